This is an optimization exercise on Yosys and OpenROAD, whose aim is small area, a short achievable clock period and few clock cycles, not a production implementation.
Where RTL was checked, it was by simulation tests only, not by an equivalence proof against the original.
The runs stand in the order in which they began. Some may have run side by side, so a run need not build on the results above it, and the first need not be the original design.
The series may have gaps, and a smaller design here may also do less where the tests do not look.
Function not checked in runs 2, 3 and 9: the RTL went through the layout flow alone.

==> flow/design.v <==
package csd_pkg;
    typedef enum logic [1:0] {
        ST_IDLE,
        ST_RUN,
        ST_DRAIN,
        ST_DONE
    } state_e;
    localparam int DEF_NUM_LANES   = 8;
    localparam int DEF_DATA_WIDTH  = 8;
    localparam int DEF_ACCUM_WIDTH = 48;
    localparam int DEF_LEN_WIDTH   = 16;
    function automatic integer lane_lo(input integer lane, input integer width);
        lane_lo = lane * width;
    endfunction
endpackage
module csd_lane_mac #(
    parameter int DATA_WIDTH  = 8,
    parameter int ACCUM_WIDTH = 48
) (
    input  logic                          clk,
    input  logic                          rst_n,
    input  logic                          clr_i,
    input  logic                          en_i,
    input  logic                          nz_i,
    input  logic signed [DATA_WIDTH-1:0]  act_i,
    input  logic signed [DATA_WIDTH-1:0]  wgt_i,
    output logic [ACCUM_WIDTH-1:0]        acc_o
);
    logic signed [2*DATA_WIDTH-1:0]  prod;
    logic signed [ACCUM_WIDTH-1:0]   acc_q;
    logic signed [ACCUM_WIDTH-1:0]   acc_d;
    assign prod = act_i * wgt_i;
    always_comb begin
        acc_d = acc_q;
        if (clr_i)
            acc_d = '0;
        else if (en_i && nz_i)
            acc_d = acc_q + ACCUM_WIDTH'(prod);
    end
    always_ff @(posedge clk or negedge rst_n) begin
        if (!rst_n)
            acc_q <= '0;
        else
            acc_q <= acc_d;
    end
    assign acc_o = acc_q;
endmodule
import csd_pkg::*;
module csd_vector_unit #(
    parameter int NUM_LANES   = DEF_NUM_LANES,
    parameter int DATA_WIDTH  = DEF_DATA_WIDTH,
    parameter int ACCUM_WIDTH = DEF_ACCUM_WIDTH,
    parameter int LEN_WIDTH   = DEF_LEN_WIDTH
) (
    input  logic                              clk,
    input  logic                              rst_n,
    input  logic                              cfg_valid,
    output logic                              cfg_ready,
    input  logic [LEN_WIDTH-1:0]              cfg_len,
    input  logic                              cfg_mode,
    input  logic [NUM_LANES-1:0]              cfg_break_mask,
    input  logic                              in_valid,
    output logic                              in_ready,
    input  logic [NUM_LANES*DATA_WIDTH-1:0]   in_act,
    input  logic [NUM_LANES*DATA_WIDTH-1:0]   in_wgt,
    input  logic [NUM_LANES-1:0]              in_nz_mask,
    output logic                              out_valid,
    input  logic                              out_ready,
    output logic [NUM_LANES*ACCUM_WIDTH-1:0]  out_data,
    output logic [NUM_LANES-1:0]              out_seg_mask,
    output logic                              busy
);
    localparam int KW = $clog2(NUM_LANES);
    localparam logic [KW-1:0]        K1   = KW'(1);
    localparam logic [KW-1:0]        KEND = KW'(NUM_LANES - 1);
    localparam logic [LEN_WIDTH-1:0] L1   = LEN_WIDTH'(1);
    csd_pkg::state_e        st_q;
    csd_pkg::state_e        st_d;
    logic [LEN_WIDTH-1:0]   len_q, cnt_q;
    logic                   mode_q;
    logic [NUM_LANES-1:0]   brk_q, eff_brk;
    logic [KW-1:0]          k_q;
    logic [ACCUM_WIDTH-1:0] acc    [NUM_LANES];
    logic [ACCUM_WIDTH-1:0] casc_q [NUM_LANES];
    logic [ACCUM_WIDTH-1:0] casc_in;
    logic                   cfg_hs, beat_hs, last_beat, last_lane;
    assign cfg_hs    = cfg_valid && (st_q == ST_IDLE);
    assign beat_hs   = in_valid && (st_q == ST_RUN);
    assign last_beat = beat_hs && ((cnt_q + L1) == len_q);
    assign last_lane = (k_q == KEND);
    assign eff_brk   = mode_q ? brk_q : '0;
    for (genvar g = 0; g < NUM_LANES; g++) begin : g_lane
        csd_lane_mac #(
            .DATA_WIDTH (DATA_WIDTH),
            .ACCUM_WIDTH(ACCUM_WIDTH)
        ) u_mac (
            .clk  (clk),
            .rst_n(rst_n),
            .clr_i(cfg_hs),
            .en_i (beat_hs),
            .nz_i (in_nz_mask[g]),
            .act_i(in_act[g * DATA_WIDTH +: DATA_WIDTH]),
            .wgt_i(in_wgt[g * DATA_WIDTH +: DATA_WIDTH]),
            .acc_o(acc[g])
        );
        assign out_data[g * ACCUM_WIDTH +: ACCUM_WIDTH] =
            out_seg_mask[g] ? casc_q[g] : '0;
    end
    always_ff @(posedge clk or negedge rst_n) begin
        if (!rst_n)
            st_q <= ST_IDLE;
        else
            st_q <= st_d;
    end
    always_comb begin
        st_d = st_q;
        unique case (st_q)
            ST_IDLE:  if (cfg_valid)
                          st_d = (cfg_len == '0) ? ST_DRAIN : ST_RUN;
            ST_RUN:   if (last_beat) st_d = ST_DRAIN;
            ST_DRAIN: if (last_lane) st_d = ST_DONE;
            ST_DONE:  if (out_ready) st_d = ST_IDLE;
            default:  st_d = ST_IDLE;
        endcase
    end
    always_comb begin
        cfg_ready    = (st_q == ST_IDLE);
        in_ready     = (st_q == ST_RUN);
        out_valid    = (st_q == ST_DONE);
        busy         = (st_q != ST_IDLE);
        out_seg_mask = '0;
        if (st_q == ST_DONE)
            out_seg_mask = {1'b1, eff_brk[NUM_LANES-2:0]};
    end
    always_comb begin
        casc_in = '0;
        if ((k_q != '0) && !eff_brk[k_q - K1])
            casc_in = casc_q[k_q - K1];
    end
    always_ff @(posedge clk or negedge rst_n) begin
        if (!rst_n) begin
            len_q  <= '0;
            cnt_q  <= '0;
            mode_q <= 1'b0;
            brk_q  <= '0;
            k_q    <= '0;
            for (int i = 0; i < NUM_LANES; i++)
                casc_q[i] <= '0;
        end else begin
            if (cfg_hs) begin
                len_q  <= cfg_len;
                mode_q <= cfg_mode;
                brk_q  <= cfg_break_mask;
                cnt_q  <= '0;
                k_q    <= '0;
            end
            if (beat_hs)
                cnt_q <= cnt_q + L1;
            if (st_q == ST_DRAIN) begin
                casc_q[k_q] <= acc[k_q] + casc_in;
                k_q         <= k_q + K1;
            end
        end
    end
endmodule
==> flow/run.sh <==
#!/bin/bash
# synth_recipe.tcl (not shown) runs the flow's synth.tcl, then flattens the netlist and writes it again
# the make line also repeats each setting of config.mk as NAME=value (left out here)
make -C /OpenROAD-flow-scripts/flow DESIGN_CONFIG=/design/flow/config.mk WORK_HOME=/design/flow/orfs CLKGATE_MAP_FILE= SYNTH_SCRIPT=/design/flow/synth_recipe.tcl finish
==> flow/config.mk <==
export PLATFORM = sky130hd
export DESIGN_NAME = csd_vector_unit
export DESIGN_NICKNAME = csd_vector_unit
export VERILOG_FILES = /design/flow/design.v
export SDC_FILE = /design/flow/constraint.sdc
export NUM_CORES = 4
export LEC_CHECK = 0
export CAP_MARGIN = 20
export CORE_MARGIN = 2
export CORE_UTILIZATION = 45
export SLEW_MARGIN = 20
==> flow/constraint.sdc <==
create_clock -name core_clock -period 7.5 [get_ports {clk}]
set_input_delay 1.5000 -clock core_clock [delete_from_list [all_inputs] [get_ports {clk}]]
set_output_delay 1.5000 -clock core_clock [all_outputs]
set_load 0.01 [all_outputs]
==> reports/metrics.csv, run 1 <==
stage,metric,value,unit
routing,1st-iter DRT viols,6858,
cts,Skew-Pair Late Insertion Delay,0.79,ns
synthesis,synthesized area,102400,um2
cts,clk root buf,clkbuf_16,
cts,cts hold-fix bufs,0,
critical_path,CP required,8.11,ns
cts,cts bufs inserted,102,
timing,Tmin final,7.233,ns
routing,Routed WL per cell,24.74,um
cts,CTS tree,built,
die,total die area,231400,um2
global_route,All-Layer GR Usage,31.95,%
cells_and_area,share of layout cells above drive strength 1,12.58,%
synthesis,number of flops mapped to enable cells by yosys,0,
cells_and_area,Area Growth Syn to Fin,20.38,%
timing,period utilisation layout,96.44,%
global_route,largest net degree at the start of global routing,154,
die,Ports,562,
placement,DP HPWL,299.7,mm
synthesis,ys flop type,dfrtp_1,
timing,RSZ-0062 raised after global routing,false,
critical_path,family with the most delay on the worst path,adder cells,
timing,Max Clk Rate,138.3,MHz
die,core area,226800,um2
cells_and_area,Finished Layout Cells,14760,
timing,Fin. Hold Viols,0,
synthesis,Syn Nets,12990,
run_status,run status,"complete, no violations",
timing,sum of negative setup slack,0,ns
timing,max_slew headroom,21.09,%
timing,skew final,0.07504,ns
critical_path,"most used cell, CP",fa_1,
placement,Placed Cells,14550,
die,Starting Density,45.13,%
synthesis,Synth Register Bits,814,
critical_path,Worst EP arrival,7.84,ns
routing,Total Routed Length,365.1,mm
global_route,first-pass GRT wire length,559.6,mm
synthesis,ys async rst share,100.0,%
cells_and_area,"commonest non-fill, non-tap cell in the layout",fa_1,
critical_path,Startpoint Class,input pin,
timing,"Slew Viols, Final",0,
critical_path,CP Capture Type,flop,
cts,clock sinks,814,
critical_path,CP max FO,5,
critical_path,CP Cell Sequence,clkdlybuf4s50_1 -> and2_2 -> inv_1 -> fa_1 -> inv_1 -> fa_1 -> fa_1 -> fa_1 -> fa_1 -> ha_1 -> o21ai_0 -> nor3_1 -> o21ai_0 -> a21oi_1 -> a21oi_1 -> buf_4 -> o21ai_1 -> a31oi_1 -> buf_4 -> o21ai_0 -> o41ai_1 -> a41o_1,
cells_and_area,Fillers,20360,
timing,Worst-Margin Slew,1.168,ns
routing,via count,84650,
critical_path,Bufs and invs on worst path,5,
critical_path,CP max stage delay,0.65,ns
die,chip height,481.0,um
cells_and_area,Final Core Density,54.33,%
placement,Place WS,-0.3265,ns
cts,clock-pin slew on the worst setup and hold paths,0.06,ns
flow_run,maxcap violations,0,
synthesis,register area share after synthesis,19.90,%
synthesis,Syn Inst Count,10350,
cts,clk buf depth,3,
global_route,vias in the first global route,88450,
timing,setup violators final,0,
global_route,antenna violations before repair,26,
cts,number of H-tree levels,3,
routing,Antenna Violating Nets Remaining,0,
routing,routed vias/inst,5.736,
synthesis,Yosys cell types,97,
die,FP Rows,175,
critical_path,Setup Crit Path Kind,input pin to flop,
placement,GPL Wtd Cong,0.9940,
synthesis,synthesized area per cell,9.895,um2
cells_and_area,Final #Nets,14290,
worst_hold_path,hold crit path type,flop to flop,
die,Die Wd,481.0,um
global_route,overflow left after global routing,0,
routing,Pre-antenna DRT Iters,10,
routing,DRC Markers,0,
timing,Worst Slack Setup Final,0.2670,ns
synthesis,Ys Warns,5,
cells_and_area,most frequent cells in the layout,"1597 x fa_1, 1219 x nand2_1, 1005 x buf_4",
critical_path,Slowest cell on crit path,clkdlybuf4s50_1,
placement,Port Buf Inserts,561,
==> metrics by stage <==
step                      hold slack [ns]  cell area, um2
final                              0.4860          123200
after floorplan                    0.4410          102400
after CTS                          0.4840          123100
after global routing               0.5146          123200
after detailed placement           0.4647          119400
after global placement             0.4623          119400
==> synthesized netlist by cell type, drive strengths merged (45+ instances only) <==
cell type	count	area share (%)
a41oi	54	0.46
o21bai	64	0.47
mux2	100	1.1
a22oi	72	0.53
nand4	73	0.45
nand2	1228	4.5
a221oi	61	0.52
a31oi	62	0.38
nand3	119	0.58
and3	77	0.47
nand2b	52	0.32
fa	1601	31
clkbuf	411	1.5
mux2i	45	0.44
a222oi	86	0.84
nor2	329	1.2
xnor2	244	2.1
a21o	281	2.1
a22o	81	0.69
a21oi	433	2.1
and2	668	4.1
o21ai	861	4.2
nor3	60	0.29
xor2	184	1.6
ha	877	11
inv	900	3.3
dfrtp	814	20
==> worst reg2reg max path, cell delays in order, from the launching register on <==
cell and delay [ns]:
dfrtp_1 0.71, inv_1 0.22, ha_1 0.31, xor2_4 0.61, buf_4 0.52, mux2_2 0.39
a221oi_1 0.26, nor2_1 0.12, ha_1 0.41, a211o_1 0.33, a31oi_1 0.22, o211ai_1 0.15
o2111ai_1 0.20, buf_4 0.19, o211ai_1 0.18, a21o_1 0.32, a21oi_1 0.30, o21bai_1 0.16
xnor2_1 0.89, o21ai_0 0.24
==> final timing paths <==
kind / cells past startpoint / end / start / slack [ns]
max: 22 / g_lane[3].u_mac.acc_q[39] / in_wgt[24] / 0.27
min: 2 / g_lane[0].u_mac.acc_q[47] / g_lane[0].u_mac.acc_q[47] / 0.49
max reg2reg: 19 / casc_q[7][34] / k_q[0] / 0.59
min reg2reg: 2 / g_lane[0].u_mac.acc_q[47] / g_lane[0].u_mac.acc_q[47] / 0.49
max in group asynchronous: 3 / casc_q[6][12] / rst_n / 4.97
min in group asynchronous: 1 / g_lane[1].u_mac.acc_q[10] / rst_n / 0.75
==> sequential cells by signal, indices dropped and copies added, names as in the netlist <==
signal	flops
brk_q	8
mode_q	1
k_q	3
cnt_q	16
st_q	2
casc_q	384
g_lane.u_mac.acc_q	384
len_q	16
==> final cells by class <==
class                   instances  area [um2]  share of cell area, %
well taps                    3009        3765                  3.055
clock buffers                 135        2888                  2.343
diodes                         12       30.03                0.02436
repair buffers               1640       14670                  11.90
inverters                     909        3431                  2.784
multi-input cells            8182       77220                  62.65
flip-flops and latches        814       20370                  16.53
clock inverters                57       873.3                 0.7086
==> logic make-up (layout without fill, tap and decap cells) <==
family	after synthesis	in the layout	share of synthesized area [%]
fa+ha+maj	2478	2478	42.02
mux	147	147	1.584
xor+xnor	428	428	3.676
simple gates	2754	2754	12.93
compound gates	2375	2375	14.93
other cells	0	12	0
flops	814	814	19.90
buf+inv	1351	2741	4.962
==> routing by layer <==
metal  track usage [%]  share of wire [%]  vias up
met4             15.04                5.6       22
met3             5.871                7.5      694
met5                 0              0.052        -
li1                  -                  -    37750
met2             50.70                 46     3211
met1             42.39                 41    42980
==> repair_timing <==
action                     4_1_cts  5_1_grt
setup endpoints to repair        0        1
setup buffers                    0        0
resized for setup                0        1
Testbench counts, summed over its fixed seeds: cycles 41,910.
Power of run 1 is left out: the tool's default activity adds up to more than one toggle a clock period on the data nets, which glitch-free logic cannot reach.
==> inputs of run 2 (changes only) <==
==> flow/design.v (replaced) <==
package csd_pkg;
    localparam int DEF_NUM_LANES   = 8;
    localparam int DEF_DATA_WIDTH  = 8;
    localparam int DEF_ACCUM_WIDTH = 48;
    localparam int DEF_LEN_WIDTH   = 16;
endpackage
module csd_mul8 (
    input  logic [7:0]  a,
    input  logic [7:0]  b,
    output logic [15:0] p
);
logic m1;
logic m2;
logic m3;
logic m4;
logic m5;
logic m6;
logic m7;
logic m8;
logic m9;
logic m10;
logic m11;
logic m12;
logic m13;
logic m14;
logic m15;
logic m16;
logic m17;
logic m18;
logic m19;
logic m20;
logic m21;
logic m22;
logic m23;
logic m24;
logic m25;
logic m26;
logic m27;
logic m28;
logic m29;
logic m30;
logic m31;
logic m32;
logic m33;
logic m34;
logic m35;
logic m36;
logic m37;
logic m38;
logic m39;
logic m40;
logic m41;
logic m42;
logic m43;
logic m44;
logic m45;
logic m46;
logic m47;
logic m48;
logic m49;
logic m50;
logic m51;
logic m52;
logic m53;
logic m54;
logic m55;
logic m56;
logic m57;
logic m58;
logic m59;
logic m60;
logic m61;
logic m62;
logic m63;
logic m64;
logic m65;
logic m66;
logic m67;
logic m68;
logic m69;
logic m70;
logic m71;
logic m72;
logic m73;
logic m74;
logic m75;
logic m76;
logic m77;
logic m78;
logic m79;
logic m80;
logic m81;
logic m82;
logic m83;
logic m84;
assign m1 = (a[0] & b[6]) ^ (a[1] & b[5]);
assign m2 = (a[0] & b[6]) & (a[1] & b[5]);
assign m3 = ~(a[0] & b[7]) ^ (a[1] & b[6]) ^ (a[2] & b[5]);
assign m4 = (~(a[0] & b[7]) & (a[1] & b[6])) | (~(a[0] & b[7]) & (a[2] & b[5])) | ((a[1] & b[6]) & (a[2] & b[5]));
assign m5 = (a[3] & b[4]) ^ (a[4] & b[3]);
assign m6 = (a[3] & b[4]) & (a[4] & b[3]);
assign m7 = ~(a[1] & b[7]) ^ (a[2] & b[6]) ^ (a[3] & b[5]);
assign m8 = (~(a[1] & b[7]) & (a[2] & b[6])) | (~(a[1] & b[7]) & (a[3] & b[5])) | ((a[2] & b[6]) & (a[3] & b[5]));
assign m9 = (a[4] & b[4]) ^ (a[5] & b[3]) ^ (a[6] & b[2]);
assign m10 = ((a[4] & b[4]) & (a[5] & b[3])) | ((a[4] & b[4]) & (a[6] & b[2])) | ((a[5] & b[3]) & (a[6] & b[2]));
assign m11 = ~(a[2] & b[7]) ^ (a[3] & b[6]) ^ (a[4] & b[5]);
assign m12 = (~(a[2] & b[7]) & (a[3] & b[6])) | (~(a[2] & b[7]) & (a[4] & b[5])) | ((a[3] & b[6]) & (a[4] & b[5]));
assign m13 = (a[0] & b[4]) ^ (a[1] & b[3]);
assign m14 = (a[0] & b[4]) & (a[1] & b[3]);
assign m15 = (a[0] & b[5]) ^ (a[1] & b[4]) ^ (a[2] & b[3]);
assign m16 = ((a[0] & b[5]) & (a[1] & b[4])) | ((a[0] & b[5]) & (a[2] & b[3])) | ((a[1] & b[4]) & (a[2] & b[3]));
assign m17 = (a[3] & b[2]) ^ (a[4] & b[1]);
assign m18 = (a[3] & b[2]) & (a[4] & b[1]);
assign m19 = m1 ^ (a[2] & b[4]) ^ (a[3] & b[3]);
assign m20 = (m1 & (a[2] & b[4])) | (m1 & (a[3] & b[3])) | ((a[2] & b[4]) & (a[3] & b[3]));
assign m21 = (a[4] & b[2]) ^ (a[5] & b[1]) ^ (a[6] & b[0]);
assign m22 = ((a[4] & b[2]) & (a[5] & b[1])) | ((a[4] & b[2]) & (a[6] & b[0])) | ((a[5] & b[1]) & (a[6] & b[0]));
assign m23 = m2 ^ m3 ^ m5;
assign m24 = (m2 & m3) | (m2 & m5) | (m3 & m5);
assign m25 = (a[5] & b[2]) ^ (a[6] & b[1]) ^ ~(a[7] & b[0]);
assign m26 = ((a[5] & b[2]) & (a[6] & b[1])) | ((a[5] & b[2]) & ~(a[7] & b[0])) | ((a[6] & b[1]) & ~(a[7] & b[0]));
assign m27 = m4 ^ m6 ^ m7;
assign m28 = (m4 & m6) | (m4 & m7) | (m6 & m7);
assign m29 = m9 ^ ~(a[7] & b[1]) ^ 1'b1;
assign m30 = (m9 & ~(a[7] & b[1])) | (m9 & 1'b1) | (~(a[7] & b[1]) & 1'b1);
assign m31 = m8 ^ m10 ^ m11;
assign m32 = (m8 & m10) | (m8 & m11) | (m10 & m11);
assign m33 = (a[5] & b[4]) ^ (a[6] & b[3]) ^ ~(a[7] & b[2]);
assign m34 = ((a[5] & b[4]) & (a[6] & b[3])) | ((a[5] & b[4]) & ~(a[7] & b[2])) | ((a[6] & b[3]) & ~(a[7] & b[2]));
assign m35 = m12 ^ ~(a[3] & b[7]) ^ (a[4] & b[6]);
assign m36 = (m12 & ~(a[3] & b[7])) | (m12 & (a[4] & b[6])) | (~(a[3] & b[7]) & (a[4] & b[6]));
assign m37 = (a[5] & b[5]) ^ (a[6] & b[4]) ^ ~(a[7] & b[3]);
assign m38 = ((a[5] & b[5]) & (a[6] & b[4])) | ((a[5] & b[5]) & ~(a[7] & b[3])) | ((a[6] & b[4]) & ~(a[7] & b[3]));
assign m39 = ~(a[4] & b[7]) ^ (a[5] & b[6]) ^ (a[6] & b[5]);
assign m40 = (~(a[4] & b[7]) & (a[5] & b[6])) | (~(a[4] & b[7]) & (a[6] & b[5])) | ((a[5] & b[6]) & (a[6] & b[5]));
assign m41 = (a[0] & b[3]) ^ (a[1] & b[2]);
assign m42 = (a[0] & b[3]) & (a[1] & b[2]);
assign m43 = m13 ^ (a[2] & b[2]) ^ (a[3] & b[1]);
assign m44 = (m13 & (a[2] & b[2])) | (m13 & (a[3] & b[1])) | ((a[2] & b[2]) & (a[3] & b[1]));
assign m45 = m14 ^ m15 ^ m17;
assign m46 = (m14 & m15) | (m14 & m17) | (m15 & m17);
assign m47 = m16 ^ m18 ^ m19;
assign m48 = (m16 & m18) | (m16 & m19) | (m18 & m19);
assign m49 = m20 ^ m22 ^ m23;
assign m50 = (m20 & m22) | (m20 & m23) | (m22 & m23);
assign m51 = m24 ^ m26 ^ m27;
assign m52 = (m24 & m26) | (m24 & m27) | (m26 & m27);
assign m53 = m28 ^ m30 ^ m31;
assign m54 = (m28 & m30) | (m28 & m31) | (m30 & m31);
assign m55 = m32 ^ m34 ^ m35;
assign m56 = (m32 & m34) | (m32 & m35) | (m34 & m35);
assign m57 = m36 ^ m38 ^ m39;
assign m58 = (m36 & m38) | (m36 & m39) | (m38 & m39);
assign m59 = m40 ^ ~(a[5] & b[7]) ^ (a[6] & b[6]);
assign m60 = (m40 & ~(a[5] & b[7])) | (m40 & (a[6] & b[6])) | (~(a[5] & b[7]) & (a[6] & b[6]));
assign m61 = (a[0] & b[2]) ^ (a[1] & b[1]);
assign m62 = (a[0] & b[2]) & (a[1] & b[1]);
assign m63 = m41 ^ (a[2] & b[1]) ^ (a[3] & b[0]);
assign m64 = (m41 & (a[2] & b[1])) | (m41 & (a[3] & b[0])) | ((a[2] & b[1]) & (a[3] & b[0]));
assign m65 = m42 ^ m43 ^ (a[4] & b[0]);
assign m66 = (m42 & m43) | (m42 & (a[4] & b[0])) | (m43 & (a[4] & b[0]));
assign m67 = m44 ^ m45 ^ (a[5] & b[0]);
assign m68 = (m44 & m45) | (m44 & (a[5] & b[0])) | (m45 & (a[5] & b[0]));
assign m69 = m46 ^ m47 ^ m21;
assign m70 = (m46 & m47) | (m46 & m21) | (m47 & m21);
assign m71 = m48 ^ m49 ^ m25;
assign m72 = (m48 & m49) | (m48 & m25) | (m49 & m25);
assign m73 = m50 ^ m51 ^ m29;
assign m74 = (m50 & m51) | (m50 & m29) | (m51 & m29);
assign m75 = m52 ^ m53 ^ m33;
assign m76 = (m52 & m53) | (m52 & m33) | (m53 & m33);
assign m77 = m54 ^ m55 ^ m37;
assign m78 = (m54 & m55) | (m54 & m37) | (m55 & m37);
assign m79 = m56 ^ m57 ^ ~(a[7] & b[4]);
assign m80 = (m56 & m57) | (m56 & ~(a[7] & b[4])) | (m57 & ~(a[7] & b[4]));
assign m81 = m58 ^ m59 ^ ~(a[7] & b[5]);
assign m82 = (m58 & m59) | (m58 & ~(a[7] & b[5])) | (m59 & ~(a[7] & b[5]));
assign m83 = m60 ^ ~(a[6] & b[7]) ^ ~(a[7] & b[6]);
assign m84 = (m60 & ~(a[6] & b[7])) | (m60 & ~(a[7] & b[6])) | (~(a[6] & b[7]) & ~(a[7] & b[6]));
logic [15:0] r0, r1;
assign r0 = {1'b1, m84, m82, m80, m78, m76, m74, m72, m70, m68, m66, m64, m62, m61, (a[0] & b[1]), (a[0] & b[0])};
assign r1 = {1'b0, (a[7] & b[7]), m83, m81, m79, m77, m75, m73, m71, m69, m67, m65, m63, (a[2] & b[0]), (a[1] & b[0]), 1'b0};
assign p = r0 + r1;
endmodule
import csd_pkg::*;
module csd_vector_unit #(
    parameter int NUM_LANES   = DEF_NUM_LANES,
    parameter int DATA_WIDTH  = DEF_DATA_WIDTH,
    parameter int ACCUM_WIDTH = DEF_ACCUM_WIDTH,
    parameter int LEN_WIDTH   = DEF_LEN_WIDTH
) (
    input  logic                              clk,
    input  logic                              rst_n,
    input  logic                              cfg_valid,
    output logic                              cfg_ready,
    input  logic [LEN_WIDTH-1:0]              cfg_len,
    input  logic                              cfg_mode,
    input  logic [NUM_LANES-1:0]              cfg_break_mask,
    input  logic                              in_valid,
    output logic                              in_ready,
    input  logic [NUM_LANES*DATA_WIDTH-1:0]   in_act,
    input  logic [NUM_LANES*DATA_WIDTH-1:0]   in_wgt,
    input  logic [NUM_LANES-1:0]              in_nz_mask,
    output logic                              out_valid,
    input  logic                              out_ready,
    output logic [NUM_LANES*ACCUM_WIDTH-1:0]  out_data,
    output logic [NUM_LANES-1:0]              out_seg_mask,
    output logic                              busy
);
    localparam int BW0 = 31, BW1 = 32, BW2 = 33, BW3 = 33;
    localparam int BW4 = 34, BW5 = 34, BW6 = 34, BW7 = 34;
    logic                 cur_v, cur_zero, cur_first, cur_one;
    logic [LEN_WIDTH-1:0] cur_rem;
    logic [6:0]           cur_mask;
    logic                 nxt_v;
    logic [LEN_WIDTH-1:0] nxt_len;
    logic [6:0]           nxt_mask;
    logic [6:0]           cfg_eff;
    logic                 p_v, p_first, p_last;
    logic [6:0]           p_mask;
    logic signed [15:0]   p_d [8];
    logic                 ov_q;
    logic [6:0]           om_q;
    logic [2:0]           njobs;
    logic go, beat_hs, pseudo, cfg_hs, out_hs, cur_adv;
    assign cfg_eff   = cfg_mode ? cfg_break_mask[6:0] : 7'd0;
    assign cfg_ready = !nxt_v;
    assign cfg_hs    = cfg_valid && !nxt_v;
    assign out_hs    = ov_q && out_ready;
    assign go        = cur_v && !(p_v && p_last) && !(ov_q && !out_ready);
    assign in_ready  = go && !cur_zero;
    assign beat_hs   = in_valid && in_ready;
    assign pseudo    = go && cur_zero;
    assign cur_adv   = pseudo || (beat_hs && cur_one);
    always_ff @(posedge clk or negedge rst_n) begin
        if (!rst_n) begin
            cur_v     <= 1'b0;
            cur_zero  <= 1'b0;
            cur_first <= 1'b0;
            cur_one   <= 1'b0;
            cur_rem   <= '0;
            cur_mask  <= '0;
            nxt_v     <= 1'b0;
            nxt_len   <= '0;
            nxt_mask  <= '0;
        end else begin
            if (cur_adv || !cur_v) begin
                if (nxt_v) begin
                    cur_v     <= 1'b1;
                    cur_zero  <= (nxt_len == '0);
                    cur_one   <= (nxt_len == LEN_WIDTH'(1));
                    cur_first <= 1'b1;
                    cur_rem   <= nxt_len;
                    cur_mask  <= nxt_mask;
                    nxt_v     <= 1'b0;
                end else if (cfg_hs) begin
                    cur_v     <= 1'b1;
                    cur_zero  <= (cfg_len == '0);
                    cur_one   <= (cfg_len == LEN_WIDTH'(1));
                    cur_first <= 1'b1;
                    cur_rem   <= cfg_len;
                    cur_mask  <= cfg_eff;
                end else begin
                    cur_v     <= 1'b0;
                end
            end else begin
                if (beat_hs) begin
                    cur_rem   <= cur_rem - LEN_WIDTH'(1);
                    cur_one   <= (cur_rem == LEN_WIDTH'(2));
                    cur_first <= 1'b0;
                end
                if (cfg_hs) begin
                    nxt_v    <= 1'b1;
                    nxt_len  <= cfg_len;
                    nxt_mask <= cfg_eff;
                end
            end
        end
    end
    logic signed [15:0] prod [8];
    for (genvar g = 0; g < 8; g++) begin : g_mul
        logic [7:0] a_g;
        assign a_g = in_act[g*8 +: 8] & {8{beat_hs && in_nz_mask[g]}};
        csd_mul8 u_mul (
            .a(a_g),
            .b(in_wgt[g*8 +: 8]),
            .p(prod[g])
        );
    end
    always_ff @(posedge clk or negedge rst_n) begin
        if (!rst_n) begin
            p_v     <= 1'b0;
            p_first <= 1'b0;
            p_last  <= 1'b0;
            p_mask  <= '0;
        end else begin
            p_v     <= beat_hs || pseudo;
            p_first <= pseudo || (beat_hs && cur_first);
            p_last  <= cur_adv;
            p_mask  <= cur_mask;
        end
    end
    always_ff @(posedge clk) begin
        for (int i = 0; i < 8; i++)
            p_d[i] <= prod[i];
    end
    logic [6:0] c;
    assign c = ~p_mask;
    logic signed [16:0] s1, x23, x45, x67;
    logic signed [17:0] s3, y6, y7;
    assign s1  = 17'(p_d[1]) + (c[0] ? 17'(p_d[0]) : 17'sd0);
    assign x23 = 17'(p_d[3]) + (c[2] ? 17'(p_d[2]) : 17'sd0);
    assign x45 = 17'(p_d[5]) + (c[4] ? 17'(p_d[4]) : 17'sd0);
    assign x67 = 17'(p_d[7]) + (c[6] ? 17'(p_d[6]) : 17'sd0);
    assign s3  = 18'(x23) + ((c[1] & c[2]) ? 18'(s1) : 18'sd0);
    assign y6  = 18'(p_d[6]) + (c[5] ? 18'(x45) : 18'sd0);
    assign y7  = 18'(x67) + ((c[5] & c[6]) ? 18'(x45) : 18'sd0);
    logic signed [17:0] t2, t4, t5, t6, t7;
    assign t2 = (c[1] ? 18'(s1) : 18'sd0);
    assign t4 = (c[3] ? s3 : 18'sd0);
    assign t5 = ((c[3] & c[4]) ? s3 : 18'sd0);
    assign t6 = ((c[3] & c[4] & c[5]) ? s3 : 18'sd0);
    assign t7 = ((c[3] & c[4] & c[5] & c[6]) ? s3 : 18'sd0);
    logic signed [BW0-1:0] b0;
    logic signed [BW1-1:0] b1;
    logic signed [BW2-1:0] b2;
    logic signed [BW3-1:0] b3;
    logic signed [BW4-1:0] b4;
    logic signed [BW5-1:0] b5;
    logic signed [BW6-1:0] b6;
    logic signed [BW7-1:0] b7;
    always_ff @(posedge clk) begin
        b0 <= (p_first ? BW0'(0) : b0) + BW0'(p_d[0]);
        b1 <= (p_first ? BW1'(0) : b1) + BW1'(s1);
        b2 <= (p_first ? BW2'(0) : b2) + BW2'(p_d[2]) + BW2'(t2);
        b3 <= (p_first ? BW3'(0) : b3) + BW3'(s3);
        b4 <= (p_first ? BW4'(0) : b4) + BW4'(p_d[4]) + BW4'(t4);
        b5 <= (p_first ? BW5'(0) : b5) + BW5'(x45) + BW5'(t5);
        b6 <= (p_first ? BW6'(0) : b6) + BW6'(y6) + BW6'(t6);
        b7 <= (p_first ? BW7'(0) : b7) + BW7'(y7) + BW7'(t7);
    end
    always_ff @(posedge clk or negedge rst_n) begin
        if (!rst_n) begin
            ov_q  <= 1'b0;
            om_q  <= '0;
            njobs <= '0;
        end else begin
            ov_q  <= (p_v && p_last) || (ov_q && !out_ready);
            if (p_v && p_last)
                om_q <= p_mask;
            njobs <= njobs + 3'(cfg_hs) - 3'(out_hs);
        end
    end
    assign out_valid    = ov_q;
    assign busy         = (njobs != 3'd0);
    assign out_seg_mask = {1'b1, om_q};
    assign out_data[0*48 +: 48] = om_q[0] ? 48'(b0) : 48'd0;
    assign out_data[1*48 +: 48] = om_q[1] ? 48'(b1) : 48'd0;
    assign out_data[2*48 +: 48] = om_q[2] ? 48'(b2) : 48'd0;
    assign out_data[3*48 +: 48] = om_q[3] ? 48'(b3) : 48'd0;
    assign out_data[4*48 +: 48] = om_q[4] ? 48'(b4) : 48'd0;
    assign out_data[5*48 +: 48] = om_q[5] ? 48'(b5) : 48'd0;
    assign out_data[6*48 +: 48] = om_q[6] ? 48'(b6) : 48'd0;
    assign out_data[7*48 +: 48] = 48'(b7);
endmodule
==> reports/metrics.csv, run 2 <==
stage,metric,value,unit,change
cells_and_area,Final #Nets,7732,,-46%
timing,setup violators final,0,,unchanged
routing,DRC Markers,0,,unchanged
die,chip height,346.1,um,-28%
cells_and_area,footprint of the multi-input gates,39360,um2,-49%
die,Ports,562,,unchanged
cells_and_area,Fillers,10990,,-46%
synthesis,register area share after synthesis,18.36,%,-1.5 points
cells_and_area,max reg flops,128,,
cells_and_area,most frequent cells in the layout,"640 x inv_1, 558 x clkdlybuf4s50_1, 543 x ha_1",,
routing,routed vias/inst,5.394,,-6.0%
synthesis,Synth Register Bits,465,,-43%
timing,Max Clk Rate,139.7,MHz,+1.1%
routing,Antenna Violating Nets Remaining,0,,unchanged
routing,1st-iter DRT viols,2425,,-65%
global_route,All-Layer GR Usage,24.80,%,-7.2 points
routing,Routed WL per cell,18.49,um,-25%
synthesis,largest family of logic cells by synthesized area,adder cells,,
synthesis,"count leader, synth",inv_1,,
timing,Tmin final,7.157,ns,-0.07566 ns
global_route,first-pass GRT wire length,239.3,mm,-57%
placement,DP HPWL,120.8,mm,-60%
critical_path,CP max stage delay,0.54,ns,-0.11 ns
cts,clock sinks,465,,-43%
timing,Worst Slack Setup Final,0.3427,ns,+0.07566 ns
synthesis,Syn Nets,7262,,-44%
cts,cts bufs inserted,60,,-41%
synthesis,share of the synthesized area in the top cell type,17.79,%,-14 points
synthesis,Syn Inst Count,6084,,-41%
placement,Port Buf Inserts,559,,-0.36%
critical_path,Worst EP arrival,7.72,ns,-0.12 ns
die,Starting Density,45.37,%,+0.24 points
cts,cts hold-fix bufs,0,,unchanged
synthesis,synthesized area per cell,8.654,um2,-13%
placement,DP Area,59690,um2,-50%
flow_run,maxcap violations,0,,unchanged
cts,clk root buf,clkbuf_16,,
synthesis,xor and xnor area share after synthesis,6.621,%,+2.9 points
synthesis,simple-gate portion of the synthesized area,22.03,%,+9.1 points
synthesis,mux contribution to synthesized area,0.9410,%,-0.64 points
global_route,vias in the first global route,43760,,-51%
die,total die area,119800,um2,-48%
timing,sum of negative setup slack,0,ns,unchanged
cells_and_area,Final Core Density,53.44,%,-0.89 points
cells_and_area,Final Cell Area,62010,um2,-50%
timing,Worst-Margin Slew,0.9223,ns,-0.2459 ns
critical_path,Bufs and invs on worst path,4,,-1
cells_and_area,register area,9676,um2,-53%
timing,Fin. Hold Viols,0,,unchanged
cells_and_area,register with the most flip-flops,p_d,,
timing,"Slew Viols, Final",0,,unchanged
synthesis,Synth area leaders,"fa_1 18%, dfxtp_1 15%, ha_1 13%",,
cts,clock-pin slew on the worst setup and hold paths,0.06,ns,about the same
synthesis,number of flops mapped to enable cells by yosys,0,,unchanged
routing,Pre-antenna DRT Iters,7,,-3
routing,via count,43830,,-48%
run_status,run status,"complete, no violations",,
critical_path,CP Capture Type,flop,,
synthesis,"area leader, netlist",fa_1,,
synthesis,ys async rst share,15.48,%,-85 points
synthesis,complex-gate fraction of the synthesized area,13.92,%,-1.0 points
synthesis,post-synthesis adder-cell area fraction,30.72,%,-11 points
placement,Place WS,0.07442,ns,+0.4009 ns
routing,Total Routed Length,150.3,mm,-59%
die,core area,116000,um2,-49%
timing,max_slew headroom,38.51,%,+17 points
global_route,largest net degree at the start of global routing,83,,-46%
synthesis,ys flop type,dfxtp_1,,
cells_and_area,"commonest non-fill, non-tap cell in the layout",inv_1,,
die,FP Rows,125,,-29%
cells_and_area,share of layout cells above drive strength 1,5.529,%,-7.1 points
synthesis,Ys Warns,4,,-1
timing,period utilisation layout,95.43,%,-1.0 points
critical_path,Setup Crit Path Kind,flop to flop,,
critical_path,family with the most delay on the worst path,compound AO/OA/AOI/OAI gates,,
cts,clk buf depth,3,,unchanged
critical_path,CP required,8.06,ns,-0.05 ns
worst_hold_path,hold crit path type,flop to flop,,
critical_path,CP max FO,7,,+2
critical_path,Startpoint Class,flop,,
cells_and_area,Area Growth Syn to Fin,17.78,%,
timing,skew final,0.02216,ns,-0.05288 ns
synthesis,Yosys cell types,97,,unchanged
placement,GPL Wtd Cong,0.9259,,-6.9%
cts,Skew-Pair Late Insertion Delay,0.70,ns,-0.09 ns
global_route,antenna violations before repair,7,,-73%
synthesis,synthesized area,52650,um2,-49%
cts,CTS tree,built,,
critical_path,"most used cell, CP",ha_1,,
die,Die Wd,346.1,um,-28%
critical_path,Slowest cell on crit path,fa_1,,
synthesis,synth cell count leaders,"640 x inv_1, 544 x ha_1, 468 x fa_1",,
global_route,overflow left after global routing,0,,unchanged
cts,number of H-tree levels,2,,-1
-- run 2: kinds of logic (layout without fill, tap and decap cells) --
logic type / Yosys count / in the layout
xor+xnor: 398 / 398
simple gates: 2125 / 2125
compound gates: 1120 / 1120
mux: 46 / 46
fa+ha+maj: 1012 / 1012
other cells: 1 / 2
buf+inv: 917 / 1434
flops: 465 / 465
-- run 2: routing by layer --
metal  GRT usage (%)  routed length, um  vias to the layer above
li1                -                  -                    21530
met1           31.99              66070                    21160
met2           42.71              71550                      954
met3           3.819               8048                      185
met4           7.334               4597                        0
met5               0                  0                        -
-- run 2: layout make-up --
class	instances	area share, %
multi-input cells	4702	63.46
flip-flops and latches	465	15.60
repair buffers	685	10.64
inverters	640	3.874
well taps	1524	3.075
clock buffers	83	2.770
clock inverters	26	0.5710
diodes	1	0.004035
-- run 2: final timing paths --
check | from | to | slack (ns) | cells after the start
max | p_mask[0] | b5[33] | 0.34 | 31
min | cur_mask[0] | p_mask[0] | 0.38 | 0
max reg2reg | p_mask[0] | b5[33] | 0.34 | 31
min reg2reg | cur_mask[0] | p_mask[0] | 0.38 | 0
max in group asynchronous | rst_n | p_first | 5.66 | 2
min in group asynchronous | rst_n | nxt_len[12] | 0.71 | 1
-- run 2: what timing repair did --
| action | CTS | global route |
|---|---|---|
| gates resized for setup | 0 | 46 |
| setup buffers | 0 | 4 |
| setup endpoints to repair | 0 | 41 |
-- run 2: per-stage QoR --
| stage | hold slack (ns) | std cells |
|---|---|---|
| global placement | 0.3721 | 8012 |
| global route | 0.4026 | 8125 |
| CTS | 0.3835 | 8121 |
| finish | 0.3802 | 8126 |
| floorplan | 0.3535 | 6084 |
| detailed placement | 0.3598 | 8012 |
Power of run 2 is left out for the same reason.
==> inputs of run 3 (changes only) <==
--- a/flow/design.v
+++ b/flow/design.v
@@ -208,158 +208,238 @@
     output logic                              busy
 );
-    localparam int BW0 = 31, BW1 = 32, BW2 = 33, BW3 = 33;
-    localparam int BW4 = 34, BW5 = 34, BW6 = 34, BW7 = 34;
-    logic                 cur_v, cur_zero, cur_first, cur_one;
-    logic [LEN_WIDTH-1:0] cur_rem;
-    logic [6:0]           cur_mask;
-    logic                 nxt_v;
-    logic [LEN_WIDTH-1:0] nxt_len;
-    logic [6:0]           nxt_mask;
-    logic [6:0]           cfg_eff;
-    logic                 p_v, p_first, p_last;
-    logic [6:0]           p_mask;
-    logic signed [15:0]   p_d [8];
-    logic                 ov_q;
-    logic [6:0]           om_q;
-    logic [2:0]           njobs;
-    logic go, beat_hs, pseudo, cfg_hs, out_hs, cur_adv;
+    logic                 cur_v, nxt_v;
+    logic                 cur_zero, cur_first, cur_one;
+    logic [LEN_WIDTH-1:0] cur_rem, nxt_len;
+    logic [6:0]           cur_mask, nxt_mask, cfg_eff;
+    logic       adv, go, beat_hs, pseudo, cfg_hs, out_hs, cur_adv, cur_load;
+    logic       r_v, r_first, r_last, p_v, p_first, p_last, q_v, q_first, q_last;
+    logic [6:0] r_mask, p_mask, q_mask;
+    logic       ov_q;
+    logic [6:0] om_q;
+    logic [2:0] njobs;
+    assign adv       = !(ov_q && !out_ready);
     assign cfg_eff   = cfg_mode ? cfg_break_mask[6:0] : 7'd0;
     assign cfg_ready = !nxt_v;
     assign cfg_hs    = cfg_valid && !nxt_v;
     assign out_hs    = ov_q && out_ready;
-    assign go        = cur_v && !(p_v && p_last) && !(ov_q && !out_ready);
+    assign go        = adv && cur_v && !(r_v && r_last);
     assign in_ready  = go && !cur_zero;
     assign beat_hs   = in_valid && in_ready;
     assign pseudo    = go && cur_zero;
     assign cur_adv   = pseudo || (beat_hs && cur_one);
+    assign cur_load  = cur_adv || !cur_v;
     always_ff @(posedge clk or negedge rst_n) begin
         if (!rst_n) begin
-            cur_v     <= 1'b0;
-            cur_zero  <= 1'b0;
-            cur_first <= 1'b0;
-            cur_one   <= 1'b0;
-            cur_rem   <= '0;
-            cur_mask  <= '0;
-            nxt_v     <= 1'b0;
-            nxt_len   <= '0;
-            nxt_mask  <= '0;
+            cur_v <= 1'b0;
+            nxt_v <= 1'b0;
         end else begin
-            if (cur_adv || !cur_v) begin
-                if (nxt_v) begin
-                    cur_v     <= 1'b1;
-                    cur_zero  <= (nxt_len == '0);
-                    cur_one   <= (nxt_len == LEN_WIDTH'(1));
-                    cur_first <= 1'b1;
-                    cur_rem   <= nxt_len;
-                    cur_mask  <= nxt_mask;
-                    nxt_v     <= 1'b0;
-                end else if (cfg_hs) begin
-                    cur_v     <= 1'b1;
-                    cur_zero  <= (cfg_len == '0);
-                    cur_one   <= (cfg_len == LEN_WIDTH'(1));
-                    cur_first <= 1'b1;
-                    cur_rem   <= cfg_len;
-                    cur_mask  <= cfg_eff;
-                end else begin
-                    cur_v     <= 1'b0;
-                end
-            end else begin
-                if (beat_hs) begin
-                    cur_rem   <= cur_rem - LEN_WIDTH'(1);
-                    cur_one   <= (cur_rem == LEN_WIDTH'(2));
-                    cur_first <= 1'b0;
-                end
-                if (cfg_hs) begin
-                    nxt_v    <= 1'b1;
-                    nxt_len  <= cfg_len;
-                    nxt_mask <= cfg_eff;
-                end
+            if (cur_load) begin
+                cur_v <= nxt_v || cfg_hs;
+                nxt_v <= 1'b0;
+            end else if (cfg_hs) begin
+                nxt_v <= 1'b1;
             end
         end
     end
-    logic signed [15:0] prod [8];
-    for (genvar g = 0; g < 8; g++) begin : g_mul
-        logic [7:0] a_g;
-        assign a_g = in_act[g*8 +: 8] & {8{beat_hs && in_nz_mask[g]}};
-        csd_mul8 u_mul (
-            .a(a_g),
-            .b(in_wgt[g*8 +: 8]),
-            .p(prod[g])
-        );
+    always_ff @(posedge clk) begin
+        if (cur_load) begin
+            cur_first <= 1'b1;
+            if (nxt_v) begin
+                cur_zero <= (nxt_len == '0);
+                cur_one  <= (nxt_len == LEN_WIDTH'(1));
+                cur_rem  <= nxt_len;
+                cur_mask <= nxt_mask;
+            end else begin
+                cur_zero <= (cfg_len == '0);
+                cur_one  <= (cfg_len == LEN_WIDTH'(1));
+                cur_rem  <= cfg_len;
+                cur_mask <= cfg_eff;
+            end
+        end else if (beat_hs) begin
+            cur_rem   <= cur_rem - LEN_WIDTH'(1);
+            cur_one   <= (cur_rem == LEN_WIDTH'(2));
+            cur_first <= 1'b0;
+        end
+        if (cfg_hs && !cur_load) begin
+            nxt_len  <= cfg_len;
+            nxt_mask <= cfg_eff;
+        end
     end
     always_ff @(posedge clk or negedge rst_n) begin
         if (!rst_n) begin
-            p_v     <= 1'b0;
-            p_first <= 1'b0;
-            p_last  <= 1'b0;
-            p_mask  <= '0;
+            r_v <= 1'b0; r_first <= 1'b0; r_last <= 1'b0;
+            p_v <= 1'b0; p_first <= 1'b0; p_last <= 1'b0;
+            q_v <= 1'b0; q_first <= 1'b0; q_last <= 1'b0;
+        end else if (adv) begin
+            r_v     <= beat_hs || pseudo;
+            r_first <= pseudo || (beat_hs && cur_first);
+            r_last  <= cur_adv;
+            p_v     <= r_v;
+            p_first <= r_first;
+            p_last  <= r_last;
+            q_v     <= p_v;
+            q_first <= p_first;
+            q_last  <= p_last;
         end else begin
-            p_v     <= beat_hs || pseudo;
-            p_first <= pseudo || (beat_hs && cur_first);
-            p_last  <= cur_adv;
-            p_mask  <= cur_mask;
+            q_v     <= 1'b0;
+            q_first <= 1'b0;
+            q_last  <= 1'b0;
+        end
+    end
+    always_ff @(posedge clk) begin
+        if (adv) begin
+            r_mask <= cur_mask;
+            p_mask <= r_mask;
+            q_mask <= p_mask;
+        end
+    end
+    logic [63:0] r_a, r_w;
+    always_ff @(posedge clk) begin
+        if (adv) begin
+            for (int i = 0; i < 8; i++)
+                r_a[i*8 +: 8] <= in_act[i*8 +: 8] & {8{beat_hs && in_nz_mask[i]}};
+            r_w <= in_wgt;
         end
     end
+    logic [15:0] prod [8];
+    logic [15:0] p_d  [8];
+    for (genvar g = 0; g < 8; g++) begin : g_mul
+        csd_mul8 u_mul (
+            .a(r_a[g*8 +: 8]),
+            .b(r_w[g*8 +: 8]),
+            .p(prod[g])
+        );
+    end
     always_ff @(posedge clk) begin
-        for (int i = 0; i < 8; i++)
-            p_d[i] <= prod[i];
+        if (adv)
+            for (int i = 0; i < 8; i++)
+                p_d[i] <= prod[i];
     end
-    logic [6:0] c;
-    assign c = ~p_mask;
+    logic [6:0] pc;
+    assign pc = ~p_mask;
     logic signed [16:0] s1, x23, x45, x67;
     logic signed [17:0] s3, y6, y7;
-    assign s1  = 17'(p_d[1]) + (c[0] ? 17'(p_d[0]) : 17'sd0);
-    assign x23 = 17'(p_d[3]) + (c[2] ? 17'(p_d[2]) : 17'sd0);
-    assign x45 = 17'(p_d[5]) + (c[4] ? 17'(p_d[4]) : 17'sd0);
-    assign x67 = 17'(p_d[7]) + (c[6] ? 17'(p_d[6]) : 17'sd0);
-    assign s3  = 18'(x23) + ((c[1] & c[2]) ? 18'(s1) : 18'sd0);
-    assign y6  = 18'(p_d[6]) + (c[5] ? 18'(x45) : 18'sd0);
-    assign y7  = 18'(x67) + ((c[5] & c[6]) ? 18'(x45) : 18'sd0);
-    logic signed [17:0] t2, t4, t5, t6, t7;
-    assign t2 = (c[1] ? 18'(s1) : 18'sd0);
-    assign t4 = (c[3] ? s3 : 18'sd0);
-    assign t5 = ((c[3] & c[4]) ? s3 : 18'sd0);
-    assign t6 = ((c[3] & c[4] & c[5]) ? s3 : 18'sd0);
-    assign t7 = ((c[3] & c[4] & c[5] & c[6]) ? s3 : 18'sd0);
-    logic signed [BW0-1:0] b0;
-    logic signed [BW1-1:0] b1;
-    logic signed [BW2-1:0] b2;
-    logic signed [BW3-1:0] b3;
-    logic signed [BW4-1:0] b4;
-    logic signed [BW5-1:0] b5;
-    logic signed [BW6-1:0] b6;
-    logic signed [BW7-1:0] b7;
-    always_ff @(posedge clk) begin
-        b0 <= (p_first ? BW0'(0) : b0) + BW0'(p_d[0]);
-        b1 <= (p_first ? BW1'(0) : b1) + BW1'(s1);
-        b2 <= (p_first ? BW2'(0) : b2) + BW2'(p_d[2]) + BW2'(t2);
-        b3 <= (p_first ? BW3'(0) : b3) + BW3'(s3);
-        b4 <= (p_first ? BW4'(0) : b4) + BW4'(p_d[4]) + BW4'(t4);
-        b5 <= (p_first ? BW5'(0) : b5) + BW5'(x45) + BW5'(t5);
-        b6 <= (p_first ? BW6'(0) : b6) + BW6'(y6) + BW6'(t6);
-        b7 <= (p_first ? BW7'(0) : b7) + BW7'(y7) + BW7'(t7);
+    assign s1  = 17'($signed(p_d[1])) + (pc[0] ? 17'($signed(p_d[0])) : 17'sd0);
+    assign x23 = 17'($signed(p_d[3])) + (pc[2] ? 17'($signed(p_d[2])) : 17'sd0);
+    assign x45 = 17'($signed(p_d[5])) + (pc[4] ? 17'($signed(p_d[4])) : 17'sd0);
+    assign x67 = 17'($signed(p_d[7])) + (pc[6] ? 17'($signed(p_d[6])) : 17'sd0);
+    assign s3  = 18'(x23) + ((pc[1] & pc[2]) ? 18'(s1) : 18'sd0);
+    assign y6  = 18'($signed(p_d[6])) + (pc[5] ? 18'(x45) : 18'sd0);
+    assign y7  = 18'(x67) + ((pc[5] & pc[6]) ? 18'(x45) : 18'sd0);
+    logic qld;
+    assign qld = adv && p_v;
+    logic signed [15:0] q0, q2, q4;
+    logic signed [16:0] q1, q5;
+    logic signed [17:0] q3, q6, q7;
+    always_ff @(posedge clk) begin
+        q0 <= qld ? p_d[0] : '0;
+        q1 <= qld ? s1     : '0;
+        q2 <= qld ? p_d[2] : '0;
+        q3 <= qld ? s3     : '0;
+        q4 <= qld ? p_d[4] : '0;
+        q5 <= qld ? x45    : '0;
+        q6 <= qld ? y6     : '0;
+        q7 <= qld ? y7     : '0;
+    end
+    logic [7:0] qt, qk;
+    always_ff @(posedge clk) begin
+        qt[0] <= 1'b0;
+        qt[1] <= 1'b0;
+        qt[2] <= pc[1];
+        qt[3] <= 1'b0;
+        qt[4] <= pc[3];
+        qt[5] <= pc[3] & pc[4];
+        qt[6] <= pc[3] & pc[4] & pc[5];
+        qt[7] <= pc[3] & pc[4] & pc[5] & pc[6];
+        qk    <= {1'b0, {7{adv && p_last}} & pc};
+    end
+    logic init_q;
+    always_ff @(posedge clk or negedge rst_n) begin
+        if (!rst_n)
+            init_q <= 1'b1;
+        else
+            init_q <= 1'b0;
+    end
+    logic [7:0] zero;
+    assign zero = {8{out_hs || init_q}} | qk;
+    logic signed [17:0] u [8];
+    logic signed [17:0] t [8];
+    assign u[0] = 18'(q0);
+    assign u[1] = 18'(q1);
+    assign u[2] = 18'(q2);
+    assign u[3] = q3;
+    assign u[4] = 18'(q4);
+    assign u[5] = 18'(q5);
+    assign u[6] = q6;
+    assign u[7] = q7;
+    assign t[0] = 18'sd0;
+    assign t[1] = 18'sd0;
+    assign t[2] = qt[2] ? 18'(q1) : 18'sd0;
+    assign t[3] = 18'sd0;
+    assign t[4] = qt[4] ? q3 : 18'sd0;
+    assign t[5] = qt[5] ? q3 : 18'sd0;
+    assign t[6] = qt[6] ? q3 : 18'sd0;
+    assign t[7] = qt[7] ? q3 : 18'sd0;
+    logic [33:0] b [8];
+    for (genvar g = 0; g < 8; g++) begin : g_acc
+        localparam int W = (g == 0) ? 31 : (g == 1) ? 32 : (g < 4) ? 33 : 34;
+        localparam bit THREE = (g == 2) || (g >= 4);
+        logic [W-1:0]  acc_q;
+        logic [18:0]   lo, lo_n;
+        logic [W-20:0] hi, hi_n;
+        logic          up, dn;
+        assign lo = acc_q[18:0];
+        assign hi = acc_q[W-1:19];
+        if (THREE) begin : g_three
+            logic [18:0] uo, to, cs, cc;
+            logic [20:0] x;
+            assign uo = {~u[g][17], u[g][17], u[g][16:0]};
+            assign to = {~t[g][17], t[g][17], t[g][16:0]};
+            assign cs = lo ^ uo ^ to;
+            assign cc = (lo & uo) | (lo & to) | (uo & to);
+            assign x  = {2'b00, cs} + {1'b0, cc, 1'b0};
+            assign lo_n = x[18:0];
+            assign up = x[20];
+            assign dn = !x[20] && !x[19];
+        end else begin : g_two
+            logic [19:0] x;
+            assign x  = {1'b0, lo} + {1'b0, u[g][17], u[g]};
+            assign lo_n = x[18:0];
+            assign up = x[19] && !u[g][17];
+            assign dn = !x[19] && u[g][17];
+        end
+        logic [W-20:0] all1, all0;
+        for (genvar k = 0; k <= W - 20; k++) begin : g_pre
+            if (k == 0) begin : g_z
+                assign all1[k] = 1'b1;
+                assign all0[k] = 1'b1;
+            end else begin : g_nz
+                assign all1[k] = &hi[k-1:0];
+                assign all0[k] = ~|hi[k-1:0];
+            end
+        end
+        assign hi_n = hi ^ (({(W-19){up}} & all1) | ({(W-19){dn}} & all0));
+        always_ff @(posedge clk)
+            acc_q <= zero[g] ? '0 : {hi_n, lo_n};
+        assign b[g] = 34'($signed(acc_q));
     end
     always_ff @(posedge clk or negedge rst_n) begin
         if (!rst_n) begin
             ov_q  <= 1'b0;
-            om_q  <= '0;
             njobs <= '0;
         end else begin
-            ov_q  <= (p_v && p_last) || (ov_q && !out_ready);
-            if (p_v && p_last)
-                om_q <= p_mask;
+            ov_q  <= (q_v && q_last) || (ov_q && !out_ready);
             njobs <= njobs + 3'(cfg_hs) - 3'(out_hs);
         end
     end
+    always_ff @(posedge clk) begin
+        if (q_v && q_last)
+            om_q <= q_mask;
+    end
     assign out_valid    = ov_q;
     assign busy         = (njobs != 3'd0);
     assign out_seg_mask = {1'b1, om_q};
-    assign out_data[0*48 +: 48] = om_q[0] ? 48'(b0) : 48'd0;
-    assign out_data[1*48 +: 48] = om_q[1] ? 48'(b1) : 48'd0;
-    assign out_data[2*48 +: 48] = om_q[2] ? 48'(b2) : 48'd0;
-    assign out_data[3*48 +: 48] = om_q[3] ? 48'(b3) : 48'd0;
-    assign out_data[4*48 +: 48] = om_q[4] ? 48'(b4) : 48'd0;
-    assign out_data[5*48 +: 48] = om_q[5] ? 48'(b5) : 48'd0;
-    assign out_data[6*48 +: 48] = om_q[6] ? 48'(b6) : 48'd0;
-    assign out_data[7*48 +: 48] = 48'(b7);
+    for (genvar g = 0; g < 8; g++) begin : g_out
+        assign out_data[g*48 +: 48] = 48'($signed(b[g]));
+    end
 endmodule
--- a/flow/config.mk
+++ b/flow/config.mk
@@ -9,3 +9,4 @@
 export CORE_MARGIN = 2
 export CORE_UTILIZATION = 45
+export SETUP_SLACK_MARGIN = 4.0
 export SLEW_MARGIN = 20
==> reports/metrics.csv, run 3 <==
stage,metric,value,unit,change
synthesis,Synth area leaders,"edfxtp_1 18%, dfxtp_1 15%, fa_1 14%",,
critical_path,family with the most delay on the worst path,adder cells,,
cts,clock sinks,758,,+63%
worst_hold_path,hold path depth,0,,unchanged
critical_path,CP max stage delay,0.57,ns,+0.03 ns
global_route,largest net degree at the start of global routing,168,,+100%
critical_path,Setup Crit Path Kind,flop to flop,,
die,Die Wd,359.6,um,+3.9%
critical_path,Bufs and invs on worst path,2,,-2
cells_and_area,Final #Nets,7981,,+3.2%
worst_hold_path,hold endpoint,p_mask[1],,
flow_run,maxcap violations,0,,unchanged
timing,Worst-Margin Slew,1.188,ns,+0.2652 ns
critical_path,start of the worst register-to-register path,r_w[13],,
critical_path,Reg2Reg Setup Slack,2.98,ns,+2.64 ns
synthesis,Syn Nets,7095,,-2.3%
critical_path,Slowest cell on crit path,fa_1,,
synthesis,number of flops mapped to enable cells by yosys,332,,+332
cells_and_area,register area,18670,um2,+93%
critical_path,CP Capture Type,flop,,
timing,Max Clk Rate,221.3,MHz,+58%
synthesis,Yosys cell types,93,,-4.1%
cts,CTS tree,built,,
routing,Total Routed Length,162.2,mm,+8.0%
die,total die area,129300,um2,+8.0%
placement,DP Area,64440,um2,+8.0%
critical_path,CP max FO,6,,-1
cells_and_area,"commonest non-fill, non-tap cell in the layout",inv_1,,
global_route,vias in the first global route,44700,,+2.2%
global_route,first-pass GRT wire length,248.9,mm,+4.0%
placement,Placed Cells,8075,,+0.79%
routing,DRC Markers,0,,unchanged
synthesis,Synth Register Bits,758,,+63%
timing,RSZ-0062 raised after global routing,true,,
routing,routed vias/inst,5.204,,-3.5%
run_status,run status,"complete, no violations",,
cts,Skew-Pair Late Insertion Delay,0.71,ns,about the same
timing,"Slew Viols, Final",0,,unchanged
routing,Routed WL per cell,18.65,um,+0.84%
critical_path,CP Cell Sequence,and2_4 -> fa_1 -> inv_1 -> fa_1 -> inv_1 -> fa_1 -> fa_1 -> ha_4 -> and2_4 -> o21ai_4 -> o31ai_4 -> or4_4 -> a41o_1 -> a21oi_2 -> xnor2_1,,
routing,Pre-antenna DRT Iters,5,,-2
cells_and_area,Largest regs,"g_acc.acc_q (265), p_d (128)",,
worst_hold_path,hold crit path type,flop to flop,,
synthesis,"area leader, netlist",edfxtp_1,,
critical_path,"most used cell, CP",fa_1,,
placement,Port Buf Inserts,559,,unchanged
global_route,overflow left after global routing,0,,unchanged
critical_path,Worst EP arrival,4.97,ns,-2.75 ns
synthesis,synthesized area,56890,um2,+8.1%
routing,1st-iter DRT viols,2195,,-9.5%
synthesis,ys async rst share,1.715,%,-14 points
die,Starting Density,45.31,%,-0.064 points
cts,cts hold-fix bufs,0,,unchanged
cts,clk buf depth,3,,unchanged
timing,sum of negative setup slack,0,ns,unchanged
cells_and_area,footprint of the multi-input gates,38810,um2,-1.4%
worst_hold_path,hold_sp,r_mask[1],,
synthesis,"count leader, synth",inv_1,,
global_route,All-Layer GR Usage,24.23,%,-0.56 points
timing,setup violators final,0,,unchanged
die,FP Rows,130,,+4.0%
synthesis,share of the synthesized area in the top cell type,17.52,%,-0.27 points
cells_and_area,Finished Layout Cells,8700,,+7.1%
global_route,antenna violations before repair,5,,-2
cts,clk root buf,clkbuf_16,,
timing,skew final,0.03286,ns,+0.01070 ns
synthesis,ys flop type,dfxtp_1,,
synthesis,Syn Inst Count,6090,,+0.099%
cells_and_area,max reg flops,265,,+110%
cells_and_area,Fillers,10610,,-3.4%
placement,GPL Wtd Cong,0.8986,,-2.9%
synthesis,synth cell count leaders,"850 x inv_1, 500 x nor2_1, 447 x nand2_1",,
placement,DP HPWL,118.1,mm,-2.2%
timing,Fin. Hold Viols,0,,unchanged
cells_and_area,share of layout cells above drive strength 1,21.12,%,+16 points
cells_and_area,most frequent cells in the layout,"792 x inv_1, 555 x clkdlybuf4s50_1, 459 x nor2_1",,
timing,max_slew headroom,20.10,%,-18 points
critical_path,reg2reg end,p_d[1][14],,
die,Ports,562,,unchanged
cts,cts bufs inserted,91,,+52%
cts,clock-pin slew on the worst setup and hold paths,0.06,ns,about the same
cells_and_area,Final Cell Area,75610,um2,+22%
routing,Antenna Violating Nets Remaining,0,,unchanged
cts,number of H-tree levels,3,,+1
routing,via count,45280,,+3.3%
die,core area,125600,um2,+8.2%
cells_and_area,register with the most flip-flops,g_acc.acc_q,,
critical_path,path depth of the worst reg2reg path,15,,-52%
cells_and_area,Area Growth Syn to Fin,32.89,%,
synthesis,synthesized area per cell,9.342,um2,+7.9%
timing,Tmin final,4.518,ns,-2.639 ns
synthesis,Ys Warns,10,,+6
critical_path,CP required,7.95,ns,-0.11 ns
die,chip height,359.6,um,+3.9%
synthesis,register area share after synthesis,32.63,%,+14 points
critical_path,Startpoint Class,flop,,
timing,period utilisation layout,60.24,%,-35 points
-- run 3: changes by cell type in the layout (fill, tap and decap cells not counted), sizes merged, moves of 129 or more --
cell    change
nor2      +203
a21oi     -129
nor2b     -232
nand3     -141
and2      +129
inv       +213
nand2     +209
buf       +346
edfxtp    +332
and3      -254
-- run 3: area by class of cell --
cell class / count / share of cell area, %
diodes: 1 / 0.003310
clock buffers: 126 / 3.470
clock inverters: 40 / 0.6603
inverters: 850 / 4.232
multi-input cells: 4244 / 51.34
flip-flops and latches: 758 / 24.69
well taps: 1650 / 2.731
repair buffers: 1031 / 12.88
-- run 3: cells by family (layout without fill, tap and decap cells) --
family,Yosys count,in the layout,share of synthesized area (%)
DFF,758,758,32.63
AOI/OAI and AO/OA,856,856,10.13
xor gates and xnor gates,362,362,5.573
and+or+nand+nor,2135,2135,19.03
muxes,50,50,0.9061
other,2,3,0.01320
buffers and inverters,1088,2047,8.003
adders and majority gates,839,839,23.72
-- run 3: worst max-delay path by stage --
stage	startpoint	to	slack, ns	cells past startpoint
5_1_grt	q1[6]	g_acc[1].acc_q[31]	2.77	20
4_1_cts	q1[6]	g_acc[1].acc_q[31]	2.96	20
6_report	r_w[13]	p_d[1][14]	2.98	15
3_3_place_gp	p_mask[4]	q7[16]	2.63	22
2_1_floorplan	r_w[14]	p_d[1][14]	3.12	17
3_5_place_dp	p_mask[4]	q7[16]	2.58	22
-- run 3: per-layer routing --
layer | global-route usage, % | share of wire (%) | wire length [um]
met4 | 8.758 | 3.7 | 5950
met5 | 0 | 0.0074 | 12
met1 | 32.96 | 45 | 73510
met2 | 38.65 | 45 | 73330
met3 | 4.374 | 5.8 | 9440
-- run 3: repair_timing --
| action | in CTS | in global routing |
|---|---|---|
| pin swaps | 331 | 338 |
| endpoints found under the setup margin | 420 | 243 |
| setup buffers | 328 | 128 |
| gates resized for setup | 531 | 430 |
| cloned | 1 | 0 |
-- run 3: worst reg2reg max path, cell delays in order (launching register included) --
cell	delay, ns
edfxtp_1	0.47
and2_4	0.21
fa_1	0.48
inv_1	0.05
fa_1	0.47
inv_1	0.05
fa_1	0.40
fa_1	0.57
ha_4	0.24
and2_4	0.17
o21ai_4	0.14
o31ai_4	0.10
or4_4	0.44
a41o_1	0.24
a21oi_2	0.14
xnor2_1	0.09
-- run 3: per-stage QoR --
stage	hold WS (ns)	util [%]	setup slack, ns
global placement	0.4008	51.31	2.625
global route	0.4025	60.21	2.770
floorplan	0.4003	-	3.123
detailed placement	0.4045	51.32	2.576
finish	0.3923	60.21	2.982
CTS	0.4013	57.74	2.957
Power of run 3 is not shown: the default activity estimate is doubtful for this run.
==> inputs of run 4 (changes only) <==
--- a/flow/design.v
+++ b/flow/design.v
@@ -302,6 +302,6 @@
         end
     end
-    logic [15:0] prod [8];
-    logic [15:0] p_d  [8];
+    logic signed [15:0] prod [8];
+    logic signed [15:0] p_d  [8];
     for (genvar g = 0; g < 8; g++) begin : g_mul
         csd_mul8 u_mul (
@@ -320,10 +320,10 @@
     logic signed [16:0] s1, x23, x45, x67;
     logic signed [17:0] s3, y6, y7;
-    assign s1  = 17'($signed(p_d[1])) + (pc[0] ? 17'($signed(p_d[0])) : 17'sd0);
-    assign x23 = 17'($signed(p_d[3])) + (pc[2] ? 17'($signed(p_d[2])) : 17'sd0);
-    assign x45 = 17'($signed(p_d[5])) + (pc[4] ? 17'($signed(p_d[4])) : 17'sd0);
-    assign x67 = 17'($signed(p_d[7])) + (pc[6] ? 17'($signed(p_d[6])) : 17'sd0);
+    assign s1  = 17'(p_d[1]) + (pc[0] ? 17'(p_d[0]) : 17'sd0);
+    assign x23 = 17'(p_d[3]) + (pc[2] ? 17'(p_d[2]) : 17'sd0);
+    assign x45 = 17'(p_d[5]) + (pc[4] ? 17'(p_d[4]) : 17'sd0);
+    assign x67 = 17'(p_d[7]) + (pc[6] ? 17'(p_d[6]) : 17'sd0);
     assign s3  = 18'(x23) + ((pc[1] & pc[2]) ? 18'(s1) : 18'sd0);
-    assign y6  = 18'($signed(p_d[6])) + (pc[5] ? 18'(x45) : 18'sd0);
+    assign y6  = 18'(p_d[6]) + (pc[5] ? 18'(x45) : 18'sd0);
     assign y7  = 18'(x67) + ((pc[5] & pc[6]) ? 18'(x45) : 18'sd0);
     logic qld;
@@ -381,9 +381,9 @@
     assign t[6] = qt[6] ? q3 : 18'sd0;
     assign t[7] = qt[7] ? q3 : 18'sd0;
-    logic [33:0] b [8];
+    logic signed [33:0] b [8];
     for (genvar g = 0; g < 8; g++) begin : g_acc
         localparam int W = (g == 0) ? 31 : (g == 1) ? 32 : (g < 4) ? 33 : 34;
         localparam bit THREE = (g == 2) || (g >= 4);
-        logic [W-1:0]  acc_q;
+        logic signed [W-1:0] acc_q;
         logic [18:0]   lo, lo_n;
         logic [W-20:0] hi, hi_n;
@@ -422,5 +422,5 @@
         always_ff @(posedge clk)
             acc_q <= zero[g] ? '0 : {hi_n, lo_n};
-        assign b[g] = 34'($signed(acc_q));
+        assign b[g] = 34'(acc_q);
     end
     always_ff @(posedge clk or negedge rst_n) begin
@@ -441,5 +441,5 @@
     assign out_seg_mask = {1'b1, om_q};
     for (genvar g = 0; g < 8; g++) begin : g_out
-        assign out_data[g*48 +: 48] = 48'($signed(b[g]));
+        assign out_data[g*48 +: 48] = 48'(b[g]);
     end
 endmodule
--- a/flow/config.mk
+++ b/flow/config.mk
@@ -9,4 +9,3 @@
 export CORE_MARGIN = 2
 export CORE_UTILIZATION = 45
-export SETUP_SLACK_MARGIN = 4.0
 export SLEW_MARGIN = 20
==> reports/metrics.csv, run 4 <==
stage,metric,value,unit,change
routing,Antenna Violating Nets Remaining,0,,unchanged
cells_and_area,"commonest non-fill, non-tap cell in the layout",inv_1,,
flow_run,maxcap violations,0,,unchanged
cts,number of H-tree levels,3,,unchanged
cells_and_area,register area,18560,um2,-0.56%
critical_path,Worst EP arrival,5.92,ns,+0.95 ns
cts,clock-pin slew on the worst setup and hold paths,0.06,ns,about the same
cells_and_area,Area Growth Syn to Fin,16.88,%,
synthesis,"count leader, synth",inv_1,,
die,core area,125600,um2,unchanged
cts,clk root buf,clkbuf_16,,
cts,cts bufs inserted,93,,+2.2%
timing,worst hold slack,0.4183,ns,+0.02597 ns
cells_and_area,Final #Nets,7530,,-5.7%
cts,clock sinks,758,,unchanged
die,Die Wd,359.6,um,unchanged
timing,period utilisation layout,71.39,%,+11 points
routing,DRC Markers,0,,unchanged
timing,skew final,0.03449,ns,+0.001625 ns
synthesis,"area leader, netlist",edfxtp_1,,
run_status,run status,"complete, no violations",,
synthesis,Syn Inst Count,6090,,unchanged
timing,Max Clk Rate,186.8,MHz,-16%
synthesis,Synth Register Bits,758,,unchanged
timing,Fin. Hold Viols,0,,unchanged
global_route,overflow left after global routing,0,,unchanged
global_route,vias in the first global route,41080,,-8.1%
timing,"Slew Viols, Final",0,,unchanged
routing,Routed WL per cell,17.76,um,-4.7%
synthesis,ys async rst share,1.715,%,unchanged
timing,max_slew headroom,29.00,%,+8.9 points
cells_and_area,most frequent cells in the layout,"850 x inv_1, 559 x clkdlybuf4s50_1, 500 x nor2_1",,
cells_and_area,Fillers,11530,,+8.6%
worst_hold_path,hold crit path type,flop to flop,,
die,total die area,129300,um2,unchanged
routing,Total Routed Length,146.7,mm,-9.6%
placement,GPL Wtd Cong,0.9066,,+0.89%
placement,Port Buf Inserts,559,,unchanged
timing,RSZ-0062 raised after global routing,false,,
timing,setup violators final,0,,unchanged
cells_and_area,footprint of the multi-input gates,33810,um2,-13%
global_route,largest net degree at the start of global routing,84,,-50%
cells_and_area,max reg flops,265,,unchanged
global_route,antenna violations before repair,8,,+3
synthesis,Yosys cell types,93,,unchanged
synthesis,ys flop type,dfxtp_1,,
global_route,first-pass GRT wire length,231.0,mm,-7.2%
cts,cts hold-fix bufs,0,,unchanged
cts,Skew-Pair Late Insertion Delay,0.70,ns,about the same
global_route,All-Layer GR Usage,22.48,%,-1.8 points
timing,Worst-Margin Slew,1.065,ns,-0.1226 ns
critical_path,CP Capture Type,flop,,
timing,sum of negative setup slack,0,ns,unchanged
synthesis,synth cell count leaders,"850 x inv_1, 500 x nor2_1, 447 x nand2_1",,
synthesis,Syn Nets,7095,,unchanged
cells_and_area,Largest regs,"g_acc.acc_q (265), p_d (128)",,
critical_path,Startpoint Class,flop,,
routing,routed vias/inst,5.147,,-1.1%
routing,1st-iter DRT viols,2591,,+18%
placement,DP HPWL,116.6,mm,-1.3%
routing,via count,42520,,-6.1%
synthesis,number of flops mapped to enable cells by yosys,332,,unchanged
cts,postcts setup bufs,0,,-100%
critical_path,Setup Crit Path Kind,flop to flop,,
critical_path,CP required,8.06,ns,+0.11 ns
die,FP Rows,130,,unchanged
die,chip height,359.6,um,unchanged
routing,Pre-antenna DRT Iters,5,,unchanged
synthesis,synthesized area per cell,9.342,um2,unchanged
cells_and_area,register with the most flip-flops,g_acc.acc_q,,
placement,Place WS,2.248,ns,-0.3276 ns
cts,PostCTS Resize Cnt,0,,-100%
critical_path,CP max FO,5,,-1
synthesis,Ys Warns,10,,unchanged
cts,CTS tree,built,,
timing,Worst Slack Setup Final,2.146,ns,-0.8361 ns
synthesis,register area share after synthesis,32.63,%,unchanged
cts,clk buf depth,3,,unchanged
synthesis,share of the synthesized area in the top cell type,17.52,%,unchanged
cells_and_area,share of layout cells above drive strength 1,4.088,%,-17 points
die,Starting Density,45.31,%,unchanged
synthesis,synthesized area,56890,um2,unchanged
synthesis,Synth area leaders,"edfxtp_1 18%, dfxtp_1 15%, fa_1 14%",,
die,Ports,562,,unchanged
timing,Tmin final,5.354,ns,+0.8361 ns
[run 4: area by class of cell]
| class | instances | share of cell area [%] |
|---|---|---|
| inverter | 850 | 4.798 |
| antenna | 5 | 0.01882 |
| tap | 1650 | 3.105 |
| clock inverter | 56 | 0.8260 |
| multi-input combinational | 4244 | 50.84 |
| timing repair buffer | 578 | 8.648 |
| clock buffer | 119 | 3.846 |
| sequential | 758 | 27.92 |
[run 4: kinds of logic (layout without fill, tap and decap cells)]
| kind of cell | after synthesis | in the layout | share of synthesized area [%] |
|---|---|---|---|
| buffers and inverters | 1088 | 1603 | 8.003 |
| multiplexers | 50 | 50 | 0.9061 |
| other | 2 | 7 | 0.01320 |
| AND/OR/NAND/NOR | 2135 | 2135 | 19.03 |
| flip-flops | 758 | 758 | 32.63 |
| adder cells (fa/ha/maj) | 839 | 839 | 23.72 |
| AO/OA/AOI/OAI | 856 | 856 | 10.13 |
| XOR/XNOR | 362 | 362 | 5.573 |
[run 4: final timing paths]
path                              startpoint                  to  slack [ns]  depth (start not counted)
hold reg to reg                    q_mask[1]             om_q[1]        0.42                          0
min in group asynchronous              rst_n               nxt_v        1.27                          1
setup / recovery           g_acc[1].acc_q[6]  g_acc[1].acc_q[31]        2.15                         20
max in group asynchronous              rst_n                 p_v        5.73                          1
hold / removal                     q_mask[1]             om_q[1]        0.42                          0
setup reg to reg           g_acc[1].acc_q[6]  g_acc[1].acc_q[31]        2.15                         20
[run 4: routing by layer]
layer  routed length, um  up-vias  global-route usage, %
met5                  12        -                      0
met4                4081        2                  6.855
met3                8510      174                  3.689
met2               64830     1000                  35.39
met1               69290    20250                  31.70
li1                    -    21090                      -
[run 4: worst max-delay path, stage by stage, from the launching register on]
cell and delay, ns:
dfxtp_1 0.32, ha_1 0.35, a2111oi_0 0.40, o21a_1 0.18, nor3_1 0.06, o41ai_1 0.49
o21ai_0 0.23, o41ai_1 0.47, o21ai_0 0.24, nand3_1 0.14, and2_1 0.13, ha_1 0.16
nand2b_1 0.06, or3_1 0.33, or3_1 0.37, or4_1 0.45, or3_1 0.39, nor3_1 0.16
a31oi_1 0.08, xor2_1 0.16, nor2_1 0.05
[run 4: metrics by stage]
stage / std cells / utilization (%) / instance area, um2
after floorplan: 6090 / - / 56890
after global placement: 8079 / 50.45 / 63350
after detailed placement: 8079 / 50.45 / 63350
after CTS: 8254 / 52.93 / 66460
after global routing: 8259 / 52.95 / 66490
final: 8260 / 52.95 / 66500
Testbench counts for the RTL of run 4, summed over its fixed seeds: cycles 31,142.
Power of run 4 is not shown: the default activity estimate is doubtful for this run.
==> inputs of run 5 (changes only) <==
--- a/flow/design.v
+++ b/flow/design.v
@@ -316,15 +316,48 @@
                 p_d[i] <= prod[i];
     end
+    logic [6:0] rc;
+    assign rc = ~r_mask;
+    logic pm10, pm32, pm31, pm30, pm54, pm65, pm64, pm76, pm75, pm74;
+    always_ff @(posedge clk) begin
+        if (adv) begin
+            pm10 <= rc[0];
+            pm32 <= rc[2];
+            pm31 <= rc[2] & rc[1];
+            pm30 <= rc[2] & rc[1] & rc[0];
+            pm54 <= rc[4];
+            pm65 <= rc[5];
+            pm64 <= rc[5] & rc[4];
+            pm76 <= rc[6];
+            pm75 <= rc[6] & rc[5];
+            pm74 <= rc[6] & rc[5] & rc[4];
+        end
+    end
     logic [6:0] pc;
     assign pc = ~p_mask;
-    logic signed [16:0] s1, x23, x45, x67;
+    logic signed [16:0] s1, x45;
     logic signed [17:0] s3, y6, y7;
-    assign s1  = 17'(p_d[1]) + (pc[0] ? 17'(p_d[0]) : 17'sd0);
-    assign x23 = 17'(p_d[3]) + (pc[2] ? 17'(p_d[2]) : 17'sd0);
-    assign x45 = 17'(p_d[5]) + (pc[4] ? 17'(p_d[4]) : 17'sd0);
-    assign x67 = 17'(p_d[7]) + (pc[6] ? 17'(p_d[6]) : 17'sd0);
-    assign s3  = 18'(x23) + ((pc[1] & pc[2]) ? 18'(s1) : 18'sd0);
-    assign y6  = 18'(p_d[6]) + (pc[5] ? 18'(x45) : 18'sd0);
-    assign y7  = 18'(x67) + ((pc[5] & pc[6]) ? 18'(x45) : 18'sd0);
+    assign s1  = 17'(p_d[1]) + (pm10 ? 17'(p_d[0]) : 17'sd0);
+    assign x45 = 17'(p_d[5]) + (pm54 ? 17'(p_d[4]) : 17'sd0);
+    logic [17:0] e30, e31, e32, e33, e44, e45, e46, e54, e55, e56, e57;
+    assign e33 = 18'(p_d[3]);
+    assign e32 = pm32 ? 18'(p_d[2]) : 18'd0;
+    assign e31 = pm31 ? 18'(p_d[1]) : 18'd0;
+    assign e30 = pm30 ? 18'(p_d[0]) : 18'd0;
+    assign e46 = 18'(p_d[6]);
+    assign e45 = pm65 ? 18'(p_d[5]) : 18'd0;
+    assign e44 = pm64 ? 18'(p_d[4]) : 18'd0;
+    assign e57 = 18'(p_d[7]);
+    assign e56 = pm76 ? 18'(p_d[6]) : 18'd0;
+    assign e55 = pm75 ? 18'(p_d[5]) : 18'd0;
+    assign e54 = pm74 ? 18'(p_d[4]) : 18'd0;
+    logic [17:0] a3s, a3c, b3s, b3c, a6s, a6c, a7s, a7c, b7s, b7c;
+    csd_csa #(.W(18)) u_c3a (.x(e33), .y(e32), .z(e31), .s(a3s), .c(a3c));
+    csd_csa #(.W(18)) u_c3b (.x(a3s), .y(a3c), .z(e30), .s(b3s), .c(b3c));
+    csd_csa #(.W(18)) u_c6  (.x(e46), .y(e45), .z(e44), .s(a6s), .c(a6c));
+    csd_csa #(.W(18)) u_c7a (.x(e57), .y(e56), .z(e55), .s(a7s), .c(a7c));
+    csd_csa #(.W(18)) u_c7b (.x(a7s), .y(a7c), .z(e54), .s(b7s), .c(b7c));
+    assign s3 = b3s + b3c;
+    assign y6 = a6s + a6c;
+    assign y7 = b7s + b7c;
     logic qld;
     assign qld = adv && p_v;
@@ -424,11 +457,16 @@
         assign b[g] = 34'(acc_q);
     end
+    logic [2:0] njobs_n;
+    logic       busy_q;
+    assign njobs_n = njobs + 3'(cfg_hs) - 3'(out_hs);
     always_ff @(posedge clk or negedge rst_n) begin
         if (!rst_n) begin
             ov_q  <= 1'b0;
             njobs <= '0;
+            busy_q <= 1'b0;
         end else begin
             ov_q  <= (q_v && q_last) || (ov_q && !out_ready);
-            njobs <= njobs + 3'(cfg_hs) - 3'(out_hs);
+            njobs <= njobs_n;
+            busy_q <= (njobs_n != 3'd0);
         end
     end
@@ -438,5 +476,5 @@
     end
     assign out_valid    = ov_q;
-    assign busy         = (njobs != 3'd0);
+    assign busy         = busy_q;
     assign out_seg_mask = {1'b1, om_q};
     for (genvar g = 0; g < 8; g++) begin : g_out
@@ -444,2 +482,16 @@
     end
 endmodule
+module csd_csa #(
+    parameter int W = 18
+) (
+    input  logic [W-1:0] x,
+    input  logic [W-1:0] y,
+    input  logic [W-1:0] z,
+    output logic [W-1:0] s,
+    output logic [W-1:0] c
+);
+    logic [W-1:0] m;
+    assign s = x ^ y ^ z;
+    assign m = (x & y) | (x & z) | (y & z);
+    assign c = {m[W-2:0], 1'b0};
+endmodule
==> flow/flow/run.sh (new file) <==
#!/bin/bash
# The standard layout (standard.sh), with port buffers that are plain
# sky130_fd_sc_hd__buf_1 cells rather than the delay buffers buffer_ports
# picks by itself. Every input and output port still gets its buffer.
set -euo pipefail
echo 'export BUFFER_PORTS_ARGS = -buffer_cell sky130_fd_sc_hd__buf_1' >> config.mk
cp config.mk config_mk_used.log
bash standard.sh > standard.log 2>&1
==> flow/standard.sh (new file) <==
#!/bin/bash
# synth_recipe.tcl (not shown) runs the flow's synth.tcl, then flattens the netlist and writes it again
# the make line also repeats each setting of config.mk as NAME=value (left out here)
make -C /OpenROAD-flow-scripts/flow DESIGN_CONFIG=/design/flow/config.mk WORK_HOME=/design/flow/orfs CLKGATE_MAP_FILE= SYNTH_SCRIPT=/design/flow/synth_recipe.tcl "${@:-finish}"
--- a/flow/config.mk
+++ b/flow/config.mk
@@ -8,4 +8,6 @@
 export CAP_MARGIN = 20
 export CORE_MARGIN = 2
-export CORE_UTILIZATION = 45
+export CORE_UTILIZATION = 60
+export SETUP_SLACK_MARGIN = 3.0
 export SLEW_MARGIN = 20
+export BUFFER_PORTS_ARGS = -buffer_cell sky130_fd_sc_hd__buf_1
removed: flow/run.sh
==> reports/metrics.csv, run 5 <==
stage,metric,value,unit,change
timing,skew final,0.03175,ns,-0.002734 ns
routing,Pre-antenna DRT Iters,6,,+1
cells_and_area,Finished Layout Cells,8072,,-2.3%
routing,1st-iter DRT viols,2563,,-1.1%
routing,DRC Markers,0,,unchanged
placement,Place WS,2.627,ns,+0.3793 ns
routing,routed vias/inst,5.394,,+4.8%
timing,Worst-Margin Slew,1.057,ns,-0.008416 ns
placement,DP Area,60790,um2,-4.0%
timing,Tmin final,4.628,ns,-0.7259 ns
die,total die area,99520,um2,-23%
die,FP Rows,114,,-12%
synthesis,Synth Register Bits,769,,+1.5%
synthesis,"area leader, netlist",edfxtp_1,,
synthesis,"count leader, synth",inv_1,,
cts,clk buf depth,3,,unchanged
placement,DP HPWL,111.0,mm,-4.8%
flow_run,maxcap violations,0,,unchanged
cts,clk root buf,clkbuf_16,,
critical_path,"most used cell, CP",fa_1,,
cells_and_area,share of layout cells above drive strength 1,7.140,%,+3.1 points
timing,"Slew Viols, Final",0,,unchanged
global_route,antenna violations before repair,10,,+2
placement,Port Buf Inserts,559,,unchanged
timing,RSZ-0062 raised after global routing,true,,
critical_path,CP max stage delay,0.54,ns,+0.05 ns
critical_path,Startpoint Class,flop,,
cells_and_area,register with the most flip-flops,g_acc.acc_q,,
cts,number of H-tree levels,3,,unchanged
synthesis,largest family of logic cells by synthesized area,adder cells,,
synthesis,number of flops mapped to enable cells by yosys,342,,+3.0%
cts,clock sinks,769,,+1.5%
routing,Routed WL per cell,17.75,um,about the same
critical_path,family with the most delay on the worst path,adder cells,,
run_status,run status,"complete, no violations",,
global_route,overflow left after global routing,0,,unchanged
timing,setup violators final,0,,unchanged
global_route,vias in the first global route,41630,,+1.3%
critical_path,Bufs and invs on worst path,4,,+4
die,core area,96420,um2,-23%
synthesis,xor and xnor area share after synthesis,4.768,%,-0.81 points
placement,Placed Cells,7797,,-3.5%
cells_and_area,Final Cell Area,65590,um2,-1.4%
synthesis,synth cell count leaders,"967 x inv_1, 517 x and2_1, 477 x fa_1",,
cts,clock-pin slew on the worst setup and hold paths,0.06,ns,about the same
routing,Total Routed Length,143.3,mm,-2.3%
global_route,first-pass GRT wire length,224.5,mm,-2.8%
cts,Skew-Pair Late Insertion Delay,0.69,ns,about the same
synthesis,mux contribution to synthesized area,0.9135,%,+0.0074 points
synthesis,register area share after synthesis,32.45,%,-0.18 points
critical_path,Worst EP arrival,5.11,ns,-0.81 ns
synthesis,synthesized area,58210,um2,+2.3%
cells_and_area,max reg flops,265,,unchanged
die,chip height,315.5,um,-12%
global_route,largest net degree at the start of global routing,170,,+100%
synthesis,post-synthesis adder-cell area fraction,25.15,%,+1.4 points
synthesis,share of the synthesized area in the top cell type,17.64,%,+0.12 points
routing,via count,43540,,+2.4%
cells_and_area,"commonest non-fill, non-tap cell in the layout",inv_1,,
cts,cts bufs inserted,88,,-5.4%
synthesis,Yosys cell types,89,,-4.3%
synthesis,ys flop type,dfxtp_1,,
worst_hold_path,hold crit path type,flop to flop,,
die,Ports,562,,unchanged
placement,GPL Wtd Cong,0.9190,,+1.4%
die,Starting Density,60.37,%,+15 points
timing,Worst Slack Setup Final,2.872,ns,+0.7259 ns
cts,CTS tree,built,,
timing,sum of negative setup slack,0,ns,unchanged
cells_and_area,most frequent cells in the layout,"954 x inv_1, 559 x buf_1, 496 x and2_1",,
critical_path,CP Cell Sequence,and2_4 -> fa_1 -> inv_2 -> fa_1 -> inv_1 -> fa_1 -> inv_2 -> fa_1 -> inv_2 -> ha_4 -> and2_4 -> a31oi_4 -> nand2_2 -> or4_4 -> a2111o_1 -> o311ai_2,,
synthesis,Syn Inst Count,6169,,+1.3%
cells_and_area,Final #Nets,7767,,+3.1%
synthesis,ys async rst share,1.821,%,+0.11 points
critical_path,CP required,7.99,ns,-0.07 ns
critical_path,Setup Crit Path Kind,flop to flop,,
timing,Fin. Hold Viols,0,,unchanged
timing,Max Clk Rate,216.1,MHz,+16%
timing,max_slew headroom,29.56,%,+0.56 points
synthesis,synthesized area per cell,9.436,um2,+1.0%
synthesis,Syn Nets,7219,,+1.7%
routing,Antenna Violating Nets Remaining,0,,unchanged
critical_path,CP Capture Type,flop,,
cells_and_area,Area Growth Syn to Fin,12.68,%,
die,Die Wd,315.5,um,-12%
global_route,All-Layer GR Usage,28.62,%,+6.1 points
timing,period utilisation layout,61.71,%,-9.7 points
synthesis,Ys Warns,10,,unchanged
cells_and_area,Largest regs,"g_acc.acc_q (265), p_d (128)",,
critical_path,Slowest cell on crit path,fa_1,,
synthesis,complex-gate fraction of the synthesized area,8.908,%,-1.2 points
synthesis,Synth area leaders,"edfxtp_1 18%, fa_1 16%, dfxtp_1 14%",,
critical_path,CP max FO,5,,unchanged
synthesis,simple-gate portion of the synthesized area,19.33,%,+0.30 points
## run 5: cell count changes in the layout (fill, tap and decap cells not counted), moves of 25 or more
cell             delta
a21oi_1            -31
and2_1            +111
buf_1             +559
buf_4              +94
clkdlybuf4s50_1   -559
fa_1               +78
ha_1               -59
ha_4               +25
inv_1             +104
nor2_1             -78
nor2b_1            -50
xnor2_1            -46
## run 5: path summary, 6_finish.rpt
kind                       slack [ns]  startpoint    endpoint  cells after the start
setup / recovery                 2.87     r_w[38]  p_d[4][14]                     16
hold / removal                   0.40   q_mask[6]     om_q[6]                      0
setup reg to reg                 2.87     r_w[38]  p_d[4][14]                     16
hold reg to reg                  0.40   q_mask[6]     om_q[6]                      0
max in group asynchronous        5.86       rst_n         p_v                      1
min in group asynchronous        1.00       rst_n      busy_q                      1
## run 5: area by class of cell
class	instances	area [um2]
fillers	7969	30840
well taps	1276	1597
clock inverters	47	631.9
diodes	3	7.507
flip-flops and latches	769	18900
clock buffers	119	2480
inverters	968	3633
repair buffers	679	3052
multi-input cells	4211	35280
## run 5: cell families (layout without fill, tap and decap cells)
kind of cell    count (synthesis)  in the layout
fa+ha+maj                     884            884
other cells                     2              5
buf+inv                      1191           1813
compound gates                783            783
xor+xnor                      316            316
mux                            51             51
simple gates                 2173           2175
flops                         769            769
## run 5: per-stage QoR
stage | hold WS (ns) | utilization (%)
after floorplan | 0.4003 | -
after global placement | 0.4011 | 63.03
after detailed placement | 0.4045 | 63.04
after CTS | 0.4089 | 66.80
after global routing | 0.4134 | 68.01
final | 0.4011 | 68.02
## run 5: timing repair
action,in CTS,in global routing
hold buffers,0,0
gates cloned,2,0
endpoints found under the setup margin,38,86
resized for setup,21,159
setup buffers,52,51
pin swaps,3,74
## run 5: per-layer routing
metal / part of all wire, % / GRT usage [%] / vias up
met2: 45 / 45.01 / 1130
met5: 0.036 / 0 / -
met1: 46 / 40.77 / 20860
met4: 2.8 / 8.628 / 8
li1: - / - / 21350
met3: 6.5 / 4.821 / 193
Testbench counts for the RTL of run 5, summed over its fixed seeds: cycles 31,142.
Power of run 5 is not shown: the default activity estimate is doubtful for this run.
==> inputs of run 6 (changes only) <==
--- a/flow/config.mk
+++ b/flow/config.mk
@@ -8,6 +8,7 @@
 export CAP_MARGIN = 20
 export CORE_MARGIN = 2
-export CORE_UTILIZATION = 60
+export CORE_UTILIZATION = 70
 export SETUP_SLACK_MARGIN = 3.0
 export SLEW_MARGIN = 20
+export TNS_END_PERCENT = 5
 export BUFFER_PORTS_ARGS = -buffer_cell sky130_fd_sc_hd__buf_1
==> reports/metrics.csv, run 6 <==
stage,metric,value,unit,change
cts,cts hold-fix bufs,0,,unchanged
global_route,largest net degree at the start of global routing,177,,+4.1%
cells_and_area,most frequent cells in the layout,"965 x inv_1, 558 x buf_1, 507 x and2_1",,
routing,Routed WL per cell,18.26,um,+2.8%
cells_and_area,Final #Nets,7729,,-0.49%
cells_and_area,max reg flops,265,,unchanged
synthesis,"count leader, synth",inv_1,,
routing,1st-iter DRT viols,3111,,+21%
synthesis,synthesized area per cell,9.436,um2,unchanged
synthesis,synthesized area,58210,um2,unchanged
critical_path,family with the most delay on the worst path,adder cells,,
global_route,first-pass GRT wire length,224.5,mm,about the same
cts,CTS tree,built,,
timing,RSZ-0062 raised after global routing,true,,
synthesis,Syn Inst Count,6169,,unchanged
cts,clk buf depth,3,,unchanged
timing,sum of negative setup slack,0,ns,unchanged
timing,max_slew headroom,26.72,%,-2.8 points
routing,routed vias/inst,5.704,,+5.8%
timing,setup violators final,0,,unchanged
global_route,overflow left after global routing,0,,unchanged
global_route,All-Layer GR Usage,33.09,%,+4.5 points
cells_and_area,Area Growth Syn to Fin,10.60,%,
synthesis,ys flop type,dfxtp_1,,
timing,"Slew Viols, Final",0,,unchanged
critical_path,CP required,7.89,ns,-0.10 ns
synthesis,Synth area leaders,"edfxtp_1 18%, fa_1 16%, dfxtp_1 14%",,
placement,Port Buf Inserts,559,,unchanged
critical_path,Bufs and invs on worst path,4,,unchanged
synthesis,Synth Register Bits,769,,unchanged
timing,Worst Slack Setup Final,2.900,ns,+0.02813 ns
flow_run,maxcap violations,0,,unchanged
critical_path,Worst EP arrival,4.99,ns,-0.12 ns
synthesis,Ys Warns,10,,unchanged
cts,cts bufs inserted,84,,-4.5%
synthesis,share of the synthesized area in the top cell type,17.64,%,unchanged
routing,DRC Markers,0,,unchanged
synthesis,Syn Nets,7219,,unchanged
cells_and_area,register with the most flip-flops,g_acc.acc_q,,
cts,clock-pin slew on the worst setup and hold paths,0.06,ns,about the same
cts,number of H-tree levels,3,,unchanged
timing,Worst-Margin Slew,1.099,ns,+0.04259 ns
die,Starting Density,70.78,%,+10 points
placement,DP Area,60480,um2,-0.51%
critical_path,Setup Crit Path Kind,flop to flop,,
die,chip height,292.4,um,-7.3%
critical_path,CP max stage delay,0.53,ns,about the same
cells_and_area,"commonest non-fill, non-tap cell in the layout",inv_1,,
critical_path,Startpoint Class,flop,,
synthesis,ys async rst share,1.821,%,unchanged
cts,clock sinks,769,,unchanged
routing,Antenna Violating Nets Remaining,0,,unchanged
routing,Total Routed Length,142.8,mm,-0.39%
critical_path,CP Capture Type,flop,,
global_route,vias in the first global route,42140,,+1.2%
timing,skew final,0.02587,ns,-0.005880 ns
cells_and_area,share of layout cells above drive strength 1,5.528,%,-1.6 points
placement,DP HPWL,110.0,mm,-0.89%
critical_path,CP max FO,6,,+1
die,core area,82240,um2,-15%
die,Ports,562,,unchanged
synthesis,"area leader, netlist",edfxtp_1,,
routing,via count,44600,,+2.4%
routing,Pre-antenna DRT Iters,6,,unchanged
synthesis,number of flops mapped to enable cells by yosys,342,,unchanged
placement,GPL Wtd Cong,0.9706,,+5.6%
cts,Skew-Pair Late Insertion Delay,0.66,ns,-0.03 ns
cells_and_area,Final Cell Area,64380,um2,-1.8%
die,FP Rows,105,,-7.9%
die,total die area,85480,um2,-14%
cells_and_area,Finished Layout Cells,7819,,-3.1%
critical_path,CP Cell Sequence,and2_4 -> fa_1 -> inv_1 -> fa_1 -> inv_1 -> fa_1 -> inv_1 -> fa_1 -> inv_1 -> ha_2 -> and2_1 -> a31oi_2 -> a31oi_1 -> a21o_1 -> a21oi_1 -> xnor2_1,,
run_status,run status,"complete, no violations",,
timing,Tmin final,4.600,ns,-0.02813 ns
cts,clk root buf,clkbuf_16,,
timing,Max Clk Rate,217.4,MHz,+0.61%
placement,Placed Cells,7587,,-2.7%
die,Die Wd,292.4,um,-7.3%
timing,period utilisation layout,61.33,%,-0.38 points
synthesis,Yosys cell types,89,,unchanged
critical_path,Slowest cell on crit path,fa_1,,
global_route,antenna violations before repair,5,,-5
synthesis,register area share after synthesis,32.45,%,unchanged
timing,Fin. Hold Viols,0,,unchanged
synthesis,synth cell count leaders,"967 x inv_1, 517 x and2_1, 477 x fa_1",,
cells_and_area,Largest regs,"g_acc.acc_q (265), p_d (128)",,
worst_hold_path,hold crit path type,flop to flop,,
placement,Place WS,2.608,ns,-0.01891 ns
## run 6: area by class of cell
class                           instances  area (um2)
Timing Repair Buffer                  647        2773
Fill cell                            5749       17860
Sequential cell                       769       18900
Clock inverter                         34       407.9
Clock buffer                          121        2521
Tap cell                             1070        1339
Multi-Input combinational cell       4209       34800
Antenna cell                            1       2.502
Inverter                              968        3633
## run 6: repair_timing
action | CTS | global route
gates resized for setup | 17 | 70
endpoints found under the setup margin | 37 | 85
hold endpoints to repair | 0 | 0
pin swaps | 7 | 19
setup buffers | 27 | 49
cloned | 0 | 0
## run 6: path summary, 6_finish.rpt
path | start | cells past startpoint | endpoint | slack, ns
hold reg to reg | cur_mask[1] | 0 | r_mask[1] | 0.42
hold / removal | cur_mask[1] | 0 | r_mask[1] | 0.42
min in group asynchronous | rst_n | 1 | nxt_v | 0.79
setup reg to reg | r_w[29] | 16 | p_d[3][14] | 2.90
setup / recovery | r_w[29] | 16 | p_d[3][14] | 2.90
max in group asynchronous | rst_n | 1 | init_q | 6.34
## run 6: cells by family (layout without fill, tap and decap cells)
family	count (synthesis)	in the layout	synth area share (%)
AOI/OAI and AO/OA	783	783	8.908
buffers and inverters	1191	1770	8.458
and+or+nand+nor	2173	2173	19.33
other	2	3	0.01290
xor gates and xnor gates	316	316	4.768
adders and majority gates	884	884	25.15
DFF	769	769	32.45
muxes	51	51	0.9135
## run 6: metrics by stage
stage	hold slack, ns	utilization, %
2_1_floorplan	0.4003	-
3_3_place_gp	0.4017	73.54
3_5_place_dp	0.4054	73.54
4_1_cts	0.4194	77.45
5_1_grt	0.4256	78.28
6_report	0.4180	78.28
## run 6: metal layers
metal,wire (um),GRT usage (%),vias up,share of wire [%]
met1,61720,46.57,21480,43
met2,64510,52.54,1572,45
li1,-,-,21270,-
met4,5412,11.14,8,3.8
met5,51,0,-,0.036
met3,11070,5.463,275,7.8
Power of run 6 is not shown: the default activity estimate is doubtful for this run.
==> inputs of run 7 (changes only) <==
--- a/flow/config.mk
+++ b/flow/config.mk
@@ -8,5 +8,5 @@
 export CAP_MARGIN = 20
 export CORE_MARGIN = 2
-export CORE_UTILIZATION = 70
+export CORE_UTILIZATION = 60
 export SETUP_SLACK_MARGIN = 3.0
 export SLEW_MARGIN = 20
==> reports/metrics.csv, run 7 <==
stage,metric,value,unit,change
run_status,run status,"complete, no violations",,
timing,RSZ-0062 raised after global routing,true,,
cts,cts hold-fix bufs,0,,unchanged
die,total die area,99520,um2,+16%
placement,GPL Wtd Cong,0.9353,,-3.6%
cts,clock-pin slew on the worst setup and hold paths,0.06,ns,about the same
cells_and_area,share of layout cells above drive strength 1,5.104,%,-0.42 points
routing,Antenna Violating Nets Remaining,0,,unchanged
routing,DRC Markers,0,,unchanged
global_route,All-Layer GR Usage,28.39,%,-4.7 points
flow_run,maxcap violations,0,,unchanged
synthesis,share of the synthesized area in the top cell type,17.64,%,unchanged
synthesis,ys async rst share,1.821,%,unchanged
synthesis,Ys Warns,10,,unchanged
cells_and_area,footprint of the multi-input gates,34710,um2,-0.28%
timing,worst hold slack,0.4109,ns,-0.007042 ns
synthesis,register area share after synthesis,32.45,%,unchanged
global_route,met3 Usage GRT,5.542,%,+0.079 points
die,core area,96420,um2,+17%
critical_path,start of the worst register-to-register path,r_w[37],,
routing,routed vias/inst,5.418,,-5.0%
routing,Routed WL per cell,17.75,um,-2.8%
worst_hold_path,hold endpoint,p_mask[3],,
worst_hold_path,hold path depth,0,,unchanged
synthesis,synthesized area per cell,9.436,um2,unchanged
synthesis,synthesized area,58210,um2,unchanged
timing,setup violators final,0,,unchanged
critical_path,CP Capture Type,flop,,
synthesis,synth cell count leaders,"967 x inv_1, 517 x and2_1, 477 x fa_1",,
synthesis,complex-gate fraction of the synthesized area,8.908,%,unchanged
routing,1st-iter DRT viols,2847,,-8.5%
synthesis,Syn Nets,7219,,unchanged
synthesis,Synth area leaders,"edfxtp_1 18%, fa_1 16%, dfxtp_1 14%",,
cells_and_area,Final #Nets,7717,,-0.16%
cells_and_area,most frequent cells in the layout,"963 x inv_1, 559 x buf_1, 510 x and2_1",,
placement,DP HPWL,111.4,mm,+1.2%
cts,Skew-Pair Late Insertion Delay,0.67,ns,about the same
die,Die Wd,315.5,um,+7.9%
synthesis,simple-gate portion of the synthesized area,19.33,%,unchanged
cts,clk buf depth,3,,unchanged
synthesis,"count leader, synth",inv_1,,
cts,cts bufs inserted,90,,+7.1%
timing,max_slew headroom,30.70,%,+4.0 points
placement,Port Buf Inserts,559,,unchanged
global_route,met2 usage,42.67,%,-9.9 points
critical_path,CP Cell Sequence,buf_4 -> nand2_1 -> fa_2 -> inv_1 -> fa_2 -> fa_1 -> fa_1 -> ha_4 -> and3_4 -> nand3_2 -> nand2_2 -> or4_4 -> a2111o_1 -> o311ai_1,,
global_route,overflow left after global routing,0,,unchanged
timing,period utilisation layout,61.88,%,+0.55 points
timing,Max Clk Rate,215.5,MHz,-0.89%
timing,Worst-Margin Slew,1.039,ns,-0.05971 ns
timing,sum of negative setup slack,0,ns,unchanged
critical_path,family with the most delay on the worst path,adder cells,,
global_route,met1 Use GR,41.74,%,-4.8 points
cts,CTS tree,built,,
synthesis,Synth Register Bits,769,,unchanged
synthesis,ys flop type,dfxtp_1,,
synthesis,mux contribution to synthesized area,0.9135,%,unchanged
cells_and_area,register area,18900,um2,about the same
global_route,largest net degree at the start of global routing,147,,-17%
cells_and_area,register with the most flip-flops,g_acc.acc_q,,
cells_and_area,"commonest non-fill, non-tap cell in the layout",inv_1,,
synthesis,Syn Inst Count,6169,,unchanged
synthesis,number of flops mapped to enable cells by yosys,342,,unchanged
timing,Fin. Hold Viols,0,,unchanged
critical_path,Startpoint Class,flop,,
critical_path,Bufs and invs on worst path,2,,-2
die,Ports,562,,unchanged
die,chip height,315.5,um,+7.9%
critical_path,Reg2Reg Setup Slack,2.86,ns,-0.04 ns
critical_path,path depth of the worst reg2reg path,14,,-2
synthesis,largest family of logic cells by synthesized area,adder cells,,
global_route,vias in the first global route,40890,,-3.0%
critical_path,CP max FO,5,,-1
worst_hold_path,hold_sp,r_mask[3],,
cells_and_area,max reg flops,265,,unchanged
global_route,first-pass GRT wire length,222.3,mm,-0.97%
global_route,antenna violations before repair,10,,+5
routing,via count,43440,,-2.6%
synthesis,Yosys cell types,89,,unchanged
worst_hold_path,hold crit path type,flop to flop,,
cells_and_area,Largest regs,"g_acc.acc_q (265), p_d (128)",,
critical_path,reg2reg end,p_d[4][14],,
critical_path,Setup Crit Path Kind,flop to flop,,
synthesis,"area leader, netlist",edfxtp_1,,
timing,"Slew Viols, Final",0,,unchanged
critical_path,Worst EP arrival,5.10,ns,+0.11 ns
die,Starting Density,60.37,%,-10 points
routing,Pre-antenna DRT Iters,6,,unchanged
timing,skew final,0.02899,ns,+0.003114 ns
die,FP Rows,114,,+8.6%
cts,clock sinks,769,,unchanged
global_route,GRT busiest layer,met2,,
critical_path,CP required,7.96,ns,+0.07 ns
timing,Tmin final,4.641,ns,+0.04115 ns
cells_and_area,Fillers,8027,,+40%
cells_and_area,Area Growth Syn to Fin,10.69,%,about the same
synthesis,xor and xnor area share after synthesis,4.768,%,unchanged
synthesis,post-synthesis adder-cell area fraction,25.15,%,unchanged
critical_path,CP max stage delay,0.58,ns,+0.05 ns
cts,number of H-tree levels,3,,unchanged
routing,Total Routed Length,142.3,mm,-0.33%
critical_path,Slowest cell on crit path,fa_2,,
cts,clk root buf,clkbuf_16,,
[run 7: cell counts after synthesis]
No cell type changed its count.
[run 7: per-layer routing]
| metal | part of all wire, % | routed length (um) |
|---|---|---|
| met1 | 47 | 66370 |
| met2 | 43 | 61250 |
| met3 | 7.1 | 10090 |
| met4 | 3.2 | 4488 |
| met5 | 0.060 | 86 |
[run 7: how the worst max path moves through the flow]
| stage | startpoint | to | slack [ns] | cells past startpoint |
|---|---|---|---|---|
| 2_1_floorplan | r_w[37] | p_d[4][14] | 2.93 | 16 |
| 3_3_place_gp | r_w[37] | p_d[4][14] | 2.69 | 16 |
| 3_5_place_dp | pm75 | q7[17] | 2.65 | 15 |
| 4_1_cts | r_w[45] | p_d[5][14] | 2.88 | 16 |
| 5_1_grt | q1[1] | g_acc[1].acc_q[31] | 2.66 | 20 |
| 6_report | r_w[37] | p_d[4][14] | 2.86 | 14 |
[run 7: timing repair]
| action | 4_1_cts | 5_1_grt |
|---|---|---|
| pin swaps | 17 | 8 |
| endpoints found under the setup margin | 40 | 98 |
| gates resized for setup | 28 | 37 |
| hold endpoints to repair | 0 | 0 |
| setup buffers | 24 | 33 |
| cloned | 0 | 0 |
[run 7: kinds of logic (layout without fill, tap and decap cells)]
| kind of cell | Yosys count | after routing |
|---|---|---|
| AO/OA/AOI/OAI | 783 | 783 |
| buffers and inverters | 1191 | 1762 |
| multiplexers | 51 | 51 |
| adder cells (fa/ha/maj) | 884 | 884 |
| AND/OR/NAND/NOR | 2173 | 2173 |
| XOR/XNOR | 316 | 316 |
| flip-flops | 769 | 769 |
| other | 2 | 3 |
[run 7: cell type report]
class,instances,area share [%]
clock buffers,126,4.018
repair buffers,629,4.134
inverters,968,5.639
clock inverters,39,0.5321
diodes,1,0.003884
multi-input cells,4209,53.87
flip-flops and latches,769,29.33
well taps,1276,2.478
[run 7: through the flow]
stage / cells / cell area (um2) / utilization [%] / setup slack [ns]
after CTS: 7981 / 63970 / 66.35 / 2.881
final: 8017 / 64430 / 66.82 / 2.859
after floorplan: 6169 / 58230 / - / 2.926
after global placement: 7792 / 60740 / 62.99 / 2.693
after detailed placement: 7792 / 60740 / 62.99 / 2.654
after global routing: 8016 / 64430 / 66.82 / 2.659
Power of run 7 is not shown: the default activity estimate is doubtful for this run.
==> inputs of run 8 (changes only) <==
--- a/flow/config.mk
+++ b/flow/config.mk
@@ -6,9 +6,10 @@
 export NUM_CORES = 4
 export LEC_CHECK = 0
-export CAP_MARGIN = 20
+export CAP_MARGIN = 0
 export CORE_MARGIN = 2
 export CORE_UTILIZATION = 60
+export CTS_BUF_LIST = sky130_fd_sc_hd__clkbuf_8
 export SETUP_SLACK_MARGIN = 3.0
-export SLEW_MARGIN = 20
+export SLEW_MARGIN = 0
 export TNS_END_PERCENT = 5
 export BUFFER_PORTS_ARGS = -buffer_cell sky130_fd_sc_hd__buf_1
==> reports/metrics.csv, run 8 <==
stage,metric,value,unit,change
critical_path,path depth of the worst reg2reg path,16,,+2
synthesis,synthesized area,58210,um2,unchanged
global_route,overflow left after global routing,0,,unchanged
timing,"Slew Viols, Final",0,,unchanged
worst_hold_path,hold crit path type,flop to flop,,
synthesis,simple-gate portion of the synthesized area,19.33,%,unchanged
cells_and_area,share of layout cells above drive strength 1,6.224,%,+1.1 points
synthesis,ys async rst share,1.821,%,unchanged
critical_path,CP max FO,5,,unchanged
worst_hold_path,hold endpoint,p_mask[3],,
cells_and_area,"commonest non-fill, non-tap cell in the layout",inv_1,,
global_route,largest net degree at the start of global routing,147,,unchanged
synthesis,ys flop type,dfxtp_1,,
synthesis,"area leader, netlist",edfxtp_1,,
cts,cts bufs inserted,140,,+56%
cts,clock sinks,769,,unchanged
synthesis,number of flops mapped to enable cells by yosys,342,,unchanged
cts,clk buf depth,3,,unchanged
critical_path,CP Capture Type,flop,,
global_route,All-Layer GR Usage,28.52,%,+0.12 points
cells_and_area,most frequent cells in the layout,"1003 x inv_1, 559 x buf_1, 509 x and2_1",,
routing,routed vias/inst,5.395,,-0.43%
cells_and_area,Finished Layout Cells,8124,,+1.3%
die,total die area,99520,um2,unchanged
synthesis,"count leader, synth",inv_1,,
die,Die Wd,315.5,um,unchanged
synthesis,mux contribution to synthesized area,0.9135,%,unchanged
cts,clk root buf,clkbuf_8,,
timing,Fin. Hold Viols,0,,unchanged
synthesis,register area share after synthesis,32.45,%,unchanged
synthesis,Syn Inst Count,6169,,unchanged
worst_hold_path,hold_sp,r_mask[3],,
placement,Port Buf Inserts,559,,unchanged
placement,Placed Cells,7792,,unchanged
timing,RSZ-0062 raised after global routing,true,,
routing,Total Routed Length,142.5,mm,+0.14%
synthesis,complex-gate fraction of the synthesized area,8.908,%,unchanged
synthesis,Syn Nets,7219,,unchanged
flow_run,maxcap violations,0,,unchanged
timing,setup violators final,0,,unchanged
global_route,first-pass GRT wire length,223.3,mm,+0.43%
synthesis,post-synthesis adder-cell area fraction,25.15,%,unchanged
timing,Worst-Margin Slew,1.237,ns,+0.1971 ns
cells_and_area,Largest regs,"g_acc.acc_q (265), p_d (128)",,
synthesis,Ys Warns,10,,unchanged
timing,Max Clk Rate,217.5,MHz,+0.95%
synthesis,synthesized area per cell,9.436,um2,unchanged
die,FP Rows,114,,unchanged
timing,period utilisation layout,61.30,%,-0.58 points
routing,Pre-antenna DRT Iters,6,,unchanged
timing,skew final,0.04052,ns,+0.01153 ns
critical_path,Startpoint Class,flop,,
routing,Antenna Violating Nets Remaining,0,,unchanged
cts,CTS tree,built,,
critical_path,Worst EP arrival,5.19,ns,+0.09 ns
placement,GPL Wtd Cong,0.9353,,unchanged
die,chip height,315.5,um,unchanged
cells_and_area,max reg flops,265,,unchanged
synthesis,Yosys cell types,89,,unchanged
routing,via count,43830,,+0.90%
routing,DRC Markers,0,,unchanged
die,Ports,562,,unchanged
synthesis,xor and xnor area share after synthesis,4.768,%,unchanged
timing,max_slew headroom,17.56,%,-13 points
synthesis,largest family of logic cells by synthesized area,adder cells,,
synthesis,synth cell count leaders,"967 x inv_1, 517 x and2_1, 477 x fa_1",,
routing,Routed WL per cell,17.54,um,-1.2%
global_route,antenna violations before repair,6,,-4
routing,1st-iter DRT viols,2857,,+0.35%
cells_and_area,Area Growth Syn to Fin,10.74,%,about the same
worst_hold_path,hold path depth,0,,unchanged
critical_path,CP required,8.10,ns,+0.14 ns
synthesis,share of the synthesized area in the top cell type,17.64,%,unchanged
critical_path,Reg2Reg Setup Slack,2.90,ns,+0.04 ns
synthesis,Synth area leaders,"edfxtp_1 18%, fa_1 16%, dfxtp_1 14%",,
critical_path,start of the worst register-to-register path,r_w[38],,
cells_and_area,Fillers,8144,,+1.5%
cts,number of H-tree levels,4,,+1
cts,clock-pin slew on the worst setup and hold paths,0.06,ns,about the same
cells_and_area,register with the most flip-flops,g_acc.acc_q,,
placement,DP HPWL,111.3,mm,-0.11%
run_status,run status,"complete, no violations",,
global_route,vias in the first global route,41220,,+0.81%
synthesis,Synth Register Bits,769,,unchanged
die,Starting Density,60.37,%,unchanged
cts,Skew-Pair Late Insertion Delay,0.81,ns,+0.14 ns
die,core area,96420,um2,unchanged
timing,Tmin final,4.597,ns,-0.04381 ns
critical_path,reg2reg end,p_d[4][14],,
timing,sum of negative setup slack,0,ns,unchanged
cells_and_area,Final #Nets,7784,,+0.87%
critical_path,Setup Crit Path Kind,flop to flop,,
## run 8: changes by cell type in the layout (fill, tap and decap cells not counted), moves of 4 or more
cell | before | now
clkinv_1 | 4 | 10
a21oi_1 | 211 | 206
a31oi_1 | 43 | 39
or3_1 | 53 | 57
a21oi_2 | 2 | 7
clkinvlp_4 | 5 | 9
inv_1 | 963 | 1003
clkbuf_16 | 91 | 0
buf_4 | 66 | 85
or3_2 | 4 | 0
clkbuf_8 | 18 | 167
clkbuf_1 | 17 | 0
## run 8: through the flow
stage	worst slack, ns	util (%)	hold slack [ns]	cell area, um2
after global placement	2.693	62.99	0.4024	60740
final	2.903	66.85	0.3910	64460
after CTS	2.882	66.15	0.3856	63790
after global routing	2.677	66.85	0.3898	64460
after floorplan	2.926	-	0.4003	58230
after detailed placement	2.652	62.99	0.4057	60740
## run 8: critical path, stage by stage, from the launching register on
cell	delay [ns]
edfxtp_1	0.41
and2_4	0.18
fa_1	0.55
inv_2	0.04
fa_1	0.52
inv_1	0.05
fa_1	0.49
inv_1	0.05
fa_1	0.48
inv_2	0.05
ha_4	0.26
and2_4	0.15
a31oi_4	0.14
nand2_2	0.08
or4_4	0.42
a2111o_1	0.43
o311ai_2	0.08
## run 8: logic make-up after synthesis
kind of cell | Yosys count
and+or+nand+nor | 2173
buffers and inverters | 1191
adders and majority gates | 884
AOI/OAI and AO/OA | 783
DFF | 769
xor gates and xnor gates | 316
muxes | 51
other | 2
## run 8: final cells by class
cell class                      count  area (um2)  area share (%)
Clock inverter                     86       510.5          0.7919
Timing Repair Buffer              646        2768           4.294
Multi-Input combinational cell   4209       34750           53.91
Antenna cell                        3       7.507         0.01165
Clock buffer                      167        2298           3.566
Tap cell                         1276        1597           2.477
Sequential cell                   769       18900           29.32
Inverter                          968        3633           5.637
## run 8: worst max-delay path by stage
stage	from	end	slack, ns	cells after the start
after floorplan	r_w[37]	p_d[4][14]	2.93	16
after global placement	r_w[37]	p_d[4][14]	2.69	16
after detailed placement	pm75	q7[17]	2.65	15
after CTS	g_acc[1].acc_q[1]	g_acc[1].acc_q[31]	2.88	20
after global routing	q1[1]	g_acc[1].acc_q[31]	2.68	20
final	r_w[38]	p_d[4][14]	2.90	16
## run 8: per-layer routing
| layer | vias to the layer above | GRT usage [%] | part of all wire [%] |
|---|---|---|---|
| li1 | 21380 | - | - |
| met1 | 21040 | 42.30 | 47 |
| met2 | 1208 | 43.36 | 44 |
| met3 | 191 | 4.985 | 6.6 |
| met4 | 10 | 7.357 | 2.1 |
| met5 | - | 0 | 0.044 |
## run 8: timing repair
item	in CTS	in global routing
gates resized for setup	16	61
endpoints found under the setup margin	37	102
pin swaps	2	20
hold buffers	0	0
setup buffers	21	55
Power of run 8 is not shown: the default activity estimate is doubtful for this run.
==> inputs of run 9 (changes only) <==
--- a/flow/design.v
+++ b/flow/design.v
@@ -209,9 +209,9 @@
 );
     logic                 cur_v, nxt_v;
-    logic                 cur_zero, cur_first, cur_one;
+    logic                 cur_zero, cur_one;
     logic [LEN_WIDTH-1:0] cur_rem, nxt_len;
     logic [6:0]           cur_mask, nxt_mask, cfg_eff;
     logic       adv, go, beat_hs, pseudo, cfg_hs, out_hs, cur_adv, cur_load;
-    logic       r_v, r_first, r_last, p_v, p_first, p_last, q_v, q_first, q_last;
+    logic       r_v, r_last, p_v, p_last, q_v, q_last;
     logic [6:0] r_mask, p_mask, q_mask;
     logic       ov_q;
@@ -244,5 +244,4 @@
     always_ff @(posedge clk) begin
         if (cur_load) begin
-            cur_first <= 1'b1;
             if (nxt_v) begin
                 cur_zero <= (nxt_len == '0);
@@ -259,5 +258,4 @@
             cur_rem   <= cur_rem - LEN_WIDTH'(1);
             cur_one   <= (cur_rem == LEN_WIDTH'(2));
-            cur_first <= 1'b0;
         end
         if (cfg_hs && !cur_load) begin
@@ -268,21 +266,17 @@
     always_ff @(posedge clk or negedge rst_n) begin
         if (!rst_n) begin
-            r_v <= 1'b0; r_first <= 1'b0; r_last <= 1'b0;
-            p_v <= 1'b0; p_first <= 1'b0; p_last <= 1'b0;
-            q_v <= 1'b0; q_first <= 1'b0; q_last <= 1'b0;
+            r_v <= 1'b0; r_last <= 1'b0;
+            p_v <= 1'b0; p_last <= 1'b0;
+            q_v <= 1'b0; q_last <= 1'b0;
         end else if (adv) begin
-            r_v     <= beat_hs || pseudo;
-            r_first <= pseudo || (beat_hs && cur_first);
-            r_last  <= cur_adv;
-            p_v     <= r_v;
-            p_first <= r_first;
-            p_last  <= r_last;
-            q_v     <= p_v;
-            q_first <= p_first;
-            q_last  <= p_last;
+            r_v    <= beat_hs || pseudo;
+            r_last <= cur_adv;
+            p_v    <= r_v;
+            p_last <= r_last;
+            q_v    <= p_v;
+            q_last <= p_last;
         end else begin
-            q_v     <= 1'b0;
-            q_first <= 1'b0;
-            q_last  <= 1'b0;
+            q_v    <= 1'b0;
+            q_last <= 1'b0;
         end
     end
@@ -375,15 +369,13 @@
         q7 <= qld ? y7     : '0;
     end
-    logic [7:0] qt, qk;
+    logic       qt2, qt4, qt5, qt6, qt7;
+    logic [6:0] qk;
     always_ff @(posedge clk) begin
-        qt[0] <= 1'b0;
-        qt[1] <= 1'b0;
-        qt[2] <= pc[1];
-        qt[3] <= 1'b0;
-        qt[4] <= pc[3];
-        qt[5] <= pc[3] & pc[4];
-        qt[6] <= pc[3] & pc[4] & pc[5];
-        qt[7] <= pc[3] & pc[4] & pc[5] & pc[6];
-        qk    <= {1'b0, {7{adv && p_last}} & pc};
+        qt2 <= pc[1];
+        qt4 <= pc[3];
+        qt5 <= pc[3] & pc[4];
+        qt6 <= pc[3] & pc[4] & pc[5];
+        qt7 <= pc[3] & pc[4] & pc[5] & pc[6];
+        qk  <= {7{adv && p_last}} & pc;
     end
     logic init_q;
@@ -395,5 +387,5 @@
     end
     logic [7:0] zero;
-    assign zero = {8{out_hs || init_q}} | qk;
+    assign zero = {8{out_hs || init_q}} | {1'b0, qk};
     logic signed [17:0] u [8];
     logic signed [17:0] t [8];
@@ -408,10 +400,10 @@
     assign t[0] = 18'sd0;
     assign t[1] = 18'sd0;
-    assign t[2] = qt[2] ? 18'(q1) : 18'sd0;
+    assign t[2] = qt2 ? 18'(q1) : 18'sd0;
     assign t[3] = 18'sd0;
-    assign t[4] = qt[4] ? q3 : 18'sd0;
-    assign t[5] = qt[5] ? q3 : 18'sd0;
-    assign t[6] = qt[6] ? q3 : 18'sd0;
-    assign t[7] = qt[7] ? q3 : 18'sd0;
+    assign t[4] = qt4 ? q3 : 18'sd0;
+    assign t[5] = qt5 ? q3 : 18'sd0;
+    assign t[6] = qt6 ? q3 : 18'sd0;
+    assign t[7] = qt7 ? q3 : 18'sd0;
     logic signed [33:0] b [8];
     for (genvar g = 0; g < 8; g++) begin : g_acc
--- a/flow/config.mk
+++ b/flow/config.mk
@@ -6,10 +6,10 @@
 export NUM_CORES = 4
 export LEC_CHECK = 0
-export CAP_MARGIN = 0
+export CAP_MARGIN = 20
 export CORE_MARGIN = 2
 export CORE_UTILIZATION = 60
 export CTS_BUF_LIST = sky130_fd_sc_hd__clkbuf_8
 export SETUP_SLACK_MARGIN = 3.0
-export SLEW_MARGIN = 0
+export SLEW_MARGIN = 20
 export TNS_END_PERCENT = 5
 export BUFFER_PORTS_ARGS = -buffer_cell sky130_fd_sc_hd__buf_1
==> reports/metrics.csv, run 9 <==
stage,metric,value,unit,change
critical_path,"most used cell, CP",or3_4,,
synthesis,Synth area leaders,"edfxtp_1 18%, fa_1 17%, dfxtp_1 14%",,
global_route,vias in the first global route,40600,,-1.5%
synthesis,Syn Inst Count,6020,,-2.4%
cts,clock sinks,769,,unchanged
critical_path,CP Capture Type,flop,,
timing,"Slew Viols, Final",0,,unchanged
critical_path,Bufs and invs on worst path,0,,-4
critical_path,CP Cell Sequence,ha_4 -> or3_4 -> a311o_1 -> nand4_1 -> a31oi_4 -> o31ai_4 -> nor4b_4 -> nor3_2 -> o21ai_1 -> nor2b_2 -> ha_2 -> or4b_4 -> or2_1 -> nor2_2 -> nand2_2 -> or4_4 -> or3_4 -> mux2i_1 -> xnor2_1 -> nor2_1,,
critical_path,Worst EP arrival,5.55,ns,+0.36 ns
timing,Max Clk Rate,206.1,MHz,-5.2%
cts,number of H-tree levels,4,,unchanged
placement,GPL Wtd Cong,0.9094,,-2.8%
placement,Placed Cells,7638,,-2.0%
die,chip height,312.9,um,-0.80%
routing,Routed WL per cell,17.44,um,-0.59%
timing,RSZ-0062 raised after global routing,true,,
placement,DP HPWL,108.8,mm,-2.2%
timing,max_slew headroom,29.12,%,+12 points
cells_and_area,Area Growth Syn to Fin,10.55,%,
cells_and_area,Finished Layout Cells,7922,,-2.5%
timing,skew final,0.03533,ns,-0.005181 ns
placement,Port Buf Inserts,559,,unchanged
critical_path,crit path from,q3[6],,
cells_and_area,Final #Nets,7590,,-2.5%
routing,Antenna Violating Nets Remaining,0,,unchanged
cells_and_area,register with the most flip-flops,g_acc.acc_q,,
critical_path,Setup Crit Path Kind,flop to flop,,
cells_and_area,Largest regs,"g_acc.acc_q (265), p_d (128)",,
cells_and_area,most frequent cells in the layout,"994 x inv_1, 559 x buf_1, 506 x and2_1",,
synthesis,Syn Nets,7070,,-2.1%
cells_and_area,max reg flops,265,,unchanged
critical_path,CP required,8.20,ns,+0.10 ns
synthesis,synth cell count leaders,"954 x inv_1, 507 x and2_1, 477 x fa_1",,
synthesis,synthesized area per cell,9.513,um2,+0.82%
die,FP Rows,113,,-0.88%
synthesis,simple-gate portion of the synthesized area,18.16,%,-1.2 points
die,Starting Density,60.46,%,+0.088 points
cts,CTS tree,built,,
cts,Skew-Pair Late Insertion Delay,0.83,ns,+0.02 ns
critical_path,CP max stage delay,0.45,ns,-0.10 ns
routing,Total Routed Length,138.1,mm,-3.1%
routing,Pre-antenna DRT Iters,8,,+2
routing,DRC Markers,0,,unchanged
cts,cts bufs inserted,139,,-0.71%
critical_path,family with the most delay on the worst path,simple AND/OR/NAND/NOR gates,,
timing,period utilisation layout,64.68,%,+3.4 points
synthesis,complex-gate fraction of the synthesized area,8.628,%,-0.28 points
synthesis,"count leader, synth",inv_1,,
critical_path,Startpoint Class,flop,,
timing,Worst Slack Setup Final,2.649,ns,-0.2539 ns
timing,Worst-Margin Slew,1.063,ns,-0.1734 ns
cts,cts hold-fix bufs,0,,unchanged
synthesis,synthesized area,57270,um2,-1.6%
synthesis,largest family of logic cells by synthesized area,adder cells,,
worst_hold_path,hold_sp,q_mask[4],,
synthesis,post-synthesis adder-cell area fraction,25.57,%,+0.41 points
cells_and_area,Fillers,7926,,-2.7%
flow_run,maxcap violations,0,,unchanged
cts,clk buf depth,3,,unchanged
global_route,antenna violations before repair,8,,+2
global_route,first-pass GRT wire length,218.8,mm,-2.0%
cells_and_area,share of layout cells above drive strength 1,5.304,%,-0.92 points
cells_and_area,footprint of the multi-input gates,33840,um2,-2.6%
critical_path,Slowest cell on crit path,or4b_4,,
critical_path,start of the worst register-to-register path,q3[6],,
synthesis,mux contribution to synthesized area,0.7406,%,-0.17 points
cts,clock-pin slew on the worst setup and hold paths,0.06,ns,about the same
critical_path,CP max FO,3,,-2
timing,sum of negative setup slack,0,ns,unchanged
synthesis,Ys Warns,10,,unchanged
routing,1st-iter DRT viols,2514,,-12%
worst_hold_path,hold crit path type,flop to flop,,
timing,Fin. Hold Viols,0,,unchanged
synthesis,xor and xnor area share after synthesis,5.414,%,+0.65 points
cells_and_area,"commonest non-fill, non-tap cell in the layout",inv_1,,
global_route,largest net degree at the start of global routing,202,,+37%
die,Die Wd,312.9,um,-0.80%
synthesis,Synth Register Bits,769,,unchanged
global_route,All-Layer GR Usage,28.33,%,-0.19 points
run_status,run status,"complete, no violations",,
synthesis,Yosys cell types,92,,+3.4%
synthesis,number of flops mapped to enable cells by yosys,342,,unchanged
cells_and_area,register area,18930,um2,+0.15%
synthesis,register area share after synthesis,32.98,%,+0.53 points
timing,Tmin final,4.851,ns,+0.2539 ns
cells_and_area,Final Core Density,66.83,%,about the same
synthesis,share of the synthesized area in the top cell type,17.93,%,+0.29 points
global_route,overflow left after global routing,0,,unchanged
synthesis,"area leader, netlist",edfxtp_1,,
routing,routed vias/inst,5.322,,-1.3%
placement,Place WS,2.217,ns,-0.4353 ns
die,total die area,97930,um2,-1.6%
synthesis,ys flop type,dfxtp_1,,
timing,setup violators final,0,,unchanged
die,core area,94730,um2,-1.8%
die,Ports,562,,unchanged
cts,clk root buf,clkbuf_8,,
synthesis,ys async rst share,1.821,%,unchanged
routing,via count,42160,,-3.8%
-- run 9: routing by layer --
metal,wire length [um],track usage (%),up-vias
met1,64260,40.61,20210
met4,4488,10.03,6
met2,60870,43.49,1093
met5,38,0,-
li1,-,-,20640
met3,8480,4.909,216
-- run 9: final cells by class --
class                      count  area share (%)
antenna                        2        0.007905
clock buffer                 163           3.544
clock inverter                93           1.146
inverter                     956           5.668
multi-input combinational   4078           53.45
sequential                   769           29.89
tap                         1265           2.500
timing repair buffer         596           3.785
-- run 9: path summary, 6_finish.rpt --
kind | endpoint | slack, ns | depth (start not counted)
worst max-delay path | g_acc[3].acc_q[32] | 2.65 | 20
worst min-delay path | om_q[4] | 0.41 | 0
worst max register to register | g_acc[3].acc_q[32] | 2.65 | 20
worst min register to register | om_q[4] | 0.41 | 0
max in group asynchronous | p_last | 6.08 | 1
min in group asynchronous | njobs[2] | 0.81 | 1
-- run 9: repair_timing --
action | in CTS | in global routing
endpoints found under the setup margin | 58 | 118
pin swaps | 7 | 12
gates resized for setup | 39 | 30
gates cloned | 0 | 1
setup buffers | 8 | 16
-- run 9: through the flow --
stage	hold slack, ns	area [um2]
6_report	0.4129	63310
5_1_grt	0.4282	63310
4_1_cts	0.4138	63000
3_5_place_dp	0.4045	59810
3_3_place_gp	0.4024	59810
2_1_floorplan	0.4003	57290
-- run 9: cell families (layout without fill, tap and decap cells) --
family,Yosys count,in the layout
buffers and inverters,1174,1808
AOI/OAI and AO/OA,755,756
and+or+nand+nor,2041,2041
adders and majority gates,884,884
muxes,41,41
other,2,4
xor gates and xnor gates,354,354
DFF,769,769
Power of run 9 is not shown: the default activity estimate is doubtful for this run.
==> inputs of run 10 (changes only) <==
==> flow/design.v: back to that of run 5 <==
--- a/flow/config.mk
+++ b/flow/config.mk
@@ -10,5 +10,5 @@
 export CORE_UTILIZATION = 60
 export CTS_BUF_LIST = sky130_fd_sc_hd__clkbuf_8
-export SETUP_SLACK_MARGIN = 3.0
+export SETUP_SLACK_MARGIN = 3.4
 export SLEW_MARGIN = 20
 export TNS_END_PERCENT = 5
==> reports/metrics.csv, run 10 <==
stage,metric,value,unit,change
worst_hold_path,hold endpoint,r_mask[6],,
timing,RSZ-0062 raised after global routing,true,,
timing,Worst-Margin Slew,1.065,ns,+0.001728 ns
critical_path,path depth of the worst reg2reg path,16,,-20%
critical_path,Bufs and invs on worst path,5,,+5
global_route,largest net degree at the start of global routing,147,,-27%
cts,CTS tree,built,,
synthesis,Syn Inst Count,6169,,+2.5%
synthesis,"count leader, synth",inv_1,,
timing,max_slew headroom,29.01,%,-0.12 points
critical_path,CP Capture Type,flop,,
routing,1st-iter DRT viols,2854,,+14%
cts,number of H-tree levels,4,,unchanged
cells_and_area,Final Core Density,67.80,%,+0.97 points
worst_hold_path,hold crit path type,flop to flop,,
synthesis,synthesized area per cell,9.436,um2,-0.81%
die,Ports,562,,unchanged
routing,routed vias/inst,5.408,,+1.6%
critical_path,Startpoint Class,flop,,
routing,Pre-antenna DRT Iters,7,,-1
global_route,vias in the first global route,41590,,+2.4%
synthesis,Syn Nets,7219,,+2.1%
synthesis,synth cell count leaders,"967 x inv_1, 517 x and2_1, 477 x fa_1",,
cells_and_area,share of layout cells above drive strength 1,8.396,%,+3.1 points
critical_path,CP Cell Sequence,buf_6 -> and2_4 -> fa_1 -> inv_2 -> fa_1 -> inv_1 -> fa_1 -> inv_1 -> fa_1 -> inv_1 -> ha_4 -> nor2b_2 -> o2111ai_2 -> nand3_2 -> o41ai_4 -> xnor2_1,,
cells_and_area,"commonest non-fill, non-tap cell in the layout",inv_1,,
synthesis,ys flop type,dfxtp_1,,
die,FP Rows,114,,+0.88%
critical_path,CP max FO,6,,+3
synthesis,largest family of logic cells by synthesized area,adder cells,,
timing,setup violators final,0,,unchanged
placement,GPL Wtd Cong,0.9353,,+2.8%
cells_and_area,Fillers,8041,,+1.5%
cells_and_area,footprint of the multi-input gates,35480,um2,+4.9%
timing,period utilisation layout,60.28,%,-4.4 points
synthesis,number of flops mapped to enable cells by yosys,342,,unchanged
timing,sum of negative setup slack,0,ns,unchanged
placement,Port Buf Inserts,559,,unchanged
die,chip height,315.5,um,+0.81%
synthesis,synthesized area,58210,um2,+1.6%
cells_and_area,Area Growth Syn to Fin,12.32,%,
cells_and_area,Largest regs,"g_acc.acc_q (265), p_d (128)",,
die,Starting Density,60.37,%,-0.088 points
critical_path,CP max stage delay,0.55,ns,+0.10 ns
synthesis,Ys Warns,10,,unchanged
cts,clk buf depth,3,,unchanged
critical_path,CP required,8.06,ns,-0.14 ns
routing,Antenna Violating Nets Remaining,0,,unchanged
synthesis,Yosys cell types,89,,-3.3%
routing,Total Routed Length,144.2,mm,+4.4%
synthesis,simple-gate portion of the synthesized area,19.33,%,+1.2 points
synthesis,complex-gate fraction of the synthesized area,8.908,%,+0.28 points
critical_path,Reg2Reg Setup Slack,2.98,ns,+0.33 ns
critical_path,Worst EP arrival,5.08,ns,-0.47 ns
routing,DRC Markers,0,,unchanged
cells_and_area,max reg flops,265,,unchanged
timing,skew final,0.03797,ns,+0.002635 ns
timing,Tmin final,4.521,ns,-0.3302 ns
cts,Skew-Pair Late Insertion Delay,0.82,ns,about the same
die,total die area,99520,um2,+1.6%
cells_and_area,register with the most flip-flops,g_acc.acc_q,,
global_route,All-Layer GR Usage,28.72,%,+0.39 points
global_route,overflow left after global routing,0,,unchanged
cells_and_area,Final #Nets,7821,,+3.0%
critical_path,Slowest cell on crit path,fa_1,,
global_route,first-pass GRT wire length,224.4,mm,+2.5%
global_route,antenna violations before repair,10,,+2
synthesis,register area share after synthesis,32.45,%,-0.53 points
timing,"Slew Viols, Final",0,,unchanged
cells_and_area,register area,18920,um2,about the same
routing,via count,44080,,+4.5%
critical_path,Setup Crit Path Kind,flop to flop,,
worst_hold_path,hold_sp,cur_mask[6],,
placement,DP HPWL,111.4,mm,+2.4%
synthesis,post-synthesis adder-cell area fraction,25.15,%,-0.41 points
timing,Fin. Hold Viols,0,,unchanged
run_status,run status,"complete, no violations",,
timing,Max Clk Rate,221.2,MHz,+7.3%
die,core area,96420,um2,+1.8%
synthesis,"area leader, netlist",edfxtp_1,,
cts,cts bufs inserted,138,,-0.72%
cts,clock-pin slew on the worst setup and hold paths,0.06,ns,about the same
synthesis,Synth area leaders,"edfxtp_1 18%, fa_1 16%, dfxtp_1 14%",,
synthesis,ys async rst share,1.821,%,unchanged
critical_path,reg2reg end,p_d[5][13],,
cts,clock sinks,769,,unchanged
critical_path,family with the most delay on the worst path,adder cells,,
cts,cts hold-fix bufs,0,,unchanged
routing,Routed WL per cell,17.69,um,+1.5%
flow_run,maxcap violations,0,,unchanged
die,Die Wd,315.5,um,+0.81%
critical_path,"most used cell, CP",fa_1,,
synthesis,xor and xnor area share after synthesis,4.768,%,-0.65 points
cells_and_area,most frequent cells in the layout,"990 x inv_1, 558 x buf_1, 495 x and2_1",,
synthesis,Synth Register Bits,769,,unchanged
critical_path,start of the worst register-to-register path,r_w[46],,
synthesis,mux contribution to synthesized area,0.9135,%,+0.17 points
cts,clk root buf,clkbuf_8,,
worst_hold_path,hold path depth,0,,unchanged
synthesis,share of the synthesized area in the top cell type,17.64,%,-0.29 points
run 10: repair_timing:
| item | in CTS | in global routing |
|---|---|---|
| setup endpoints to repair | 131 | 168 |
| resized for setup | 103 | 128 |
| hold endpoints to repair | 0 | 0 |
| pin swaps | 61 | 64 |
| setup buffers | 59 | 55 |
run 10: how the worst max path moves through the flow:
| stage | from | end | slack, ns | cells past startpoint |
|---|---|---|---|---|
| final | r_w[46] | p_d[5][13] | 2.98 | 16 |
| after global routing | r_w[46] | p_d[5][13] | 2.84 | 16 |
| after CTS | r_w[6] | p_d[0][14] | 2.90 | 16 |
| after detailed placement | pm75 | q7[17] | 2.65 | 15 |
| after global placement | r_w[37] | p_d[4][14] | 2.69 | 16 |
| after floorplan | r_w[37] | p_d[4][14] | 2.93 | 16 |
run 10: routing by layer:
| layer | vias up | track usage (%) | share of wire (%) |
|---|---|---|---|
| met5 | - | 0 | 0.060 |
| met4 | 14 | 10.17 | 3.3 |
| met3 | 238 | 6.205 | 7.7 |
| met2 | 1280 | 42.56 | 43 |
| met1 | 21100 | 41.66 | 46 |
| li1 | 21450 | - | - |
run 10: cell type report:
cell class / count / area share [%]
antenna: 3 / 0.01148
sequential: 769 / 28.94
clock inverter: 84 / 0.7196
clock buffer: 157 / 3.305
tap: 1276 / 2.442
inverter: 968 / 5.558
multi-input combinational: 4209 / 54.27
timing repair buffer: 685 / 4.754
run 10: metrics by stage:
step / setup WS (ns) / instances / area [um2] / hold WS, ns
floorplan: 2.926 / 6169 / 58230 / 0.4003
global placement: 2.693 / 7792 / 60740 / 0.4024
detailed placement: 2.654 / 7792 / 60740 / 0.4054
CTS: 2.895 / 8092 / 64310 / 0.4183
global route: 2.839 / 8151 / 65380 / 0.4179
finish: 2.979 / 8151 / 65380 / 0.4122
run 10: kinds of logic (layout without fill, tap and decap cells):
kind of cell	after synthesis	after routing
adders and majority gates	884	884
AOI/OAI and AO/OA	783	783
xor gates and xnor gates	316	316
DFF	769	769
muxes	51	51
and+or+nand+nor	2173	2173
buffers and inverters	1191	1894
other	2	5
run 10: worst reg2reg max path, delay by kind of cell, from the launching register on:
family / cells / cell delay [ns]
xor gates and xnor gates: 1 / 0.13
adders and majority gates: 5 / 2.28
DFF: 1 / 0.48
and+or+nand+nor: 3 / 0.44
buffers and inverters: 5 / 0.37
AOI/OAI and AO/OA: 2 / 0.56
Testbench counts for the RTL of run 10, summed over its fixed seeds: cycles 31,142.
Power of run 10 is not shown: the default activity estimate is doubtful for this run.
==> inputs of run 11 (changes only) <==
--- a/flow/config.mk
+++ b/flow/config.mk
@@ -10,5 +10,6 @@
 export CORE_UTILIZATION = 60
 export CTS_BUF_LIST = sky130_fd_sc_hd__clkbuf_8
-export SETUP_SLACK_MARGIN = 3.4
+export CTS_CLUSTER_SIZE = 24
+export SETUP_SLACK_MARGIN = 3.0
 export SLEW_MARGIN = 20
 export TNS_END_PERCENT = 5
==> reports/metrics.csv, run 11 <==
stage,metric,value,unit,change
run_status,run status,"complete, no violations",,
critical_path,CP required,8.10,ns,+0.04 ns
die,chip height,315.5,um,unchanged
die,FP Rows,114,,unchanged
placement,DP Area,60740,um2,unchanged
synthesis,Syn Nets,7219,,unchanged
die,core area,96420,um2,unchanged
cells_and_area,Area Growth Syn to Fin,10.02,%,
cells_and_area,most frequent cells in the layout,"1006 x inv_1, 558 x buf_1, 513 x and2_1",,
cells_and_area,register with the most flip-flops,g_acc.acc_q,,
timing,Fin. Hold Viols,0,,unchanged
cts,cts bufs inserted,138,,unchanged
timing,sum of negative setup slack,0,ns,unchanged
synthesis,Synth Register Bits,769,,unchanged
timing,setup violators final,0,,unchanged
routing,Antenna Violating Nets Remaining,0,,unchanged
cells_and_area,Largest regs,"g_acc.acc_q (265), p_d (128)",,
timing,Worst Slack Setup Final,2.885,ns,-0.09435 ns
cts,clk buf depth,3,,unchanged
synthesis,synthesized area,58210,um2,unchanged
synthesis,number of flops mapped to enable cells by yosys,342,,unchanged
timing,"Slew Viols, Final",0,,unchanged
synthesis,share of the synthesized area in the top cell type,17.64,%,unchanged
routing,Pre-antenna DRT Iters,5,,-2
cells_and_area,Final Cell Area,64040,um2,-2.0%
placement,Place WS,2.654,ns,unchanged
timing,Max Clk Rate,216.7,MHz,-2.0%
timing,RSZ-0062 raised after global routing,true,,
synthesis,Ys Warns,10,,unchanged
cts,clock sinks,769,,unchanged
synthesis,Yosys cell types,89,,unchanged
synthesis,synth cell count leaders,"967 x inv_1, 517 x and2_1, 477 x fa_1",,
cts,Skew-Pair Late Insertion Delay,0.83,ns,about the same
flow_run,maxcap violations,0,,unchanged
critical_path,CP max FO,5,,-1
routing,Routed WL per cell,17.52,um,-0.98%
global_route,first-pass GRT wire length,222.2,mm,-0.97%
cells_and_area,share of layout cells above drive strength 1,5.476,%,-2.9 points
global_route,antenna violations before repair,10,,unchanged
timing,max_slew headroom,30.03,%,+1.0 points
routing,routed vias/inst,5.386,,-0.40%
timing,skew final,0.04044,ns,+0.002475 ns
timing,Tmin final,4.615,ns,+0.09435 ns
placement,DP HPWL,111.4,mm,unchanged
cells_and_area,"commonest non-fill, non-tap cell in the layout",inv_1,,
routing,via count,43580,,-1.1%
die,Die Wd,315.5,um,unchanged
die,Ports,562,,unchanged
synthesis,register area share after synthesis,32.45,%,unchanged
placement,GPL Wtd Cong,0.9353,,unchanged
global_route,largest net degree at the start of global routing,147,,unchanged
global_route,overflow left after global routing,0,,unchanged
critical_path,Setup Crit Path Kind,flop to flop,,
timing,period utilisation layout,61.54,%,+1.3 points
global_route,vias in the first global route,41150,,-1.1%
critical_path,Worst EP arrival,5.22,ns,+0.14 ns
cells_and_area,max reg flops,265,,unchanged
critical_path,CP Capture Type,flop,,
cts,number of H-tree levels,4,,unchanged
die,Starting Density,60.37,%,unchanged
cells_and_area,Final #Nets,7761,,-0.77%
die,total die area,99520,um2,unchanged
synthesis,"count leader, synth",inv_1,,
global_route,All-Layer GR Usage,28.45,%,-0.27 points
synthesis,Synth area leaders,"edfxtp_1 18%, fa_1 16%, dfxtp_1 14%",,
synthesis,"area leader, netlist",edfxtp_1,,
cts,CTS tree,built,,
routing,Total Routed Length,141.7,mm,-1.7%
cts,cts hold-fix bufs,0,,unchanged
timing,worst hold slack,0.4128,ns,+0.0006250 ns
synthesis,ys async rst share,1.821,%,unchanged
synthesis,synthesized area per cell,9.436,um2,unchanged
worst_hold_path,hold crit path type,flop to flop,,
cts,clock-pin slew on the worst setup and hold paths,0.06,ns,about the same
critical_path,Startpoint Class,flop,,
routing,DRC Markers,0,,unchanged
synthesis,Syn Inst Count,6169,,unchanged
placement,Port Buf Inserts,559,,unchanged
synthesis,ys flop type,dfxtp_1,,
routing,1st-iter DRT viols,2813,,-1.4%
cts,clk root buf,clkbuf_8,,
timing,Worst-Margin Slew,1.050,ns,-0.01529 ns
==> run 11: cell counts after synthesis <==
No cell type changed its count.
==> run 11: worst paths after layout <==
kind	start	to	slack, ns	depth (start not counted)
setup / recovery	r_w[37]	p_d[4][14]	2.88	16
hold / removal	cur_mask[6]	r_mask[6]	0.41	0
setup reg to reg	r_w[37]	p_d[4][14]	2.88	16
hold reg to reg	cur_mask[6]	r_mask[6]	0.41	0
max in group asynchronous	rst_n	init_q	6.46	1
min in group asynchronous	rst_n	cur_v	0.65	1
==> run 11: stage by stage <==
stage | util, % | cells
4_1_cts | 66.02 | 8061
2_1_floorplan | - | 6169
3_3_place_gp | 62.99 | 7792
3_5_place_dp | 62.99 | 7792
5_1_grt | 66.41 | 8091
6_report | 66.42 | 8092
==> run 11: kinds of logic (layout without fill, tap and decap cells) <==
group	count (synthesis)	after routing	share of synthesized area (%)
AOI/OAI and AO/OA	783	783	8.908
adders and majority gates	884	884	25.15
buffers and inverters	1191	1834	8.458
DFF	769	769	32.45
xor gates and xnor gates	316	316	4.768
and+or+nand+nor	2173	2173	19.33
muxes	51	51	0.9135
other	2	6	0.01290
==> run 11: critical path, cell delays in order, from the launching register on <==
cell      delay, ns
edfxtp_1       0.45
and2_4         0.20
fa_1           0.53
inv_1          0.05
fa_1           0.52
inv_1          0.05
fa_1           0.52
inv_1          0.05
fa_1           0.48
inv_2          0.05
ha_4           0.23
and2_1         0.15
a31oi_1        0.13
nand2_1        0.09
or4_4          0.42
a2111o_1       0.37
o311ai_0       0.10
==> run 11: layout make-up <==
type	instances	area [um2]
diodes	4	10.01
clock buffers	157	2161
clock inverters	84	470.5
fillers	8174	32380
inverters	968	3633
multi-input cells	4209	34650
flip-flops and latches	769	18900
well taps	1276	1597
repair buffers	625	2628
==> run 11: metal layers <==
| metal | vias up | part of all wire (%) | GRT usage [%] | routed length [um] |
|---|---|---|---|---|
| met3 | 233 | 7.5 | 6.107 | 10600 |
| met2 | 1239 | 43 | 42.00 | 60410 |
| met1 | 20770 | 47 | 41.54 | 66130 |
| li1 | 21330 | - | - | - |
| met5 | - | 0.061 | 0 | 87 |
| met4 | 14 | 3.2 | 9.845 | 4516 |
==> run 11: timing repair <==
item,CTS,global route
gates resized for setup,14,35
setup endpoints to repair,36,97
setup buffers,28,26
pin swaps,1,10
Power of run 11 is not shown: the default activity estimate is doubtful for this run.
==> inputs of run 12 (changes only) <==
--- a/flow/config.mk
+++ b/flow/config.mk
@@ -6,11 +6,11 @@
 export NUM_CORES = 4
 export LEC_CHECK = 0
-export CAP_MARGIN = 20
+export CAP_MARGIN = 0
 export CORE_MARGIN = 2
 export CORE_UTILIZATION = 60
-export CTS_BUF_LIST = sky130_fd_sc_hd__clkbuf_8
+export CTS_BUF_LIST = sky130_fd_sc_hd__clkbuf_4
 export CTS_CLUSTER_SIZE = 24
 export SETUP_SLACK_MARGIN = 3.0
-export SLEW_MARGIN = 20
+export SLEW_MARGIN = 0
 export TNS_END_PERCENT = 5
 export BUFFER_PORTS_ARGS = -buffer_cell sky130_fd_sc_hd__buf_1
==> reports/metrics.csv, run 12 <==
stage,metric,value,unit,change
critical_path,Slowest cell on crit path,or4_4,,
cells_and_area,Fillers,8217,,+0.53%
synthesis,"count leader, synth",inv_1,,
placement,Placed Cells,7792,,unchanged
synthesis,complex-gate fraction of the synthesized area,8.908,%,unchanged
critical_path,family with the most delay on the worst path,adder cells,,
global_route,first-pass GRT wire length,224.6,mm,+1.1%
cells_and_area,share of layout cells above drive strength 1,7.497,%,+2.0 points
cts,clock-pin slew on the worst setup and hold paths,0.06,ns,about the same
synthesis,ys flop type,dfxtp_1,,
timing,Worst-Margin Slew,1.221,ns,+0.1712 ns
worst_hold_path,hold path depth,0,,unchanged
die,Ports,562,,unchanged
critical_path,reg2reg end,p_d[4][14],,
synthesis,largest family of logic cells by synthesized area,adder cells,,
timing,RSZ-0062 raised after global routing,true,,
routing,routed vias/inst,5.387,,about the same
synthesis,Yosys cell types,89,,unchanged
critical_path,path depth of the worst reg2reg path,16,,unchanged
critical_path,CP required,8.35,ns,+0.25 ns
cts,clock sinks,769,,unchanged
synthesis,"area leader, netlist",edfxtp_1,,
cts,clk root buf,clkbuf_4,,
critical_path,CP max stage delay,0.54,ns,about the same
critical_path,Worst EP arrival,5.50,ns,+0.28 ns
flow_run,maxcap violations,0,,unchanged
cells_and_area,most frequent cells in the layout,"963 x inv_1, 559 x buf_1, 513 x and2_1",,
placement,DP HPWL,111.3,mm,-0.11%
cells_and_area,max reg flops,265,,unchanged
placement,Place WS,2.652,ns,-0.002320 ns
cells_and_area,"commonest non-fill, non-tap cell in the layout",inv_1,,
routing,Total Routed Length,142.4,mm,+0.49%
cts,Skew-Pair Late Insertion Delay,1.13,ns,+0.30 ns
cts,cts bufs inserted,207,,+50%
routing,top sig layer,met5,,
critical_path,Setup Crit Path Kind,flop to flop,,
cells_and_area,register with the most flip-flops,g_acc.acc_q,,
cts,number of H-tree levels,4,,unchanged
routing,via count,44340,,+1.7%
timing,skew final,0.1082,ns,+0.06774 ns
run_status,run status,"complete, no violations",,
routing,1st-iter DRT viols,2951,,+4.9%
synthesis,Synth area leaders,"edfxtp_1 18%, fa_1 16%, dfxtp_1 14%",,
timing,"Slew Viols, Final",0,,unchanged
die,Starting Density,60.37,%,unchanged
critical_path,CP Cell Sequence,and2_4 -> fa_1 -> inv_1 -> fa_1 -> inv_1 -> fa_1 -> inv_1 -> fa_1 -> inv_2 -> ha_4 -> and2_4 -> a31oi_4 -> nand2_2 -> or4_4 -> a2111o_1 -> o311ai_2,,
critical_path,Bufs and invs on worst path,4,,unchanged
critical_path,CP Capture Type,flop,,
die,total die area,99520,um2,unchanged
synthesis,Synth Register Bits,769,,unchanged
critical_path,start of the worst register-to-register path,r_w[37],,
synthesis,synthesized area per cell,9.436,um2,unchanged
routing,Pre-antenna DRT Iters,8,,+3
cts,clk buf depth,3,,unchanged
synthesis,register area share after synthesis,32.45,%,unchanged
timing,Fin. Hold Viols,0,,unchanged
global_route,All-Layer GR Usage,28.62,%,+0.17 points
critical_path,Reg2Reg Setup Slack,2.85,ns,-0.03 ns
cells_and_area,Final #Nets,7824,,+0.81%
routing,met1 WL,66.78,mm,+0.99%
synthesis,simple-gate portion of the synthesized area,19.33,%,unchanged
global_route,overflow left after global routing,0,,unchanged
cells_and_area,Finished Layout Cells,8231,,+1.7%
synthesis,Syn Nets,7219,,unchanged
global_route,vias in the first global route,41930,,+1.9%
timing,Tmin final,4.649,ns,+0.03328 ns
placement,GPL Wtd Cong,0.9353,,unchanged
worst_hold_path,hold crit path type,flop to flop,,
synthesis,synth cell count leaders,"967 x inv_1, 517 x and2_1, 477 x fa_1",,
routing,met2 wire len,62.18,mm,+2.9%
critical_path,CP max FO,5,,unchanged
timing,period utilisation layout,61.98,%,+0.44 points
cts,cts hold-fix bufs,0,,unchanged
routing,Routed WL per cell,17.31,um,-1.2%
global_route,largest net degree at the start of global routing,147,,unchanged
synthesis,xor and xnor area share after synthesis,4.768,%,unchanged
routing,met3 wire length,9.725,mm,-8.2%
synthesis,Syn Inst Count,6169,,unchanged
synthesis,ys async rst share,1.821,%,unchanged
die,FP Rows,114,,unchanged
die,core area,96420,um2,unchanged
timing,max_slew headroom,18.61,%,-11 points
synthesis,post-synthesis adder-cell area fraction,25.15,%,unchanged
timing,setup violators final,0,,unchanged
cells_and_area,Largest regs,"g_acc.acc_q (265), p_d (128)",,
critical_path,"most used cell, CP",fa_1,,
synthesis,Ys Warns,10,,unchanged
worst_hold_path,hold_sp,q_mask[5],,
timing,Max Clk Rate,215.1,MHz,-0.72%
global_route,antenna violations before repair,6,,-4
timing,sum of negative setup slack,0,ns,unchanged
synthesis,mux contribution to synthesized area,0.9135,%,unchanged
die,chip height,315.5,um,unchanged
worst_hold_path,hold endpoint,om_q[5],,
die,Die Wd,315.5,um,unchanged
cells_and_area,Area Growth Syn to Fin,10.31,%,
cells_and_area,Final Core Density,66.59,%,+0.17 points
timing,Worst Slack Setup Final,2.851,ns,-0.03328 ns
synthesis,number of flops mapped to enable cells by yosys,342,,unchanged
placement,Port Buf Inserts,559,,unchanged
routing,Antenna Violating Nets Remaining,0,,unchanged
critical_path,Startpoint Class,flop,,
cts,CTS tree,built,,
routing,DRC Markers,0,,unchanged
synthesis,share of the synthesized area in the top cell type,17.64,%,unchanged
synthesis,synthesized area,58210,um2,unchanged
## run 12: cell count changes in the layout (fill, tap and decap cells not counted), sizes merged
cell	previous run	this run
buf	624	619
bufinv	3	4
clkbuf	158	310
clkinv	31	63
clkinvlp	6	2
diode	4	6
inv	1012	973
## run 12: worst max path at each step
stage	start	endpoint	slack, ns	cells past startpoint
floorplan	r_w[37]	p_d[4][14]	2.93	16
finish	r_w[37]	p_d[4][14]	2.85	16
detailed placement	pm75	q7[17]	2.65	15
CTS	r_w[37]	p_d[4][14]	2.83	16
global route	r_w[37]	p_d[4][14]	2.68	16
global placement	r_w[37]	p_d[4][14]	2.69	16
## run 12: routing by layer
metal  track usage [%]  vias to the layer above
met5                 0                        -
met4             8.822                       10
met3             5.149                      215
met2             43.15                     1298
met1             42.11                    21230
li1                  -                    21590
## run 12: logic make-up after synthesis
| group | count (synthesis) |
|---|---|
| buffers and inverters | 1191 |
| AOI/OAI and AO/OA | 783 |
| other | 2 |
| adders and majority gates | 884 |
| xor gates and xnor gates | 316 |
| muxes | 51 |
| and+or+nand+nor | 2173 |
| DFF | 769 |
## run 12: through the flow
| step | hold slack, ns | area (um2) |
|---|---|---|
| after global placement | 0.4024 | 60740 |
| after CTS | 0.4132 | 63720 |
| after global routing | 0.4179 | 64200 |
| after detailed placement | 0.4057 | 60740 |
| after floorplan | 0.4003 | 58230 |
| final | 0.4123 | 64210 |
## run 12: final cells by class
class	instances	area [um2]	share of cell area [%]
inverter	968	3633	5.659
antenna	6	15.01	0.02338
clock buffer	310	2327	3.624
timing repair buffer	619	2561	3.989
tap	1276	1597	2.486
sequential	769	18900	29.43
multi-input combinational	4209	34750	54.12
clock inverter	74	430.4	0.6703
## run 12: worst register-to-register path, cell delays in order, from the launching register on
cell and delay, ns:
edfxtp_1 0.46, and2_4 0.20, fa_1 0.48, inv_1 0.05, fa_1 0.47, inv_1 0.05
fa_1 0.49, inv_1 0.05, fa_1 0.51, inv_2 0.05, ha_4 0.22, and2_4 0.15
a31oi_4 0.15, nand2_2 0.07, or4_4 0.54, a2111o_1 0.39, o311ai_2 0.08
## run 12: repair_timing
| action | in CTS | in global routing |
|---|---|---|
| resized for setup | 22 | 45 |
| cloned | 0 | 0 |
| setup buffers | 18 | 31 |
| pin swaps | 18 | 10 |
| setup endpoints to repair | 37 | 101 |
Power of run 12 is not shown: the default activity estimate is doubtful for this run.
==> inputs of run 13 (changes only) <==
--- a/flow/config.mk
+++ b/flow/config.mk
@@ -6,11 +6,12 @@
 export NUM_CORES = 4
 export LEC_CHECK = 0
-export CAP_MARGIN = 0
+export CAP_MARGIN = 20
 export CORE_MARGIN = 2
 export CORE_UTILIZATION = 60
-export CTS_BUF_LIST = sky130_fd_sc_hd__clkbuf_4
+export CTS_BUF_LIST = sky130_fd_sc_hd__clkbuf_8
 export CTS_CLUSTER_SIZE = 24
+export GPL_ROUTABILITY_DRIVEN = 0
 export SETUP_SLACK_MARGIN = 3.0
-export SLEW_MARGIN = 0
+export SLEW_MARGIN = 20
 export TNS_END_PERCENT = 5
 export BUFFER_PORTS_ARGS = -buffer_cell sky130_fd_sc_hd__buf_1
==> reports/metrics.csv, run 13 <==
stage,metric,value,unit,change
run_status,run status,"complete, no violations",,
synthesis,"area leader, netlist",edfxtp_1,,
critical_path,Worst EP arrival,5.22,ns,-0.28 ns
critical_path,critical path endpoint,p_d[4][14],,
cells_and_area,most frequent cells in the layout,"1001 x inv_1, 558 x buf_1, 510 x and2_1",,
cells_and_area,register with the most flip-flops,g_acc.acc_q,,
placement,Port Buf Inserts,559,,unchanged
timing,Max Clk Rate,217.6,MHz,+1.2%
cts,clk buf depth,3,,unchanged
cells_and_area,footprint of the multi-input gates,34780,um2,about the same
cts,clock sinks,769,,unchanged
worst_hold_path,hold crit path type,flop to flop,,
global_route,All-Layer GR Usage,28.45,%,-0.17 points
cells_and_area,register area,18900,um2,about the same
critical_path,family with the most delay on the worst path,adder cells,,
cts,cts bufs inserted,140,,-32%
timing,Tmin final,4.596,ns,-0.05293 ns
critical_path,Bufs and invs on worst path,5,,+1
routing,Pre-antenna DRT Iters,6,,-2
critical_path,CP required,8.12,ns,-0.23 ns
synthesis,ys flop type,dfxtp_1,,
global_route,largest net degree at the start of global routing,79,,-46%
timing,skew final,0.03693,ns,-0.07126 ns
synthesis,post-synthesis adder-cell area fraction,25.15,%,unchanged
cells_and_area,Largest regs,"g_acc.acc_q (265), p_d (128)",,
synthesis,ys async rst share,1.821,%,unchanged
global_route,first-pass GRT wire length,223.3,mm,-0.57%
timing,"Slew Viols, Final",0,,unchanged
cells_and_area,"commonest non-fill, non-tap cell in the layout",inv_1,,
cts,clock-pin slew on the worst setup and hold paths,0.06,ns,about the same
cells_and_area,Area Growth Syn to Fin,10.68,%,
flow_run,maxcap violations,0,,unchanged
critical_path,CP Capture Type,flop,,
critical_path,Slowest cell on crit path,fa_1,,
cells_and_area,Fillers,8171,,-0.56%
synthesis,share of the synthesized area in the top cell type,17.64,%,unchanged
synthesis,synthesized area per cell,9.436,um2,unchanged
synthesis,Synth Register Bits,769,,unchanged
routing,1st-iter DRT viols,2813,,-4.7%
die,FP Rows,114,,unchanged
synthesis,complex-gate fraction of the synthesized area,8.908,%,unchanged
critical_path,CP max FO,4,,-1
cts,clk root buf,clkbuf_8,,
die,chip height,315.5,um,unchanged
cts,number of H-tree levels,4,,unchanged
routing,Antenna Violating Nets Remaining,0,,unchanged
timing,Worst-Margin Slew,1.053,ns,-0.1682 ns
timing,sum of negative setup slack,0,ns,unchanged
placement,DP HPWL,111.2,mm,about the same
die,Die Wd,315.5,um,unchanged
cts,cts hold-fix bufs,0,,unchanged
die,Ports,562,,unchanged
critical_path,path depth of the worst reg2reg path,17,,+1
synthesis,"count leader, synth",inv_1,,
synthesis,xor and xnor area share after synthesis,4.768,%,unchanged
synthesis,Yosys cell types,89,,unchanged
global_route,antenna violations before repair,7,,+1
die,total die area,99520,um2,unchanged
synthesis,Ys Warns,10,,unchanged
synthesis,Synth area leaders,"edfxtp_1 18%, fa_1 16%, dfxtp_1 14%",,
critical_path,CP Cell Sequence,buf_6 -> and2_4 -> fa_1 -> inv_1 -> fa_1 -> inv_1 -> fa_1 -> inv_1 -> fa_1 -> inv_2 -> ha_4 -> and3_1 -> nand3_1 -> nand2_2 -> or4_4 -> a2111o_1 -> o311ai_2,,
die,Starting Density,60.37,%,unchanged
critical_path,Startpoint Class,flop,,
critical_path,reg2reg end,p_d[4][14],,
die,core area,96420,um2,unchanged
timing,RSZ-0062 raised after global routing,true,,
synthesis,synth cell count leaders,"967 x inv_1, 517 x and2_1, 477 x fa_1",,
global_route,vias in the first global route,41200,,-1.7%
critical_path,Setup Crit Path Kind,flop to flop,,
timing,setup violators final,0,,unchanged
cts,CTS tree,built,,
critical_path,CP max stage delay,0.53,ns,about the same
routing,DRC Markers,0,,unchanged
cts,Skew-Pair Late Insertion Delay,0.83,ns,-0.30 ns
routing,routed vias/inst,5.417,,+0.57%
routing,Routed WL per cell,17.57,um,+1.5%
cells_and_area,share of layout cells above drive strength 1,6.052,%,-1.4 points
synthesis,Syn Nets,7219,,unchanged
timing,period utilisation layout,61.28,%,-0.71 points
synthesis,simple-gate portion of the synthesized area,19.33,%,unchanged
routing,Total Routed Length,142.4,mm,about the same
synthesis,number of flops mapped to enable cells by yosys,342,,unchanged
cells_and_area,max reg flops,265,,unchanged
synthesis,Syn Inst Count,6169,,unchanged
synthesis,mux contribution to synthesized area,0.9135,%,unchanged
critical_path,Reg2Reg Setup Slack,2.90,ns,+0.05 ns
timing,max_slew headroom,29.82,%,+11 points
critical_path,stages on the worst setup path,17,,+1
critical_path,start of the worst register-to-register path,r_w[37],,
synthesis,largest family of logic cells by synthesized area,adder cells,,
critical_path,"most used cell, CP",fa_1,,
synthesis,synthesized area,58210,um2,unchanged
routing,via count,43900,,-0.98%
global_route,overflow left after global routing,0,,unchanged
synthesis,register area share after synthesis,32.45,%,unchanged
cells_and_area,Final #Nets,7771,,-0.68%
timing,Fin. Hold Viols,0,,unchanged
critical_path,crit path from,r_w[37],,
-- run 13: cell counts after synthesis --
No cell type changed its count.
-- run 13: how the worst min path moves through the flow --
| stage | from | end | depth (start not counted) |
|---|---|---|---|
| after floorplan | q_mask[0] | om_q[0] | 0 |
| after global placement | cur_mask[5] | r_mask[5] | 0 |
| after detailed placement | q_mask[2] | om_q[2] | 0 |
| after CTS | r_mask[3] | p_mask[3] | 0 |
| after global routing | r_mask[3] | p_mask[3] | 0 |
| final | r_mask[3] | p_mask[3] | 0 |
-- run 13: per-layer routing --
| layer | vias up | track usage, % | part of all wire, % |
|---|---|---|---|
| met3 | 210 | 4.991 | 6.8 |
| met1 | 21100 | 42.30 | 47 |
| met4 | 6 | 8.908 | 2.8 |
| li1 | 21350 | - | - |
| met2 | 1239 | 42.41 | 43 |
| met5 | - | 0 | 0.029 |
-- run 13: final cells by class --
type,count,area share [%]
diodes,4,0.01554
clock buffers,173,3.696
clock inverters,72,0.7186
inverters,968,5.640
multi-input cells,4209,53.99
flip-flops and latches,769,29.33
well taps,1276,2.478
repair buffers,633,4.129
-- run 13: repair_timing --
action | 4_1_cts | 5_1_grt
endpoints found under the setup margin | 36 | 89
pin swaps | 6 | 15
setup buffers | 17 | 43
gates cloned | 0 | 0
gates resized for setup | 17 | 60
-- run 13: stage by stage --
step	util [%]	cell area (um2)	hold WS (ns)	std cells	worst slack, ns
6_report	66.81	64420	0.4042	8104	2.904
5_1_grt	66.81	64420	0.4043	8102	2.748
4_1_cts	66.16	63790	0.3915	8057	2.850
3_5_place_dp	63.00	60750	0.4045	7795	2.611
3_3_place_gp	63.00	60750	0.4015	7795	2.713
2_1_floorplan	-	58230	0.4003	6169	2.926
-- run 13: cell families (layout without fill, tap and decap cells) --
group                      count (synthesis)  count (layout)
and+or+nand+nor                         2173            2173
buffers and inverters                   1191            1846
adders and majority gates                884             884
AOI/OAI and AO/OA                        783             783
DFF                                      769             769
xor gates and xnor gates                 316             316
muxes                                     51              51
other                                      2               6
Power of run 13 is not shown: the default activity estimate is doubtful for this run.
==> inputs of run 14 (changes only) <==
--- a/flow/config.mk
+++ b/flow/config.mk
@@ -11,6 +11,5 @@
 export CTS_BUF_LIST = sky130_fd_sc_hd__clkbuf_8
 export CTS_CLUSTER_SIZE = 24
-export GPL_ROUTABILITY_DRIVEN = 0
-export SETUP_SLACK_MARGIN = 3.0
+export SETUP_SLACK_MARGIN = 4.0
 export SLEW_MARGIN = 20
 export TNS_END_PERCENT = 5
==> reports/metrics.csv, run 14 <==
stage,metric,value,unit,change
run_status,run status,"complete, no violations",,
synthesis,Synth Register Bits,769,,unchanged
timing,RSZ-0062 raised after global routing,true,,
cells_and_area,share of layout cells above drive strength 1,9.948,%,+3.9 points
timing,period utilisation layout,60.63,%,-0.65 points
cells_and_area,Final #Nets,7877,,+1.4%
cts,clock sinks,769,,unchanged
critical_path,CP max stage delay,0.50,ns,-0.03 ns
timing,Tmin final,4.547,ns,-0.04840 ns
cts,number of H-tree levels,4,,unchanged
critical_path,Startpoint Class,flop,,
cells_and_area,register with the most flip-flops,g_acc.acc_q,,
cells_and_area,most frequent cells in the layout,"985 x inv_1, 559 x buf_1, 492 x and2_1",,
synthesis,synthesized area,58210,um2,unchanged
routing,Routed WL per cell,17.72,um,+0.89%
critical_path,path depth of the worst reg2reg path,16,,-1
timing,Fin. Hold Viols,0,,unchanged
critical_path,"most used cell, CP",fa_1,,
placement,Port Buf Inserts,559,,unchanged
global_route,antenna violations before repair,5,,-2
cells_and_area,Fillers,7951,,-2.7%
synthesis,Synth area leaders,"edfxtp_1 18%, fa_1 16%, dfxtp_1 14%",,
critical_path,CP required,8.12,ns,about the same
timing,setup violators final,0,,unchanged
timing,Max Clk Rate,219.9,MHz,+1.1%
die,core area,96420,um2,unchanged
routing,DRC Markers,0,,unchanged
timing,max_slew headroom,29.17,%,-0.65 points
critical_path,stages on the worst setup path,16,,-1
synthesis,"area leader, netlist",edfxtp_1,,
placement,Placed Cells,7797,,+0.026%
critical_path,Bufs and invs on worst path,4,,-1
placement,GPL Wtd Cong,0.9282,,
placement,Place WS,2.690,ns,+0.07901 ns
synthesis,Ys Warns,10,,unchanged
cts,clk buf depth,3,,unchanged
global_route,largest net degree at the start of global routing,92,,+16%
critical_path,CP max FO,7,,+3
critical_path,Worst EP arrival,5.17,ns,-0.05 ns
routing,via count,44340,,+1.0%
die,chip height,315.5,um,unchanged
routing,1st-iter DRT viols,2835,,+0.78%
die,Starting Density,60.37,%,unchanged
critical_path,Setup Crit Path Kind,flop to flop,,
critical_path,family with the most delay on the worst path,adder cells,,
synthesis,share of the synthesized area in the top cell type,17.64,%,unchanged
critical_path,Slowest cell on crit path,edfxtp_1,,
cts,cts bufs inserted,140,,unchanged
synthesis,Syn Inst Count,6169,,unchanged
cts,CTS tree,built,,
synthesis,"count leader, synth",inv_1,,
cts,cts hold-fix bufs,0,,unchanged
synthesis,synthesized area per cell,9.436,um2,unchanged
cts,Skew-Pair Late Insertion Delay,0.81,ns,-0.02 ns
global_route,overflow left after global routing,0,,unchanged
synthesis,Syn Nets,7219,,unchanged
timing,Worst-Margin Slew,1.062,ns,+0.009763 ns
timing,Worst Slack Setup Final,2.953,ns,+0.04840 ns
synthesis,ys async rst share,1.821,%,unchanged
cells_and_area,max reg flops,265,,unchanged
die,FP Rows,114,,unchanged
flow_run,maxcap violations,0,,unchanged
cells_and_area,"commonest non-fill, non-tap cell in the layout",inv_1,,
timing,skew final,0.03454,ns,-0.002386 ns
routing,routed vias/inst,5.399,,-0.34%
synthesis,register area share after synthesis,32.45,%,unchanged
die,Ports,562,,unchanged
synthesis,ys flop type,dfxtp_1,,
timing,"Slew Viols, Final",0,,unchanged
routing,Total Routed Length,145.6,mm,+2.2%
timing,worst hold slack,0.4175,ns,+0.01329 ns
cells_and_area,Finished Layout Cells,8213,,+1.3%
cells_and_area,Largest regs,"g_acc.acc_q (265), p_d (128)",,
cells_and_area,register area,18930,um2,+0.18%
routing,Antenna Violating Nets Remaining,0,,unchanged
critical_path,CP Cell Sequence,and2_4 -> fa_1 -> inv_1 -> fa_1 -> inv_1 -> fa_1 -> inv_1 -> fa_1 -> inv_2 -> ha_4 -> and2_4 -> a31oi_4 -> nand2_2 -> or4_4 -> a2111o_1 -> o311ai_2,,
global_route,vias in the first global route,42290,,+2.6%
cells_and_area,Area Growth Syn to Fin,13.88,%,
die,total die area,99520,um2,unchanged
synthesis,synth cell count leaders,"967 x inv_1, 517 x and2_1, 477 x fa_1",,
worst_hold_path,hold path depth,0,,unchanged
routing,Pre-antenna DRT Iters,8,,+2
placement,DP HPWL,111.3,mm,+0.15%
worst_hold_path,hold_sp,cur_mask[0],,
global_route,first-pass GRT wire length,227.5,mm,+1.9%
global_route,All-Layer GR Usage,28.98,%,+0.52 points
worst_hold_path,hold crit path type,flop to flop,,
synthesis,number of flops mapped to enable cells by yosys,342,,unchanged
die,Die Wd,315.5,um,unchanged
synthesis,Yosys cell types,89,,unchanged
cells_and_area,footprint of the multi-input gates,35780,um2,+2.9%
cts,clock-pin slew on the worst setup and hold paths,0.06,ns,about the same
critical_path,start of the worst register-to-register path,r_w[38],,
critical_path,crit path from,r_w[38],,
cts,clk root buf,clkbuf_8,,
critical_path,CP Capture Type,flop,,
timing,sum of negative setup slack,0,ns,unchanged
-- run 14: metrics by stage --
| stage | area (um2) | utilization, % |
|---|---|---|
| after floorplan | 58270 | - |
| after global placement | 60790 | 63.05 |
| after detailed placement | 60790 | 63.05 |
| after CTS | 64900 | 67.30 |
| after global routing | 66290 | 68.75 |
| final | 66290 | 68.75 |
-- run 14: what timing repair did --
item	in CTS	in global routing
hold endpoints to repair	0	0
resized for setup	103	204
gates cloned	1	1
pin swaps	83	82
setup endpoints to repair	228	365
setup buffers	98	64
-- run 14: cells by family (layout without fill, tap and decap cells) --
group / count (synthesis) / count (layout) / synth area share [%]
AND/OR/NAND/NOR: 2173 / 2173 / 19.33
buffers and inverters: 1191 / 1957 / 8.458
adder cells (fa/ha/maj): 884 / 884 / 25.15
AO/OA/AOI/OAI: 783 / 783 / 8.908
flip-flops: 769 / 769 / 32.45
XOR/XNOR: 316 / 316 / 4.768
multiplexers: 51 / 52 / 0.9135
other: 2 / 3 / 0.01290
-- run 14: layout make-up --
| class | count | area share [%] |
|---|---|---|
| clock buffers | 168 | 3.488 |
| diodes | 1 | 0.003775 |
| repair buffers | 738 | 5.258 |
| flip-flops and latches | 769 | 28.56 |
| inverters | 968 | 5.481 |
| clock inverters | 83 | 0.8267 |
| multi-input cells | 4210 | 53.98 |
| well taps | 1276 | 2.408 |
-- run 14: worst reg2reg max path: stages, from the launching register on --
cell	delay (ns)
edfxtp_1	0.50
and2_4	0.21
fa_1	0.48
inv_1	0.05
fa_1	0.47
inv_1	0.05
fa_1	0.48
inv_1	0.05
fa_1	0.50
inv_2	0.05
ha_4	0.23
and2_4	0.15
a31oi_4	0.15
nand2_2	0.07
or4_4	0.42
a2111o_1	0.41
o311ai_2	0.09
-- run 14: worst paths after layout --
check                      slack (ns)    endpoint
max                              2.95  p_d[4][14]
min                              0.42   r_mask[0]
max reg2reg                      2.95  p_d[4][14]
min reg2reg                      0.42   r_mask[0]
max in group asynchronous        6.02         q_v
min in group asynchronous        0.85      busy_q
-- run 14: per-layer routing --
| metal | global-route usage (%) | wire length [um] |
|---|---|---|
| met1 | 41.59 | 66110 |
| met5 | 0 | 24 |
| met2 | 45.49 | 65490 |
| met4 | 7.798 | 3505 |
| met3 | 5.096 | 10430 |
Power of run 14 is not shown: the default activity estimate is doubtful for this run.

## afterwards: timing with drivers on the ports
In the flow no input, the clock included, has a driving cell. The finished layouts below were timed again as built, in two steps. Step 1, drivers: a clkbuf_16 drives clk and a buf_2 each remaining input, both assumed. Step 2 adds t to the input delays and takes it off the output delays; t is the mean of the earliest and latest rising clock arrival at the registers after step 1. Input paths then give back, and output paths get back, about the clock's delay inside the block. Slacks: ideal / step 1 / step 2; pairs: ideal / step 1.
run | shift t [ns] | setup WS [ns] | worst setup path at the end | worst register clock-pin slew, ns | worst slew at a driven data input, ns
run 1 | 0.859 | 0.267 / 0.251 / -0.609 | input to register | 0.07 / 0.07 | 0.17
run 2 | 0.761 | 0.343 / 0.343 / 0.343 | register to register | 0.07 / 0.07 | 0.08
run 3 | 0.772 | 2.982 / 2.982 / 2.982 | register to register | 0.06 / 0.06 | 0.06
run 4 | 0.756 | 2.146 / 2.146 / 2.146 | register to register | 0.07 / 0.07 | 0.13
run 5 | 0.746 | 2.872 / 2.872 / 2.872 | register to register | 0.06 / 0.06 | 0.09
run 6 | 0.725 | 2.900 / 2.900 / 2.900 | register to register | 0.07 / 0.07 | 0.09
run 7 | 0.730 | 2.859 / 2.859 / 2.859 | register to register | 0.07 / 0.07 | 0.10
run 8 | 0.863 | 2.903 / 2.903 / 2.903 | register to register | 0.07 / 0.07 | 0.09
run 9 | 0.891 | 2.649 / 2.649 / 2.649 | register to register | 0.07 / 0.07 | 0.09
run 10 | 0.887 | 2.979 / 2.979 / 2.979 | register to register | 0.07 / 0.07 | 0.10
run 11 | 0.888 | 2.885 / 2.885 / 2.885 | register to register | 0.07 / 0.07 | 0.10
run 12 | 1.153 | 2.851 / 2.851 / 2.851 | register to register | 0.09 / 0.09 | 0.09
run 13 | 0.889 | 2.904 / 2.904 / 2.814 | input to register | 0.07 / 0.07 | 0.09
run 14 | 0.865 | 2.953 / 2.953 / 2.918 | input to register | 0.07 / 0.07 | 0.08
Met with ideal ports but missed after step 2: setup timing in run 1. For run 1, which loses most, drivers alone change the setup slack by -0.016 ns; drivers and shift together by -0.876 ns.
